This is an optimization exercise on Yosys and OpenROAD, whose aim is small area, a short achievable clock period and few clock cycles per item, not a production implementation.
At most, simulation tests tie the RTL to the original design; equivalence was not proved.
Runs are listed by start time; runs that overlapped did not see each other's results, and the first one shown may already differ from the original design.
Not every run is shown, and edits may drop behaviour that the tests do not exercise.
For runs 3 to 11, 15, 17, 19 and 20, only the layout was checked, not whether the RTL still works.

==> flow/design.v <==
`timescale 1ns/10ps
`default_nettype none
module exec_timer (
  input  logic clk,
  input  logic rst_n,
  input  logic start,
  output logic done
);
  localparam int CNT_W = $clog2(3 + 1);
  logic [CNT_W-1:0] count;
  always_ff @(posedge clk) begin
    if (!rst_n) count <= '0;
    else if (start) count <= CNT_W'(3);
    else if (count != '0) count <= count - 1'b1;
  end
  assign done = (count == CNT_W'(1));
endmodule
`default_nettype wire
`timescale 1ns/10ps
`default_nettype none
module add_unit (
  input  logic               clk,
  input  logic               rst_n,
  input  logic               disp_valid,
  input  logic [2:0]         disp_dest,
  input  logic [32-1:0] disp_a,
  input  logic [32-1:0] disp_b,
  output logic               disp_unit_busy,
  output logic               cdb_valid,
  output logic [2:0]         cdb_dest,
  output logic [32-1:0] cdb_data
);
  logic               busy_q;
  logic               done;
  logic [32-1:0] sum_q;
  logic [2:0]         dest_q;
  exec_timer timer_inst (
    .clk   (clk),
    .rst_n (rst_n),
    .start (disp_valid),
    .done  (done)
  );
  always_ff @(posedge clk) begin
    if (!rst_n) busy_q <= 1'b0;
    else if (disp_valid) busy_q <= 1'b1;
    else if (done) busy_q <= 1'b0;
  end
  always_ff @(posedge clk) begin
    if (disp_valid) begin
      sum_q  <= disp_a + disp_b;
      dest_q <= disp_dest;
    end
  end
  assign disp_unit_busy = busy_q;
  assign cdb_valid      = done;
  assign cdb_dest       = dest_q;
  assign cdb_data       = sum_q;
endmodule
`default_nettype wire
`timescale 1ns/10ps
`default_nettype none
module res_station #(
  parameter int DEPTH = 4
) (
  input  logic               clk,
  input  logic               rst_n,
  input  logic               issue_valid,
  input  logic [2:0]         issue_dest,
  input  logic [2:0]         issue_a_src,
  input  logic [32-1:0] issue_a_val,
  input  logic               issue_a_busy,
  input  logic [2:0]         issue_b_src,
  input  logic [32-1:0] issue_b_val,
  input  logic               issue_b_busy,
  output logic               issue_full,
  output logic               disp_valid,
  output logic [2:0]         disp_dest,
  output logic [32-1:0] disp_a,
  output logic [32-1:0] disp_b,
  input  logic               disp_unit_busy,
  input  logic               cdb_valid,
  input  logic [2:0]         cdb_dest,
  input  logic [32-1:0] cdb_data
);
  localparam int IDX_W = $clog2(DEPTH);
  logic [DEPTH-1:0]   in_use;
  logic [DEPTH-1:0]   a_rdy;
  logic [DEPTH-1:0]   b_rdy;
  logic [2:0]         dest_q [DEPTH];
  logic [2:0]         a_src  [DEPTH];
  logic [2:0]         b_src  [DEPTH];
  logic [32-1:0] a_val  [DEPTH];
  logic [32-1:0] b_val  [DEPTH];
  logic [DEPTH-1:0] ready;
  logic [IDX_W-1:0] free_idx;
  logic [IDX_W-1:0] disp_idx;
  assign ready = in_use & a_rdy & b_rdy;
  assign issue_full = &in_use;
  always_comb begin
    free_idx = '0;
    disp_idx = '0;
    for (int i = DEPTH - 1; i >= 0; i--) begin
      if (!in_use[i]) free_idx = IDX_W'(i);
      if (ready[i]) disp_idx = IDX_W'(i);
    end
  end
  assign disp_valid = |ready && !disp_unit_busy;
  assign disp_dest  = dest_q[disp_idx];
  assign disp_a     = a_val[disp_idx];
  assign disp_b     = b_val[disp_idx];
  always_ff @(posedge clk) begin
    if (!rst_n) begin
      in_use <= '0;
    end else begin
      if (disp_valid) begin
        in_use[disp_idx] <= 1'b0;
      end
      if (issue_valid) begin
        in_use[free_idx] <= 1'b1;
      end
    end
  end
  always_ff @(posedge clk) begin
    for (int i = 0; i < DEPTH; i++) begin
      if (in_use[i] && !a_rdy[i] && cdb_valid && cdb_dest == a_src[i]) begin
        a_val[i] <= cdb_data;
        a_rdy[i] <= 1'b1;
      end
      if (in_use[i] && !b_rdy[i] && cdb_valid && cdb_dest == b_src[i]) begin
        b_val[i] <= cdb_data;
        b_rdy[i] <= 1'b1;
      end
    end
    if (issue_valid) begin
      dest_q[free_idx] <= issue_dest;
      a_src[free_idx]  <= issue_a_src;
      b_src[free_idx]  <= issue_b_src;
      a_val[free_idx]  <= issue_a_val;
      b_val[free_idx]  <= issue_b_val;
      a_rdy[free_idx]  <= !issue_a_busy;
      b_rdy[free_idx]  <= !issue_b_busy;
    end
  end
endmodule
`default_nettype wire
`timescale 1ns/10ps
`default_nettype none
module reg_file (
  input  logic                 clk,
  input  logic                 rst_n,
  input  logic                 issue_valid,
  input  logic [2:0]           issue_dest,
  input  logic [2:0]           rd_a_idx,
  input  logic [2:0]           rd_b_idx,
  output logic [32-1:0]   rd_a_data,
  output logic [32-1:0]   rd_b_data,
  output logic                 rd_a_busy,
  output logic                 rd_b_busy,
  output logic [8-1:0] rd_busy,
  input  logic                 cdb_valid,
  input  logic [2:0]           cdb_dest,
  input  logic [32-1:0]   cdb_data,
  input  logic [2:0]           dbg_sel,
  output logic [32-1:0]   dbg_data
);
  logic [32-1:0]   regs [8];
  logic [8-1:0] busy;
  always_comb begin
    if (rd_a_idx == '0) rd_a_data = '0;
    else if (cdb_valid && cdb_dest == rd_a_idx) rd_a_data = cdb_data;
    else rd_a_data = regs[rd_a_idx];
    if (rd_b_idx == '0) rd_b_data = '0;
    else if (cdb_valid && cdb_dest == rd_b_idx) rd_b_data = cdb_data;
    else rd_b_data = regs[rd_b_idx];
  end
  assign rd_a_busy = (rd_a_idx != '0) && busy[rd_a_idx] && !(cdb_valid && cdb_dest == rd_a_idx);
  assign rd_b_busy = (rd_b_idx != '0) && busy[rd_b_idx] && !(cdb_valid && cdb_dest == rd_b_idx);
  assign rd_busy = busy;
  assign dbg_data = (dbg_sel == '0) ? '0 : regs[dbg_sel];
  always_ff @(posedge clk) begin
    if (!rst_n) begin
      busy <= '0;
      for (int i = 0; i < 8; i++) begin
        regs[i] <= (i == 0) ? '0 : 32'(1);
      end
    end else begin
      if (cdb_valid && cdb_dest != '0) begin
        regs[cdb_dest] <= cdb_data;
        busy[cdb_dest] <= 1'b0;
      end
      if (issue_valid && issue_dest != '0) begin
        busy[issue_dest] <= 1'b1;
      end
    end
  end
endmodule
`default_nettype wire
`timescale 1ns/10ps
`default_nettype none
module issue_ctrl (
  input  logic                 clk,
  input  logic                 rst_n,
  input  logic                 instr_req,
  input  logic [11:0]          instr,
  output logic                 instr_ack,
  output logic                 issue_valid,
  output logic [2:0]           issue_dest,
  output logic [2:0]           issue_a_src,
  output logic [32-1:0]   issue_a_val,
  output logic                 issue_a_busy,
  output logic [2:0]           issue_b_src,
  output logic [32-1:0]   issue_b_val,
  output logic                 issue_b_busy,
  input  logic                 issue_full,
  output logic [2:0]           rd_a_idx,
  output logic [2:0]           rd_b_idx,
  input  logic [32-1:0]   rd_a_data,
  input  logic [32-1:0]   rd_b_data,
  input  logic                 rd_a_busy,
  input  logic                 rd_b_busy,
  input  logic [8-1:0] rd_busy
);
  localparam logic [2:0] OP_ADDF = 3'b011;
  localparam logic [1:0] IDLE  = 2'd0;
  localparam logic [1:0] ISSUE = 2'd1;
  localparam logic [1:0] ACK   = 2'd2;
  logic [1:0]  state;
  logic [11:0] instr_q;
  logic [2:0]  op;
  logic [2:0]  dest;
  logic        is_add;
  logic        can_issue;
  assign op        = instr_q[11:9];
  assign dest      = instr_q[8:6];
  assign rd_a_idx  = instr_q[5:3];
  assign rd_b_idx  = instr_q[2:0];
  assign is_add    = (op == OP_ADDF);
  assign can_issue = is_add && !rd_busy[dest] && !issue_full;
  assign issue_valid  = (state == ISSUE) && can_issue;
  assign issue_dest   = dest;
  assign issue_a_src  = rd_a_idx;
  assign issue_a_val  = rd_a_data;
  assign issue_a_busy = rd_a_busy;
  assign issue_b_src  = rd_b_idx;
  assign issue_b_val  = rd_b_data;
  assign issue_b_busy = rd_b_busy;
  assign instr_ack = (state == ACK);
  always_ff @(posedge clk) begin
    if (!rst_n) begin
      state <= IDLE;
    end else begin
      case (state)
        IDLE: if (instr_req) state <= ISSUE;
        ISSUE: if (!is_add || can_issue) state <= ACK;
        ACK: if (!instr_req) state <= IDLE;
        default: state <= IDLE;
      endcase
    end
  end
  always_ff @(posedge clk) begin
    if (state == IDLE && instr_req) begin
      instr_q <= instr;
    end
  end
endmodule
`default_nettype wire
`timescale 1ns/10ps
`default_nettype none
module tomasulo_core (
  input  logic               clk,
  input  logic               rst_n,
  input  logic               instr_req,
  input  logic [11:0]        instr,
  output logic               instr_ack,
  output logic               cdb_valid,
  output logic [2:0]         cdb_dest,
  output logic [32-1:0] cdb_data,
  input  logic [2:0]         dbg_sel,
  output logic [32-1:0] dbg_data
);
  logic                 issue_valid;
  logic [2:0]           issue_dest;
  logic [2:0]           issue_a_src;
  logic [32-1:0]   issue_a_val;
  logic                 issue_a_busy;
  logic [2:0]           issue_b_src;
  logic [32-1:0]   issue_b_val;
  logic                 issue_b_busy;
  logic                 issue_full;
  logic [2:0]           rd_a_idx;
  logic [2:0]           rd_b_idx;
  logic [32-1:0]   rd_a_data;
  logic [32-1:0]   rd_b_data;
  logic                 rd_a_busy;
  logic                 rd_b_busy;
  logic [8-1:0] rd_busy;
  logic                 disp_valid;
  logic [2:0]           disp_dest;
  logic [32-1:0]   disp_a;
  logic [32-1:0]   disp_b;
  logic                 disp_unit_busy;
  issue_ctrl issue_ctrl_inst (
    .clk          (clk),
    .rst_n        (rst_n),
    .instr_req    (instr_req),
    .instr        (instr),
    .instr_ack    (instr_ack),
    .issue_valid  (issue_valid),
    .issue_dest   (issue_dest),
    .issue_a_src  (issue_a_src),
    .issue_a_val  (issue_a_val),
    .issue_a_busy (issue_a_busy),
    .issue_b_src  (issue_b_src),
    .issue_b_val  (issue_b_val),
    .issue_b_busy (issue_b_busy),
    .issue_full   (issue_full),
    .rd_a_idx     (rd_a_idx),
    .rd_b_idx     (rd_b_idx),
    .rd_a_data    (rd_a_data),
    .rd_b_data    (rd_b_data),
    .rd_a_busy    (rd_a_busy),
    .rd_b_busy    (rd_b_busy),
    .rd_busy      (rd_busy)
  );
  reg_file reg_file_inst (
    .clk         (clk),
    .rst_n       (rst_n),
    .issue_valid (issue_valid),
    .issue_dest  (issue_dest),
    .rd_a_idx    (rd_a_idx),
    .rd_b_idx    (rd_b_idx),
    .rd_a_data   (rd_a_data),
    .rd_b_data   (rd_b_data),
    .rd_a_busy   (rd_a_busy),
    .rd_b_busy   (rd_b_busy),
    .rd_busy     (rd_busy),
    .cdb_valid   (cdb_valid),
    .cdb_dest    (cdb_dest),
    .cdb_data    (cdb_data),
    .dbg_sel     (dbg_sel),
    .dbg_data    (dbg_data)
  );
  res_station res_station_inst (
    .clk            (clk),
    .rst_n          (rst_n),
    .issue_valid    (issue_valid),
    .issue_dest     (issue_dest),
    .issue_a_src    (issue_a_src),
    .issue_a_val    (issue_a_val),
    .issue_a_busy   (issue_a_busy),
    .issue_b_src    (issue_b_src),
    .issue_b_val    (issue_b_val),
    .issue_b_busy   (issue_b_busy),
    .issue_full     (issue_full),
    .disp_valid     (disp_valid),
    .disp_dest      (disp_dest),
    .disp_a         (disp_a),
    .disp_b         (disp_b),
    .disp_unit_busy (disp_unit_busy),
    .cdb_valid      (cdb_valid),
    .cdb_dest       (cdb_dest),
    .cdb_data       (cdb_data)
  );
  add_unit add_unit_inst (
    .clk            (clk),
    .rst_n          (rst_n),
    .disp_valid     (disp_valid),
    .disp_dest      (disp_dest),
    .disp_a         (disp_a),
    .disp_b         (disp_b),
    .disp_unit_busy (disp_unit_busy),
    .cdb_valid      (cdb_valid),
    .cdb_dest       (cdb_dest),
    .cdb_data       (cdb_data)
  );
endmodule
`default_nettype wire
==> flow/run.sh <==
#!/bin/bash
# synth_recipe.tcl (not shown) runs the flow's synth.tcl, then flattens the netlist and writes it again
# the make line also repeats each setting of config.mk as NAME=value (left out here)
make -C /OpenROAD-flow-scripts/flow DESIGN_CONFIG=/design/flow/config.mk WORK_HOME=/design/flow/orfs CLKGATE_MAP_FILE= SYNTH_SCRIPT=/design/flow/synth_recipe.tcl finish
==> flow/config.mk <==
export PLATFORM = sky130hd
export DESIGN_NAME = tomasulo_core
export DESIGN_NICKNAME = tomasulo_core
export VERILOG_FILES = /design/flow/design.v
export SDC_FILE = /design/flow/constraint.sdc
export NUM_CORES = 4
export LEC_CHECK = 0
export CAP_MARGIN = 20
export CORE_MARGIN = 2
export CORE_UTILIZATION = 40
export SLEW_MARGIN = 20
==> flow/constraint.sdc <==
create_clock -name core_clock -period 5.0 [get_ports {clk}]
set_input_delay 1.0000 -clock core_clock [delete_from_list [all_inputs] [get_ports {clk}]]
set_output_delay 1.0000 -clock core_clock [all_outputs]
set_load 0.01 [all_outputs]
==> results of run 1 <==
path summary, 6_finish.rpt:
kind | from | to | depth (start not counted) | slack (ns)
min | res_station_inst.dest_q[0][0] | add_unit_inst.dest_q[0] | 2 | 0.52
max reg2reg | res_station_inst.in_use[3] | add_unit_inst.sum_q[28] | 14 | 0.71
max | res_station_inst.in_use[3] | add_unit_inst.sum_q[28] | 14 | 0.71
min reg2reg | res_station_inst.dest_q[0][0] | add_unit_inst.dest_q[0] | 2 | 0.52
sequential cells by signal, indices dropped and copies added, names as in the netlist, named ones only:
| name | flops |
|---|---|
| add_unit_inst.sum_q | 32 |
| issue_ctrl_inst.state | 2 |
| reg_file_inst.busy | 8 |
| res_station_inst.b_src | 12 |
| res_station_inst.b_val | 128 |
| res_station_inst.in_use | 4 |
| add_unit_inst.busy_q | 1 |
| res_station_inst.dest_q | 12 |
| issue_ctrl_inst.instr_q | 12 |
| add_unit_inst.dest_q | 3 |
| add_unit_inst.timer_inst.count | 2 |
| reg_file_inst.regs | 256 |
| res_station_inst.a_src | 12 |
| res_station_inst.a_val | 128 |
| res_station_inst.b_rdy | 4 |
| res_station_inst.a_rdy | 4 |
placed cells by master, fill, tap and decap left out, types with 7 or more instances in the layout:
master           netlist  final
a211oi_1              65     65
a21boi_0               8      8
a21o_1                 8      8
a21oi_1               71     71
a221oi_1              31     31
a222oi_1              18     18
a22oi_1                8      8
and2_1               251    251
buf_12                 0      8
buf_4                 18     78
clkbuf_1             151     18
clkbuf_16              0     71
clkdlybuf4s50_1        0     83
clkinv_1               0     13
clkinv_2               0      9
dfxtp_1               31     25
edfxtp_1             595    595
ha_1                  49     49
inv_1                 52     51
mux2_2                40     40
mux2i_1               65     65
mux4_2               164    164
nand2_1              745    742
nand3_1               17     17
nand4_1                9      9
nor2_1               189    183
nor2b_1               13     12
nor3_1                64     59
o21a_1                 9      9
o21ai_0               48     42
o21bai_1               7      7
o22ai_1               48     48
o41ai_4                0      8
xnor2_1               39     39
xor2_1                21     21
metrics by stage:
step | util (%) | area [um^2] | std cells | hold WS (ns)
after floorplan | - | 33900 | 2954 | 0.464
final | 45.9 | 38400 | 4163 | 0.521
after global placement | 43.3 | 36200 | 4038 | 0.507
after detailed placement | 43.3 | 36200 | 4038 | 0.503
after global routing | 45.9 | 38400 | 4162 | 0.544
after CTS | 45.8 | 38400 | 4161 | 0.525
worst register-to-register path, stage by stage, from the launching register on:
cell and delay (ns):
dfxtp_1 0.41, nand3_1 0.31, a31oi_4 0.55, buf_4 0.29, nor2_1 0.06, nor3_1 0.28
fa_1 0.29, a21oi_1 0.10, nor2_1 0.16, o211ai_1 0.20, o21a_1 0.30, nor4_1 0.60
o31a_1 0.29, nor3_1 0.08, a211oi_1 0.20
routing by layer:
metal	track usage, %	wire (um)
met1	32.8	42900
met2	39.4	49500
met3	4.01	9330
met4	11.7	5040
met5	0	16
cell type report:
cell class | count | area, um^2 | area share [%]
multi-input combinational | 2052 | 14500 | 37.8
antenna | 1 | 2.50 | 0.00652
clock buffer | 93 | 1900 | 4.95
inverter | 55 | 206 | 0.538
sequential | 626 | 18500 | 48.2
tap | 1134 | 1420 | 3.70
timing repair buffer | 172 | 1610 | 4.20
clock inverter | 30 | 228 | 0.593
cells by family (layout without fill, tap and decap cells):
family	Yosys count	count (layout)	share of synthesized area, %
AO/OA/AOI/OAI	353	353	7.07
XOR/XNOR	60	60	1.55
adder cells (fa/ha/maj)	50	50	1.87
buffers and inverters	276	350	3.45
flip-flops	626	626	54.6
multiplexers	269	269	14.2
other	0	1	0
AND/OR/NAND/NOR	1320	1320	17.3
==> impl_metrics.csv, run 1 <==
group,metric,value,unit
clock_network,ctsRootBufferMaster,"clkbuf_16",
logic_synthesis,ys_seq_area_share,54.6,%
job,drv_cap,0,
logic_synthesis,syn_inst,2954,
critical_path,arrival,4.73,ns
global_route,grt_pass1_vias,24803,
critical_path,cp.required,5.44,ns
clock_network,htree_levels,3,
clock_network,cts_tree,"built",
worst_hold_path,hp-class,"reg2reg",
final_layout,drive_gt1_share,14.4,%
global_route,grt_pass1_wl,158,mm
critical_path,crit_family,"compound AO/OA/AOI/OAI gates",
floorplanning,row_count,106,
sta,setup_viol_count_final,0,
global_route,grt_max_degree,66,
detailed_routing,vias_per_cell,5.90,
critical_path,slowest_stage,"nor4_1",
global_route,grt_usage,24.6,%
clock_network,clkTransAtPathRegs,0.06,ns
logic_synthesis,synthTopCellsByArea,"edfxtp_1 53%, mux4_2 11%, nand2_1 8.3%, and2_1 4.6%, nor2_1 2.1%",
logic_synthesis,ys_seq_elements,626,
sta,slew_viol_final,0,
detailed_routing,wl_per_cell,25.6,um
detailed_routing,drt_iter0_markers,2834,
sta,finalWorstSetupSlack,0.708,ns
logic_synthesis,ys.flop_type,"edfxtp_1",
clock_network,holdBufCountCts,0,
sta,tns,0,ns
final_layout,layout.nets,3044,
clock_network,clk_latency,0.62,ns
sta,finalCritPeriodShare,85.8,%
placed_design,place_ws,0.726,ns
floorplanning,start_util,40.5,%
logic_synthesis,syn_area,33900,um^2
placed_design,gp_congestion,0.935,
logic_synthesis,yosysWarnings,5,
floorplanning,die_x,295,um
logic_synthesis,yosysMostFrequentCell,"nand2_1",
floorplanning,ios,87,
critical_path,crit_path_max_fanout,11,
sta,max_slew_margin,27.9,%
sta,rsz0062_at_grt,"no",
placed_design,io_buffer_count,86,
final_layout,synthToLayoutAreaGrowth,13.4,%
logic_synthesis,yosys-top-cells-count,"745 x nand2_1, 595 x edfxtp_1, 251 x and2_1",
logic_synthesis,synth_edf_count,595,
status,status,"finished clean",
critical_path,worstPathCellList,"nand3_1 -> a31oi_4 -> buf_4 -> nor2_1 -> nor3_1 -> fa_1 -> a21oi_1 -> nor2_1 -> o211ai_1 -> o21a_1 -> nor4_1 -> o31a_1 -> nor3_1 -> a211oi_1",
detailed_routing,first_pass_iters,7,
sta,timing.fmax,233,MHz
logic_synthesis,synth.distinct_cells,61,
clock_network,cts_inserted_buffers,69,
critical_path,slowest_delay,0.60,ns
detailed_routing,drt_wl_total,107,mm
placed_design,hpwl,66.5,mm
logic_synthesis,yosysTopAreaCell,"edfxtp_1",
logic_synthesis,syn-num-nets,3022,
clock_network,cts_buffer_depth,3,
floorplanning,core,83700,um^2
clock_network,post_cts_buffers,0,
floorplanning,die_y,295,um
logic_synthesis,ys_async_sr_fraction,0,%
clock_network,cts.sinks,626,
sta,hold_violations,0,
final_layout,nFillCells,7452,
detailed_routing,num_vias,24561,
critical_path,cp_num_buf_inv,1,
clock_network,ctsResizeCount,0,
floorplanning,die_area,87000,um^2
detailed_routing,ant_nets,0,
critical_path,critPathCaptureType,"flop",
global_route,grt_antenna_before_repair,2,
critical_path,start_kind,"flop",
logic_synthesis,synth_top_area_share,52.8,%
sta,tightest_slew,1.08,ns
sta,fin_crit,4.29,ns
sta,clock_skew,0.0243,ns
critical_path,path_class,"reg2reg",
detailed_routing,drc,0,
logic_synthesis,syn_avg_cell_area,11.5,um^2
global_route,overflow,0,
Testbench counts, summed over its fixed seeds: cycles 16,002, items 3,200.
Power of run 1 is not shown: the default activity estimate is doubtful for this run.
==> inputs of run 2 (changes only) <==
==> flow/design.v (replaced) <==
`timescale 1ns/10ps
`default_nettype none
module add_unit (
  input  logic               clk,
  input  logic               rst_n,
  input  logic               step_a,
  input  logic               step_b,
  input  logic [2:0]         wr_dest,
  input  logic [32-1:0] rd_data,
  output logic [32-1:0] sum,
  output logic               cdb_valid,
  output logic [2:0]         cdb_dest,
  output logic [32-1:0] cdb_data
);
  logic [32-1:0] acc_q;
  assign sum = (step_b ? acc_q : '0) + rd_data;
  always_ff @(posedge clk) begin
    if (step_a || step_b) acc_q <= sum;
  end
  always_ff @(posedge clk) begin
    if (!rst_n) cdb_valid <= 1'b0;
    else cdb_valid <= step_b;
  end
  always_ff @(posedge clk) begin
    if (step_b) cdb_dest <= wr_dest;
  end
  assign cdb_data = acc_q;
endmodule
`default_nettype wire
`timescale 1ns/10ps
`default_nettype none
module reg_file (
  input  logic               clk,
  input  logic               rst_n,
  input  logic               wr_en,
  input  logic [2:0]         wr_dest,
  input  logic [32-1:0] wr_data,
  input  logic [2:0]         rd_idx,
  output logic [32-1:0] rd_data,
  input  logic [2:0]         dbg_sel,
  output logic [32-1:0] dbg_data
);
  logic [32-1:0] regs [1:8-1];
  logic [32-1:0] wd;
  assign rd_data  = (rd_idx == '0) ? '0 : regs[rd_idx];
  assign dbg_data = (dbg_sel == '0) ? '0 : regs[dbg_sel];
  assign wd = rst_n ? wr_data : 32'(1);
  always_ff @(posedge clk) begin
    for (int i = 1; i < 8; i++) begin
      if (!rst_n || (wr_en && wr_dest == 3'(i))) regs[i] <= wd;
    end
  end
endmodule
`default_nettype wire
`timescale 1ns/10ps
`default_nettype none
module issue_ctrl (
  input  logic       clk,
  input  logic       rst_n,
  input  logic       instr_req,
  input  logic [11:0] instr,
  output logic       instr_ack,
  output logic [2:0] rd_idx,
  output logic       step_a,
  output logic       step_b,
  output logic [2:0] wr_dest
);
  localparam logic [2:0] OP_ADDF = 3'b011;
  logic       req_q;
  logic       new_req;
  logic [2:0] b_q;
  assign instr_ack = instr_req;
  assign new_req   = instr_req && !req_q;
  always_ff @(posedge clk) req_q <= instr_req;
  always_ff @(posedge clk) begin
    if (!rst_n) begin
      step_a <= 1'b0;
      step_b <= 1'b0;
    end else begin
      step_a <= new_req && (instr[11:9] == OP_ADDF);
      step_b <= step_a;
    end
  end
  always_ff @(posedge clk) begin
    if (new_req) begin
      rd_idx  <= instr[5:3];
      b_q     <= instr[2:0];
      wr_dest <= instr[8:6];
    end else if (step_a) begin
      rd_idx  <= b_q;
    end
  end
endmodule
`default_nettype wire
`timescale 1ns/10ps
`default_nettype none
module tomasulo_core (
  input  logic               clk,
  input  logic               rst_n,
  input  logic               instr_req,
  input  logic [11:0]        instr,
  output logic               instr_ack,
  output logic               cdb_valid,
  output logic [2:0]         cdb_dest,
  output logic [32-1:0] cdb_data,
  input  logic [2:0]         dbg_sel,
  output logic [32-1:0] dbg_data
);
  logic [2:0]         rd_idx;
  logic [32-1:0] rd_data;
  logic               step_a;
  logic               step_b;
  logic [2:0]         wr_dest;
  logic [32-1:0] sum;
  issue_ctrl issue_ctrl_inst (
    .clk       (clk),
    .rst_n     (rst_n),
    .instr_req (instr_req),
    .instr     (instr),
    .instr_ack (instr_ack),
    .rd_idx    (rd_idx),
    .step_a    (step_a),
    .step_b    (step_b),
    .wr_dest   (wr_dest)
  );
  reg_file reg_file_inst (
    .clk      (clk),
    .rst_n    (rst_n),
    .wr_en    (step_b),
    .wr_dest  (wr_dest),
    .wr_data  (sum),
    .rd_idx   (rd_idx),
    .rd_data  (rd_data),
    .dbg_sel  (dbg_sel),
    .dbg_data (dbg_data)
  );
  add_unit add_unit_inst (
    .clk       (clk),
    .rst_n     (rst_n),
    .step_a    (step_a),
    .step_b    (step_b),
    .wr_dest   (wr_dest),
    .rd_data   (rd_data),
    .sum       (sum),
    .cdb_valid (cdb_valid),
    .cdb_dest  (cdb_dest),
    .cdb_data  (cdb_data)
  );
endmodule
`default_nettype wire
==> run 2 against run 1 <==
Compared with the run above: area after synthesis shrank 58%; cell count shrank 58%; global-route usage shrank 0.61 points; register-to-register slack lost 0.06 ns; worst setup slack lost 0.061 ns; clock-buffer cell count shrank 62; hold slack lost 0.052 ns; wire length shrank 58%; clock skew shrank 0.0046 ns.
==> impl_metrics.csv, run 2 <==
group,metric,value,unit
clock_network,post_cts_buffers,0,
logic_synthesis,syn_inst,1179,
logic_synthesis,synth_comb_area_leader,"compound AO/OA/AOI/OAI gates",
detailed_routing,ant_nets,0,
critical_path,arrival,4.68,ns
clock_network,cts_tree,"built",
sta,timing.fmax,230,MHz
detailed_routing,drt_iter0_markers,1210,
final_layout,drive_gt1_share,13.9,%
final_layout,synthToLayoutAreaGrowth,18.1,%
final_layout,layout.nets,1322,
placed_design,gp_congestion,0.960,
logic_synthesis,synth_edf_count,268,
logic_synthesis,synth.distinct_cells,70,
global_route,grt_pass1_wl,66.1,mm
sta,tightest_slew,0.852,ns
logic_synthesis,synth.area.mux_share,8.96,%
floorplanning,start_util,40.3,%
floorplanning,row_count,69,
sta,fin_crit,4.35,ns
logic_synthesis,synthTopCellsByArea,"edfxtp_1 56%, mux2i_1 3.6%, a21oi_1 3.5%, mux4_2 3.2%, and2_1 2.7%",
final_layout,largest_reg_flops,224,
floorplanning,die_x,193,um
clock_network,clkTransAtPathRegs,0.06,ns
final_layout,reg_top3,"reg_file_inst.regs: 224 flops, add_unit_inst.acc_q: 32 flops",
clock_network,cts_buffer_depth,3,
final_layout,final_common_cell,"edfxtp_1",
sta,hold_violations,0,
status,status,"finished clean",
logic_synthesis,synth_top_area_share,56.5,%
logic_synthesis,syn_area,14200,um^2
detailed_routing,num_vias,10502,
critical_path,critPathCaptureType,"flop",
floorplanning,die_y,193,um
placed_design,hpwl,29.8,mm
sta,finalCritPeriodShare,87.1,%
logic_synthesis,yosysMostFrequentCell,"edfxtp_1",
clock_network,htree_levels,1,
clock_network,ctsRootBufferMaster,"clkbuf_16",
sta,clock_skew,0.0198,ns
floorplanning,core,35300,um^2
critical_path,start_kind,"flop",
worst_hold_path,hp-class,"reg2reg",
logic_synthesis,ys_seq_area_share,57.1,%
detailed_routing,wl_per_cell,25.3,um
logic_synthesis,yosysTopAreaCell,"edfxtp_1",
critical_path,crit_path_max_fanout,42,
logic_synthesis,ys_seq_elements,272,
floorplanning,die_area,37100,um^2
global_route,grt_antenna_before_repair,0,
placed_design,io_buffer_count,86,
final_layout,mostFrequentLayoutCells,"268 x edfxtp_1, 100 x a21oi_1, 98 x nand2_1",
final_layout,antennaDiodeCount,0,
sta,setup_viol_count_final,0,
detailed_routing,drt_wl_total,44.3,mm
sta,slew_viol_final,0,
detailed_routing,drc,0,
final_layout,top_register,"reg_file_inst.regs",
global_route,grt_pass1_vias,10441,
logic_synthesis,synth_xor_area_share,1.72,%
sta,tns,0,ns
logic_synthesis,ys_async_sr_fraction,0,%
logic_synthesis,ys.flop_type,"edfxtp_1",
floorplanning,ios,87,
detailed_routing,first_pass_iters,6,
logic_synthesis,syn-num-nets,1229,
detailed_routing,vias_per_cell,5.99,
job,drv_cap,0,
global_route,grt_usage,24.0,%
critical_path,r2r_slack,0.65,ns
clock_network,holdBufCountCts,0,
logic_synthesis,synthSimpleGateAreaFrac,10.4,%
clock_network,clk_latency,0.56,ns
critical_path,cp.required,5.33,ns
logic_synthesis,synth_compound_area_share,16.2,%
logic_synthesis,synth_adder_area_share,2.86,%
logic_synthesis,syn_avg_cell_area,12.1,um^2
sta,rsz0062_at_grt,"no",
sta,max_slew_margin,43.2,%
clock_network,cts_inserted_buffers,29,
global_route,grt_max_degree,82,
critical_path,path_class,"reg2reg",
logic_synthesis,yosysWarnings,36,
global_route,overflow,0,
logic_synthesis,yosys-top-cells-count,"268 x edfxtp_1, 100 x a21oi_1, 98 x nand2_1",
clock_network,ctsResizeCount,0,
clock_network,cts.sinks,272,
run 2: changes by cell type after synthesis, moves of 51 or more:
| cell | delta |
|---|---|
| nor2_1 | -108 |
| nor3_1 | -51 |
| and2_1 | -189 |
| clkbuf_1 | -105 |
| edfxtp_1 | -327 |
| mux4_2 | -144 |
| nand2_1 | -647 |
| a211oi_1 | -59 |
run 2: metal layers:
| metal | vias up | global-route usage (%) | part of all wire, % |
|---|---|---|---|
| met1 | 5177 | 34.0 | 43 |
| met3 | 73 | 4.73 | 9.8 |
| met5 | - | 0 | 0 |
| li1 | 4747 | - | - |
| met2 | 505 | 37.6 | 45 |
| met4 | 0 | 6.34 | 2.3 |
run 2: path summary, 6_finish.rpt:
check	from	endpoint	cells past startpoint
max	issue_ctrl_inst.rd_idx[1]	reg_file_inst.regs[2][24]	13
min	issue_ctrl_inst.step_a	issue_ctrl_inst.step_b	1
min reg2reg	issue_ctrl_inst.step_a	issue_ctrl_inst.step_b	1
max reg2reg	issue_ctrl_inst.rd_idx[1]	reg_file_inst.regs[2][24]	13
run 2: cells by family (layout without fill, tap and decap cells):
logic type	after synthesis	count (layout)
compound gates	339	339
simple gates	312	312
flops	272	272
mux	99	99
buf+inv	97	211
fa+ha+maj	32	32
xor+xnor	28	28
run 2: critical path, cell delays in order (launching register included):
cell and delay, ns:
edfxtp_1 0.37, buf_4 0.47, nor2_1 0.29, a221oi_1 0.47, ha_1 0.26, inv_1 0.07, fa_1 0.46, nor2b_2 0.19
o2111ai_2 0.14, a211oi_2 0.40, nor2_1 0.18, o211ai_2 0.21, xor2_1 0.23, and2_1 0.38
run 2: through the flow:
stage / hold slack [ns] / setup slack, ns / util, % / area, um^2 / instances
after floorplan: 0.441 / 1.19 / - / 14200 / 1179
after global placement: 0.456 / 0.587 / 44.9 / 15900 / 1702
after detailed placement: 0.465 / 0.591 / 44.9 / 15900 / 1702
after CTS: 0.475 / 0.591 / 47.6 / 16800 / 1754
after global routing: 0.505 / 0.291 / 47.6 / 16800 / 1754
final: 0.469 / 0.647 / 47.6 / 16800 / 1754
run 2: layout make-up:
cell class	count	area, um^2
Clock buffer	31	733
Clock inverter	21	225
Fill cell	3176	18500
Inverter	22	82.6
Multi-Input combinational cell	810	5800
Sequential cell	272	8130
Tap cell	461	577
Timing Repair Buffer	137	1280
Testbench counts for the RTL of run 2, summed over its fixed seeds: cycles 6,412, items 3,200.
Power of run 2 is not shown: the default activity estimate is doubtful for this run.
==> inputs of run 3 (changes only) <==
--- a/flow/design.v
+++ b/flow/design.v
@@ -3,7 +3,6 @@
 module add_unit (
   input  logic               clk,
   input  logic               rst_n,
-  input  logic               step_a,
   input  logic               step_b,
   input  logic [2:0]         wr_dest,
   input  logic [32-1:0] rd_data,
@@ -15,14 +14,12 @@
   logic [32-1:0] acc_q;
   assign sum = (step_b ? acc_q : '0) + rd_data;
   always_ff @(posedge clk) begin
-    if (step_a || step_b) acc_q <= sum;
+    acc_q    <= sum;
+    cdb_dest <= wr_dest;
   end
   always_ff @(posedge clk) begin
     if (!rst_n) cdb_valid <= 1'b0;
     else cdb_valid <= step_b;
-  end
-  always_ff @(posedge clk) begin
-    if (step_b) cdb_dest <= wr_dest;
   end
   assign cdb_data = acc_q;
 endmodule
@@ -35,14 +32,17 @@
   input  logic               wr_en,
   input  logic [2:0]         wr_dest,
   input  logic [32-1:0] wr_data,
-  input  logic [2:0]         rd_idx,
+  input  logic [8-2:0] rd_sel,
   output logic [32-1:0] rd_data,
   input  logic [2:0]         dbg_sel,
   output logic [32-1:0] dbg_data
 );
   logic [32-1:0] regs [1:8-1];
   logic [32-1:0] wd;
-  assign rd_data  = (rd_idx == '0) ? '0 : regs[rd_idx];
+  always_comb begin
+    rd_data = '0;
+    for (int i = 1; i < 8; i++) rd_data |= rd_sel[i-1] ? regs[i] : '0;
+  end
   assign dbg_data = (dbg_sel == '0) ? '0 : regs[dbg_sel];
   assign wd = rst_n ? wr_data : 32'(1);
   always_ff @(posedge clk) begin
@@ -55,20 +55,28 @@
 `timescale 1ns/10ps
 `default_nettype none
 module issue_ctrl (
-  input  logic       clk,
-  input  logic       rst_n,
-  input  logic       instr_req,
-  input  logic [11:0] instr,
-  output logic       instr_ack,
-  output logic [2:0] rd_idx,
-  output logic       step_a,
-  output logic       step_b,
-  output logic [2:0] wr_dest
+  input  logic                 clk,
+  input  logic                 rst_n,
+  input  logic                 instr_req,
+  input  logic [11:0]          instr,
+  output logic                 instr_ack,
+  output logic [8-2:0] rd_sel,
+  output logic                 step_a,
+  output logic                 step_b,
+  output logic [2:0]           wr_dest
 );
   localparam logic [2:0] OP_ADDF = 3'b011;
   logic       req_q;
   logic       new_req;
   logic [2:0] b_q;
+  logic [8-2:0] a_oh;
+  logic [8-2:0] b_oh;
+  always_comb begin
+    for (int i = 1; i < 8; i++) begin
+      a_oh[i-1] = (instr[5:3] == 3'(i));
+      b_oh[i-1] = (b_q == 3'(i));
+    end
+  end
   assign instr_ack = instr_req;
   assign new_req   = instr_req && !req_q;
   always_ff @(posedge clk) req_q <= instr_req;
@@ -83,12 +91,12 @@
   end
   always_ff @(posedge clk) begin
     if (new_req) begin
-      rd_idx  <= instr[5:3];
       b_q     <= instr[2:0];
       wr_dest <= instr[8:6];
-    end else if (step_a) begin
-      rd_idx  <= b_q;
     end
+  end
+  always_ff @(posedge clk) begin
+    rd_sel <= new_req ? a_oh : b_oh;
   end
 endmodule
 `default_nettype wire
@@ -106,7 +114,7 @@
   input  logic [2:0]         dbg_sel,
   output logic [32-1:0] dbg_data
 );
-  logic [2:0]         rd_idx;
+  logic [8-2:0] rd_sel;
   logic [32-1:0] rd_data;
   logic               step_a;
   logic               step_b;
@@ -118,7 +126,7 @@
     .instr_req (instr_req),
     .instr     (instr),
     .instr_ack (instr_ack),
-    .rd_idx    (rd_idx),
+    .rd_sel    (rd_sel),
     .step_a    (step_a),
     .step_b    (step_b),
     .wr_dest   (wr_dest)
@@ -129,7 +137,7 @@
     .wr_en    (step_b),
     .wr_dest  (wr_dest),
     .wr_data  (sum),
-    .rd_idx   (rd_idx),
+    .rd_sel   (rd_sel),
     .rd_data  (rd_data),
     .dbg_sel  (dbg_sel),
     .dbg_data (dbg_data)
@@ -137,7 +145,6 @@
   add_unit add_unit_inst (
     .clk       (clk),
     .rst_n     (rst_n),
-    .step_a    (step_a),
     .step_b    (step_b),
     .wr_dest   (wr_dest),
     .rd_data   (rd_data),
--- a/flow/config.mk
+++ b/flow/config.mk
@@ -7,5 +7,6 @@
 export LEC_CHECK = 0
 export CAP_MARGIN = 20
 export CORE_MARGIN = 2
-export CORE_UTILIZATION = 40
+export CORE_UTILIZATION = 60
+export SETUP_SLACK_MARGIN = 1.5
 export SLEW_MARGIN = 20
==> run 3 against run 2 <==
Compared with the run above: clock skew increased by 0.0014 ns; final area increased by 0.97%; cell count decreased by 9.4%; sequential cell count increased by 4; largest cell class unchanged.
==> impl_metrics.csv, run 3 <==
group,metric,value,unit
clock_network,cts_buffer_depth,3,
global_route,grt_pass1_vias,10146,
logic_synthesis,synth_edf_count,230,
detailed_routing,drc,0,
clock_network,cts.sinks,276,
logic_synthesis,synth_xor_area_share,1.60,%
final_layout,nFillCells,1477,
logic_synthesis,synth_comb_area_leader,"compound AO/OA/AOI/OAI gates",
final_layout,reg_top3,"reg_file_inst.regs: 224 flops, add_unit_inst.acc_q: 32 flops, issue_ctrl_inst.rd_sel: 7 flops",
sta,timing.fmax,289,MHz
clock_network,holdBufCountCts,0,
sta,finalWorstSetupSlack,1.54,ns
logic_synthesis,synth.area.mux_share,5.90,%
sta,tns,0,ns
critical_path,crit_path_max_fanout,10,
critical_path,slowest_stage,"clkdlybuf4s50_1",
job,drv_cap,0,
detailed_routing,drt_wl_total,41.1,mm
floorplanning,die_y,155,um
logic_synthesis,yosys-top-cells-count,"230 x edfxtp_1, 104 x a21oi_1, 90 x nor2_1",
clock_network,clk_latency,0.55,ns
sta,fin_crit,3.46,ns
logic_synthesis,synth_top_area_share,50.5,%
sta,hold_violations,0,
detailed_routing,wl_per_cell,25.9,um
critical_path,reg2reg_from,"issue_ctrl_inst.rd_sel[3]",
final_layout,antennaDiodeCount,0,
final_layout,utilization,75.5,%
floorplanning,row_count,55,
final_layout,mostFrequentLayoutCells,"230 x edfxtp_1, 99 x a21oi_1, 85 x nor2_1",
critical_path,arrival,2.46,ns
worst_hold_path,hp-class,"reg2reg",
worst_hold_path,hold_start,"issue_ctrl_inst.wr_dest[2]",
final_layout,final_common_cell,"edfxtp_1",
sta,tightest_slew,1.08,ns
clock_network,cts_tree,"built",
critical_path,cp.required,4.00,ns
sta,hold_slack,0.399,ns
worst_hold_path,hold_path_end,"add_unit_inst.cdb_dest[2]",
detailed_routing,vias_per_cell,6.67,
logic_synthesis,synthSimpleGateAreaFrac,11.4,%
floorplanning,die_x,155,um
clock_network,ctsRootBufferMaster,"clkbuf_16",
sta,slew_viol_final,0,
logic_synthesis,synth_compound_area_share,17.9,%
global_route,grt_antenna_before_repair,0,
final_layout,top_register,"reg_file_inst.regs",
clock_network,cts_inserted_buffers,28,
detailed_routing,ant_nets,0,
detailed_routing,drt_iter0_markers,1590,
sta,max_slew_margin,28.1,%
final_layout,seq_area,7840,um^2
global_route,overflow,0,
final_layout,largest_reg_flops,224,
logic_synthesis,synth_adder_area_share,3.17,%
placed_design,gp_congestion,0.921,
final_layout,layout.nets,1335,
final_layout,synthToLayoutAreaGrowth,24.2,%
critical_path,slowest_delay,0.48,ns
logic_synthesis,ys.flop_type,"edfxtp_1",
final_layout,multi_input_area,5960,um^2
floorplanning,start_util,60.8,%
critical_path,worstPathCellList,"buf_6 -> buf_12 -> or2_4 -> buf_4 -> a21oi_1 -> nor2_2 -> clkdlybuf4s50_1",
logic_synthesis,ys_seq_area_share,57.2,%
critical_path,critPathCaptureType,"output pin",
logic_synthesis,syn_avg_cell_area,11.6,um^2
logic_synthesis,syn_area,13700,um^2
critical_path,timing.rr.end,"reg_file_inst.regs[3][24]",
sta,setup_viol_count_final,0,
detailed_routing,first_pass_iters,7,
logic_synthesis,yosysTopAreaCell,"edfxtp_1",
critical_path,r2r.worst_path.cells,10,
logic_synthesis,yosysMostFrequentCell,"edfxtp_1",
logic_synthesis,syn_inst,1174,
detailed_routing,num_vias,10603,
sta,rsz0062_at_grt,"yes",
critical_path,path_class,"in2out",
sta,clock_skew,0.0212,ns
floorplanning,core,22500,um^2
placed_design,io_buffer_count,86,
global_route,grt_pass1_wl,59.8,mm
sta,finalCritPeriodShare,69.2,%
critical_path,start_kind,"primary input",
critical_path,r2r_slack,1.54,ns
clock_network,htree_levels,1,
final_layout,drive_gt1_share,17.4,%
global_route,grt_usage,33.3,%
placed_design,hpwl,24.2,mm
floorplanning,die_area,24000,um^2
logic_synthesis,ys_seq_elements,276,
logic_synthesis,synth.distinct_cells,66,
placed_design,place_ws,0.954,ns
logic_synthesis,ys_async_sr_fraction,0,%
floorplanning,ios,87,
logic_synthesis,syn-num-nets,1226,
global_route,grt_max_degree,38,
logic_synthesis,synthTopCellsByArea,"edfxtp_1 51%, dfxtp_1 6.7%, mux2i_1 4.8%, a22oi_1 4.0%, a21oi_1 3.8%",
clock_network,clkTransAtPathRegs,0.06,ns
status,status,"finished clean",
logic_synthesis,yosysWarnings,36,
worst_hold_path,hold_path_depth,0,
==> run 3: timing repair <==
action                                  in CTS  in global routing
gates resized for setup                     88                 61
endpoints found under the setup margin     137                153
setup buffers                               10                 15
gates cloned                                 7                  3
pin swaps                                   10                 35
==> run 3: cell type report <==
type	count	share of cell area [%]
flip-flops and latches	276	46.1
multi-input cells	802	35.1
repair buffers	159	10.6
clock buffers	37	4.68
well taps	285	2.10
clock inverters	15	1.04
inverters	16	0.354
==> run 3: logic make-up (layout without fill, tap and decap cells) <==
group / Yosys count / in the layout
AOI/OAI and AO/OA: 343 / 343
xor gates and xnor gates: 25 / 25
adders and majority gates: 34 / 34
buffers and inverters: 96 / 227
DFF: 276 / 276
muxes: 79 / 79
and+or+nand+nor: 321 / 321
==> run 3: metal layers <==
layer  routed length, um  share of wire (%)  global-route usage (%)  vias to the layer above
met4                 881                2.1                    7.94                        0
met2               18900                 46                    53.7                      626
met5                   0                  0                       0                        -
met1               16500                 40                    47.0                     5155
li1                    -                  -                       -                     4753
met3                4810                 12                    6.66                       69
==> run 3: stage by stage <==
stage,cell area [um^2],cells
finish,17000,1590
global route,17000,1590
global placement,14900,1503
CTS,16500,1572
floorplan,13700,1174
detailed placement,14900,1503
==> run 3: worst max-delay path, delay by kind of cell <==
family,cells,cell delay [ns]
buffers and inverters,4,0.95
and+or+nand+nor,2,0.36
AOI/OAI and AO/OA,1,0.15
==> run 3: worst max-delay path by stage <==
stage	slack [ns]	start	cells past startpoint	end
6_report	1.54	dbg_sel[1]	7	dbg_data[12]
5_1_grt	1.38	issue_ctrl_inst.rd_sel[3]	10	reg_file_inst.regs[6][31]
4_1_cts	1.38	dbg_sel[2]	9	dbg_data[18]
3_5_place_dp	0.95	dbg_sel[0]	7	dbg_data[16]
3_3_place_gp	0.96	dbg_sel[0]	7	dbg_data[12]
2_1_floorplan	1.60	issue_ctrl_inst.step_b	2	reg_file_inst.regs[4][0]
Power of run 3 is not shown: the default activity estimate is doubtful for this run.
==> inputs of run 4 (changes only) <==
--- a/flow/config.mk
+++ b/flow/config.mk
@@ -8,5 +8,5 @@
 export CAP_MARGIN = 20
 export CORE_MARGIN = 2
 export CORE_UTILIZATION = 60
-export SETUP_SLACK_MARGIN = 1.5
+export SETUP_SLACK_MARGIN = 2.0
 export SLEW_MARGIN = 20
==> run 4 against run 3 <==
Compared with the run above: first-iteration DRC count grew 13%; clock skew shrank 0.0070 ns; area after synthesis is the same; still clean on timing, DRC and antenna; global-route usage grew 3.9 points; critical path depth grew 7; largest cell class unchanged; sequential cell count is the same; fmax shrank 0.15%; synthesized cell count is the same; utilization grew 10 points; die area is the same.
==> impl_metrics.csv, run 4 <==
group,metric,value,unit
detailed_routing,drt_wl_total,48.5,mm
floorplanning,core,22500,um^2
floorplanning,row_count,55,
final_layout,utilization,85.8,%
clock_network,htree_levels,1,
detailed_routing,wl_per_cell,28.3,um
sta,tns,0,ns
logic_synthesis,synth_edf_count,230,
critical_path,critPathCaptureType,"flop",
logic_synthesis,ys_seq_elements,276,
critical_path,worstPathCellList,"buf_4 -> bufbuf_16 -> a22oi_1 -> nand3_1 -> ha_4 -> nand4_1 -> a211oi_2 -> a21oi_2 -> buf_6 -> buf_4 -> buf_6 -> a211oi_2 -> nor3_2 -> nor3_4",
detailed_routing,num_vias,11874,
final_layout,reg_top3,"reg_file_inst.regs: 224 flops, add_unit_inst.acc_q: 32 flops, issue_ctrl_inst.rd_sel: 7 flops",
critical_path,crit_path_max_fanout,16,
logic_synthesis,yosysTopAreaCell,"edfxtp_1",
clock_network,cts_tree,"built",
detailed_routing,drc,0,
critical_path,start_kind,"flop",
sta,setup_viol_count_final,0,
sta,finalWorstSetupSlack,1.54,ns
placed_design,gp_congestion,0.926,
placed_design,hpwl,24.6,mm
final_layout,nFillCells,1040,
clock_network,cts.sinks,276,
sta,clock_skew,0.0142,ns
clock_network,cts_buffer_depth,3,
job,drv_cap,0,
logic_synthesis,syn_inst,1174,
final_layout,top_register,"reg_file_inst.regs",
clock_network,cts_inserted_buffers,28,
sta,fin_crit,3.46,ns
detailed_routing,ant_nets,0,
logic_synthesis,synth.distinct_cells,66,
logic_synthesis,ys_async_sr_fraction,0,%
final_layout,final_common_cell,"edfxtp_1",
global_route,grt_pass1_vias,11359,
critical_path,slowest_stage,"dfxtp_4",
critical_path,path_class,"reg2reg",
floorplanning,die_y,155,um
final_layout,antennaDiodeCount,0,
logic_synthesis,synth_top_area_share,50.5,%
clock_network,holdBufCountCts,0,
final_layout,mostFrequentLayoutCells,"230 x edfxtp_1, 103 x buf_4, 68 x a22oi_1",
logic_synthesis,syn_avg_cell_area,11.6,um^2
global_route,grt_max_degree,35,
critical_path,cp_num_buf_inv,5,
logic_synthesis,yosys-top-cells-count,"230 x edfxtp_1, 104 x a21oi_1, 90 x nor2_1",
final_layout,largest_reg_flops,224,
sta,hold_slack,0.426,ns
placed_design,io_buffer_count,86,
sta,max_slew_margin,44.9,%
sta,slew_viol_final,0,
detailed_routing,vias_per_cell,6.94,
logic_synthesis,ys_seq_area_share,57.2,%
final_layout,drive_gt1_share,38.2,%
sta,hold_violations,0,
detailed_routing,drt_iter0_markers,1798,
sta,timing.fmax,289,MHz
floorplanning,die_area,24000,um^2
clock_network,clkTransAtPathRegs,0.06,ns
logic_synthesis,syn_area,13700,um^2
global_route,grt_pass1_wl,66.4,mm
detailed_routing,first_pass_iters,9,
clock_network,ctsRootBufferMaster,"clkbuf_16",
critical_path,cp.required,5.34,ns
critical_path,arrival,3.80,ns
global_route,overflow,0,
final_layout,layout.nets,1457,
placed_design,place_ws,0.985,ns
logic_synthesis,yosysWarnings,36,
worst_hold_path,hp-class,"reg2reg",
floorplanning,die_x,155,um
final_layout,synthToLayoutAreaGrowth,41.2,%
sta,rsz0062_at_grt,"yes",
critical_path,crit_family,"compound AO/OA/AOI/OAI gates",
floorplanning,start_util,60.8,%
floorplanning,ios,87,
clock_network,clk_latency,0.55,ns
logic_synthesis,ys.flop_type,"edfxtp_1",
critical_path,slowest_delay,0.35,ns
status,status,"finished clean",
logic_synthesis,synthTopCellsByArea,"edfxtp_1 51%, dfxtp_1 6.7%, mux2i_1 4.8%, a22oi_1 4.0%, a21oi_1 3.8%",
global_route,grt_usage,37.2,%
sta,tightest_slew,0.827,ns
logic_synthesis,syn-num-nets,1226,
sta,finalCritPeriodShare,69.3,%
logic_synthesis,yosysMostFrequentCell,"edfxtp_1",
global_route,grt_antenna_before_repair,0,
run 4: cell types whose count changed in the layout (fill, tap and decap cells not counted), moves of 19 or more:
cell | before | now
buf_6 | 11 | 48
a21oi_1 | 99 | 58
buf_4 | 45 | 103
a21oi_2 | 8 | 39
mux2i_1 | 60 | 41
buf_2 | 1 | 24
run 4: path summary, 6_finish.rpt:
check / from / to / slack, ns / depth (start not counted)
worst min register to register: issue_ctrl_inst.wr_dest[2] / add_unit_inst.cdb_dest[2] / 0.43 / 0
worst max-delay path: issue_ctrl_inst.rd_sel[0] / reg_file_inst.regs[3][23] / 1.54 / 14
worst min-delay path: issue_ctrl_inst.wr_dest[2] / add_unit_inst.cdb_dest[2] / 0.43 / 0
worst max register to register: issue_ctrl_inst.rd_sel[0] / reg_file_inst.regs[3][23] / 1.54 / 14
run 4: kinds of logic (layout without fill, tap and decap cells):
family	count (synthesis)	in the layout	share of synthesized area [%]
compound gates	343	343	17.9
simple gates	321	322	11.4
flops	276	276	57.2
buf+inv	96	347	2.80
mux	79	79	5.90
fa+ha+maj	34	34	3.17
xor+xnor	25	25	1.60
run 4: through the flow:
step / area [um^2] / std cells
detailed placement: 15100 / 1502
global placement: 15100 / 1502
CTS: 18300 / 1665
floorplan: 14000 / 1174
finish: 19300 / 1711
global route: 19300 / 1711
run 4: metal layers:
| metal | part of all wire [%] | wire [um] | global-route usage [%] | vias up |
|---|---|---|---|---|
| met1 | 36 | 17500 | 48.5 | 5787 |
| li1 | - | - | - | 4995 |
| met5 | 0 | 0 | 0 | - |
| met2 | 47 | 22900 | 60.7 | 936 |
| met3 | 13 | 6270 | 8.86 | 156 |
| met4 | 3.8 | 1870 | 14.8 | 0 |
run 4: worst reg2reg max path: cells and delay by family, from the launching register on:
kind            cells  cell delay (ns)
fa+ha+maj           1             0.35
compound gates      4             0.94
flops               1             0.35
simple gates        4             0.79
buf+inv             5             0.82
run 4: what timing repair did:
action | in CTS | in global routing
endpoints found under the setup margin | 242 | 237
gates resized for setup | 382 | 150
pin swaps | 125 | 103
hold endpoints to repair | 0 | 0
cloned | 14 | 3
setup buffers | 98 | 43
run 4: area by class of cell:
| cell class | count | area, um^2 | share of cell area, % |
|---|---|---|---|
| Inverter | 16 | 60.1 | 0.311 |
| Sequential cell | 276 | 7840 | 40.6 |
| Multi-Input combinational cell | 803 | 6930 | 35.9 |
| Clock inverter | 12 | 116 | 0.603 |
| Tap cell | 285 | 357 | 1.85 |
| Clock buffer | 39 | 833 | 4.32 |
| Timing Repair Buffer | 280 | 3160 | 16.4 |
Power of run 4 is not shown: the default activity estimate is doubtful for this run.
==> inputs of run 5 (changes only) <==
--- a/flow/design.v
+++ b/flow/design.v
@@ -43,7 +43,12 @@
     rd_data = '0;
     for (int i = 1; i < 8; i++) rd_data |= rd_sel[i-1] ? regs[i] : '0;
   end
-  assign dbg_data = (dbg_sel == '0) ? '0 : regs[dbg_sel];
+  logic [8-2:0] dbg_oh;
+  always_comb begin
+    for (int i = 1; i < 8; i++) dbg_oh[i-1] = (dbg_sel == 3'(i));
+    dbg_data = '0;
+    for (int i = 1; i < 8; i++) dbg_data |= dbg_oh[i-1] ? regs[i] : '0;
+  end
   assign wd = rst_n ? wr_data : 32'(1);
   always_ff @(posedge clk) begin
     for (int i = 1; i < 8; i++) begin
--- a/flow/config.mk
+++ b/flow/config.mk
@@ -8,5 +8,7 @@
 export CAP_MARGIN = 20
 export CORE_MARGIN = 2
 export CORE_UTILIZATION = 60
-export SETUP_SLACK_MARGIN = 2.0
+export CTS_BUF_LIST = sky130_fd_sc_hd__clkbuf_8
+export CTS_CLUSTER_SIZE = 30
+export SETUP_SLACK_MARGIN = 1.5
 export SLEW_MARGIN = 20
==> run 5 against run 4 <==
Compared with the run above: still clean; register-to-register slack lost 0.05 ns; clock skew grew 0.0061 ns; die area shrank 4.2%; area after synthesis shrank 4.3%.
==> impl_metrics.csv, run 5 <==
group,metric,value,unit
logic_synthesis,synthTopCellsByArea,"edfxtp_1 53%, dfxtp_1 7.0%, a22oi_1 4.7%, ha_1 3.3%, mux4_2 2.9%",
sta,hold_violations,0,
placed_design,hpwl,23.0,mm
global_route,grt_max_degree,42,
clock_network,cts_buffer_depth,3,
floorplanning,die_x,152,um
floorplanning,core,21600,um^2
critical_path,r2r.worst_path.cells,11,
global_route,use_met1,47.0,%
sta,fin_crit,3.51,ns
clock_network,cts_tree,"built",
floorplanning,ios,87,
detailed_routing,wl_per_cell,26.3,um
worst_hold_path,hp-class,"reg2reg",
logic_synthesis,ys_async_sr_fraction,0,%
clock_network,clk_latency,0.56,ns
global_route,grt_use_met3,9.61,%
critical_path,slowest_delay,0.44,ns
global_route,grt-busiest-layer,"met2",
clock_network,clkTransAtPathRegs,0.06,ns
clock_network,holdBufCountCts,0,
job,drv_cap,0,
logic_synthesis,yosysWarnings,4,
global_route,use_met2,52.2,%
detailed_routing,first_pass_iters,5,
sta,timing.fmax,285,MHz
final_layout,largest_reg_flops,224,
critical_path,path_class,"reg2reg",
critical_path,timing.rr.end,"reg_file_inst.regs[3][29]",
logic_synthesis,synth.distinct_cells,59,
critical_path,cp.required,5.33,ns
final_layout,final_common_cell,"edfxtp_1",
critical_path,crit_top_cell,"a31oi_4",
critical_path,worstPathCellList,"buf_6 -> a222oi_1 -> nand3_2 -> ha_4 -> nand2_1 -> a211oi_4 -> nand4_1 -> a31oi_4 -> o21ai_4 -> a31oi_4 -> mux2i_4",
detailed_routing,drt_iter0_markers,1229,
worst_hold_path,hold_start,"issue_ctrl_inst.wr_dest[2]",
critical_path,critPathCaptureType,"flop",
logic_synthesis,ys_seq_area_share,59.8,%
sta,tns,0,ns
detailed_routing,drc,0,
logic_synthesis,synth_edf_count,230,
global_route,grt_pass1_wl,56.1,mm
sta,clock_skew,0.0203,ns
sta,max_slew_margin,58.8,%
logic_synthesis,yosys-top-cells-count,"230 x edfxtp_1, 82 x a22oi_1, 55 x and2_1, 55 x nand2_1",
floorplanning,die_y,152,um
logic_synthesis,ys_seq_elements,276,
placed_design,postPlaceCellArea,14400,um^2
global_route,grt_pass1_vias,9512,
detailed_routing,drt_wl_total,39.0,mm
placed_design,place_ws,0.808,ns
critical_path,arrival,3.84,ns
critical_path,start_kind,"flop",
logic_synthesis,yosysTopAreaCell,"edfxtp_1",
logic_synthesis,ys.flop_type,"edfxtp_1",
final_layout,fin_area,16500,um^2
final_layout,synthToLayoutAreaGrowth,26.5,%
final_layout,layout.nets,1224,
clock_network,cts_inserted_buffers,44,
sta,rsz0062_at_grt,"yes",
sta,finalCritPeriodShare,70.3,%
detailed_routing,vias_per_cell,6.59,
critical_path,slowest_stage,"a222oi_1",
detailed_routing,num_vias,9779,
sta,tightest_slew,0.618,ns
placed_design,gp_congestion,0.889,
critical_path,crit_path_max_fanout,9,
status,status,"finished clean",
floorplanning,start_util,60.5,%
worst_hold_path,hold_path_end,"add_unit_inst.cdb_dest[2]",
logic_synthesis,yosysMostFrequentCell,"edfxtp_1",
logic_synthesis,syn_avg_cell_area,13.0,um^2
final_layout,utilization,76.5,%
critical_path,r2r_slack,1.49,ns
logic_synthesis,syn_inst,1010,
logic_synthesis,synth_top_area_share,52.8,%
critical_path,reg2reg_from,"issue_ctrl_inst.rd_sel[3]",
placed_design,io_buffer_count,86,
worst_hold_path,hold_path_depth,0,
clock_network,cts.sinks,276,
global_route,overflow,0,
global_route,grt_usage,33.7,%
final_layout,top_register,"reg_file_inst.regs",
sta,setup_viol_count_final,0,
final_layout,drive_gt1_share,24.1,%
logic_synthesis,syn_area,13100,um^2
floorplanning,row_count,54,
global_route,grt_antenna_before_repair,2,
floorplanning,die_area,23000,um^2
final_layout,mostFrequentLayoutCells,"230 x edfxtp_1, 82 x a22oi_1, 61 x buf_4",
clock_network,ctsRootBufferMaster,"clkbuf_8",
detailed_routing,ant_nets,0,
clock_network,htree_levels,2,
logic_synthesis,syn-num-nets,1064,
sta,finalWorstSetupSlack,1.49,ns
final_layout,reg_top3,"reg_file_inst.regs: 224 flops, add_unit_inst.acc_q: 32 flops, issue_ctrl_inst.rd_sel: 7 flops",
sta,slew_viol_final,0,
## run 5: cell count changes in the layout (fill, tap and decap cells not counted), sizes merged, moves of 12 or more
cell / change
a21oi: -61
a221oi: +12
a22o: +15
buf: -134
dlygate4sd2: +18
inv: +18
mux2i: -45
mux4: +17
nand2b: -13
nor2: -53
o22ai: -17
## run 5: area by class of cell
type	instances	area [um^2]
Clock buffer	48	661
Inverter	24	90.1
Sequential cell	276	7850
Antenna cell	2	5.00
Clock inverter	30	233
Tap cell	280	350
Timing Repair Buffer	176	1910
Fill cell	1373	5070
Multi-Input combinational cell	648	5460
## run 5: cell families after synthesis
family / synth area share (%)
buffers and inverters: 2.56
xor gates and xnor gates: 1.87
DFF: 59.8
and+or+nand+nor: 8.90
muxes: 6.51
adders and majority gates: 3.50
AOI/OAI and AO/OA: 16.8
## run 5: how the worst max path moves through the flow
stage / depth (start not counted) / slack [ns] / to / from
4_1_cts: 6 / 1.42 / dbg_data[8] / dbg_sel[0]
6_report: 11 / 1.49 / reg_file_inst.regs[3][29] / issue_ctrl_inst.rd_sel[3]
3_5_place_dp: 7 / 0.81 / dbg_data[18] / dbg_sel[2]
3_3_place_gp: 7 / 0.83 / dbg_data[18] / dbg_sel[2]
5_1_grt: 14 / 1.37 / reg_file_inst.regs[6][26] / issue_ctrl_inst.rd_sel[6]
2_1_floorplan: 2 / 1.60 / reg_file_inst.regs[4][0] / issue_ctrl_inst.step_b
## run 5: per-stage QoR
step                std cells  hold slack (ns)
floorplan                1010            0.362
global placement         1348            0.394
detailed placement       1348            0.389
CTS                      1463            0.404
global route             1482            0.417
finish                   1484            0.409
## run 5: worst max-delay path, delay by kind of cell, from the launching register on
family | cells | cell delay (ns)
multiplexers | 1 | 0.42
AO/OA/AOI/OAI | 5 | 1.39
AND/OR/NAND/NOR | 3 | 0.54
adder cells (fa/ha/maj) | 1 | 0.35
flip-flops | 1 | 0.40
buffers and inverters | 1 | 0.17
## run 5: routing by layer
layer | vias up | wire [um]
met4 | 0 | 1020
met2 | 624 | 17800
met5 | - | 0
met3 | 84 | 4800
met1 | 4735 | 15500
li1 | 4336 | -
## run 5: timing repair
action                                  4_1_cts  5_1_grt
cloned                                        8        0
gates resized for setup                     123       63
pin swaps                                    32       42
setup buffers                                29       19
endpoints found under the setup margin      152      120
hold endpoints to repair                      0        0
Power of run 5 is not shown: the default activity estimate is doubtful for this run.
==> inputs of run 6 (changes only) <==
--- a/flow/design.v
+++ b/flow/design.v
@@ -12,7 +12,11 @@
   output logic [32-1:0] cdb_data
 );
   logic [32-1:0] acc_q;
-  assign sum = (step_b ? acc_q : '0) + rd_data;
+  prefix_add #(.W(32)) adder_inst (
+    .a   (step_b ? acc_q : '0),
+    .b   (rd_data),
+    .sum (sum)
+  );
   always_ff @(posedge clk) begin
     acc_q    <= sum;
     cdb_dest <= wr_dest;
@@ -22,6 +26,34 @@
     else cdb_valid <= step_b;
   end
   assign cdb_data = acc_q;
+endmodule
+module prefix_add #(
+  parameter int W = 32
+) (
+  input  logic [W-1:0] a,
+  input  logic [W-1:0] b,
+  output logic [W-1:0] sum
+);
+  localparam int L = $clog2(W);
+  logic [W-1:0] g [L+1];
+  logic [W-1:0] p [L+1];
+  always_comb begin
+    g[0] = a & b;
+    p[0] = a ^ b;
+    for (int l = 0; l < L; l++) begin
+      for (int i = 0; i < W; i++) begin
+        if ((i >> l) & 1) begin
+          g[l+1][i] = g[l][i] | (p[l][i] & g[l][((i >> l) << l) - 1]);
+          p[l+1][i] = p[l][i] & p[l][((i >> l) << l) - 1];
+        end else begin
+          g[l+1][i] = g[l][i];
+          p[l+1][i] = p[l][i];
+        end
+      end
+    end
+    sum[0] = p[0][0];
+    for (int i = 1; i < W; i++) sum[i] = p[0][i] ^ g[L][i-1];
+  end
 endmodule
 `default_nettype wire
 `timescale 1ns/10ps
--- a/flow/config.mk
+++ b/flow/config.mk
@@ -8,7 +8,5 @@
 export CAP_MARGIN = 20
 export CORE_MARGIN = 2
 export CORE_UTILIZATION = 60
-export CTS_BUF_LIST = sky130_fd_sc_hd__clkbuf_8
-export CTS_CLUSTER_SIZE = 30
 export SETUP_SLACK_MARGIN = 1.5
 export SLEW_MARGIN = 20
==> run 6 against run 5 <==
Compared with the run above: final area is 4.4% lower; utilization is 0.59 points lower; sequential share of layout area is 2.2 points higher; still clean; clock skew is 0.0092 ns lower; area after synthesis is 3.6% lower; via count is 8.2% lower; worst setup slack worse by 0.058 ns; critical path type unchanged.
==> impl_metrics.csv, run 6 <==
group,metric,value,unit
status,status,"finished clean",
final_layout,final_common_cell,"edfxtp_1",
critical_path,slowest_stage,"dfxtp_2",
clock_network,clk_latency,0.55,ns
sta,tightest_slew,0.661,ns
floorplanning,start_util,60.6,%
critical_path,slowest_delay,0.70,ns
sta,slew_viol_final,0,
global_route,overflow,0,
logic_synthesis,synth_top_area_share,54.7,%
detailed_routing,drc,0,
global_route,grt_pass1_wl,52.3,mm
logic_synthesis,ys.flop_type,"edfxtp_1",
floorplanning,die_area,22200,um^2
critical_path,cp.required,5.29,ns
logic_synthesis,syn_inst,918,
detailed_routing,first_pass_iters,8,
sta,hold_violations,0,
floorplanning,die_x,149,um
clock_network,cts.sinks,276,
logic_synthesis,yosys-top-cells-count,"230 x edfxtp_1, 93 x a22oi_1, 61 x and2_1",
global_route,grt_usage,31.5,%
final_layout,nFillCells,1303,
logic_synthesis,ys_seq_area_share,62.0,%
final_layout,largest_reg_flops,224,
placed_design,gp_congestion,0.842,
logic_synthesis,synth.distinct_cells,57,
logic_synthesis,syn_area,12600,um^2
clock_network,cts_inserted_buffers,28,
job,drv_cap,0,
clock_network,htree_levels,1,
floorplanning,row_count,53,
detailed_routing,drt_wl_total,35.1,mm
clock_network,cts_buffer_depth,3,
logic_synthesis,yosysWarnings,7,
worst_hold_path,hp-class,"reg2reg",
floorplanning,ios,87,
final_layout,seq_area,7840,um^2
final_layout,drive_gt1_share,24.0,%
final_layout,fin_area,15800,um^2
sta,fin_crit,3.57,ns
clock_network,cts_tree,"built",
final_layout,mostFrequentLayoutCells,"230 x edfxtp_1, 92 x a22oi_1, 52 x clkdlybuf4s50_1",
clock_network,holdBufCountCts,0,
detailed_routing,wl_per_cell,26.1,um
final_layout,layout.nets,1100,
logic_synthesis,syn_avg_cell_area,13.7,um^2
critical_path,path_class,"reg2reg",
logic_synthesis,synth_edf_count,230,
sta,rsz0062_at_grt,"yes",
detailed_routing,num_vias,8973,
worst_hold_path,hold_start,"issue_ctrl_inst.wr_dest[2]",
sta,tns,0,ns
placed_design,postPlaceCellArea,13900,um^2
worst_hold_path,hold_path_end,"add_unit_inst.cdb_dest[2]",
sta,finalCritPeriodShare,71.4,%
sta,clock_skew,0.0111,ns
clock_network,clkTransAtPathRegs,0.06,ns
critical_path,r2r_slack,1.43,ns
global_route,grt_pass1_vias,9128,
logic_synthesis,yosysTopAreaCell,"edfxtp_1",
critical_path,timing.rr.end,"reg_file_inst.regs[2][27]",
sta,timing.fmax,280,MHz
sta,max_slew_margin,56.0,%
worst_hold_path,hold_path_depth,0,
critical_path,r2r.worst_path.cells,14,
detailed_routing,drt_iter0_markers,992,
placed_design,io_buffer_count,86,
global_route,grt_antenna_before_repair,0,
clock_network,ctsRootBufferMaster,"clkbuf_16",
floorplanning,core,20800,um^2
critical_path,arrival,3.87,ns
final_layout,reg_top3,"reg_file_inst.regs: 224 flops, add_unit_inst.acc_q: 32 flops, issue_ctrl_inst.rd_sel: 7 flops",
final_layout,synthToLayoutAreaGrowth,25.3,%
final_layout,multi_input_area,4820,um^2
logic_synthesis,ys_async_sr_fraction,0,%
critical_path,reg2reg_from,"issue_ctrl_inst.rd_sel[5]",
logic_synthesis,synthTopCellsByArea,"edfxtp_1 55%, dfxtp_1 7.3%, a22oi_1 5.5%, mux4_2 3.4%, and2_1 3.0%",
critical_path,worstPathCellList,"buf_4 -> a22oi_1 -> nand3_1 -> ha_1 -> a21o_1 -> a21o_1 -> a21oi_2 -> nor2_2 -> a21oi_4 -> o21a_4 -> buf_4 -> o21bai_4 -> xor2_2 -> and2_4",
placed_design,hpwl,19.8,mm
detailed_routing,ant_nets,0,
critical_path,critPathCaptureType,"flop",
sta,setup_viol_count_final,0,
final_layout,top_register,"reg_file_inst.regs",
detailed_routing,vias_per_cell,6.68,
logic_synthesis,yosysMostFrequentCell,"edfxtp_1",
critical_path,crit_path_max_fanout,17,
logic_synthesis,ys_seq_elements,276,
global_route,grt_max_degree,43,
floorplanning,die_y,149,um
critical_path,start_kind,"flop",
final_layout,antennaDiodeCount,0,
logic_synthesis,syn-num-nets,971,
-- run 6: what timing repair did --
action / 4_1_cts / 5_1_grt
hold endpoints to repair: 0 / 0
setup buffers: 22 / 9
cloned: 6 / 0
gates resized for setup: 97 / 73
setup endpoints to repair: 184 / 147
pin swaps: 8 / 34
-- run 6: cell families (layout without fill, tap and decap cells) --
| logic type | count (synthesis) | in the layout | synth area share (%) |
|---|---|---|---|
| AO/OA/AOI/OAI | 236 | 236 | 14.4 |
| XOR/XNOR | 25 | 25 | 1.74 |
| adder cells (fa/ha/maj) | 35 | 35 | 3.77 |
| buffers and inverters | 72 | 223 | 2.22 |
| flip-flops | 276 | 276 | 62.0 |
| multiplexers | 62 | 62 | 7.07 |
| AND/OR/NAND/NOR | 212 | 212 | 8.80 |
-- run 6: final cells by class --
cell class                      count  area share, %
Clock buffer                       39           5.33
Clock inverter                     13          0.902
Inverter                           14          0.348
Multi-Input combinational cell    570           30.5
Sequential cell                   276           49.6
Tap cell                          275           2.18
Timing Repair Buffer              157           11.2
-- run 6: worst max path at each step --
stage	from	end	slack, ns	cells after the start
global placement	dbg_sel[1]	dbg_data[2]	0.92	6
detailed placement	dbg_sel[1]	dbg_data[14]	0.88	6
CTS	dbg_sel[0]	dbg_data[14]	1.42	6
floorplan	dbg_sel[0]	dbg_data[16]	1.58	6
global route	reg_file_inst.regs[3][0]	reg_file_inst.regs[7][26]	1.31	14
finish	issue_ctrl_inst.rd_sel[5]	reg_file_inst.regs[2][27]	1.43	14
-- run 6: critical path: cells and delay by family, from the launching register on --
family / cells / cell delay [ns]
adders and majority gates: 1 / 0.28
DFF: 1 / 0.70
xor gates and xnor gates: 1 / 0.15
and+or+nand+nor: 3 / 0.35
AOI/OAI and AO/OA: 7 / 1.28
buffers and inverters: 2 / 0.53
-- run 6: metrics by stage --
step                      setup slack, ns  utilization, %  cells  hold WS (ns)
after global routing                 1.31            75.9   1344         0.425
after CTS                            1.42            74.5   1334         0.421
after floorplan                      1.58               -    918         0.362
after detailed placement            0.875            66.8   1254         0.407
final                                1.43            75.9   1344         0.411
after global placement              0.915            66.8   1254         0.409
-- run 6: metal layers --
layer  track usage, %  routed length (um)  vias up
met1             41.7               13700     4518
li1                 -                   -     3888
met5                0                   0        -
met2             53.2               17600      498
met3             4.95                2950       69
met4             11.4                 848        0
Power of run 6 is not shown: the default activity estimate is doubtful for this run.
==> inputs of run 7 (changes only) <==
--- a/flow/design.v
+++ b/flow/design.v
@@ -59,32 +59,44 @@
 `timescale 1ns/10ps
 `default_nettype none
 module reg_file (
-  input  logic               clk,
-  input  logic               rst_n,
-  input  logic               wr_en,
-  input  logic [2:0]         wr_dest,
-  input  logic [32-1:0] wr_data,
-  input  logic [8-2:0] rd_sel,
-  output logic [32-1:0] rd_data,
-  input  logic [2:0]         dbg_sel,
-  output logic [32-1:0] dbg_data
-);
-  logic [32-1:0] regs [1:8-1];
-  logic [32-1:0] wd;
-  always_comb begin
-    rd_data = '0;
+  input  logic                 clk,
+  input  logic                 rst_n,
+  input  logic                 wr_en,
+  input  logic [2:0]           wr_dest,
+  input  logic [32-1:0]   wr_data,
+  input  logic [8-2:0] rd_sel_d,
+  output logic [32-1:0]   rd_data,
+  input  logic [2:0]           dbg_sel,
+  output logic [32-1:0]   dbg_data
+);
+  logic [32-1:0]   regs [1:8-1];
+  logic [8-2:0] fresh;
+  logic [8-2:0] fresh_d;
+  logic [8-2:0] wr_oh;
+  logic [8-2:0] rd_sel;
+  logic                 rd_fresh;
+  logic [8-2:0] dbg_oh;
+  always_comb begin
+    for (int i = 1; i < 8; i++) wr_oh[i-1] = wr_en && (wr_dest == 3'(i));
+    fresh_d = rst_n ? (fresh & ~wr_oh) : '1;
+  end
+  always_ff @(posedge clk) begin
+    fresh    <= fresh_d;
+    rd_sel   <= rd_sel_d & ~fresh_d;
+    rd_fresh <= |(rd_sel_d & fresh_d);
+  end
+  always_comb begin
+    rd_data = 32'(1) & {32{rd_fresh}};
     for (int i = 1; i < 8; i++) rd_data |= rd_sel[i-1] ? regs[i] : '0;
   end
-  logic [8-2:0] dbg_oh;
   always_comb begin
     for (int i = 1; i < 8; i++) dbg_oh[i-1] = (dbg_sel == 3'(i));
-    dbg_data = '0;
-    for (int i = 1; i < 8; i++) dbg_data |= dbg_oh[i-1] ? regs[i] : '0;
-  end
-  assign wd = rst_n ? wr_data : 32'(1);
+    dbg_data = 32'(1) & {32{|(dbg_oh & fresh)}};
+    for (int i = 1; i < 8; i++) dbg_data |= (dbg_oh[i-1] && !fresh[i-1]) ? regs[i] : '0;
+  end
   always_ff @(posedge clk) begin
     for (int i = 1; i < 8; i++) begin
-      if (!rst_n || (wr_en && wr_dest == 3'(i))) regs[i] <= wd;
+      if (wr_oh[i-1]) regs[i] <= wr_data;
     end
   end
 endmodule
@@ -97,7 +109,7 @@
   input  logic                 instr_req,
   input  logic [11:0]          instr,
   output logic                 instr_ack,
-  output logic [8-2:0] rd_sel,
+  output logic [8-2:0] rd_sel_d,
   output logic                 step_a,
   output logic                 step_b,
   output logic [2:0]           wr_dest
@@ -132,9 +144,7 @@
       wr_dest <= instr[8:6];
     end
   end
-  always_ff @(posedge clk) begin
-    rd_sel <= new_req ? a_oh : b_oh;
-  end
+  assign rd_sel_d = new_req ? a_oh : b_oh;
 endmodule
 `default_nettype wire
 `timescale 1ns/10ps
@@ -151,7 +161,7 @@
   input  logic [2:0]         dbg_sel,
   output logic [32-1:0] dbg_data
 );
-  logic [8-2:0] rd_sel;
+  logic [8-2:0] rd_sel_d;
   logic [32-1:0] rd_data;
   logic               step_a;
   logic               step_b;
@@ -163,7 +173,7 @@
     .instr_req (instr_req),
     .instr     (instr),
     .instr_ack (instr_ack),
-    .rd_sel    (rd_sel),
+    .rd_sel_d  (rd_sel_d),
     .step_a    (step_a),
     .step_b    (step_b),
     .wr_dest   (wr_dest)
@@ -174,7 +184,7 @@
     .wr_en    (step_b),
     .wr_dest  (wr_dest),
     .wr_data  (sum),
-    .rd_sel   (rd_sel),
+    .rd_sel_d (rd_sel_d),
     .rd_data  (rd_data),
     .dbg_sel  (dbg_sel),
     .dbg_data (dbg_data)
==> run 7 against run 6 <==
Compared with the run above: sequential share of layout area grew 2.5 points; wire length grew 4.6%; sequential cell count rose by 8; first-iteration DRC count increased by 37%; fmax increased by 0.37%; still clean; area after synthesis is 5.0% lower.
==> impl_metrics.csv, run 7 <==
group,metric,value,unit
sta,timing.fmax,281,MHz
clock_network,ctsRootBufferMaster,"clkbuf_16",
final_layout,fin_area,15400,um^2
sta,hold_violations,0,
critical_path,timing.rr.end,"reg_file_inst.regs[2][30]",
sta,max_slew_margin,39.8,%
floorplanning,ios,87,
floorplanning,core,19500,um^2
sta,tns,0,ns
floorplanning,die_area,21100,um^2
final_layout,antennaDiodeCount,0,
worst_hold_path,hold_path_depth,0,
final_layout,largest_reg_flops,224,
final_layout,synthToLayoutAreaGrowth,28.4,%
placed_design,postPlaceCellArea,13300,um^2
final_layout,reg_top3,"reg_file_inst.regs: 224 flops, add_unit_inst.acc_q: 32 flops",
worst_hold_path,hold_start,"issue_ctrl_inst.wr_dest[1]",
sta,slew_viol_final,0,
final_layout,drive_gt1_share,22.1,%
detailed_routing,drc,0,
logic_synthesis,syn_avg_cell_area,14.1,um^2
detailed_routing,vias_per_cell,7.03,
clock_network,cts_inserted_buffers,28,
sta,finalWorstSetupSlack,1.44,ns
logic_synthesis,syn_area,12000,um^2
logic_synthesis,syn_inst,852,
critical_path,cp.required,5.30,ns
clock_network,holdBufCountCts,0,
logic_synthesis,yosys-top-cells-count,"230 x edfxtp_1, 125 x a22oi_1, 65 x nand3_1",
sta,finalCritPeriodShare,71.2,%
critical_path,cp_num_buf_inv,2,
global_route,grt_pass1_vias,9136,
worst_hold_path,hold_path_end,"add_unit_inst.cdb_dest[1]",
critical_path,r2r.worst_path.cells,13,
floorplanning,row_count,51,
logic_synthesis,synth_edf_count,230,
sta,tightest_slew,0.900,ns
final_layout,mostFrequentLayoutCells,"230 x edfxtp_1, 125 x a22oi_1, 64 x nand3_1",
final_layout,final_common_cell,"edfxtp_1",
placed_design,io_buffer_count,86,
clock_network,htree_levels,1,
critical_path,start_kind,"flop",
sta,rsz0062_at_grt,"yes",
logic_synthesis,ys.flop_type,"edfxtp_1",
critical_path,crit_path_max_fanout,8,
clock_network,clk_latency,0.54,ns
logic_synthesis,synthTopCellsByArea,"edfxtp_1 58%, dfxtp_1 9.0%, a22oi_1 7.8%, a222oi_1 5.2%, ha_1 3.1%",
logic_synthesis,syn-num-nets,905,
placed_design,hpwl,19.0,mm
logic_synthesis,yosysTopAreaCell,"edfxtp_1",
logic_synthesis,yosysMostFrequentCell,"edfxtp_1",
clock_network,cts_buffer_depth,3,
job,drv_cap,0,
clock_network,cts.sinks,284,
logic_synthesis,ys_async_sr_fraction,0,%
logic_synthesis,synth_top_area_share,57.7,%
critical_path,path_class,"reg2reg",
worst_hold_path,hp-class,"reg2reg",
sta,hold_slack,0.404,ns
clock_network,clkTransAtPathRegs,0.06,ns
detailed_routing,ant_nets,0,
logic_synthesis,yosysWarnings,7,
floorplanning,die_x,145,um
critical_path,crit_top_cell,"buf_6",
critical_path,slowest_stage,"or4_1",
critical_path,arrival,3.86,ns
logic_synthesis,synth.distinct_cells,54,
detailed_routing,wl_per_cell,28.6,um
final_layout,layout.nets,1049,
critical_path,slowest_delay,0.52,ns
detailed_routing,first_pass_iters,8,
global_route,grt_pass1_wl,53.1,mm
critical_path,worstPathCellList,"buf_6 -> a222oi_1 -> nand3_1 -> ha_4 -> nand4_1 -> or4_1 -> o22a_1 -> a31oi_4 -> a41oi_2 -> nand2b_1 -> a21oi_2 -> xnor2_2 -> buf_6",
critical_path,reg2reg_from,"reg_file_inst.rd_sel[6]",
detailed_routing,num_vias,9024,
global_route,grt_usage,33.2,%
final_layout,seq_area,8010,um^2
sta,fin_crit,3.56,ns
logic_synthesis,ys_seq_elements,284,
floorplanning,start_util,61.3,%
global_route,grt_max_degree,33,
placed_design,gp_congestion,0.857,
sta,setup_viol_count_final,0,
sta,clock_skew,0.00874,ns
critical_path,critPathCaptureType,"flop",
final_layout,multi_input_area,4330,um^2
logic_synthesis,ys_seq_area_share,66.7,%
detailed_routing,drt_iter0_markers,1356,
critical_path,r2r_slack,1.44,ns
status,status,"finished clean",
detailed_routing,drt_wl_total,36.8,mm
final_layout,top_register,"reg_file_inst.regs",
clock_network,cts_tree,"built",
floorplanning,die_y,145,um
critical_path,crit_family,"compound AO/OA/AOI/OAI gates",
placed_design,place_ws,0.573,ns
final_layout,nFillCells,1137,
global_route,overflow,0,
global_route,grt_antenna_before_repair,0,
## run 7: routing by layer
layer | vias up | GRT usage [%] | wire length, um | share of wire, %
li1 | 3814 | - | - | -
met1 | 4384 | 43.9 | 12900 | 35
met2 | 686 | 53.9 | 17500 | 48
met3 | 140 | 6.19 | 4650 | 13
met4 | 0 | 15.3 | 1680 | 4.6
met5 | - | 0 | 0 | 0
## run 7: through the flow
step	utilization, %	instances
global placement	67.9	1181
CTS	76.4	1264
finish	78.7	1283
global route	78.7	1283
floorplan	-	852
detailed placement	67.9	1181
## run 7: what timing repair did
item	4_1_cts	5_1_grt
cloned	4	3
pin swaps	76	50
setup endpoints to repair	215	168
setup buffers	27	16
resized for setup	181	55
## run 7: cell families after synthesis
group	Yosys count	share of synthesized area (%)
buffers and inverters	58	1.85
adder cells (fa/ha/maj)	35	3.97
XOR/XNOR	24	1.75
multiplexers	5	0.449
AO/OA/AOI/OAI	253	17.0
AND/OR/NAND/NOR	193	8.25
flip-flops	284	66.7
## run 7: cell type report
class	count	share of cell area (%)
Tap cell	265	2.16
Clock inverter	9	0.806
Sequential cell	284	52.1
Inverter	8	0.195
Timing Repair Buffer	164	11.1
Multi-Input combinational cell	510	28.2
Clock buffer	43	5.45
## run 7: worst max path at each step
stage / startpoint / to / cells past startpoint
6_report: reg_file_inst.rd_sel[6] / reg_file_inst.regs[2][30] / 13
2_1_floorplan: reg_file_inst.rd_sel[4] / reg_file_inst.regs[1][23] / 13
3_5_place_dp: dbg_sel[0] / dbg_data[5] / 7
5_1_grt: reg_file_inst.rd_sel[2] / reg_file_inst.regs[2][30] / 13
4_1_cts: dbg_sel[1] / dbg_data[5] / 7
3_3_place_gp: dbg_sel[0] / dbg_data[16] / 7
## run 7: worst register-to-register path: stages (launching register included)
cell	delay, ns
dfxtp_4	0.41
buf_6	0.15
a222oi_1	0.32
nand3_1	0.19
ha_4	0.34
nand4_1	0.15
or4_1	0.52
o22a_1	0.21
a31oi_4	0.29
a41oi_2	0.20
nand2b_1	0.17
a21oi_2	0.09
xnor2_2	0.15
buf_6	0.13
Power of run 7 is not shown: the default activity estimate is doubtful for this run.
==> inputs of run 8 (changes only) <==
==> flow/flow/run.sh (new file) <==
#!/bin/bash
# The standard layout, with plain buffers (buf_1) on the ports in place of
# the delay cells that buffer_ports picks by default. Each tool's output is
# kept in standard_flow.log here and in ORFS's own logs under orfs/logs.
set -euo pipefail
export BUFFER_PORTS_ARGS="-buffer_cell sky130_fd_sc_hd__buf_1"
bash standard.sh > standard_flow.log 2>&1
==> flow/standard.sh (new file) <==
#!/bin/bash
# synth_recipe.tcl (not shown) runs the flow's synth.tcl, then flattens the netlist and writes it again
# the make line also repeats each setting of config.mk as NAME=value (left out here)
make -C /OpenROAD-flow-scripts/flow DESIGN_CONFIG=/design/flow/config.mk WORK_HOME=/design/flow/orfs CLKGATE_MAP_FILE= SYNTH_SCRIPT=/design/flow/synth_recipe.tcl "${@:-finish}"
removed: flow/run.sh
==> run 8 against run 7 <==
Compared with the run above: non-clock buffer count decreased by 18; utilization is 4.1 points lower; cell count fell by 1.3%; synthesized cell count is the same; hold slack better by 0.0040 ns; die area unchanged; global-route usage shrank 1.3 points; still clean; final area down 5.2%; fmax down 1.6%; clock-buffer cell count fell by 3.
==> impl_metrics.csv, run 8 <==
group,metric,value,unit
floorplanning,row_count,51,
global_route,grt_usage,31.9,%
clock_network,htree_levels,1,
logic_synthesis,ys_async_sr_fraction,0,%
detailed_routing,num_vias,8778,
clock_network,cts_buffer_depth,3,
placed_design,hpwl,19.3,mm
floorplanning,die_x,145,um
logic_synthesis,syn_avg_cell_area,14.1,um^2
floorplanning,start_util,61.3,%
sta,slew_viol_final,0,
floorplanning,ios,87,
floorplanning,core,19500,um^2
sta,timing.fmax,277,MHz
floorplanning,die_area,21100,um^2
sta,clock_skew,0.0115,ns
critical_path,critPathCaptureType,"flop",
job,drv_cap,0,
sta,fin_crit,3.61,ns
logic_synthesis,synthTopCellsByArea,"edfxtp_1 58%, dfxtp_1 9.0%, a22oi_1 7.8%, a222oi_1 5.2%, ha_1 3.1%",
detailed_routing,ant_nets,0,
final_layout,synthToLayoutAreaGrowth,21.7,%
logic_synthesis,ys_seq_elements,284,
floorplanning,die_y,145,um
final_layout,layout.nets,1032,
sta,rsz0062_at_grt,"yes",
global_route,grt_pass1_wl,51.2,mm
clock_network,cts_inserted_buffers,29,
final_layout,drive_gt1_share,18.6,%
logic_synthesis,syn_area,12000,um^2
detailed_routing,first_pass_iters,9,
global_route,grt_antenna_before_repair,0,
sta,setup_viol_count_final,0,
sta,tns,0,ns
critical_path,path_class,"reg2reg",
detailed_routing,drt_iter0_markers,1264,
critical_path,cp.required,5.28,ns
detailed_routing,drc,0,
logic_synthesis,ys_seq_area_share,66.7,%
logic_synthesis,synth_edf_count,230,
critical_path,cp-startpoint,"reg_file_inst.rd_sel[6]",
sta,max_slew_margin,32.6,%
final_layout,top_register,"reg_file_inst.regs",
placed_design,io_buffer_count,86,
clock_network,ctsRootBufferMaster,"clkbuf_16",
logic_synthesis,ys.flop_type,"edfxtp_1",
critical_path,reg2reg_from,"reg_file_inst.rd_sel[6]",
sta,tightest_slew,1.01,ns
final_layout,mostFrequentLayoutCells,"230 x edfxtp_1, 125 x a22oi_1, 84 x buf_1",
placed_design,gp_congestion,0.877,
detailed_routing,wl_met2,17.0,mm
critical_path,arrival,3.90,ns
critical_path,start_kind,"flop",
final_layout,largest_reg_flops,224,
detailed_routing,drt-met1-wl,13.0,mm
clock_network,clk_latency,0.54,ns
detailed_routing,drt_wl_total,34.9,mm
clock_network,cts.sinks,284,
logic_synthesis,synth_top_area_share,57.7,%
logic_synthesis,syn_inst,852,
global_route,grt_pass1_vias,8828,
global_route,grt_max_degree,33,
clock_network,clkTransAtPathRegs,0.06,ns
critical_path,slowest_stage,"dfxtp_4",
logic_synthesis,syn-num-nets,905,
final_layout,utilization,74.7,%
global_route,overflow,0,
worst_hold_path,hold_start,"issue_ctrl_inst.wr_dest[1]",
status,status,"finished clean",
sta,hold_violations,0,
worst_hold_path,hp-class,"reg2reg",
sta,finalCritPeriodShare,72.3,%
logic_synthesis,yosysMostFrequentCell,"edfxtp_1",
final_layout,antennaDiodeCount,0,
logic_synthesis,yosysTopAreaCell,"edfxtp_1",
sta,hold_slack,0.408,ns
detailed_routing,dr_wl_met3,4.00,mm
final_layout,final_common_cell,"edfxtp_1",
critical_path,slowest_delay,0.40,ns
final_layout,reg_top3,"reg_file_inst.regs: 224 flops, add_unit_inst.acc_q: 32 flops",
detailed_routing,vias_per_cell,6.93,
critical_path,crit_path_max_fanout,18,
critical_path,worstPathCellList,"buf_12 -> a222oi_1 -> nand3_1 -> ha_1 -> a21oi_1 -> o2111ai_1 -> a311oi_2 -> a31oi_4 -> and2_4 -> o21a_1 -> nor2_2 -> xnor2_2 -> buf_6",
logic_synthesis,synth.distinct_cells,54,
detailed_routing,top_layer_used,"met4",
logic_synthesis,yosys-top-cells-count,"230 x edfxtp_1, 125 x a22oi_1, 65 x nand3_1",
detailed_routing,wl_per_cell,27.6,um
logic_synthesis,yosysWarnings,7,
clock_network,holdBufCountCts,0,
clock_network,cts_tree,"built",
-- run 8: through the flow --
stage                     setup slack [ns]  std cells  cell area [um^2]
after floorplan                       1.63        852             12000
after global placement               0.976       1178             12800
after detailed placement             0.893       1178             12800
after CTS                             1.45       1245             14100
after global routing                  1.31       1266             14600
final                                 1.39       1266             14600
-- run 8: what timing repair did --
item                       CTS  global route
cloned                       0             2
setup buffers               14            19
setup endpoints to repair  205           176
pin swaps                   29            31
resized for setup           55            43
-- run 8: per-layer routing --
metal | up-vias | GRT usage, %
li1 | 3761 | -
met1 | 4305 | 43.3
met2 | 623 | 52.0
met3 | 89 | 4.78
met4 | 0 | 13.4
met5 | - | 0
-- run 8: worst paths after layout --
path / end / slack [ns] / depth (start not counted)
max: reg_file_inst.regs[4][28] / 1.39 / 13
min: add_unit_inst.cdb_dest[1] / 0.41 / 0
max reg2reg: reg_file_inst.regs[4][28] / 1.39 / 13
min reg2reg: add_unit_inst.cdb_dest[1] / 0.41 / 0
-- run 8: critical path, delay by kind of cell, from the launching register on --
kind | cells | cell delay (ns)
xor gates and xnor gates | 1 | 0.08
AOI/OAI and AO/OA | 6 | 1.69
buffers and inverters | 2 | 0.32
adders and majority gates | 1 | 0.39
DFF | 1 | 0.40
and+or+nand+nor | 3 | 0.48
-- run 8: final cells by class --
cell class / instances / area [um^2]
timing repair buffer: 146 / 920
fill: 1285 / 4950
clock inverter: 13 / 180
sequential: 284 / 8020
inverter: 8 / 30.0
clock buffer: 40 / 797
multi-input combinational: 510 / 4300
tap: 265 / 332
-- run 8: kinds of logic (layout without fill, tap and decap cells) --
family,after synthesis,after routing,synth area share (%)
buffers and inverters,58,207,1.85
AOI/OAI and AO/OA,253,253,17.0
xor gates and xnor gates,24,24,1.75
DFF,284,284,66.7
and+or+nand+nor,193,193,8.25
muxes,5,5,0.449
adders and majority gates,35,35,3.97
Power of run 8 is not shown: the default activity estimate is doubtful for this run.
==> inputs of run 9 (changes only) <==
--- a/flow/design.v
+++ b/flow/design.v
@@ -74,6 +74,7 @@
   logic [8-2:0] fresh_d;
   logic [8-2:0] wr_oh;
   logic [8-2:0] rd_sel;
+  logic [8-2:0] rd_sel_n;
   logic                 rd_fresh;
   logic [8-2:0] dbg_oh;
   always_comb begin
@@ -83,11 +84,15 @@
   always_ff @(posedge clk) begin
     fresh    <= fresh_d;
     rd_sel   <= rd_sel_d & ~fresh_d;
+    rd_sel_n <= ~(rd_sel_d & ~fresh_d);
     rd_fresh <= |(rd_sel_d & fresh_d);
   end
   always_comb begin
     rd_data = 32'(1) & {32{rd_fresh}};
-    for (int i = 1; i < 8; i++) rd_data |= rd_sel[i-1] ? regs[i] : '0;
+    for (int i = 1; i < 8; i++) begin
+      rd_data[15:0]  |= rd_sel[i-1] ? regs[i][15:0] : '0;
+      rd_data[31:16] |= !rd_sel_n[i-1] ? regs[i][31:16] : '0;
+    end
   end
   always_comb begin
     for (int i = 1; i < 8; i++) dbg_oh[i-1] = (dbg_sel == 3'(i));
==> flow/run.sh (new file) <==
#!/bin/bash
# synth_recipe.tcl (not shown) runs the flow's synth.tcl, then flattens the netlist and writes it again
# the make line also repeats each setting of config.mk as NAME=value (left out here)
make -C /OpenROAD-flow-scripts/flow DESIGN_CONFIG=/design/flow/config.mk WORK_HOME=/design/flow/orfs CLKGATE_MAP_FILE= SYNTH_SCRIPT=/design/flow/synth_recipe.tcl finish
removed: flow/flow/run.sh
removed: flow/standard.sh
==> run 9 against run 8 <==
Compared with the run above: final area up 4.7%; global-route usage increased by 1.6 points; worst setup slack better by 0.096 ns; first-iteration DRC count up 13%; utilization increased by 1.5 points; non-clock buffer count grew 14; area after synthesis is 1.5% higher; cell count grew 3.3%; fmax grew 2.7%; die area up 1.5%; critical endpoint is now reg_file_inst.regs[5][31].
==> impl_metrics.csv, run 9 <==
group,metric,value,unit
logic_synthesis,syn_area,12200,um^2
placed_design,hpwl,19.4,mm
logic_synthesis,synth.distinct_cells,51,
floorplanning,ios,87,
sta,fin_crit,3.52,ns
sta,rsz0062_at_grt,"yes",
clock_network,clkTransAtPathRegs,0.06,ns
final_layout,multi_input_area,4200,um^2
detailed_routing,vias_per_cell,6.97,
critical_path,arrival,3.81,ns
sta,setup_viol_count_final,0,
worst_hold_path,hold_path_end,"add_unit_inst.cdb_dest[1]",
critical_path,slowest_stage,"ha_1",
placed_design,gp_congestion,0.875,
detailed_routing,dr_wl_met3,4.45,mm
final_layout,drive_gt1_share,23.0,%
final_layout,largest_reg_flops,224,
worst_hold_path,hold_path_depth,0,
worst_hold_path,hold_start,"issue_ctrl_inst.wr_dest[1]",
clock_network,cts_buffer_depth,3,
sta,hold_slack,0.390,ns
sta,tns,0,ns
critical_path,path_class,"reg2reg",
sta,clock_skew,0.0117,ns
critical_path,slowest_delay,0.44,ns
final_layout,reg_top3,"reg_file_inst.regs: 224 flops, add_unit_inst.acc_q: 32 flops",
sta,slew_viol_final,0,
critical_path,start_kind,"flop",
sta,max_slew_margin,25.3,%
logic_synthesis,ys_seq_area_share,66.8,%
critical_path,critPathCaptureType,"flop",
logic_synthesis,ys_seq_elements,291,
global_route,overflow,0,
clock_network,ctsRootBufferMaster,"clkbuf_16",
clock_network,htree_levels,1,
final_layout,final_common_cell,"edfxtp_1",
final_layout,layout.nets,1069,
critical_path,timing.rr.end,"reg_file_inst.regs[5][31]",
global_route,grt_usage,33.5,%
detailed_routing,drc,0,
floorplanning,die_area,21400,um^2
detailed_routing,wl_met2,17.7,mm
sta,tightest_slew,1.12,ns
detailed_routing,drt_iter0_markers,1432,
critical_path,crit_path_max_fanout,8,
clock_network,clk_latency,0.54,ns
job,drv_cap,0,
logic_synthesis,yosysMostFrequentCell,"edfxtp_1",
sta,timing.fmax,284,MHz
placed_design,io_buffer_count,86,
final_layout,seq_area,8150,um^2
global_route,grt_pass1_vias,9175,
detailed_routing,num_vias,9120,
detailed_routing,wl_per_cell,28.1,um
logic_synthesis,ys.flop_type,"edfxtp_1",
logic_synthesis,syn_avg_cell_area,14.0,um^2
detailed_routing,top_layer_used,"met4",
floorplanning,row_count,52,
critical_path,worstPathCellList,"clkinvlp_4 -> a222oi_1 -> nand3_1 -> ha_1 -> nand2_2 -> o21ai_2 -> nand3_1 -> a31oi_2 -> o2111ai_4 -> a31oi_4 -> mux2i_1 -> nand4_1 -> buf_6",
clock_network,cts_tree,"built",
status,status,"finished clean",
floorplanning,die_x,146,um
final_layout,fin_area,15300,um^2
logic_synthesis,synth_top_area_share,56.8,%
logic_synthesis,synthTopCellsByArea,"edfxtp_1 57%, dfxtp_1 10%, a22oi_1 7.7%, a222oi_1 5.0%, ha_1 3.1%",
placed_design,postPlaceCellArea,13500,um^2
floorplanning,start_util,60.7,%
logic_synthesis,syn-num-nets,924,
logic_synthesis,yosysWarnings,7,
logic_synthesis,synth_edf_count,230,
clock_network,cts.sinks,291,
global_route,grt_max_degree,33,
sta,finalCritPeriodShare,70.4,%
worst_hold_path,hp-class,"reg2reg",
floorplanning,core,20000,um^2
final_layout,mostFrequentLayoutCells,"230 x edfxtp_1, 123 x a22oi_1, 66 x nand3_1",
logic_synthesis,yosysTopAreaCell,"edfxtp_1",
logic_synthesis,syn_inst,871,
floorplanning,die_y,146,um
logic_synthesis,yosys-top-cells-count,"230 x edfxtp_1, 125 x a22oi_1, 66 x nand3_1",
final_layout,top_register,"reg_file_inst.regs",
sta,hold_violations,0,
detailed_routing,drt_wl_total,36.7,mm
critical_path,reg2reg_from,"reg_file_inst.rd_sel_n[0]",
final_layout,synthToLayoutAreaGrowth,25.4,%
detailed_routing,ant_nets,0,
global_route,grt_pass1_wl,53.8,mm
critical_path,r2r_slack,1.48,ns
critical_path,r2r.worst_path.cells,13,
clock_network,cts_inserted_buffers,29,
global_route,grt_antenna_before_repair,0,
final_layout,nFillCells,1262,
critical_path,cp.required,5.29,ns
critical_path,crit_top_cell,"nand3_1",
detailed_routing,drt-met1-wl,13.4,mm
detailed_routing,first_pass_iters,7,
logic_synthesis,ys_async_sr_fraction,0,%
-- run 9: area by class of cell --
cell class / instances / share of cell area [%]
diodes: 1 / 0.0164
well taps: 270 / 2.21
multi-input cells: 510 / 27.5
flip-flops and latches: 291 / 53.4
clock inverters: 13 / 0.640
repair buffers: 160 / 10.1
inverters: 24 / 0.763
clock buffers: 39 / 5.33
-- run 9: routing by layer --
| metal | up-vias | track usage [%] |
|---|---|---|
| met1 | 4466 | 44.7 |
| met3 | 105 | 6.13 |
| met5 | - | 0 |
| met4 | 0 | 13.0 |
| met2 | 712 | 55.5 |
| li1 | 3837 | - |
-- run 9: kinds of logic (layout without fill, tap and decap cells) --
logic type	Yosys count	count (layout)	share of synthesized area, %
flops	291	291	66.8
fa+ha+maj	35	35	3.91
other cells	0	1	0
xor+xnor	25	25	1.80
mux	7	7	0.607
buf+inv	70	236	2.20
compound gates	247	247	16.4
simple gates	196	196	8.31
-- run 9: how the worst max path moves through the flow --
stage                                         start  cells after the start  slack, ns                   endpoint
after CTS                   reg_file_inst.rd_sel[3]                     13       1.39  reg_file_inst.regs[1][31]
after global placement                   dbg_sel[0]                      7       0.72               dbg_data[13]
after global routing      reg_file_inst.rd_sel_n[0]                     13       1.31  reg_file_inst.regs[1][31]
final                     reg_file_inst.rd_sel_n[0]                     13       1.48  reg_file_inst.regs[5][31]
after floorplan            reg_file_inst.regs[4][0]                     11       1.82   reg_file_inst.regs[1][9]
after detailed placement                 dbg_sel[0]                      7       0.69               dbg_data[11]
-- run 9: worst max-delay path, delay by kind of cell (launching register included) --
kind,cells,cell delay [ns]
multiplexers,1,0.22
buffers and inverters,2,0.33
AO/OA/AOI/OAI,5,1.44
AND/OR/NAND/NOR,4,0.48
flip-flops,1,0.36
adder cells (fa/ha/maj),1,0.44
-- run 9: what timing repair did --
action / CTS / global route
resized for setup: 185 / 43
pin swaps: 76 / 24
cloned: 4 / 1
setup buffers: 32 / 18
hold buffers: 0 / 0
endpoints found under the setup margin: 205 / 182
-- run 9: per-stage QoR --
step                      utilization (%)  instances  setup WS, ns
final                                76.1       1308          1.48
after global routing                 76.1       1307          1.31
after CTS                            74.2       1288          1.39
after detailed placement             67.2       1200         0.690
after global placement               67.2       1200         0.722
after floorplan                         -        871          1.82
Power of run 9 is not shown: the default activity estimate is doubtful for this run.
==> inputs of run 10 (changes only) <==
--- a/flow/design.v
+++ b/flow/design.v
@@ -74,7 +74,6 @@
   logic [8-2:0] fresh_d;
   logic [8-2:0] wr_oh;
   logic [8-2:0] rd_sel;
-  logic [8-2:0] rd_sel_n;
   logic                 rd_fresh;
   logic [8-2:0] dbg_oh;
   always_comb begin
@@ -84,15 +83,11 @@
   always_ff @(posedge clk) begin
     fresh    <= fresh_d;
     rd_sel   <= rd_sel_d & ~fresh_d;
-    rd_sel_n <= ~(rd_sel_d & ~fresh_d);
     rd_fresh <= |(rd_sel_d & fresh_d);
   end
   always_comb begin
     rd_data = 32'(1) & {32{rd_fresh}};
-    for (int i = 1; i < 8; i++) begin
-      rd_data[15:0]  |= rd_sel[i-1] ? regs[i][15:0] : '0;
-      rd_data[31:16] |= !rd_sel_n[i-1] ? regs[i][31:16] : '0;
-    end
+    for (int i = 1; i < 8; i++) rd_data |= rd_sel[i-1] ? regs[i] : '0;
   end
   always_comb begin
     for (int i = 1; i < 8; i++) dbg_oh[i-1] = (dbg_sel == 3'(i));
==> flow/flow/run.sh (new file) <==
#!/bin/bash
# The standard layout with two changes: plain buffers (buf_1) on the ports
# in place of the delay cells that buffer_ports picks by default, and a clock
# tree built from larger sink clusters without dummy balancing loads.
# Each tool's output is kept in standard_flow.log here and in ORFS's own logs
# under orfs/logs.
set -euo pipefail
export BUFFER_PORTS_ARGS="-buffer_cell sky130_fd_sc_hd__buf_1"
export CTS_ARGS="-sink_clustering_enable -repair_clock_nets -dont_use_dummy_load -sink_clustering_size 30 -sink_clustering_max_diameter 150"
bash standard.sh > standard_flow.log 2>&1
==> flow/standard.sh (new file) <==
#!/bin/bash
# synth_recipe.tcl (not shown) runs the flow's synth.tcl, then flattens the netlist and writes it again
# the make line also repeats each setting of config.mk as NAME=value (left out here)
make -C /OpenROAD-flow-scripts/flow DESIGN_CONFIG=/design/flow/config.mk WORK_HOME=/design/flow/orfs CLKGATE_MAP_FILE= SYNTH_SCRIPT=/design/flow/synth_recipe.tcl "${@:-finish}"
removed: flow/run.sh
==> run 10 against run 9 <==
Compared with the run above: cell count is 6.6% lower; via count is 4.8% lower; non-clock buffer count is 18 lower; fmax is 0.69% lower; largest cell class unchanged.
==> impl_metrics.csv, run 10 <==
group,metric,value,unit
final_layout,mostFrequentLayoutCells,"230 x edfxtp_1, 125 x a22oi_1, 84 x buf_1",
logic_synthesis,ys_seq_area_share,66.7,%
logic_synthesis,synth_edf_count,230,
logic_synthesis,syn_avg_cell_area,14.1,um^2
clock_network,clkTransAtPathRegs,0.11,ns
floorplanning,die_x,145,um
global_route,overflow,0,
detailed_routing,ant_nets,0,
final_layout,multi_input_area,4230,um^2
final_layout,seq_area,8010,um^2
clock_network,cts_inserted_buffers,13,
global_route,grt_max_degree,33,
detailed_routing,wl_per_cell,27.7,um
sta,timing.fmax,282,MHz
sta,tightest_slew,0.986,ns
clock_network,clk_latency,0.49,ns
clock_network,cts.sinks,284,
sta,setup_viol_count_final,0,
floorplanning,row_count,51,
final_layout,fin_area,13800,um^2
sta,fin_crit,3.54,ns
logic_synthesis,synth_top_area_share,57.7,%
placed_design,gp_congestion,0.877,
final_layout,drive_gt1_share,15.2,%
logic_synthesis,syn-num-nets,905,
final_layout,top_register,"reg_file_inst.regs",
critical_path,critPathCaptureType,"flop",
logic_synthesis,yosysWarnings,7,
critical_path,start_kind,"flop",
final_layout,largest_reg_flops,224,
logic_synthesis,yosys-top-cells-count,"230 x edfxtp_1, 125 x a22oi_1, 65 x nand3_1",
sta,hold_slack,0.446,ns
placed_design,postPlaceCellArea,12800,um^2
sta,clock_skew,0.0430,ns
detailed_routing,drt_wl_total,33.8,mm
final_layout,nFillCells,1376,
final_layout,synthToLayoutAreaGrowth,15.3,%
logic_synthesis,ys_seq_elements,284,
logic_synthesis,syn_area,12000,um^2
logic_synthesis,syn_inst,852,
detailed_routing,drt_iter0_markers,1342,
logic_synthesis,synthTopCellsByArea,"edfxtp_1 58%, dfxtp_1 9.0%, a22oi_1 7.8%, a222oi_1 5.2%, ha_1 3.1%",
sta,finalCritPeriodShare,70.9,%
sta,slew_viol_final,0,
final_layout,layout.nets,1012,
logic_synthesis,ys.flop_type,"edfxtp_1",
critical_path,cp.required,5.23,ns
clock_network,ctsRootBufferMaster,"clkbuf_16",
status,status,"finished clean",
floorplanning,start_util,61.3,%
logic_synthesis,yosysMostFrequentCell,"edfxtp_1",
global_route,grt_pass1_vias,8618,
global_route,grt_pass1_wl,50.2,mm
clock_network,holdBufCountCts,0,
global_route,grt_usage,31.1,%
clock_network,cts_tree,"built",
placed_design,hpwl,19.3,mm
sta,tns,0,ns
detailed_routing,num_vias,8678,
global_route,grt_antenna_before_repair,0,
critical_path,arrival,3.78,ns
clock_network,htree_levels,1,
placed_design,io_buffer_count,86,
floorplanning,die_y,145,um
sta,hold_violations,0,
final_layout,antennaDiodeCount,0,
critical_path,crit_path_max_fanout,8,
worst_hold_path,hp-class,"reg2reg",
sta,rsz0062_at_grt,"yes",
sta,max_slew_margin,34.1,%
floorplanning,die_area,21100,um^2
detailed_routing,drc,0,
logic_synthesis,ys_async_sr_fraction,0,%
job,drv_cap,0,
detailed_routing,first_pass_iters,7,
critical_path,r2r_slack,1.46,ns
critical_path,path_class,"reg2reg",
logic_synthesis,synth.distinct_cells,54,
final_layout,reg_top3,"reg_file_inst.regs: 224 flops, add_unit_inst.acc_q: 32 flops",
floorplanning,ios,87,
detailed_routing,vias_per_cell,7.10,
logic_synthesis,yosysTopAreaCell,"edfxtp_1",
final_layout,final_common_cell,"edfxtp_1",
floorplanning,core,19500,um^2
clock_network,cts_buffer_depth,3,
## run 10: changes by cell type in the layout (fill, tap and decap cells not counted), sizes merged, moves of 4 or more
cell           previous run  this run
clkinv                    9         0
dfxtp                    61        54
clkdlybuf4s50            52         0
clkbuf                   41        14
buf                     102       141
inv                      18         8
clkinvlp                  9         0
nor3                     10        16
or3                       6         2
a21oi                    18        14
## run 10: worst max-delay path: stages (launching register included)
cell      delay [ns]
dfxtp_4         0.39
buf_12          0.14
buf_8           0.13
a222oi_1        0.30
nand3_1         0.19
fa_2            0.42
a211oi_2        0.23
o211ai_1        0.23
and3_1          0.25
nor2_4          0.13
o21ai_4         0.09
a221o_2         0.43
a21oi_4         0.21
xnor2_4         0.12
## run 10: cell families after synthesis
group                      Yosys count  synth area share (%)
and+or+nand+nor                    193                  8.25
muxes                                5                 0.449
AOI/OAI and AO/OA                  253                  17.0
buffers and inverters               58                  1.85
DFF                                284                  66.7
adders and majority gates           35                  3.97
xor gates and xnor gates            24                  1.75
## run 10: metal layers
metal,global-route usage (%),routed length (um),up-vias
met1,43.6,12800,4247
met5,0,0,-
met2,51.0,16300,645
met4,11.6,911,0
met3,3.27,3780,85
li1,-,-,3701
## run 10: final timing paths
check             depth (start not counted)                        end                     from
hold / removal                            1     issue_ctrl_inst.step_b   issue_ctrl_inst.step_a
setup reg to reg                         13  reg_file_inst.regs[4][22]  reg_file_inst.rd_sel[0]
hold reg to reg                           1     issue_ctrl_inst.step_b   issue_ctrl_inst.step_a
setup / recovery                         13  reg_file_inst.regs[4][22]  reg_file_inst.rd_sel[0]
## run 10: cell type report
cell class	count	share of cell area (%)
inverter	8	0.217
clock buffer	13	2.35
tap	265	2.40
sequential	284	58.0
timing repair buffer	142	6.43
multi-input combinational	510	30.6
## run 10: timing repair
item	4_1_cts	5_1_grt
pin swaps	20	33
setup buffers	14	16
gates cloned	0	1
endpoints found under the setup margin	213	195
gates resized for setup	45	45
## run 10: metrics by stage
stage               utilization (%)  std cells  setup slack [ns]
finish                         70.7       1222              1.46
global route                   70.7       1222              1.35
CTS                            68.6       1205              1.47
detailed placement             65.4       1178             0.893
global placement               65.4       1178             0.976
floorplan                         -        852              1.63
Power of run 10 is not shown: the default activity estimate is doubtful for this run.
==> inputs of run 11 (changes only) <==
--- a/flow/config.mk
+++ b/flow/config.mk
@@ -8,5 +8,5 @@
 export CAP_MARGIN = 20
 export CORE_MARGIN = 2
 export CORE_UTILIZATION = 60
-export SETUP_SLACK_MARGIN = 1.5
+export SETUP_SLACK_MARGIN = 1.8
 export SLEW_MARGIN = 20
==> run 11 against run 10 <==
Compared with the run above: still clean; sequential share of layout area is 4.7 points lower; non-clock buffer count is 46 higher; hold slack worse by 0.052 ns; sequential cell count stayed put; area after synthesis stayed put; cell count is 3.8% higher; worst setup slack worse by 0.048 ns; final area is 8.7% higher; first-iteration DRC count is 14% higher; global-route usage is 4.3 points higher; wire length is 17% higher; critical path depth stayed put; critical path type unchanged; highest routed layer unchanged.
==> impl_metrics.csv, run 11 <==
group,metric,value,unit
sta,setup_viol_count_final,0,
clock_network,cts.sinks,284,
global_route,grt_pass1_vias,9240,
job,drv_cap,0,
final_layout,layout.nets,1058,
clock_network,clk_latency,0.50,ns
logic_synthesis,yosysTopAreaCell,"edfxtp_1",
detailed_routing,drc,0,
sta,fin_crit,3.59,ns
worst_hold_path,hp-class,"reg2reg",
clock_network,cts_inserted_buffers,13,
global_route,overflow,0,
final_layout,mostFrequentLayoutCells,"230 x edfxtp_1, 119 x a22oi_1, 65 x nand3_1",
global_route,grt_antenna_before_repair,0,
logic_synthesis,synthTopCellsByArea,"edfxtp_1 58%, dfxtp_1 9.0%, a22oi_1 7.8%, a222oi_1 5.2%, ha_1 3.1%",
status,status,"finished clean",
logic_synthesis,synth.distinct_cells,54,
detailed_routing,num_vias,9309,
global_route,grt_max_degree,36,
critical_path,start_kind,"flop",
final_layout,top_register,"reg_file_inst.regs",
worst_hold_path,hold_start,"issue_ctrl_inst.wr_dest[1]",
sta,max_slew_margin,31.1,%
final_layout,synthToLayoutAreaGrowth,25.4,%
floorplanning,die_area,21100,um^2
floorplanning,row_count,51,
sta,slew_viol_final,0,
critical_path,r2r.worst_path.cells,13,
logic_synthesis,yosysWarnings,7,
detailed_routing,wl_per_cell,31.1,um
detailed_routing,dr_wl_met3,5.26,mm
sta,tightest_slew,1.03,ns
sta,timing.fmax,278,MHz
critical_path,arrival,3.85,ns
floorplanning,die_y,145,um
worst_hold_path,hold_path_end,"add_unit_inst.cdb_dest[1]",
logic_synthesis,synth_edf_count,230,
final_layout,utilization,76.9,%
critical_path,r2r_slack,1.41,ns
logic_synthesis,syn_avg_cell_area,14.1,um^2
clock_network,holdBufCountCts,0,
final_layout,stdcell_count,1269,
detailed_routing,ant_nets,0,
sta,clock_skew,0.0437,ns
worst_hold_path,hold_path_depth,0,
clock_network,clkTransAtPathRegs,0.11,ns
final_layout,reg_top3,"reg_file_inst.regs: 224 flops, add_unit_inst.acc_q: 32 flops",
logic_synthesis,ys_seq_elements,284,
placed_design,gp_congestion,0.881,
detailed_routing,first_pass_iters,9,
clock_network,ctsRootBufferMaster,"clkbuf_16",
critical_path,reg2reg_from,"reg_file_inst.rd_sel[0]",
detailed_routing,top_layer_used,"met4",
logic_synthesis,ys.flop_type,"edfxtp_1",
critical_path,worstPathCellList,"buf_12 -> a222oi_1 -> nand3_1 -> ha_2 -> nand4_1 -> or4_1 -> o22a_1 -> a31oi_4 -> and2_4 -> o21a_1 -> nor2_2 -> xnor2_2 -> buf_6",
logic_synthesis,yosys-top-cells-count,"230 x edfxtp_1, 125 x a22oi_1, 65 x nand3_1",
detailed_routing,drt_wl_total,39.5,mm
final_layout,drive_gt1_share,25.7,%
critical_path,cp.required,5.26,ns
logic_synthesis,syn_inst,852,
logic_synthesis,syn_area,12000,um^2
logic_synthesis,yosysMostFrequentCell,"edfxtp_1",
final_layout,final_common_cell,"edfxtp_1",
critical_path,timing.rr.end,"reg_file_inst.regs[3][28]",
sta,tns,0,ns
critical_path,crit_path_max_fanout,16,
final_layout,largest_reg_flops,224,
logic_synthesis,syn-num-nets,905,
sta,rsz0062_at_grt,"yes",
detailed_routing,drt-met1-wl,13.9,mm
global_route,grt_usage,35.5,%
floorplanning,core,19500,um^2
sta,hold_violations,0,
detailed_routing,drt_iter0_markers,1528,
placed_design,dp.cells,1179,
critical_path,cp-startpoint,"reg_file_inst.rd_sel[0]",
logic_synthesis,synth_top_area_share,57.7,%
global_route,grt_pass1_wl,56.2,mm
clock_network,htree_levels,1,
detailed_routing,vias_per_cell,7.34,
critical_path,critPathCaptureType,"flop",
floorplanning,die_x,145,um
logic_synthesis,ys_seq_area_share,66.7,%
critical_path,slowest_delay,0.52,ns
placed_design,io_buffer_count,86,
logic_synthesis,ys_async_sr_fraction,0,%
floorplanning,ios,87,
critical_path,path_class,"reg2reg",
sta,finalCritPeriodShare,71.8,%
clock_network,cts_tree,"built",
clock_network,cts_buffer_depth,3,
floorplanning,start_util,61.3,%
placed_design,hpwl,19.3,mm
detailed_routing,wl_met2,18.6,mm
critical_path,slowest_stage,"or4_1",
==> run 11: cell types whose count changed in the layout (fill, tap and decap cells not counted), moves of 7 or more <==
| cell | delta |
|---|---|
| ha_1 | -7 |
| buf_12 | +10 |
| buf_16 | +10 |
| buf_1 | -31 |
| buf_4 | +14 |
| buf_2 | +25 |
| buf_6 | +12 |
==> run 11: kinds of logic (layout without fill, tap and decap cells) <==
group	count (synthesis)	count (layout)	share of synthesized area, %
buffers and inverters	58	209	1.85
xor gates and xnor gates	24	24	1.75
AOI/OAI and AO/OA	253	253	17.0
other	0	1	0
and+or+nand+nor	193	193	8.25
adders and majority gates	35	35	3.97
DFF	284	284	66.7
muxes	5	5	0.449
==> run 11: worst max-delay path, delay by kind of cell, from the launching register on <==
| family | cells | cell delay, ns |
|---|---|---|
| and+or+nand+nor | 5 | 1.12 |
| AOI/OAI and AO/OA | 4 | 0.96 |
| adders and majority gates | 1 | 0.43 |
| DFF | 1 | 0.39 |
| buffers and inverters | 2 | 0.31 |
| xor gates and xnor gates | 1 | 0.14 |
==> run 11: layout make-up <==
type | count | area [um^2]
clock buffers | 13 | 325
repair buffers | 188 | 1700
well taps | 265 | 332
fillers | 1165 | 4500
flip-flops and latches | 284 | 8010
multi-input cells | 510 | 4620
diodes | 1 | 2.50
inverters | 8 | 32.5
==> run 11: how the worst max path moves through the flow <==
stage	to	slack, ns
2_1_floorplan	reg_file_inst.regs[1][22]	1.81
3_3_place_gp	reg_file_inst.regs[4][30]	1.05
3_5_place_dp	reg_file_inst.regs[2][28]	0.88
4_1_cts	reg_file_inst.regs[6][30]	1.47
5_1_grt	reg_file_inst.regs[6][30]	1.32
6_report	reg_file_inst.regs[3][28]	1.41
==> run 11: repair_timing <==
item | CTS | global route
pin swaps | 111 | 64
gates resized for setup | 175 | 55
cloned | 10 | 2
setup buffers | 45 | 19
setup endpoints to repair | 240 | 231
==> run 11: metal layers <==
| layer | track usage [%] | vias to the layer above |
|---|---|---|
| met5 | 0 | - |
| li1 | - | 3808 |
| met2 | 57.0 | 747 |
| met3 | 6.57 | 148 |
| met4 | 15.5 | 0 |
| met1 | 47.7 | 4606 |
==> run 11: metrics by stage <==
stage | instance area, um^2 | hold slack, ns | setup slack [ns]
finish | 15000 | 0.393 | 1.41
global route | 15000 | 0.410 | 1.32
CTS | 14500 | 0.397 | 1.47
detailed placement | 12700 | 0.381 | 0.882
global placement | 12700 | 0.367 | 1.05
floorplan | 12000 | 0.361 | 1.81
Power of run 11 is not shown: the default activity estimate is doubtful for this run.
==> inputs of run 12 (changes only) <==
--- a/flow/design.v
+++ b/flow/design.v
@@ -4,16 +4,19 @@
   input  logic               clk,
   input  logic               rst_n,
   input  logic               step_b,
+  input  logic               fwd_d,
   input  logic [2:0]         wr_dest,
   input  logic [32-1:0] rd_data,
-  output logic [32-1:0] sum,
   output logic               cdb_valid,
   output logic [2:0]         cdb_dest,
   output logic [32-1:0] cdb_data
 );
   logic [32-1:0] acc_q;
+  logic [32-1:0] sum;
+  logic               fwd_q;
+  always_ff @(posedge clk) fwd_q <= fwd_d;
   prefix_add #(.W(32)) adder_inst (
-    .a   (step_b ? acc_q : '0),
+    .a   ((step_b || fwd_q) ? acc_q : '0),
     .b   (rd_data),
     .sum (sum)
   );
@@ -65,6 +68,7 @@
   input  logic [2:0]           wr_dest,
   input  logic [32-1:0]   wr_data,
   input  logic [8-2:0] rd_sel_d,
+  input  logic                 fwd_d,
   output logic [32-1:0]   rd_data,
   input  logic [2:0]           dbg_sel,
   output logic [32-1:0]   dbg_data
@@ -82,8 +86,8 @@
   end
   always_ff @(posedge clk) begin
     fresh    <= fresh_d;
-    rd_sel   <= rd_sel_d & ~fresh_d;
-    rd_fresh <= |(rd_sel_d & fresh_d);
+    rd_sel   <= fwd_d ? '0 : (rd_sel_d & ~fresh_d);
+    rd_fresh <= !fwd_d && |(rd_sel_d & fresh_d);
   end
   always_comb begin
     rd_data = 32'(1) & {32{rd_fresh}};
@@ -112,7 +116,8 @@
   output logic [8-2:0] rd_sel_d,
   output logic                 step_a,
   output logic                 step_b,
-  output logic [2:0]           wr_dest
+  output logic [2:0]           wr_dest,
+  output logic                 fwd_d
 );
   localparam logic [2:0] OP_ADDF = 3'b011;
   logic       req_q;
@@ -145,6 +150,7 @@
     end
   end
   assign rd_sel_d = new_req ? a_oh : b_oh;
+  assign fwd_d = new_req && step_b && (instr[5:3] == wr_dest) && (wr_dest != '0);
 endmodule
 `default_nettype wire
 `timescale 1ns/10ps
@@ -166,7 +172,7 @@
   logic               step_a;
   logic               step_b;
   logic [2:0]         wr_dest;
-  logic [32-1:0] sum;
+  logic               fwd_d;
   issue_ctrl issue_ctrl_inst (
     .clk       (clk),
     .rst_n     (rst_n),
@@ -176,15 +182,17 @@
     .rd_sel_d  (rd_sel_d),
     .step_a    (step_a),
     .step_b    (step_b),
-    .wr_dest   (wr_dest)
+    .wr_dest   (wr_dest),
+    .fwd_d     (fwd_d)
   );
   reg_file reg_file_inst (
     .clk      (clk),
     .rst_n    (rst_n),
-    .wr_en    (step_b),
-    .wr_dest  (wr_dest),
-    .wr_data  (sum),
+    .wr_en    (cdb_valid),
+    .wr_dest  (cdb_dest),
+    .wr_data  (cdb_data),
     .rd_sel_d (rd_sel_d),
+    .fwd_d    (fwd_d),
     .rd_data  (rd_data),
     .dbg_sel  (dbg_sel),
     .dbg_data (dbg_data)
@@ -193,9 +201,9 @@
     .clk       (clk),
     .rst_n     (rst_n),
     .step_b    (step_b),
+    .fwd_d     (fwd_d),
     .wr_dest   (wr_dest),
     .rd_data   (rd_data),
-    .sum       (sum),
     .cdb_valid (cdb_valid),
     .cdb_dest  (cdb_dest),
     .cdb_data  (cdb_data)
--- a/flow/config.mk
+++ b/flow/config.mk
@@ -8,5 +8,5 @@
 export CAP_MARGIN = 20
 export CORE_MARGIN = 2
 export CORE_UTILIZATION = 60
-export SETUP_SLACK_MARGIN = 1.8
+export SETUP_SLACK_MARGIN = 1.5
 export SLEW_MARGIN = 20
==> run 12 against run 11 <==
Compared with the run above: still clean on timing, DRC and antenna; worst setup slack improved by 0.19 ns; utilization decreased by 8.4 points; global-route usage decreased by 4.9 points; hold slack improved by 0.028 ns; critical path depth decreased by 5; critical endpoint is now dbg_data[22]; largest cell class unchanged.
==> impl_metrics.csv, run 12 <==
group,metric,value,unit
worst_hold_path,hold_path_depth,0,
detailed_routing,drc,0,
sta,timing.fmax,294,MHz
logic_synthesis,synth_edf_count,230,
critical_path,critPathCaptureType,"output pin",
logic_synthesis,synth_xor_area_share,1.89,%
clock_network,cts.sinks,285,
logic_synthesis,yosysWarnings,7,
final_layout,top_register,"reg_file_inst.regs",
placed_design,io_buffer_count,86,
critical_path,timing.rr.end,"add_unit_inst.acc_q[28]",
logic_synthesis,ys_seq_area_share,66.3,%
detailed_routing,drt_iter0_markers,1302,
global_route,grt_pass1_vias,8595,
sta,max_slew_margin,31.9,%
critical_path,path_class,"in2out",
logic_synthesis,ys_async_sr_fraction,0,%
logic_synthesis,synth_comb_area_leader,"compound AO/OA/AOI/OAI gates",
detailed_routing,first_pass_iters,7,
sta,finalCritPeriodShare,68.0,%
logic_synthesis,syn_inst,864,
logic_synthesis,ys.flop_type,"edfxtp_1",
detailed_routing,ant_nets,0,
final_layout,mostFrequentLayoutCells,"230 x edfxtp_1, 125 x a22oi_1, 85 x buf_1",
detailed_routing,wl_per_cell,27.3,um
logic_synthesis,yosysTopAreaCell,"edfxtp_1",
final_layout,reg_top3,"reg_file_inst.regs: 224 flops, add_unit_inst.acc_q: 32 flops",
sta,slew_viol_final,0,
floorplanning,ios,87,
sta,fin_crit,3.40,ns
global_route,grt_pass1_wl,50.0,mm
sta,rsz0062_at_grt,"no",
final_layout,drive_gt1_share,10.3,%
floorplanning,die_y,146,um
sta,tightest_slew,1.02,ns
worst_hold_path,hp-class,"reg2reg",
final_layout,final_common_cell,"edfxtp_1",
logic_synthesis,syn_area,12100,um^2
critical_path,arrival,2.40,ns
sta,tns,0,ns
critical_path,reg2reg_from,"reg_file_inst.rd_sel[6]",
final_layout,nFillCells,1410,
floorplanning,start_util,61.6,%
final_layout,antennaDiodeCount,0,
global_route,overflow,0,
worst_hold_path,hold_path_end,"add_unit_inst.cdb_dest[0]",
critical_path,worstPathCellList,"buf_1 -> nor2_1 -> nand2_1 -> nor2_2 -> buf_4 -> a222oi_1 -> nand3_1 -> buf_1",
final_layout,layout.nets,1005,
logic_synthesis,synth_top_area_share,57.2,%
clock_network,holdBufCountCts,0,
logic_synthesis,synth.area.mux_share,0.435,%
clock_network,cts_inserted_buffers,13,
critical_path,crit_family,"buffers and inverters",
detailed_routing,num_vias,8560,
sta,clock_skew,0.0506,ns
sta,hold_violations,0,
detailed_routing,drt_wl_total,33.2,mm
floorplanning,die_x,146,um
logic_synthesis,ys_seq_elements,285,
critical_path,slowest_delay,0.39,ns
clock_network,cts_tree,"built",
floorplanning,die_area,21300,um^2
global_route,grt_max_degree,34,
critical_path,crit_top_cell,"buf_1",
clock_network,clkTransAtPathRegs,0.11,ns
clock_network,clk_latency,0.50,ns
global_route,grt_antenna_before_repair,0,
critical_path,start_kind,"primary input",
critical_path,r2r.worst_path.cells,12,
logic_synthesis,syn-num-nets,917,
clock_network,cts_buffer_depth,3,
clock_network,htree_levels,1,
logic_synthesis,syn_avg_cell_area,14.0,um^2
sta,setup_viol_count_final,0,
critical_path,cp.required,4.00,ns
global_route,grt_usage,30.6,%
logic_synthesis,synth_adder_area_share,3.94,%
critical_path,cp_num_buf_inv,3,
floorplanning,row_count,51,
worst_hold_path,hold_start,"issue_ctrl_inst.wr_dest[0]",
placed_design,dp.cells,1192,
placed_design,hpwl,19.6,mm
placed_design,gp_congestion,0.864,
job,drv_cap,0,
logic_synthesis,synthSimpleGateAreaFrac,8.34,%
detailed_routing,vias_per_cell,7.05,
critical_path,r2r_slack,1.64,ns
logic_synthesis,synthTopCellsByArea,"edfxtp_1 57%, dfxtp_1 9.1%, a22oi_1 7.8%, a222oi_1 5.1%, ha_1 3.1%",
critical_path,slowest_stage,"a222oi_1",
final_layout,synthToLayoutAreaGrowth,11.2,%
logic_synthesis,yosysMostFrequentCell,"edfxtp_1",
final_layout,largest_reg_flops,224,
floorplanning,core,19600,um^2
logic_synthesis,synth.distinct_cells,58,
clock_network,ctsRootBufferMaster,"clkbuf_16",
critical_path,crit_path_max_fanout,20,
final_layout,stdcell_count,1215,
logic_synthesis,synth_compound_area_share,17.2,%
logic_synthesis,yosys-top-cells-count,"230 x edfxtp_1, 125 x a22oi_1, 67 x nand3_1",
status,status,"finished clean",
## run 12: timing repair
| item | in CTS | in global routing |
|---|---|---|
| endpoints found under the setup margin | 42 | 17 |
| setup buffers | 3 | 7 |
| hold endpoints to repair | 0 | 0 |
| resized for setup | 18 | 29 |
| pin swaps | 1 | 17 |
## run 12: logic make-up after synthesis
family / after synthesis
xor gates and xnor gates: 26
AOI/OAI and AO/OA: 259
adders and majority gates: 35
muxes: 5
and+or+nand+nor: 196
buffers and inverters: 58
DFF: 285
## run 12: final cells by class
class / instances / area [um^2] / area share, %
Clock buffer: 13 / 325 / 2.42
Multi-Input combinational cell: 521 / 4050 / 30.2
Sequential cell: 285 / 8020 / 59.8
Timing Repair Buffer: 123 / 661 / 4.92
Tap cell: 265 / 332 / 2.47
Inverter: 8 / 30.0 / 0.224
## run 12: worst register-to-register path, cell delays in order, from the launching register on
cell,delay [ns]
dfxtp_1,0.34
buf_6,0.23
a222oi_1,0.34
nand3_1,0.16
ha_1,0.38
nand4_1,0.22
or4_1,0.55
o22a_1,0.22
a31oi_4,0.26
and2_4,0.20
o21a_1,0.13
nor2_1,0.05
xnor2_1,0.12
## run 12: layer usage
layer / vias up / part of all wire, % / track usage, %
met4: 0 / 2.7 / 10.1
li1: 3706 / - / -
met3: 79 / 11 / 5.39
met2: 534 / 48 / 49.8
met5: - / 0 / 0
met1: 4241 / 39 / 42.1
## run 12: worst max-delay path by stage
stage / startpoint / to / slack, ns / cells after the start
after floorplan: add_unit_inst.cdb_valid / reg_file_inst.rd_fresh / 1.55 / 6
after global placement: dbg_sel[2] / dbg_data[7] / 1.07 / 7
after detailed placement: dbg_sel[2] / dbg_data[7] / 1.00 / 7
after CTS: reg_file_inst.rd_sel[2] / add_unit_inst.acc_q[28] / 1.51 / 12
after global routing: reg_file_inst.regs[2][0] / add_unit_inst.acc_q[15] / 1.48 / 13
final: dbg_sel[1] / dbg_data[22] / 1.60 / 8
## run 12: metrics by stage
step	instance area [um^2]	util [%]	hold slack, ns	setup slack, ns
global route	13400	68.5	0.421	1.48
floorplan	12100	-	0.364	1.55
finish	13400	68.5	0.421	1.60
global placement	12800	65.4	0.380	1.07
detailed placement	12800	65.4	0.396	1.00
CTS	13200	67.5	0.421	1.51
Testbench counts for the RTL of run 12, summed over its fixed seeds: cycles 6,412, items 3,200.
Power of run 12 is not shown: the default activity estimate is doubtful for this run.
==> inputs of run 13 (changes only) <==
--- a/flow/config.mk
+++ b/flow/config.mk
@@ -8,5 +8,5 @@
 export CAP_MARGIN = 20
 export CORE_MARGIN = 2
 export CORE_UTILIZATION = 60
-export SETUP_SLACK_MARGIN = 1.5
+export SETUP_SLACK_MARGIN = 1.7
 export SLEW_MARGIN = 20
==> run 13 against run 12 <==
Compared with the run above: clock skew increased by 0.0060 ns; non-clock buffer count increased by 49; hold slack got worse by 0.0071 ns; synthesized cell count unchanged; clock-buffer cell count unchanged; register-to-register slack got worse by 0.02 ns.
==> impl_metrics.csv, run 13 <==
group,metric,value,unit
status,status,"finished clean",
placed_design,io_buffer_count,86,
floorplanning,die_x,146,um
sta,setup_viol_count_final,0,
logic_synthesis,yosysMostFrequentCell,"edfxtp_1",
logic_synthesis,ys.flop_type,"edfxtp_1",
global_route,grt_pass1_vias,8832,
detailed_routing,drc,0,
placed_design,hpwl,19.8,mm
clock_network,cts_tree,"built",
final_layout,largest_reg_flops,224,
final_layout,reg_top3,"reg_file_inst.regs: 224 flops, add_unit_inst.acc_q: 32 flops",
logic_synthesis,yosysTopAreaCell,"edfxtp_1",
sta,rsz0062_at_grt,"yes",
global_route,grt_usage,31.9,%
sta,max_slew_margin,33.5,%
critical_path,path_class,"in2out",
sta,hold_slack,0.414,ns
detailed_routing,vias_per_cell,7.12,
floorplanning,core,19600,um^2
detailed_routing,ant_nets,0,
sta,fin_crit,3.46,ns
logic_synthesis,yosysWarnings,7,
logic_synthesis,synth_top_area_share,57.2,%
critical_path,crit_top_cell,"buf_12",
critical_path,arrival,2.46,ns
critical_path,worstPathCellList,"buf_6 -> buf_8 -> nand2_4 -> nor2_4 -> buf_12 -> buf_12 -> a222oi_1 -> nand3_1 -> buf_2",
sta,slew_viol_final,0,
logic_synthesis,synth.distinct_cells,58,
floorplanning,die_y,146,um
clock_network,cts_inserted_buffers,13,
logic_synthesis,syn_area,12100,um^2
sta,hold_violations,0,
sta,clock_skew,0.0565,ns
floorplanning,die_area,21300,um^2
detailed_routing,wl_per_cell,29.1,um
final_layout,top_register,"reg_file_inst.regs",
clock_network,clk_latency,0.50,ns
critical_path,r2r_slack,1.62,ns
sta,tns,0,ns
detailed_routing,first_pass_iters,8,
logic_synthesis,ys_seq_area_share,66.3,%
global_route,grt_max_degree,33,
logic_synthesis,syn-num-nets,917,
logic_synthesis,synth_edf_count,230,
sta,finalCritPeriodShare,69.2,%
final_layout,synthToLayoutAreaGrowth,19.0,%
floorplanning,ios,87,
floorplanning,row_count,51,
critical_path,crit_path_max_fanout,7,
critical_path,critPathCaptureType,"output pin",
logic_synthesis,synthTopCellsByArea,"edfxtp_1 57%, dfxtp_1 9.1%, a22oi_1 7.8%, a222oi_1 5.1%, ha_1 3.1%",
clock_network,htree_levels,1,
clock_network,cts_buffer_depth,3,
clock_network,ctsRootBufferMaster,"clkbuf_16",
final_layout,mostFrequentLayoutCells,"230 x edfxtp_1, 119 x a22oi_1, 65 x buf_1",
global_route,grt_antenna_before_repair,0,
clock_network,cts.sinks,285,
logic_synthesis,ys_async_sr_fraction,0,%
logic_synthesis,syn_avg_cell_area,14.0,um^2
logic_synthesis,yosys-top-cells-count,"230 x edfxtp_1, 125 x a22oi_1, 67 x nand3_1",
critical_path,start_kind,"primary input",
job,drv_cap,0,
global_route,overflow,0,
final_layout,layout.nets,1054,
sta,tightest_slew,0.995,ns
clock_network,clkTransAtPathRegs,0.11,ns
worst_hold_path,hp-class,"reg2reg",
detailed_routing,drt_wl_total,36.8,mm
detailed_routing,num_vias,8994,
global_route,grt_pass1_wl,51.8,mm
logic_synthesis,ys_seq_elements,285,
placed_design,gp_congestion,0.867,
sta,timing.fmax,289,MHz
final_layout,final_common_cell,"edfxtp_1",
critical_path,cp.required,4.00,ns
critical_path,slowest_stage,"a222oi_1",
clock_network,holdBufCountCts,0,
logic_synthesis,syn_inst,864,
floorplanning,start_util,61.6,%
detailed_routing,drt_iter0_markers,1591,
final_layout,drive_gt1_share,18.9,%
critical_path,slowest_delay,0.38,ns
final_layout,antennaDiodeCount,0,
[run 13: cell counts after synthesis]
No cell type changed its count.
[run 13: timing repair]
item	CTS	global route
gates cloned	1	11
gates resized for setup	65	79
endpoints found under the hold margin	0	0
setup buffers	21	22
setup endpoints to repair	46	42
pin swaps	29	65
[run 13: worst paths after layout]
kind                                   start                   endpoint  depth (start not counted)
setup reg to reg     reg_file_inst.rd_sel[0]    add_unit_inst.acc_q[28]                         12
setup / recovery                  dbg_sel[2]               dbg_data[16]                          9
hold / removal    issue_ctrl_inst.wr_dest[0]  add_unit_inst.cdb_dest[0]                          0
hold reg to reg   issue_ctrl_inst.wr_dest[0]  add_unit_inst.cdb_dest[0]                          0
[run 13: cell families after synthesis]
family                   after synthesis  share of synthesized area [%]
AND/OR/NAND/NOR                      196                           8.34
adder cells (fa/ha/maj)               35                           3.94
AO/OA/AOI/OAI                        259                           17.2
flip-flops                           285                           66.3
multiplexers                           5                          0.435
buffers and inverters                 58                           1.83
XOR/XNOR                              26                           1.89
[run 13: metrics by stage]
step | worst slack [ns] | util [%] | cell area (um^2) | std cells
after floorplan | 1.83 | - | 12100 | 864
after global placement | 1.12 | 65.7 | 12900 | 1196
after detailed placement | 1.07 | 65.7 | 12900 | 1196
after CTS | 1.68 | 69.9 | 13700 | 1231
after global routing | 1.51 | 73.3 | 14400 | 1264
final | 1.54 | 73.3 | 14400 | 1264
[run 13: per-layer routing]
metal,up-vias,track usage (%),share of wire [%]
met2,659,52.3,46
met4,2,12.6,4.7
met3,119,5.08,11
met1,4390,43.1,38
met5,-,0,0.13
li1,3824,-,-
[run 13: area by class of cell]
cell class	count	area (um^2)
flip-flops and latches	285	8020
fillers	1285	5230
clock buffers	13	325
repair buffers	172	1410
inverters	8	30.0
multi-input cells	521	4240
well taps	265	332
[run 13: worst max-delay path, delay by kind of cell]
family / cells / cell delay, ns
AND/OR/NAND/NOR: 3 / 0.35
buffers and inverters: 5 / 0.72
AO/OA/AOI/OAI: 1 / 0.38
Power of run 13 is not shown: the default activity estimate is doubtful for this run.
==> inputs of run 14 (changes only) <==
--- a/flow/config.mk
+++ b/flow/config.mk
@@ -8,5 +8,5 @@
 export CAP_MARGIN = 20
 export CORE_MARGIN = 2
 export CORE_UTILIZATION = 60
-export SETUP_SLACK_MARGIN = 1.7
+export SETUP_SLACK_MARGIN = 1.3
 export SLEW_MARGIN = 20
==> run 14 against run 13 <==
Compared with the run above: still clean on timing, DRC and antenna; non-clock buffer count shrank 56; sequential share of layout area grew 4.7 points; register-to-register slack lost 0.19 ns; largest cell class unchanged; highest routed layer is now met4.
==> impl_metrics.csv, run 14 <==
group,metric,value,unit
status,status,"finished clean",
detailed_routing,drc,0,
sta,max_slew_margin,31.8,%
critical_path,cp.required,5.35,ns
global_route,overflow,0,
clock_network,htree_levels,1,
sta,clock_skew,0.0488,ns
global_route,grt_pass1_wl,49.9,mm
detailed_routing,drt_iter0_markers,1373,
logic_synthesis,syn-num-nets,917,
final_layout,seq_area,8010,um^2
logic_synthesis,yosysTopAreaCell,"edfxtp_1",
floorplanning,die_x,146,um
sta,timing.fmax,280,MHz
logic_synthesis,yosys-top-cells-count,"230 x edfxtp_1, 125 x a22oi_1, 67 x nand3_1",
placed_design,hpwl,19.6,mm
logic_synthesis,syn_inst,864,
logic_synthesis,synth_edf_count,230,
logic_synthesis,syn_area,12100,um^2
detailed_routing,drt_wl_total,33.0,mm
sta,finalCritPeriodShare,71.5,%
critical_path,slowest_stage,"or4_1",
final_layout,top_register,"reg_file_inst.regs",
detailed_routing,ant_nets,0,
floorplanning,die_area,21300,um^2
clock_network,clkTransAtPathRegs,0.11,ns
placed_design,io_buffer_count,86,
logic_synthesis,ys.flop_type,"edfxtp_1",
sta,tns,0,ns
placed_design,dp.cells,1192,
logic_synthesis,ys_async_sr_fraction,0,%
logic_synthesis,yosysMostFrequentCell,"edfxtp_1",
clock_network,cts_tree,"built",
global_route,grt_antenna_before_repair,0,
final_layout,antennaDiodeCount,0,
sta,setup_viol_count_final,0,
sta,slew_viol_final,0,
detailed_routing,wl_per_cell,27.3,um
detailed_routing,vias_per_cell,7.05,
critical_path,slowest_delay,0.56,ns
critical_path,critPathCaptureType,"flop",
clock_network,cts.sinks,285,
critical_path,worstPathCellList,"buf_4 -> a222oi_1 -> nand3_1 -> ha_1 -> nand4_1 -> or4_1 -> o22a_1 -> a31oi_4 -> and2_1 -> o21a_1 -> nor2_1 -> xnor2_1",
clock_network,cts_inserted_buffers,13,
worst_hold_path,hp-class,"reg2reg",
logic_synthesis,ys_seq_elements,285,
critical_path,r2r.worst_path.cells,12,
floorplanning,die_y,146,um
final_layout,synthToLayoutAreaGrowth,9.61,%
global_route,grt_max_degree,34,
final_layout,largest_reg_flops,224,
final_layout,stdcell_count,1208,
floorplanning,row_count,51,
sta,hold_violations,0,
logic_synthesis,yosysWarnings,7,
logic_synthesis,synth.distinct_cells,58,
critical_path,start_kind,"flop",
detailed_routing,first_pass_iters,9,
final_layout,drive_gt1_share,8.80,%
worst_hold_path,hold_start,"issue_ctrl_inst.wr_dest[0]",
final_layout,layout.nets,998,
clock_network,cts_buffer_depth,3,
critical_path,path_class,"reg2reg",
critical_path,crit_path_max_fanout,12,
global_route,grt_pass1_vias,8572,
logic_synthesis,synth_top_area_share,57.2,%
floorplanning,ios,87,
sta,tightest_slew,1.02,ns
job,drv_cap,0,
sta,fin_crit,3.57,ns
detailed_routing,num_vias,8519,
final_layout,reg_top3,"reg_file_inst.regs: 224 flops, add_unit_inst.acc_q: 32 flops",
sta,rsz0062_at_grt,"no",
critical_path,reg2reg_from,"reg_file_inst.rd_sel[3]",
worst_hold_path,hold_path_depth,0,
critical_path,cp-startpoint,"reg_file_inst.rd_sel[3]",
final_layout,multi_input_area,3980,um^2
floorplanning,start_util,61.6,%
final_layout,nFillCells,1431,
critical_path,arrival,3.92,ns
final_layout,mostFrequentLayoutCells,"230 x edfxtp_1, 125 x a22oi_1, 85 x buf_1",
logic_synthesis,ys_seq_area_share,66.3,%
clock_network,ctsRootBufferMaster,"clkbuf_16",
logic_synthesis,synthTopCellsByArea,"edfxtp_1 57%, dfxtp_1 9.1%, a22oi_1 7.8%, a222oi_1 5.1%, ha_1 3.1%",
clock_network,clk_latency,0.50,ns
final_layout,final_common_cell,"edfxtp_1",
placed_design,gp_congestion,0.864,
floorplanning,core,19600,um^2
logic_synthesis,syn_avg_cell_area,14.0,um^2
global_route,grt_usage,30.5,%
==> run 14: path summary, 6_finish.rpt <==
path	endpoint	slack [ns]
max	add_unit_inst.acc_q[28]	1.43
max reg2reg	add_unit_inst.acc_q[28]	1.43
min reg2reg	add_unit_inst.cdb_dest[0]	0.42
min	add_unit_inst.cdb_dest[0]	0.42
==> run 14: layout make-up <==
type	instances	share of cell area, %
Timing Repair Buffer	116	4.21
Sequential cell	285	60.6
Multi-Input combinational cell	521	30.0
Tap cell	265	2.51
Inverter	8	0.227
Clock buffer	13	2.46
==> run 14: kinds of logic after synthesis <==
kind of cell | Yosys count | synth area share, %
flip-flops | 285 | 66.3
AO/OA/AOI/OAI | 259 | 17.2
AND/OR/NAND/NOR | 196 | 8.34
buffers and inverters | 58 | 1.83
adder cells (fa/ha/maj) | 35 | 3.94
XOR/XNOR | 26 | 1.89
multiplexers | 5 | 0.435
==> run 14: layer usage <==
| metal | share of wire, % | vias to the layer above | track usage (%) |
|---|---|---|---|
| li1 | - | 3697 | - |
| met5 | 0 | - | 0 |
| met2 | 47 | 566 | 49.7 |
| met1 | 39 | 4168 | 42.0 |
| met3 | 11 | 88 | 5.45 |
| met4 | 3.1 | 0 | 10.1 |
==> run 14: repair_timing <==
item | 4_1_cts | 5_1_grt
endpoints found under the setup margin | 36 | 19
setup buffers | 3 | 0
gates resized for setup | 8 | 11
hold buffers | 0 | 0
pin swaps | 1 | 0
==> run 14: through the flow <==
step / util [%] / area (um^2) / hold WS, ns / setup WS, ns
floorplan: - / 12100 / 0.364 / 1.55
global placement: 65.4 / 12800 / 0.380 / 1.07
detailed placement: 65.4 / 12800 / 0.396 / 1.00
CTS: 67.3 / 13200 / 0.421 / 1.32
global route: 67.5 / 13200 / 0.421 / 1.31
finish: 67.5 / 13200 / 0.422 / 1.43
==> run 14: worst max-delay path, delay by kind of cell (launching register included) <==
kind                     cells  cell delay (ns)
AO/OA/AOI/OAI                4             0.99
XOR/XNOR                     1             0.12
adder cells (fa/ha/maj)      1             0.39
buffers and inverters        1             0.27
flip-flops                   1             0.47
AND/OR/NAND/NOR              5             1.19
Power of run 14 is not shown: the default activity estimate is doubtful for this run.
==> inputs of run 15 (changes only) <==
--- a/flow/design.v
+++ b/flow/design.v
@@ -74,33 +74,25 @@
   output logic [32-1:0]   dbg_data
 );
   logic [32-1:0]   regs [1:8-1];
-  logic [8-2:0] fresh;
-  logic [8-2:0] fresh_d;
-  logic [8-2:0] wr_oh;
+  logic [32-1:0]   wd;
   logic [8-2:0] rd_sel;
-  logic                 rd_fresh;
   logic [8-2:0] dbg_oh;
-  always_comb begin
-    for (int i = 1; i < 8; i++) wr_oh[i-1] = wr_en && (wr_dest == 3'(i));
-    fresh_d = rst_n ? (fresh & ~wr_oh) : '1;
-  end
-  always_ff @(posedge clk) begin
-    fresh    <= fresh_d;
-    rd_sel   <= fwd_d ? '0 : (rd_sel_d & ~fresh_d);
-    rd_fresh <= !fwd_d && |(rd_sel_d & fresh_d);
-  end
-  always_comb begin
-    rd_data = 32'(1) & {32{rd_fresh}};
+  always_ff @(posedge clk) begin
+    rd_sel <= fwd_d ? '0 : rd_sel_d;
+  end
+  always_comb begin
+    rd_data = '0;
     for (int i = 1; i < 8; i++) rd_data |= rd_sel[i-1] ? regs[i] : '0;
   end
   always_comb begin
     for (int i = 1; i < 8; i++) dbg_oh[i-1] = (dbg_sel == 3'(i));
-    dbg_data = 32'(1) & {32{|(dbg_oh & fresh)}};
-    for (int i = 1; i < 8; i++) dbg_data |= (dbg_oh[i-1] && !fresh[i-1]) ? regs[i] : '0;
-  end
+    dbg_data = '0;
+    for (int i = 1; i < 8; i++) dbg_data |= dbg_oh[i-1] ? regs[i] : '0;
+  end
+  assign wd = rst_n ? wr_data : 32'(1);
   always_ff @(posedge clk) begin
     for (int i = 1; i < 8; i++) begin
-      if (wr_oh[i-1]) regs[i] <= wr_data;
+      if (!rst_n || (wr_en && wr_dest == 3'(i))) regs[i] <= wd;
     end
   end
 endmodule
@@ -143,11 +135,9 @@
       step_b <= step_a;
     end
   end
-  always_ff @(posedge clk) begin
-    if (new_req) begin
-      b_q     <= instr[2:0];
-      wr_dest <= instr[8:6];
-    end
+  always_ff @(posedge clk) b_q <= instr[2:0];
+  always_ff @(posedge clk) begin
+    if (new_req) wr_dest <= instr[8:6];
   end
   assign rd_sel_d = new_req ? a_oh : b_oh;
   assign fwd_d = new_req && step_b && (instr[5:3] == wr_dest) && (wr_dest != '0);
--- a/flow/config.mk
+++ b/flow/config.mk
@@ -8,5 +8,5 @@
 export CAP_MARGIN = 20
 export CORE_MARGIN = 2
 export CORE_UTILIZATION = 60
-export SETUP_SLACK_MARGIN = 1.3
+export SETUP_SLACK_MARGIN = 1.5
 export SLEW_MARGIN = 20
==> run 15 against run 14 <==
Compared with the run above: sequential share of layout area decreased by 4.9 points; still clean on timing, DRC and antenna; first-iteration DRC count decreased by 10%; clock-buffer cell count unchanged; register-to-register slack improved by 0.14 ns; synthesized cell count increased by 8.4%; non-clock buffer count increased by 16; critical endpoint is now dbg_data[19].
==> impl_metrics.csv, run 15 <==
group,metric,value,unit
status,status,"finished clean",
logic_synthesis,syn_inst,937,
logic_synthesis,synthSimpleGateAreaFrac,8.98,%
critical_path,r2r.worst_path.cells,11,
detailed_routing,drc,0,
logic_synthesis,yosysMostFrequentCell,"edfxtp_1",
clock_network,clk_latency,0.48,ns
logic_synthesis,ys.flop_type,"edfxtp_1",
logic_synthesis,yosys-top-cells-count,"227 x edfxtp_1, 87 x a22oi_1, 50 x dfxtp_1",
critical_path,reg2reg_from,"reg_file_inst.rd_sel[1]",
sta,tns,0,ns
final_layout,mostFrequentLayoutCells,"227 x edfxtp_1, 87 x a22oi_1, 81 x buf_1",
floorplanning,core,20800,um^2
sta,clock_skew,0.0547,ns
sta,finalCritPeriodShare,69.6,%
placed_design,hpwl,21.1,mm
critical_path,timing.rr.end,"add_unit_inst.acc_q[19]",
sta,tightest_slew,1.01,ns
sta,hold_violations,0,
sta,slew_viol_final,0,
logic_synthesis,synth_top_area_share,54.1,%
clock_network,htree_levels,1,
detailed_routing,drt_iter0_markers,1229,
final_layout,layout.nets,1082,
worst_hold_path,hold_start,"issue_ctrl_inst.wr_dest[0]",
clock_network,holdBufCountCts,0,
logic_synthesis,synth.area.mux_share,6.39,%
detailed_routing,wl_per_cell,26.9,um
detailed_routing,first_pass_iters,9,
placed_design,io_buffer_count,86,
clock_network,cts_buffer_depth,3,
detailed_routing,num_vias,8930,
global_route,grt_pass1_wl,51.5,mm
floorplanning,die_area,22200,um^2
critical_path,crit_path_max_fanout,6,
logic_synthesis,synth_edf_count,227,
sta,max_slew_margin,32.8,%
sta,timing.fmax,288,MHz
logic_synthesis,synth_adder_area_share,3.77,%
critical_path,cp.required,4.00,ns
sta,fin_crit,3.48,ns
final_layout,drive_gt1_share,13.3,%
logic_synthesis,yosysTopAreaCell,"edfxtp_1",
floorplanning,die_x,149,um
logic_synthesis,ys_seq_elements,277,
detailed_routing,drt_wl_total,35.0,mm
job,drv_cap,0,
critical_path,path_class,"in2out",
final_layout,synthToLayoutAreaGrowth,11.5,%
logic_synthesis,yosysWarnings,7,
logic_synthesis,synth_comb_area_leader,"compound AO/OA/AOI/OAI gates",
sta,rsz0062_at_grt,"yes",
logic_synthesis,ys_async_sr_fraction,0,%
placed_design,gp_congestion,0.836,
logic_synthesis,synth.distinct_cells,59,
critical_path,start_kind,"primary input",
logic_synthesis,synth_xor_area_share,1.88,%
detailed_routing,ant_nets,0,
clock_network,cts_inserted_buffers,13,
final_layout,antennaDiodeCount,0,
final_layout,top_register,"reg_file_inst.regs",
floorplanning,ios,87,
critical_path,critPathCaptureType,"output pin",
detailed_routing,vias_per_cell,6.86,
clock_network,cts_tree,"built",
clock_network,clkTransAtPathRegs,0.10,ns
final_layout,multi_input_area,4670,um^2
critical_path,r2r_slack,1.57,ns
logic_synthesis,syn-num-nets,990,
global_route,grt_max_degree,43,
logic_synthesis,syn_area,12600,um^2
global_route,grt_pass1_vias,8951,
logic_synthesis,syn_avg_cell_area,13.5,um^2
floorplanning,row_count,53,
logic_synthesis,synthTopCellsByArea,"edfxtp_1 54%, dfxtp_1 7.9%, a22oi_1 5.2%, ha_1 3.0%, mux4_2 2.7%",
critical_path,arrival,2.48,ns
final_layout,final_common_cell,"edfxtp_1",
clock_network,cts.sinks,277,
worst_hold_path,hold_path_depth,0,
worst_hold_path,hold_path_end,"add_unit_inst.cdb_dest[0]",
final_layout,nFillCells,1529,
worst_hold_path,hp-class,"reg2reg",
logic_synthesis,ys_seq_area_share,62.0,%
final_layout,seq_area,7830,um^2
final_layout,largest_reg_flops,224,
final_layout,reg_top3,"reg_file_inst.regs: 224 flops, add_unit_inst.acc_q: 32 flops, reg_file_inst.rd_sel: 7 flops",
logic_synthesis,synth_compound_area_share,14.8,%
floorplanning,start_util,60.6,%
sta,setup_viol_count_final,0,
global_route,overflow,0,
clock_network,ctsRootBufferMaster,"clkbuf_16",
global_route,grt_usage,30.9,%
floorplanning,die_y,149,um
global_route,grt_antenna_before_repair,0,
run 15: changes by cell type after synthesis, moves of 15 or more:
cell / change
mux2_2: +20
o21ai_0: +30
a222oi_1: -30
mux4_2: +15
nor2_1: +22
nand3_1: -24
a221oi_1: +15
mux2i_1: +19
a22oi_1: -38
and2_1: +36
run 15: what timing repair did:
action	in CTS	in global routing
gates cloned	3	1
endpoints found under the setup margin	42	28
setup buffers	0	10
resized for setup	21	17
pin swaps	0	7
run 15: metrics by stage:
stage | std cells | hold WS [ns] | util (%) | cell area [um^2] | setup slack, ns
2_1_floorplan | 937 | 0.369 | - | 12600 | 1.61
3_3_place_gp | 1275 | 0.391 | 64.3 | 13400 | 1.15
3_5_place_dp | 1275 | 0.394 | 64.3 | 13400 | 1.10
4_1_cts | 1291 | 0.359 | 66.7 | 13900 | 1.43
5_1_grt | 1302 | 0.354 | 67.5 | 14100 | 1.47
6_report | 1302 | 0.358 | 67.5 | 14100 | 1.52
run 15: critical path, cell delays in order:
cell      delay (ns)
buf_2           0.22
clkinv_4        0.16
buf_4           0.20
and2_1          0.29
a22oi_1         0.25
o21ai_0         0.19
buf_1           0.17
run 15: cells by family (layout without fill, tap and decap cells):
group / after synthesis / count (layout)
AO/OA/AOI/OAI: 252 / 252
adder cells (fa/ha/maj): 35 / 35
AND/OR/NAND/NOR: 218 / 218
XOR/XNOR: 27 / 27
buffers and inverters: 69 / 159
flip-flops: 277 / 277
multiplexers: 59 / 59
run 15: how the worst max path moves through the flow:
stage | start | endpoint | slack [ns] | depth (start not counted)
floorplan | add_unit_inst.cdb_valid | reg_file_inst.regs[2][0] | 1.61 | 2
global placement | dbg_sel[1] | dbg_data[22] | 1.15 | 8
detailed placement | dbg_sel[1] | dbg_data[22] | 1.10 | 8
CTS | dbg_sel[1] | dbg_data[22] | 1.43 | 8
global route | reg_file_inst.rd_sel[2] | add_unit_inst.acc_q[19] | 1.47 | 11
finish | dbg_sel[1] | dbg_data[19] | 1.52 | 7
run 15: area by class of cell:
type / instances / share of cell area (%)
repair buffers: 132 / 5.90
clock buffers: 13 / 2.31
multi-input cells: 591 / 33.2
inverters: 14 / 0.445
well taps: 275 / 2.45
flip-flops and latches: 277 / 55.7
run 15: layer usage:
layer	part of all wire [%]	track usage (%)	wire length, um	vias up
met1	39	40.9	13500	4438
li1	-	-	-	3886
met2	50	53.1	17400	546
met4	2.3	9.81	792	0
met3	9.5	4.77	3310	60
met5	0	0	0	-
Power of run 15 is not shown: the default activity estimate is doubtful for this run.
==> inputs of run 16 (changes only) <==
--- a/flow/design.v
+++ b/flow/design.v
@@ -74,25 +74,33 @@
   output logic [32-1:0]   dbg_data
 );
   logic [32-1:0]   regs [1:8-1];
-  logic [32-1:0]   wd;
+  logic [8-2:0] fresh;
+  logic [8-2:0] fresh_d;
+  logic [8-2:0] wr_oh;
   logic [8-2:0] rd_sel;
+  logic                 rd_fresh;
   logic [8-2:0] dbg_oh;
-  always_ff @(posedge clk) begin
-    rd_sel <= fwd_d ? '0 : rd_sel_d;
-  end
-  always_comb begin
-    rd_data = '0;
+  always_comb begin
+    for (int i = 1; i < 8; i++) wr_oh[i-1] = wr_en && (wr_dest == 3'(i));
+    fresh_d = rst_n ? (fresh & ~wr_oh) : '1;
+  end
+  always_ff @(posedge clk) begin
+    fresh    <= fresh_d;
+    rd_sel   <= fwd_d ? '0 : (rd_sel_d & ~fresh_d);
+    rd_fresh <= !fwd_d && |(rd_sel_d & fresh_d);
+  end
+  always_comb begin
+    rd_data = 32'(1) & {32{rd_fresh}};
     for (int i = 1; i < 8; i++) rd_data |= rd_sel[i-1] ? regs[i] : '0;
   end
   always_comb begin
     for (int i = 1; i < 8; i++) dbg_oh[i-1] = (dbg_sel == 3'(i));
-    dbg_data = '0;
-    for (int i = 1; i < 8; i++) dbg_data |= dbg_oh[i-1] ? regs[i] : '0;
-  end
-  assign wd = rst_n ? wr_data : 32'(1);
+    dbg_data = 32'(1) & {32{|(dbg_oh & fresh)}};
+    for (int i = 1; i < 8; i++) dbg_data |= (dbg_oh[i-1] && !fresh[i-1]) ? regs[i] : '0;
+  end
   always_ff @(posedge clk) begin
     for (int i = 1; i < 8; i++) begin
-      if (!rst_n || (wr_en && wr_dest == 3'(i))) regs[i] <= wd;
+      if (wr_oh[i-1]) regs[i] <= wr_data;
     end
   end
 endmodule
@@ -135,9 +143,11 @@
       step_b <= step_a;
     end
   end
-  always_ff @(posedge clk) b_q <= instr[2:0];
-  always_ff @(posedge clk) begin
-    if (new_req) wr_dest <= instr[8:6];
+  always_ff @(posedge clk) begin
+    if (new_req) begin
+      b_q     <= instr[2:0];
+      wr_dest <= instr[8:6];
+    end
   end
   assign rd_sel_d = new_req ? a_oh : b_oh;
   assign fwd_d = new_req && step_b && (instr[5:3] == wr_dest) && (wr_dest != '0);
--- a/flow/config.mk
+++ b/flow/config.mk
@@ -7,6 +7,6 @@
 export LEC_CHECK = 0
 export CAP_MARGIN = 20
 export CORE_MARGIN = 2
-export CORE_UTILIZATION = 60
+export CORE_UTILIZATION = 70
 export SETUP_SLACK_MARGIN = 1.5
 export SLEW_MARGIN = 20
==> run 16 against run 15 <==
Compared with the run above: wire length fell by 7.2%; clock-buffer cell count did not move; sequential cell count rose by 8; cell count fell by 9.7%; via count fell by 2.1%; area after synthesis fell by 4.2%; sequential share of layout area rose by 4.4 points; clock skew fell by 0.014 ns; utilization rose by 11 points; largest cell class unchanged.
==> impl_metrics.csv, run 16 <==
group,metric,value,unit
detailed_routing,num_vias,8739,
worst_hold_path,hold_path_depth,0,
floorplanning,core,17100,um^2
logic_synthesis,syn_avg_cell_area,14.0,um^2
worst_hold_path,hp-class,"reg2reg",
critical_path,crit_path_max_fanout,31,
clock_network,htree_levels,1,
clock_network,cts_buffer_depth,3,
critical_path,r2r_slack,1.63,ns
global_route,grt_max_degree,34,
critical_path,timing.rr.end,"add_unit_inst.acc_q[30]",
global_route,grt_pass1_wl,48.8,mm
clock_network,ctsRootBufferMaster,"clkbuf_16",
placed_design,io_buffer_count,86,
clock_network,holdBufCountCts,0,
sta,rsz0062_at_grt,"no",
floorplanning,die_area,18300,um^2
clock_network,clkTransAtPathRegs,0.10,ns
global_route,grt_usage,35.3,%
sta,hold_violations,0,
critical_path,start_kind,"primary input",
global_route,grt_pass1_vias,8630,
sta,fin_crit,3.42,ns
sta,tightest_slew,1.00,ns
final_layout,synthToLayoutAreaGrowth,10.6,%
worst_hold_path,hold_path_end,"add_unit_inst.cdb_dest[1]",
logic_synthesis,ys_seq_elements,285,
detailed_routing,wl_per_cell,27.7,um
logic_synthesis,ys.flop_type,"edfxtp_1",
clock_network,clk_latency,0.50,ns
global_route,overflow,0,
status,status,"finished clean",
critical_path,critPathCaptureType,"output pin",
sta,tns,0,ns
final_layout,antennaDiodeCount,0,
final_layout,fin_area,13300,um^2
worst_hold_path,hold_start,"issue_ctrl_inst.wr_dest[1]",
logic_synthesis,yosys-top-cells-count,"230 x edfxtp_1, 125 x a22oi_1, 67 x nand3_1",
logic_synthesis,ys_seq_area_share,66.3,%
critical_path,path_class,"in2out",
logic_synthesis,yosysTopAreaCell,"edfxtp_1",
final_layout,nFillCells,1027,
sta,timing.fmax,292,MHz
logic_synthesis,yosysMostFrequentCell,"edfxtp_1",
final_layout,layout.nets,1006,
final_layout,top_register,"reg_file_inst.regs",
floorplanning,ios,87,
final_layout,final_common_cell,"edfxtp_1",
logic_synthesis,synth_edf_count,230,
sta,clock_skew,0.0404,ns
detailed_routing,drt_wl_total,32.5,mm
placed_design,postPlaceCellArea,12800,um^2
job,drv_cap,0,
clock_network,cts_inserted_buffers,13,
final_layout,reg_top3,"reg_file_inst.regs: 224 flops, add_unit_inst.acc_q: 32 flops",
clock_network,cts.sinks,285,
global_route,grt_antenna_before_repair,0,
detailed_routing,ant_nets,0,
sta,finalCritPeriodShare,68.4,%
floorplanning,row_count,48,
floorplanning,die_y,135,um
final_layout,mostFrequentLayoutCells,"230 x edfxtp_1, 125 x a22oi_1, 85 x buf_1",
logic_synthesis,synth_top_area_share,57.2,%
critical_path,cp.required,4.00,ns
logic_synthesis,syn_area,12100,um^2
detailed_routing,drc,0,
logic_synthesis,synthTopCellsByArea,"edfxtp_1 57%, dfxtp_1 9.1%, a22oi_1 7.8%, a222oi_1 5.1%, ha_1 3.1%",
logic_synthesis,yosysWarnings,7,
detailed_routing,drt_iter0_markers,1414,
sta,setup_viol_count_final,0,
logic_synthesis,syn-num-nets,917,
sta,max_slew_margin,33.0,%
sta,slew_viol_final,0,
logic_synthesis,syn_inst,864,
floorplanning,start_util,70.8,%
critical_path,r2r.worst_path.cells,12,
logic_synthesis,ys_async_sr_fraction,0,%
floorplanning,die_x,135,um
detailed_routing,first_pass_iters,7,
detailed_routing,vias_per_cell,7.43,
clock_network,cts_tree,"built",
critical_path,arrival,2.42,ns
final_layout,largest_reg_flops,224,
placed_design,gp_congestion,0.864,
placed_design,hpwl,19.0,mm
critical_path,reg2reg_from,"issue_ctrl_inst.step_b",
logic_synthesis,synth.distinct_cells,58,
final_layout,drive_gt1_share,10.2,%
-- run 16: layout make-up --
| type | instances | area [um^2] | area share [%] |
|---|---|---|---|
| well taps | 225 | 282 | 2.11 |
| inverters | 8 | 30.0 | 0.225 |
| clock buffers | 13 | 325 | 2.44 |
| repair buffers | 124 | 647 | 4.85 |
| flip-flops and latches | 285 | 8020 | 60.1 |
| multi-input cells | 521 | 4040 | 30.3 |
-- run 16: what timing repair did --
item,4_1_cts,5_1_grt
setup endpoints to repair,43,12
gates resized for setup,15,25
pin swaps,1,10
setup buffers,2,7
-- run 16: per-layer routing --
metal  share of wire (%)  GRT usage (%)
met1                  36           47.2
met2                  49           59.5
met3                  12           6.02
met4                 3.1           12.2
met5                   0              0
-- run 16: logic make-up (layout without fill, tap and decap cells) --
logic type      count (synthesis)  count (layout)  synth area share [%]
compound gates                259             259                  17.2
xor+xnor                       26              26                  1.89
fa+ha+maj                      35              35                  3.94
buf+inv                        58             145                  1.83
flops                         285             285                  66.3
mux                             5               5                 0.435
simple gates                  196             196                  8.34
-- run 16: worst max-delay path: stages --
cell and delay [ns]:
buf_1 0.16, nand2_1 0.15, nor3b_2 0.20, buf_6 0.38
a222oi_1 0.17, nand3_1 0.12, buf_1 0.23
-- run 16: per-stage QoR --
step	instances	utilization, %	hold slack [ns]	worst slack [ns]
global placement	1154	74.9	0.380	1.06
detailed placement	1154	74.9	0.393	1.02
floorplan	864	-	0.364	1.55
finish	1176	78.2	0.426	1.58
global route	1176	78.2	0.444	1.46
CTS	1169	77.3	0.418	1.52
-- run 16: worst max path at each step --
stage                                    to  slack, ns                      from  cells past startpoint
floorplan            reg_file_inst.rd_fresh       1.55   add_unit_inst.cdb_valid                      6
global placement                dbg_data[6]       1.06                dbg_sel[2]                      7
detailed placement              dbg_data[6]       1.02                dbg_sel[2]                      7
CTS                 add_unit_inst.acc_q[30]       1.52   reg_file_inst.rd_sel[2]                     12
global route        add_unit_inst.acc_q[22]       1.46  reg_file_inst.regs[2][0]                     13
finish                         dbg_data[16]       1.58                dbg_sel[1]                      7
Testbench counts for the RTL of run 16, summed over its fixed seeds: cycles 6,412, items 3,200.
Power of run 16 is not shown: the default activity estimate is doubtful for this run.
==> inputs of run 17 (changes only) <==
--- a/flow/design.v
+++ b/flow/design.v
@@ -143,11 +143,9 @@
       step_b <= step_a;
     end
   end
-  always_ff @(posedge clk) begin
-    if (new_req) begin
-      b_q     <= instr[2:0];
-      wr_dest <= instr[8:6];
-    end
+  always_ff @(posedge clk) b_q <= instr[2:0];
+  always_ff @(posedge clk) begin
+    if (new_req) wr_dest <= instr[8:6];
   end
   assign rd_sel_d = new_req ? a_oh : b_oh;
   assign fwd_d = new_req && step_b && (instr[5:3] == wr_dest) && (wr_dest != '0);
--- a/flow/config.mk
+++ b/flow/config.mk
@@ -7,6 +7,6 @@
 export LEC_CHECK = 0
 export CAP_MARGIN = 20
 export CORE_MARGIN = 2
-export CORE_UTILIZATION = 70
+export CORE_UTILIZATION = 60
 export SETUP_SLACK_MARGIN = 1.5
 export SLEW_MARGIN = 20
==> run 17 against run 16 <==
Compared with the run above: final area is 0.10% lower; worst setup slack worse by 0.030 ns; synthesized cell count stayed put; die area is 16% higher; clock skew is 0.0057 ns lower; first-iteration DRC count is 8.6% lower; area after synthesis is 0.25% lower; via count is 1.9% lower; clock-buffer cell count stayed put.
==> impl_metrics.csv, run 17 <==
group,metric,value,unit
logic_synthesis,ys.flop_type,"edfxtp_1",
detailed_routing,num_vias,8572,
floorplanning,start_util,61.5,%
critical_path,cp.required,5.42,ns
detailed_routing,drc,0,
critical_path,slowest_stage,"dfxtp_2",
logic_synthesis,synth_adder_area_share,3.95,%
logic_synthesis,ys_async_sr_fraction,0,%
placed_design,io_buffer_count,86,
clock_network,cts_inserted_buffers,13,
logic_synthesis,synth_compound_area_share,17.3,%
placed_design,hpwl,19.2,mm
global_route,grt_pass1_wl,49.8,mm
detailed_routing,drt-met1-wl,12.6,mm
sta,tns,0,ns
clock_network,cts.sinks,285,
final_layout,antennaDiodeCount,0,
final_layout,top_register,"reg_file_inst.regs",
final_layout,final_common_cell,"edfxtp_1",
sta,hold_slack,0.427,ns
detailed_routing,drt_iter0_markers,1292,
sta,timing.fmax,290,MHz
job,drv_cap,0,
clock_network,holdBufCountCts,0,
floorplanning,row_count,51,
logic_synthesis,syn_area,12000,um^2
logic_synthesis,yosysWarnings,7,
critical_path,crit_path_max_fanout,22,
critical_path,worstPathCellList,"buf_4 -> a222oi_1 -> nand3_1 -> ha_4 -> a2111oi_4 -> o2111ai_1 -> a311oi_2 -> a31oi_4 -> a41oi_2 -> nand2b_1 -> a21oi_2 -> xnor2_1",
sta,slew_viol_final,0,
detailed_routing,ant_nets,0,
critical_path,path_class,"reg2reg",
logic_synthesis,synth.distinct_cells,58,
detailed_routing,vias_per_cell,7.09,
final_layout,mostFrequentLayoutCells,"227 x edfxtp_1, 125 x a22oi_1, 83 x buf_1",
final_layout,utilization,68.1,%
detailed_routing,top_layer_used,"met4",
logic_synthesis,syn_inst,864,
final_layout,synthToLayoutAreaGrowth,10.7,%
logic_synthesis,syn_avg_cell_area,13.9,um^2
sta,tightest_slew,0.776,ns
final_layout,stdcell_count,1209,
global_route,grt_antenna_before_repair,0,
critical_path,start_kind,"flop",
detailed_routing,wl_per_cell,27.2,um
sta,setup_viol_count_final,0,
logic_synthesis,synth_top_area_share,56.6,%
clock_network,clk_latency,0.48,ns
detailed_routing,dr_wl_met3,3.65,mm
sta,finalCritPeriodShare,69.0,%
logic_synthesis,ys_seq_elements,285,
clock_network,cts_buffer_depth,3,
sta,hold_violations,0,
floorplanning,die_x,146,um
final_layout,largest_reg_flops,224,
sta,fin_crit,3.45,ns
critical_path,slowest_delay,0.56,ns
floorplanning,ios,87,
sta,clock_skew,0.0347,ns
logic_synthesis,synth_xor_area_share,1.89,%
logic_synthesis,yosys-top-cells-count,"227 x edfxtp_1, 125 x a22oi_1, 67 x nand3_1",
placed_design,gp_congestion,0.879,
critical_path,critPathCaptureType,"flop",
sta,rsz0062_at_grt,"yes",
clock_network,cts_tree,"built",
floorplanning,die_y,146,um
sta,max_slew_margin,48.1,%
status,status,"finished clean",
logic_synthesis,synthTopCellsByArea,"edfxtp_1 57%, dfxtp_1 9.6%, a22oi_1 7.8%, a222oi_1 5.2%, ha_1 3.1%",
clock_network,ctsRootBufferMaster,"clkbuf_16",
final_layout,layout.nets,999,
critical_path,arrival,3.87,ns
final_layout,reg_top3,"reg_file_inst.regs: 224 flops, add_unit_inst.acc_q: 32 flops",
clock_network,clkTransAtPathRegs,0.11,ns
floorplanning,core,19600,um^2
detailed_routing,first_pass_iters,8,
logic_synthesis,yosysTopAreaCell,"edfxtp_1",
floorplanning,die_area,21200,um^2
logic_synthesis,yosysMostFrequentCell,"edfxtp_1",
final_layout,drive_gt1_share,9.85,%
logic_synthesis,ys_seq_area_share,66.2,%
global_route,grt_max_degree,34,
detailed_routing,wl_met2,15.7,mm
logic_synthesis,synth_edf_count,227,
clock_network,htree_levels,1,
logic_synthesis,synth_comb_area_leader,"compound AO/OA/AOI/OAI gates",
global_route,grt_pass1_vias,8640,
logic_synthesis,synth.area.mux_share,0.436,%
worst_hold_path,hp-class,"reg2reg",
logic_synthesis,syn-num-nets,917,
logic_synthesis,synthSimpleGateAreaFrac,8.36,%
global_route,grt_usage,30.5,%
global_route,overflow,0,
detailed_routing,drt_wl_total,32.9,mm
placed_design,dp.cells,1189,
-- run 17: logic make-up after synthesis --
family | after synthesis
compound gates | 259
simple gates | 196
xor+xnor | 26
fa+ha+maj | 35
flops | 285
mux | 5
buf+inv | 58
-- run 17: per-layer routing --
metal / up-vias / GRT usage (%)
met4: 0 / 12.9
met2: 630 / 49.2
met1: 4153 / 42.0
met5: - / 0
met3: 89 / 4.42
li1: 3700 / -
-- run 17: worst max-delay path: cells and delay by family (launching register included) --
family                     cells  cell delay (ns)
and+or+nand+nor                2             0.34
buffers and inverters          1             0.44
adders and majority gates      1             0.26
DFF                            1             0.56
xor gates and xnor gates       1             0.12
AOI/OAI and AO/OA              7             1.65
-- run 17: worst paths after layout --
check / start / to / slack (ns) / cells past startpoint
max: reg_file_inst.rd_sel[0] / add_unit_inst.acc_q[30] / 1.55 / 12
min: issue_ctrl_inst.wr_dest[1] / add_unit_inst.cdb_dest[1] / 0.43 / 0
max reg2reg: reg_file_inst.rd_sel[0] / add_unit_inst.acc_q[30] / 1.55 / 12
min reg2reg: issue_ctrl_inst.wr_dest[1] / add_unit_inst.cdb_dest[1] / 0.43 / 0
-- run 17: metrics by stage --
step | worst slack [ns] | cell area [um^2]
CTS | 1.51 | 13100
global placement | 1.21 | 12800
floorplan | 1.55 | 12000
global route | 1.47 | 13300
finish | 1.55 | 13300
detailed placement | 1.16 | 12800
-- run 17: timing repair --
action / in CTS / in global routing
setup buffers: 0 / 7
pin swaps: 2 / 11
resized for setup: 16 / 29
setup endpoints to repair: 40 / 23
-- run 17: final cells by class --
class	instances	area, um^2
Clock buffer	13	325
Fill cell	1403	6260
Inverter	8	30.0
Multi-Input combinational cell	521	4040
Sequential cell	285	7990
Tap cell	265	332
Timing Repair Buffer	117	618
Power of run 17 is not shown: the default activity estimate is doubtful for this run.
==> inputs of run 18 (changes only) <==
--- a/flow/design.v
+++ b/flow/design.v
@@ -143,9 +143,11 @@
       step_b <= step_a;
     end
   end
-  always_ff @(posedge clk) b_q <= instr[2:0];
-  always_ff @(posedge clk) begin
-    if (new_req) wr_dest <= instr[8:6];
+  always_ff @(posedge clk) begin
+    if (new_req) begin
+      b_q     <= instr[2:0];
+      wr_dest <= instr[8:6];
+    end
   end
   assign rd_sel_d = new_req ? a_oh : b_oh;
   assign fwd_d = new_req && step_b && (instr[5:3] == wr_dest) && (wr_dest != '0);
--- a/flow/config.mk
+++ b/flow/config.mk
@@ -5,8 +5,8 @@
 export SDC_FILE = /design/flow/constraint.sdc
 export NUM_CORES = 4
 export LEC_CHECK = 0
-export CAP_MARGIN = 20
+export CAP_MARGIN = 5
 export CORE_MARGIN = 2
 export CORE_UTILIZATION = 60
 export SETUP_SLACK_MARGIN = 1.5
-export SLEW_MARGIN = 20
+export SLEW_MARGIN = 5
==> run 18 against run 17 <==
Compared with the run above: worst setup slack improved by 0.048 ns; clock skew increased by 0.016 ns; non-clock buffer count increased by 6; wire length increased by 0.79%; die area increased by 0.24%; critical path depth decreased by 4; first-iteration DRC count increased by 0.77%; fmax increased by 1.4%.
==> impl_metrics.csv, run 18 <==
group,metric,value,unit
clock_network,htree_levels,1,
floorplanning,die_x,146,um
global_route,overflow,0,
logic_synthesis,ys.flop_type,"edfxtp_1",
detailed_routing,num_vias,8560,
critical_path,slowest_delay,0.39,ns
global_route,grt_pass1_wl,50.0,mm
detailed_routing,vias_per_cell,7.05,
detailed_routing,drc,0,
global_route,grt_usage,30.6,%
final_layout,synthToLayoutAreaGrowth,11.2,%
logic_synthesis,synthTopCellsByArea,"edfxtp_1 57%, dfxtp_1 9.1%, a22oi_1 7.8%, a222oi_1 5.1%, ha_1 3.1%",
logic_synthesis,yosysWarnings,7,
global_route,grt_max_degree,34,
floorplanning,start_util,61.6,%
logic_synthesis,ys_seq_elements,285,
clock_network,cts_inserted_buffers,13,
final_layout,largest_reg_flops,224,
clock_network,cts.sinks,285,
logic_synthesis,syn-num-nets,917,
final_layout,reg_top3,"reg_file_inst.regs: 224 flops, add_unit_inst.acc_q: 32 flops",
detailed_routing,drt_wl_total,33.2,mm
logic_synthesis,ys_seq_area_share,66.3,%
detailed_routing,ant_nets,0,
final_layout,mostFrequentLayoutCells,"230 x edfxtp_1, 125 x a22oi_1, 85 x buf_1",
sta,finalCritPeriodShare,68.0,%
clock_network,clk_latency,0.50,ns
placed_design,hpwl,19.6,mm
floorplanning,row_count,51,
final_layout,final_common_cell,"edfxtp_1",
global_route,grt_pass1_vias,8595,
sta,timing.fmax,294,MHz
critical_path,r2r.worst_path.cells,12,
logic_synthesis,syn_avg_cell_area,14.0,um^2
detailed_routing,wl_per_cell,27.3,um
detailed_routing,drt_iter0_markers,1302,
critical_path,start_kind,"primary input",
clock_network,cts_buffer_depth,3,
logic_synthesis,syn_inst,864,
floorplanning,ios,87,
placed_design,io_buffer_count,86,
clock_network,ctsRootBufferMaster,"clkbuf_16",
logic_synthesis,synth_top_area_share,57.2,%
sta,hold_violations,0,
sta,tns,0,ns
critical_path,cp-startpoint,"dbg_sel[1]",
sta,slew_viol_final,0,
floorplanning,die_y,146,um
critical_path,path_class,"in2out",
floorplanning,die_area,21300,um^2
final_layout,antennaDiodeCount,0,
worst_hold_path,hp-class,"reg2reg",
logic_synthesis,ys_async_sr_fraction,0,%
floorplanning,core,19600,um^2
critical_path,r2r_slack,1.64,ns
clock_network,clkTransAtPathRegs,0.11,ns
critical_path,cp.required,4.00,ns
sta,tightest_slew,1.02,ns
critical_path,crit_path_max_fanout,20,
critical_path,crit_family,"buffers and inverters",
logic_synthesis,synth.distinct_cells,58,
critical_path,path_depth,8,
sta,max_slew_margin,31.9,%
critical_path,slowest_stage,"a222oi_1",
critical_path,cp_num_buf_inv,3,
final_layout,layout.nets,1005,
final_layout,top_register,"reg_file_inst.regs",
sta,clock_skew,0.0506,ns
logic_synthesis,yosysTopAreaCell,"edfxtp_1",
sta,setup_viol_count_final,0,
logic_synthesis,yosysMostFrequentCell,"edfxtp_1",
logic_synthesis,synth_edf_count,230,
final_layout,nFillCells,1410,
sta,rsz0062_at_grt,"no",
sta,fin_crit,3.40,ns
critical_path,arrival,2.40,ns
global_route,grt_antenna_before_repair,0,
status,status,"finished clean",
critical_path,reg2reg_from,"reg_file_inst.rd_sel[6]",
critical_path,worstPathCellList,"buf_1 -> nor2_1 -> nand2_1 -> nor2_2 -> buf_4 -> a222oi_1 -> nand3_1 -> buf_1",
placed_design,gp_congestion,0.864,
logic_synthesis,yosys-top-cells-count,"230 x edfxtp_1, 125 x a22oi_1, 67 x nand3_1",
job,drv_cap,0,
clock_network,cts_tree,"built",
final_layout,drive_gt1_share,10.3,%
detailed_routing,first_pass_iters,7,
critical_path,crit_top_cell,"buf_1",
critical_path,critPathCaptureType,"output pin",
critical_path,timing.rr.end,"add_unit_inst.acc_q[28]",
logic_synthesis,syn_area,12100,um^2
critical_path,crit_path_end,"dbg_data[22]",
run 18: layout make-up:
| type | instances | area (um^2) | area share [%] |
|---|---|---|---|
| clock buffers | 13 | 325 | 2.42 |
| multi-input cells | 521 | 4050 | 30.2 |
| well taps | 265 | 332 | 2.47 |
| flip-flops and latches | 285 | 8020 | 59.8 |
| repair buffers | 123 | 661 | 4.92 |
| inverters | 8 | 30.0 | 0.224 |
run 18: metrics by stage:
stage / setup WS [ns] / std cells / utilization (%) / hold WS [ns] / instance area [um^2]
floorplan: 1.55 / 864 / - / 0.364 / 12100
global placement: 1.07 / 1192 / 65.4 / 0.380 / 12800
detailed placement: 1.00 / 1192 / 65.4 / 0.396 / 12800
CTS: 1.51 / 1208 / 67.5 / 0.421 / 13200
global route: 1.48 / 1215 / 68.5 / 0.421 / 13400
finish: 1.60 / 1215 / 68.5 / 0.421 / 13400
run 18: timing repair:
| item | in CTS | in global routing |
|---|---|---|
| pin swaps | 1 | 17 |
| setup endpoints to repair | 42 | 17 |
| setup buffers | 3 | 7 |
| resized for setup | 18 | 29 |
| hold buffers | 0 | 0 |
| hold endpoints to repair | 0 | 0 |
run 18: how the worst min path moves through the flow:
| stage | from | end | slack [ns] | cells past startpoint |
|---|---|---|---|---|
| detailed placement | issue_ctrl_inst.wr_dest[0] | add_unit_inst.cdb_dest[0] | 0.40 | 0 |
| CTS | issue_ctrl_inst.wr_dest[0] | add_unit_inst.cdb_dest[0] | 0.42 | 0 |
| global placement | issue_ctrl_inst.wr_dest[0] | add_unit_inst.cdb_dest[0] | 0.38 | 0 |
| global route | issue_ctrl_inst.wr_dest[0] | add_unit_inst.cdb_dest[0] | 0.42 | 0 |
| finish | issue_ctrl_inst.wr_dest[0] | add_unit_inst.cdb_dest[0] | 0.42 | 0 |
| floorplan | issue_ctrl_inst.wr_dest[1] | add_unit_inst.cdb_dest[1] | 0.36 | 0 |
run 18: cells by family after synthesis:
group	synth area share (%)
buffers and inverters	1.83
adders and majority gates	3.94
and+or+nand+nor	8.34
DFF	66.3
AOI/OAI and AO/OA	17.2
muxes	0.435
xor gates and xnor gates	1.89
run 18: metal layers:
metal  global-route usage, %  wire length (um)  vias up
met5                       0                 0        -
met4                    10.1               901        0
met3                    5.39              3570       79
met1                    42.1             12900     4241
li1                        -                 -     3706
met2                    49.8             15800      534
run 18: worst register-to-register path: cells and delay by family, from the launching register on:
family          cells  cell delay, ns
simple gates        5            1.18
fa+ha+maj           1            0.38
flops               1            0.34
buf+inv             1            0.23
xor+xnor            1            0.12
compound gates      4            0.95
Testbench counts for the RTL of run 18, summed over its fixed seeds: cycles 6,412, items 3,200.
Power of run 18 is not shown: the default activity estimate is doubtful for this run.
==> inputs of run 19 (changes only) <==
--- a/flow/design.v
+++ b/flow/design.v
@@ -45,9 +45,9 @@
     p[0] = a ^ b;
     for (int l = 0; l < L; l++) begin
       for (int i = 0; i < W; i++) begin
-        if ((i >> l) & 1) begin
-          g[l+1][i] = g[l][i] | (p[l][i] & g[l][((i >> l) << l) - 1]);
-          p[l+1][i] = p[l][i] & p[l][((i >> l) << l) - 1];
+        if (i >= (1 << l)) begin
+          g[l+1][i] = g[l][i] | (p[l][i] & g[l][i - (1 << l)]);
+          p[l+1][i] = p[l][i] & p[l][i - (1 << l)];
         end else begin
           g[l+1][i] = g[l][i];
           p[l+1][i] = p[l][i];
--- a/flow/config.mk
+++ b/flow/config.mk
@@ -5,8 +5,8 @@
 export SDC_FILE = /design/flow/constraint.sdc
 export NUM_CORES = 4
 export LEC_CHECK = 0
-export CAP_MARGIN = 5
+export CAP_MARGIN = 20
 export CORE_MARGIN = 2
 export CORE_UTILIZATION = 60
 export SETUP_SLACK_MARGIN = 1.5
-export SLEW_MARGIN = 5
+export SLEW_MARGIN = 20
==> run 19 against run 18 <==
Compared with the run above: clock-buffer cell count unchanged; still clean; highest routed layer unchanged; die area up 3.3%; non-clock buffer count decreased by 15.
==> impl_metrics.csv, run 19 <==
group,metric,value,unit
clock_network,ctsRootBufferMaster,"clkbuf_16",
logic_synthesis,syn_area,12500,um^2
critical_path,slowest_delay,0.38,ns
final_layout,mostFrequentLayoutCells,"230 x edfxtp_1, 126 x a22oi_1, 83 x buf_1",
final_layout,final_common_cell,"edfxtp_1",
clock_network,cts_inserted_buffers,13,
critical_path,start_kind,"primary input",
placed_design,gp_congestion,0.892,
sta,tns,0,ns
logic_synthesis,ys_seq_area_share,64.1,%
floorplanning,die_area,22000,um^2
critical_path,cp.required,4.00,ns
global_route,grt_antenna_before_repair,0,
detailed_routing,vias_per_cell,7.08,
final_layout,top_register,"reg_file_inst.regs",
clock_network,holdBufCountCts,0,
placed_design,hpwl,19.8,mm
detailed_routing,drc,0,
final_layout,synthToLayoutAreaGrowth,9.76,%
sta,tightest_slew,0.981,ns
clock_network,clk_latency,0.49,ns
floorplanning,core,20300,um^2
placed_design,io_buffer_count,86,
worst_hold_path,hp-class,"reg2reg",
detailed_routing,num_vias,9110,
logic_synthesis,ys.flop_type,"edfxtp_1",
critical_path,cp_num_buf_inv,3,
global_route,grt_max_degree,34,
critical_path,crit_family,"buffers and inverters",
floorplanning,row_count,52,
critical_path,reg2reg_from,"reg_file_inst.rd_sel[2]",
detailed_routing,ant_nets,0,
logic_synthesis,synthTopCellsByArea,"edfxtp_1 55%, dfxtp_1 8.8%, a22oi_1 7.6%, a222oi_1 5.0%, ha_1 3.1%",
logic_synthesis,syn_inst,949,
global_route,overflow,0,
floorplanning,die_y,148,um
critical_path,worstPathCellList,"buf_2 -> nor4b_2 -> bufbuf_16 -> a222oi_1 -> nand3_1 -> buf_1",
detailed_routing,drt_wl_total,33.6,mm
job,drv_cap,0,
critical_path,arrival,2.52,ns
clock_network,cts_tree,"built",
detailed_routing,first_pass_iters,9,
critical_path,r2r_slack,1.58,ns
global_route,grt_usage,30.1,%
final_layout,antennaDiodeCount,0,
floorplanning,start_util,61.5,%
critical_path,path_class,"in2out",
clock_network,htree_levels,1,
final_layout,layout.nets,1069,
detailed_routing,wl_per_cell,26.1,um
logic_synthesis,yosysTopAreaCell,"edfxtp_1",
logic_synthesis,yosysMostFrequentCell,"edfxtp_1",
sta,timing.fmax,284,MHz
detailed_routing,drt_iter0_markers,1264,
sta,max_slew_margin,34.5,%
logic_synthesis,ys_async_sr_fraction,0,%
clock_network,clkTransAtPathRegs,0.11,ns
logic_synthesis,yosys-top-cells-count,"230 x edfxtp_1, 126 x a22oi_1, 72 x nand3_1",
final_layout,nFillCells,1534,
critical_path,path_depth,6,
final_layout,reg_top3,"reg_file_inst.regs: 224 flops, add_unit_inst.acc_q: 32 flops",
sta,finalCritPeriodShare,70.4,%
critical_path,crit_path_end,"dbg_data[22]",
logic_synthesis,synth.distinct_cells,63,
logic_synthesis,yosysWarnings,7,
critical_path,crit_path_max_fanout,31,
sta,rsz0062_at_grt,"yes",
critical_path,slowest_stage,"a222oi_1",
status,status,"finished clean",
logic_synthesis,syn_avg_cell_area,13.2,um^2
global_route,grt_pass1_wl,50.6,mm
sta,setup_viol_count_final,0,
clock_network,cts_buffer_depth,3,
logic_synthesis,ys_seq_elements,285,
final_layout,largest_reg_flops,224,
sta,clock_skew,0.0388,ns
clock_network,cts.sinks,285,
worst_hold_path,hold_path_depth,0,
final_layout,drive_gt1_share,8.36,%
critical_path,cp-startpoint,"dbg_sel[0]",
clock_network,post_cts_buffers,0,
global_route,grt_pass1_vias,9065,
critical_path,critPathCaptureType,"output pin",
sta,fin_crit,3.52,ns
critical_path,r2r.worst_path.cells,12,
logic_synthesis,synth_top_area_share,55.3,%
sta,hold_violations,0,
floorplanning,die_x,148,um
logic_synthesis,synth_edf_count,230,
critical_path,timing.rr.end,"add_unit_inst.acc_q[27]",
sta,slew_viol_final,0,
floorplanning,ios,87,
logic_synthesis,syn-num-nets,999,
-- run 19: cell types whose count changed in the layout (fill, tap and decap cells not counted), moves of 5 or more --
cell	delta
nand2_1	+11
dfxtp_2	+5
a21o_1	-6
a21oi_1	+14
nor3_1	+5
inv_1	+7
xnor2_1	+5
nor2_1	+15
buf_4	-13
o21ai_0	+13
ha_1	+6
a21o_2	+5
nand3_1	+5
-- run 19: metal layers --
metal / wire length (um) / vias up / track usage (%)
li1: - / 3987 / -
met3: 3670 / 70 / 5.37
met5: 0 / - / 0
met1: 13600 / 4448 / 42.6
met2: 15500 / 605 / 48.1
met4: 842 / 0 / 9.38
-- run 19: final cells by class --
class / count / area, um^2 / share of cell area (%)
clock buffer: 13 / 325 / 2.37
inverter: 15 / 56.3 / 0.411
multi-input combinational: 596 / 4380 / 32.0
sequential: 285 / 8020 / 58.5
tap: 270 / 338 / 2.47
timing repair buffer: 108 / 586 / 4.27
-- run 19: worst min path at each step --
stage                                from                         to  slack (ns)
2_1_floorplan  issue_ctrl_inst.wr_dest[0]  add_unit_inst.cdb_dest[0]        0.36
3_3_place_gp   issue_ctrl_inst.wr_dest[0]  add_unit_inst.cdb_dest[0]        0.39
3_5_place_dp   issue_ctrl_inst.wr_dest[0]  add_unit_inst.cdb_dest[0]        0.38
4_1_cts        issue_ctrl_inst.wr_dest[1]  add_unit_inst.cdb_dest[1]        0.42
5_1_grt        issue_ctrl_inst.wr_dest[1]  add_unit_inst.cdb_dest[1]        0.43
6_report       issue_ctrl_inst.wr_dest[1]  add_unit_inst.cdb_dest[1]        0.41
-- run 19: worst register-to-register path: stages (launching register included) --
cell and delay, ns:
dfxtp_2 0.43, buf_6 0.24, a222oi_1 0.36, nand3_1 0.14, ha_1 0.37, nand2_1 0.11, a2111oi_2 0.37, nor2_1 0.18
a31oi_2 0.22, o2111ai_2 0.24, nand2_2 0.18, nor4b_1 0.06, or3_1 0.38
-- run 19: cell families after synthesis --
family / after synthesis / synth area share [%]
adders and majority gates: 32 / 3.27
muxes: 5 / 0.421
and+or+nand+nor: 230 / 9.37
buffers and inverters: 68 / 2.21
DFF: 285 / 64.1
AOI/OAI and AO/OA: 299 / 18.5
xor gates and xnor gates: 30 / 2.10
-- run 19: what timing repair did --
action,CTS,global route
gates cloned,0,0
setup endpoints to repair,40,15
resized for setup,20,22
pin swaps,0,2
-- run 19: through the flow --
step | cells | area (um^2) | util [%] | setup slack [ns] | hold slack [ns]
after floorplan | 949 | 12500 | - | 1.70 | 0.364
after global placement | 1274 | 13200 | 65.1 | 1.24 | 0.387
after detailed placement | 1274 | 13200 | 65.1 | 1.14 | 0.384
after CTS | 1287 | 13600 | 66.9 | 1.50 | 0.419
after global routing | 1287 | 13700 | 67.5 | 1.45 | 0.434
final | 1287 | 13700 | 67.5 | 1.48 | 0.414
Power of run 19 is not shown: the default activity estimate is doubtful for this run.
==> inputs of run 20 (changes only) <==
--- a/flow/design.v
+++ b/flow/design.v
@@ -38,24 +38,31 @@
   output logic [W-1:0] sum
 );
   localparam int L = $clog2(W);
-  logic [W-1:0] g [L+1];
-  logic [W-1:0] p [L+1];
-  always_comb begin
-    g[0] = a & b;
-    p[0] = a ^ b;
+  logic [W-1:0] p0;
+  logic [W-1:0] g;
+  logic [W-1:0] p;
+  always_comb begin
+    p0 = a ^ b;
+    g  = a & b;
+    p  = p0;
     for (int l = 0; l < L; l++) begin
       for (int i = 0; i < W; i++) begin
-        if (i >= (1 << l)) begin
-          g[l+1][i] = g[l][i] | (p[l][i] & g[l][i - (1 << l)]);
-          p[l+1][i] = p[l][i] & p[l][i - (1 << l)];
-        end else begin
-          g[l+1][i] = g[l][i];
-          p[l+1][i] = p[l][i];
+        if ((i + 1) % (2 << l) == 0) begin
+          g[i] = g[i] | (p[i] & g[i - (1 << l)]);
+          p[i] = p[i] & p[i - (1 << l)];
         end
       end
     end
-    sum[0] = p[0][0];
-    for (int i = 1; i < W; i++) sum[i] = p[0][i] ^ g[L][i-1];
+    for (int l = L - 2; l >= 0; l--) begin
+      for (int i = 0; i < W; i++) begin
+        if (i >= (2 << l) && (i + 1) % (2 << l) == (1 << l)) begin
+          g[i] = g[i] | (p[i] & g[i - (1 << l)]);
+          p[i] = p[i] & p[i - (1 << l)];
+        end
+      end
+    end
+    sum[0] = p0[0];
+    for (int i = 1; i < W; i++) sum[i] = p0[i] ^ g[i-1];
   end
 endmodule
 `default_nettype wire
==> run 20 against run 19 <==
Compared with the run above: sequential cell count unchanged; critical path type is now reg2reg; die area fell by 2.8%; area after synthesis fell by 2.9%; utilization increased by 0.82 points; clock skew up 0.012 ns; register-to-register slack got worse by 0.05 ns; worst setup slack improved by 0.049 ns; wire length shrank 1.6%; critical path depth up 8; highest routed layer unchanged; global-route usage grew 0.17 points.
==> impl_metrics.csv, run 20 <==
group,metric,value,unit
clock_network,cts_inserted_buffers,13,
detailed_routing,vias_per_cell,7.06,
job,drv_cap,0,
worst_hold_path,hold_start,"issue_ctrl_inst.wr_dest[0]",
critical_path,crit_path_max_fanout,3,
clock_network,ctsRootBufferMaster,"clkbuf_16",
floorplanning,die_x,146,um
placed_design,gp_congestion,0.835,
logic_synthesis,ys.flop_type,"edfxtp_1",
detailed_routing,ant_nets,0,
logic_synthesis,yosysMostFrequentCell,"edfxtp_1",
critical_path,crit_top_cell,"fa_2",
floorplanning,core,19700,um^2
final_layout,final_common_cell,"edfxtp_1",
floorplanning,row_count,51,
global_route,grt_pass1_vias,8535,
logic_synthesis,yosys-top-cells-count,"230 x edfxtp_1, 125 x a22oi_1, 68 x nand3_1",
global_route,grt_antenna_before_repair,0,
final_layout,reg_top3,"reg_file_inst.regs: 224 flops, add_unit_inst.acc_q: 32 flops",
sta,slew_viol_final,0,
logic_synthesis,ys_async_sr_fraction,0,%
sta,tightest_slew,1.14,ns
logic_synthesis,syn_area,12100,um^2
critical_path,arrival,3.94,ns
clock_network,cts.sinks,285,
sta,tns,0,ns
critical_path,slowest_stage,"fa_2",
final_layout,antennaDiodeCount,0,
detailed_routing,drt_iter0_markers,1412,
clock_network,htree_levels,1,
sta,hold_violations,0,
global_route,grt_usage,30.2,%
logic_synthesis,yosysTopAreaCell,"edfxtp_1",
final_layout,utilization,68.3,%
critical_path,r2r.worst_path.cells,14,
sta,clock_skew,0.0510,ns
logic_synthesis,synth.distinct_cells,54,
logic_synthesis,yosysWarnings,5,
final_layout,top_register,"reg_file_inst.regs",
floorplanning,die_area,21400,um^2
clock_network,clkTransAtPathRegs,0.11,ns
critical_path,path_class,"reg2reg",
sta,rsz0062_at_grt,"yes",
sta,setup_viol_count_final,0,
sta,finalCritPeriodShare,69.4,%
logic_synthesis,synth_top_area_share,57.0,%
floorplanning,start_util,61.7,%
logic_synthesis,synth_edf_count,230,
sta,max_slew_margin,23.9,%
placed_design,io_buffer_count,86,
critical_path,r2r_slack,1.53,ns
logic_synthesis,ys_seq_elements,285,
final_layout,drive_gt1_share,9.60,%
critical_path,timing.rr.end,"add_unit_inst.acc_q[26]",
logic_synthesis,syn_inst,865,
detailed_routing,num_vias,8563,
critical_path,slowest_delay,0.45,ns
detailed_routing,first_pass_iters,9,
detailed_routing,wl_per_cell,27.3,um
logic_synthesis,syn-num-nets,928,
worst_hold_path,hp-class,"reg2reg",
sta,fin_crit,3.47,ns
logic_synthesis,syn_avg_cell_area,14.0,um^2
clock_network,cts_buffer_depth,3,
sta,timing.fmax,288,MHz
floorplanning,ios,87,
critical_path,start_kind,"flop",
logic_synthesis,synthTopCellsByArea,"edfxtp_1 57%, dfxtp_1 9.1%, a22oi_1 7.7%, a222oi_1 5.1%, ha_1 3.0%",
global_route,grt_pass1_wl,49.2,mm
final_layout,mostFrequentLayoutCells,"230 x edfxtp_1, 125 x a22oi_1, 83 x buf_1",
logic_synthesis,ys_seq_area_share,66.1,%
floorplanning,die_y,146,um
clock_network,clk_latency,0.51,ns
critical_path,reg2reg_from,"reg_file_inst.regs[2][0]",
detailed_routing,drt_wl_total,33.1,mm
critical_path,critPathCaptureType,"flop",
critical_path,worstPathCellList,"a22o_1 -> a221oi_2 -> nand3_1 -> ha_2 -> fa_2 -> a211oi_2 -> o211ai_1 -> a311oi_1 -> o21ai_2 -> nand4_1 -> nand2_1 -> a31oi_2 -> fa_2 -> inv_1",
status,status,"finished clean",
final_layout,layout.nets,1013,
worst_hold_path,hold_path_depth,0,
global_route,grt_max_degree,33,
worst_hold_path,hold_path_end,"add_unit_inst.cdb_dest[0]",
placed_design,hpwl,18.6,mm
detailed_routing,drc,0,
clock_network,cts_tree,"built",
final_layout,largest_reg_flops,224,
critical_path,cp.required,5.47,ns
global_route,overflow,0,
final_layout,synthToLayoutAreaGrowth,10.8,%
## run 20: changes by cell type after synthesis, sizes merged, moves of 5 or more
cell / before / now
a21oi: 32 / 15
nor2b: 33 / 4
xor2: 12 / 4
and2: 5 / 23
o21ai: 26 / 13
inv: 15 / 37
nor3: 20 / 11
clkbuf: 51 / 43
o21a: 6 / 1
fa: 1 / 16
nor2: 36 / 17
a211oi: 7 / 1
## run 20: cell type report
type | count | area [um^2]
Clock buffer | 13 | 325
Timing Repair Buffer | 119 | 664
Inverter | 37 | 139
Sequential cell | 285 | 8030
Fill cell | 1433 | 6230
Tap cell | 265 | 332
Multi-Input combinational cell | 494 | 3940
## run 20: worst max-delay path, delay by kind of cell (launching register included)
| kind | cells | cell delay [ns] |
|---|---|---|
| and+or+nand+nor | 3 | 0.40 |
| buffers and inverters | 1 | 0.06 |
| adders and majority gates | 3 | 1.04 |
| AOI/OAI and AO/OA | 7 | 1.53 |
| DFF | 1 | 0.42 |
## run 20: layer usage
metal	global-route usage, %	vias up	share of wire (%)
met3	4.91	112	11
met2	51.3	622	49
met4	12.0	0	3.8
li1	-	3652	-
met1	39.3	4177	37
met5	0	-	0
## run 20: cells by family after synthesis
family / share of synthesized area, %
flip-flops: 66.1
adder cells (fa/ha/maj): 5.64
AO/OA/AOI/OAI: 15.9
multiplexers: 0.279
XOR/XNOR: 1.30
buffers and inverters: 2.80
AND/OR/NAND/NOR: 8.04
## run 20: how the worst max path moves through the flow
| stage | depth (start not counted) | slack [ns] | endpoint | start |
|---|---|---|---|---|
| 6_report | 14 | 1.53 | add_unit_inst.acc_q[26] | reg_file_inst.regs[2][0] |
| 2_1_floorplan | 14 | 1.88 | add_unit_inst.acc_q[30] | reg_file_inst.rd_sel[4] |
| 3_5_place_dp | 15 | 1.10 | add_unit_inst.acc_q[31] | reg_file_inst.rd_sel[1] |
| 4_1_cts | 14 | 1.49 | add_unit_inst.acc_q[31] | reg_file_inst.rd_sel[2] |
| 3_3_place_gp | 14 | 1.23 | add_unit_inst.acc_q[30] | reg_file_inst.rd_sel[1] |
| 5_1_grt | 14 | 1.32 | add_unit_inst.acc_q[26] | reg_file_inst.regs[2][0] |
## run 20: what timing repair did
action	in CTS	in global routing
setup endpoints to repair	45	42
gates resized for setup	32	20
pin swaps	8	8
setup buffers	7	4
hold buffers	0	0
## run 20: stage by stage
step | cell area [um^2] | instances | hold slack [ns] | worst slack, ns
floorplan | 12100 | 865 | 0.369 | 1.88
global placement | 12800 | 1189 | 0.383 | 1.23
detailed placement | 12800 | 1189 | 0.379 | 1.10
CTS | 13300 | 1209 | 0.395 | 1.49
global route | 13400 | 1213 | 0.425 | 1.32
finish | 13400 | 1213 | 0.392 | 1.53
Power of run 20 is not shown: the default activity estimate is doubtful for this run.
==> inputs of run 21 (changes only) <==
--- a/flow/design.v
+++ b/flow/design.v
@@ -38,31 +38,24 @@
   output logic [W-1:0] sum
 );
   localparam int L = $clog2(W);
-  logic [W-1:0] p0;
-  logic [W-1:0] g;
-  logic [W-1:0] p;
-  always_comb begin
-    p0 = a ^ b;
-    g  = a & b;
-    p  = p0;
+  logic [W-1:0] g [L+1];
+  logic [W-1:0] p [L+1];
+  always_comb begin
+    g[0] = a & b;
+    p[0] = a ^ b;
     for (int l = 0; l < L; l++) begin
       for (int i = 0; i < W; i++) begin
-        if ((i + 1) % (2 << l) == 0) begin
-          g[i] = g[i] | (p[i] & g[i - (1 << l)]);
-          p[i] = p[i] & p[i - (1 << l)];
+        if ((i >> l) & 1) begin
+          g[l+1][i] = g[l][i] | (p[l][i] & g[l][((i >> l) << l) - 1]);
+          p[l+1][i] = p[l][i] & p[l][((i >> l) << l) - 1];
+        end else begin
+          g[l+1][i] = g[l][i];
+          p[l+1][i] = p[l][i];
         end
       end
     end
-    for (int l = L - 2; l >= 0; l--) begin
-      for (int i = 0; i < W; i++) begin
-        if (i >= (2 << l) && (i + 1) % (2 << l) == (1 << l)) begin
-          g[i] = g[i] | (p[i] & g[i - (1 << l)]);
-          p[i] = p[i] & p[i - (1 << l)];
-        end
-      end
-    end
-    sum[0] = p0[0];
-    for (int i = 1; i < W; i++) sum[i] = p0[i] ^ g[i-1];
+    sum[0] = p[0][0];
+    for (int i = 1; i < W; i++) sum[i] = p[0][i] ^ g[L][i-1];
   end
 endmodule
 `default_nettype wire
--- a/flow/config.mk
+++ b/flow/config.mk
@@ -8,5 +8,5 @@
 export CAP_MARGIN = 20
 export CORE_MARGIN = 2
 export CORE_UTILIZATION = 60
-export SETUP_SLACK_MARGIN = 1.5
+export SETUP_SLACK_MARGIN = 1.6
 export SLEW_MARGIN = 20
==> run 21 against run 20 <==
Compared with the run above: register-to-register slack gained 0.13 ns; largest cell class unchanged; clock-buffer cell count is the same; via count up 1.5%; area after synthesis shrank 0.38%; still clean; fmax is 2.9% higher; worst setup slack better by 0.099 ns; cell count increased by 2.8%; wire length rose by 3.7%.
==> impl_metrics.csv, run 21 <==
group,metric,value,unit
detailed_routing,vias_per_cell,6.97,
job,drv_cap,0,
sta,max_slew_margin,34.8,%
worst_hold_path,hp-class,"reg2reg",
placed_design,hpwl,19.8,mm
clock_network,clkTransAtPathRegs,0.11,ns
critical_path,cp.required,4.00,ns
global_route,grt_max_degree,33,
critical_path,start_kind,"primary input",
critical_path,path_class,"in2out",
critical_path,slowest_delay,0.28,ns
logic_synthesis,synth.distinct_cells,58,
final_layout,final_common_cell,"edfxtp_1",
global_route,overflow,0,
logic_synthesis,syn_area,12100,um^2
sta,tns,0,ns
global_route,grt_pass1_vias,8697,
final_layout,synthToLayoutAreaGrowth,14.7,%
logic_synthesis,yosys-top-cells-count,"230 x edfxtp_1, 125 x a22oi_1, 67 x nand3_1",
final_layout,largest_reg_flops,224,
logic_synthesis,ys_seq_elements,285,
detailed_routing,drt_wl_total,34.3,mm
detailed_routing,first_pass_iters,9,
critical_path,r2r_slack,1.66,ns
detailed_routing,dr_wl_met3,3.92,mm
detailed_routing,num_vias,8695,
critical_path,timing.rr.end,"add_unit_inst.acc_q[28]",
critical_path,slowest_stage,"nor2_4",
clock_network,cts_tree,"built",
sta,tightest_slew,0.976,ns
clock_network,cts_inserted_buffers,13,
logic_synthesis,synth_top_area_share,57.2,%
sta,hold_slack,0.416,ns
detailed_routing,wl_met2,16.3,mm
final_layout,drive_gt1_share,14.4,%
clock_network,htree_levels,1,
detailed_routing,top_layer_used,"met4",
critical_path,arrival,2.37,ns
clock_network,cts.sinks,285,
sta,fin_crit,3.37,ns
status,status,"finished clean",
critical_path,reg2reg_from,"reg_file_inst.rd_sel[0]",
critical_path,critPathCaptureType,"output pin",
final_layout,reg_top3,"reg_file_inst.regs: 224 flops, add_unit_inst.acc_q: 32 flops",
detailed_routing,ant_nets,0,
final_layout,utilization,70.7,%
logic_synthesis,ys_seq_area_share,66.3,%
critical_path,crit_path_end,"dbg_data[16]",
placed_design,io_buffer_count,86,
sta,timing.fmax,296,MHz
critical_path,crit_path_max_fanout,13,
sta,finalCritPeriodShare,67.5,%
clock_network,cts_buffer_depth,3,
sta,setup_viol_count_final,0,
floorplanning,row_count,51,
sta,clock_skew,0.0490,ns
final_layout,layout.nets,1037,
global_route,grt_usage,31.3,%
critical_path,r2r.worst_path.cells,12,
floorplanning,ios,87,
logic_synthesis,yosysWarnings,7,
clock_network,ctsRootBufferMaster,"clkbuf_16",
logic_synthesis,syn_avg_cell_area,14.0,um^2
logic_synthesis,yosysTopAreaCell,"edfxtp_1",
floorplanning,die_area,21300,um^2
floorplanning,core,19600,um^2
final_layout,antennaDiodeCount,0,
logic_synthesis,ys_async_sr_fraction,0,%
floorplanning,die_x,146,um
clock_network,clk_latency,0.49,ns
detailed_routing,wl_per_cell,27.5,um
critical_path,worstPathCellList,"clkbuf_2 -> nor2_1 -> nand2_2 -> nor2_4 -> buf_12 -> a222oi_1 -> nand3_1 -> buf_1",
floorplanning,die_y,146,um
logic_synthesis,ys.flop_type,"edfxtp_1",
sta,rsz0062_at_grt,"yes",
logic_synthesis,syn_inst,864,
global_route,grt_antenna_before_repair,1,
detailed_routing,drt_iter0_markers,1344,
placed_design,gp_congestion,0.867,
sta,slew_viol_final,0,
final_layout,top_register,"reg_file_inst.regs",
logic_synthesis,synthTopCellsByArea,"edfxtp_1 57%, dfxtp_1 9.1%, a22oi_1 7.8%, a222oi_1 5.1%, ha_1 3.1%",
logic_synthesis,syn-num-nets,917,
sta,hold_violations,0,
detailed_routing,drt-met1-wl,12.9,mm
detailed_routing,drc,0,
critical_path,cp-startpoint,"dbg_sel[1]",
logic_synthesis,yosysMostFrequentCell,"edfxtp_1",
logic_synthesis,synth_edf_count,230,
global_route,grt_pass1_wl,51.0,mm
floorplanning,start_util,61.6,%
final_layout,mostFrequentLayoutCells,"230 x edfxtp_1, 125 x a22oi_1, 82 x buf_1",
## run 21: cell types whose count changed after synthesis, sizes merged, moves of 7 or more
cell,change
nor2,+7
xor2,+9
nand2,-10
fa,-11
nor2b,+29
and2,-20
inv,-29
## run 21: cells by family after synthesis
logic type | after synthesis | share of synthesized area [%]
fa+ha+maj | 35 | 3.94
buf+inv | 58 | 1.83
mux | 5 | 0.435
flops | 285 | 66.3
xor+xnor | 26 | 1.89
simple gates | 196 | 8.34
compound gates | 259 | 17.2
## run 21: cell type report
type                            count  area, um^2
Clock buffer                       13         325
Tap cell                          265         332
Fill cell                        1370        5750
Timing Repair Buffer              155        1010
Sequential cell                   285        8020
Inverter                            8        30.0
Multi-Input combinational cell    521        4130
## run 21: per-layer routing
layer | track usage [%] | up-vias
met5 | 0 | -
met4 | 11.4 | 0
li1 | - | 3784
met3 | 5.27 | 101
met1 | 42.5 | 4238
met2 | 51.6 | 572
## run 21: worst min path at each step
| stage | depth (start not counted) | endpoint | slack, ns | start |
|---|---|---|---|---|
| finish | 0 | add_unit_inst.cdb_dest[0] | 0.42 | issue_ctrl_inst.wr_dest[0] |
| global route | 0 | add_unit_inst.cdb_dest[0] | 0.44 | issue_ctrl_inst.wr_dest[0] |
| CTS | 0 | add_unit_inst.cdb_dest[0] | 0.41 | issue_ctrl_inst.wr_dest[0] |
| detailed placement | 0 | add_unit_inst.cdb_dest[0] | 0.39 | issue_ctrl_inst.wr_dest[0] |
| global placement | 0 | add_unit_inst.cdb_dest[0] | 0.38 | issue_ctrl_inst.wr_dest[0] |
| floorplan | 0 | add_unit_inst.cdb_dest[1] | 0.36 | issue_ctrl_inst.wr_dest[1] |
## run 21: stage by stage
step | instance area (um^2) | setup slack (ns) | cells
CTS | 13400 | 1.60 | 1219
detailed placement | 12900 | 1.07 | 1196
global placement | 12900 | 1.12 | 1196
finish | 13800 | 1.63 | 1247
global route | 13800 | 1.53 | 1247
floorplan | 12100 | 1.83 | 864
## run 21: timing repair
action,4_1_cts,5_1_grt
pin swaps,7,38
resized for setup,29,39
endpoints found under the setup margin,42,41
hold buffers,0,0
setup buffers,10,27
gates cloned,0,1
## run 21: worst max-delay path, delay by kind of cell
family	cells	cell delay [ns]
AND/OR/NAND/NOR	4	0.75
buffers and inverters	3	0.51
AO/OA/AOI/OAI	1	0.11
Testbench counts for the RTL of run 21, summed over its fixed seeds: cycles 6,412, items 3,200.
Power of run 21 is not shown: the default activity estimate is doubtful for this run.
==> inputs of run 22 (changes only) <==
--- a/flow/config.mk
+++ b/flow/config.mk
@@ -8,5 +8,6 @@
 export CAP_MARGIN = 20
 export CORE_MARGIN = 2
 export CORE_UTILIZATION = 60
-export SETUP_SLACK_MARGIN = 1.6
+export GPL_TIMING_DRIVEN = 0
+export SETUP_SLACK_MARGIN = 1.5
 export SLEW_MARGIN = 20
==> run 22 against run 21 <==
Compared with the run above: clock-buffer cell count unchanged; first-iteration DRC count rose by 1.8%; worst setup slack lost 0.065 ns; still clean; register-to-register slack got worse by 0.09 ns; cell count decreased by 0.24%; critical endpoint is now dbg_data[22].
==> impl_metrics.csv, run 22 <==
group,metric,value,unit
status,status,"finished clean",
logic_synthesis,synth_adder_area_share,3.94,%
critical_path,arrival,2.44,ns
logic_synthesis,yosysWarnings,7,
logic_synthesis,synth_xor_area_share,1.89,%
critical_path,cp.required,4.00,ns
final_layout,largest_reg_flops,224,
logic_synthesis,ys.flop_type,"edfxtp_1",
detailed_routing,drc,0,
logic_synthesis,yosysTopAreaCell,"edfxtp_1",
clock_network,clk_latency,0.49,ns
job,drv_cap,0,
detailed_routing,drt_wl_total,36.4,mm
final_layout,reg_top3,"reg_file_inst.regs: 224 flops, add_unit_inst.acc_q: 32 flops",
floorplanning,row_count,51,
final_layout,synthToLayoutAreaGrowth,13.1,%
final_layout,nFillCells,1405,
worst_hold_path,hold_path_end,"add_unit_inst.cdb_dest[0]",
sta,max_slew_margin,54.1,%
worst_hold_path,hp-class,"reg2reg",
critical_path,r2r_slack,1.57,ns
sta,rsz0062_at_grt,"yes",
logic_synthesis,ys_seq_area_share,66.3,%
sta,hold_violations,0,
final_layout,final_common_cell,"edfxtp_1",
detailed_routing,first_pass_iters,9,
final_layout,fin_area,13700,um^2
logic_synthesis,synthSimpleGateAreaFrac,8.34,%
placed_design,gp_congestion,0.948,
global_route,grt_antenna_before_repair,0,
clock_network,cts.sinks,285,
global_route,grt_pass1_wl,53.1,mm
floorplanning,start_util,61.6,%
detailed_routing,num_vias,8911,
logic_synthesis,synthTopCellsByArea,"edfxtp_1 57%, dfxtp_1 9.1%, a22oi_1 7.8%, a222oi_1 5.1%, ha_1 3.1%",
clock_network,cts_tree,"built",
global_route,overflow,0,
logic_synthesis,syn_inst,864,
global_route,grt-busiest-layer,"met2",
logic_synthesis,synth.area.mux_share,0.435,%
logic_synthesis,syn_area,12100,um^2
sta,slew_viol_final,0,
clock_network,cts_inserted_buffers,13,
final_layout,utilization,69.7,%
critical_path,reg2reg_from,"reg_file_inst.rd_sel[4]",
logic_synthesis,ys_seq_elements,285,
critical_path,path_class,"in2out",
final_layout,antennaDiodeCount,0,
clock_network,clkTransAtPathRegs,0.10,ns
logic_synthesis,synth_compound_area_share,17.2,%
critical_path,cp-startpoint,"dbg_sel[1]",
clock_network,htree_levels,1,
critical_path,timing.rr.end,"add_unit_inst.acc_q[15]",
sta,setup_viol_count_final,0,
sta,finalCritPeriodShare,68.7,%
floorplanning,die_x,146,um
logic_synthesis,synth_comb_area_leader,"compound AO/OA/AOI/OAI gates",
logic_synthesis,yosysMostFrequentCell,"edfxtp_1",
worst_hold_path,hold_start,"issue_ctrl_inst.wr_dest[0]",
detailed_routing,drt_iter0_markers,1368,
clock_network,cts_buffer_depth,3,
global_route,grt_pass1_vias,8726,
placed_design,dp.cells,1227,
clock_network,holdBufCountCts,0,
sta,tightest_slew,0.687,ns
logic_synthesis,yosys-top-cells-count,"230 x edfxtp_1, 125 x a22oi_1, 67 x nand3_1",
global_route,use_met2,53.3,%
clock_network,ctsRootBufferMaster,"clkbuf_16",
floorplanning,ios,87,
logic_synthesis,syn_avg_cell_area,14.0,um^2
floorplanning,die_y,146,um
logic_synthesis,syn-num-nets,917,
sta,fin_crit,3.44,ns
final_layout,top_register,"reg_file_inst.regs",
floorplanning,core,19600,um^2
detailed_routing,vias_per_cell,7.16,
final_layout,drive_gt1_share,12.1,%
global_route,grt_usage,33.6,%
sta,timing.fmax,291,MHz
detailed_routing,wl_per_cell,29.2,um
placed_design,postPlaceCellArea,13000,um^2
final_layout,mostFrequentLayoutCells,"230 x edfxtp_1, 125 x a22oi_1, 84 x buf_1",
global_route,grt_max_degree,31,
critical_path,crit_path_max_fanout,10,
logic_synthesis,synth.distinct_cells,58,
global_route,grt_use_met3,6.27,%
detailed_routing,ant_nets,0,
critical_path,critPathCaptureType,"output pin",
placed_design,hpwl,23.8,mm
floorplanning,die_area,21300,um^2
critical_path,r2r.worst_path.cells,13,
worst_hold_path,hold_path_depth,0,
global_route,use_met1,46.0,%
final_layout,layout.nets,1034,
placed_design,io_buffer_count,86,
logic_synthesis,ys_async_sr_fraction,0,%
logic_synthesis,synth_edf_count,230,
final_layout,stdcell_count,1244,
logic_synthesis,synth_top_area_share,57.2,%
sta,clock_skew,0.0418,ns
critical_path,start_kind,"primary input",
==> run 22: cell counts after synthesis <==
Identical to the previous run, type by type.
==> run 22: final cells by class <==
cell class              instances  area (um^2)  share of cell area, %
repair buffers                102          549                   4.02
multi-input cells             521         4040                   29.6
flip-flops and latches        285         8010                   58.6
plain buffers                  50          372                   2.72
inverters                       8         30.0                  0.220
clock buffers                  13          325                   2.38
well taps                     265          332                   2.43
==> run 22: cells by family after synthesis <==
group	after synthesis
flip-flops	285
AO/OA/AOI/OAI	259
AND/OR/NAND/NOR	196
buffers and inverters	58
adder cells (fa/ha/maj)	35
XOR/XNOR	26
multiplexers	5
==> run 22: what timing repair did <==
item / CTS / global route
pin swaps: 1 / 14
endpoints found under the hold margin: 0 / 0
gates cloned: 0 / 1
setup buffers: 1 / 2
endpoints found under the setup margin: 54 / 41
resized for setup: 86 / 51
==> run 22: worst max path at each step <==
stage          cells past startpoint  slack (ns)                      end
3_5_place_dp                       7        0.65             dbg_data[22]
5_1_grt                           12        1.47  add_unit_inst.acc_q[28]
3_3_place_gp                       6       -0.94   reg_file_inst.rd_fresh
2_1_floorplan                      6        1.55   reg_file_inst.rd_fresh
6_report                           7        1.56             dbg_data[22]
4_1_cts                            7        1.46             dbg_data[22]
==> run 22: metrics by stage <==
stage / hold slack, ns / TNS [ns] / setup WS [ns]
4_1_cts: 0.411 / 0 / 1.46
2_1_floorplan: 0.364 / 0 / 1.55
5_1_grt: 0.428 / 0 / 1.47
6_report: 0.410 / 0 / 1.56
3_5_place_dp: 0.386 / 0 / 0.646
3_3_place_gp: 0.378 / -22.68 / -0.937
==> run 22: layer usage <==
metal | share of wire (%) | vias up
met5 | 0 | -
met4 | 4.2 | 0
met3 | 12 | 117
met2 | 46 | 682
met1 | 38 | 4338
li1 | - | 3774
==> run 22: critical path: stages <==
cell,delay [ns]
buf_1,0.10
nand2b_1,0.21
nor3_2,0.27
clkbuf_4,0.39
a22oi_1,0.14
nand3_1,0.16
buf_2,0.16
Power of run 22 is not shown: the default activity estimate is doubtful for this run.
==> inputs of run 23 (changes only) <==
--- a/flow/config.mk
+++ b/flow/config.mk
@@ -8,6 +8,6 @@
 export CAP_MARGIN = 20
 export CORE_MARGIN = 2
 export CORE_UTILIZATION = 60
-export GPL_TIMING_DRIVEN = 0
+export PLACE_DENSITY = 0.72
 export SETUP_SLACK_MARGIN = 1.5
 export SLEW_MARGIN = 20
==> run 23 against run 22 <==
Compared with the run above: clock-buffer cell count unchanged; hold slack worse by 0.018 ns; highest routed layer unchanged; via count down 2.9%; critical path type is now reg2reg; still clean on timing, DRC and antenna; largest cell class unchanged; critical endpoint is now add_unit_inst.acc_q[28].
==> impl_metrics.csv, run 23 <==
group,metric,value,unit
status,status,"finished clean",
detailed_routing,ant_nets,0,
final_layout,drive_gt1_share,9.03,%
final_layout,synthToLayoutAreaGrowth,10.4,%
placed_design,gp_congestion,0.890,
critical_path,arrival,3.77,ns
sta,clock_skew,0.0519,ns
sta,hold_violations,0,
final_layout,layout.nets,996,
floorplanning,row_count,51,
critical_path,start_kind,"flop",
final_layout,final_common_cell,"edfxtp_1",
critical_path,cp-startpoint,"reg_file_inst.rd_sel[0]",
floorplanning,die_x,146,um
logic_synthesis,yosys-top-cells-count,"230 x edfxtp_1, 125 x a22oi_1, 67 x nand3_1",
final_layout,reg_top3,"reg_file_inst.regs: 224 flops, add_unit_inst.acc_q: 32 flops",
global_route,grt_max_degree,34,
final_layout,nFillCells,1384,
logic_synthesis,ys_seq_area_share,66.3,%
placed_design,hpwl,18.8,mm
sta,timing.fmax,292,MHz
logic_synthesis,synth_top_area_share,57.2,%
final_layout,largest_reg_flops,224,
critical_path,crit_path_max_fanout,20,
detailed_routing,vias_per_cell,7.18,
logic_synthesis,syn_avg_cell_area,14.0,um^2
final_layout,top_register,"reg_file_inst.regs",
sta,finalWorstSetupSlack,1.57,ns
global_route,grt_usage,30.7,%
logic_synthesis,ys.flop_type,"edfxtp_1",
clock_network,cts_buffer_depth,3,
critical_path,slowest_delay,0.53,ns
logic_synthesis,ys_async_sr_fraction,0,%
critical_path,critPathCaptureType,"flop",
sta,setup_viol_count_final,0,
logic_synthesis,syn_area,12100,um^2
detailed_routing,wl_per_cell,27.7,um
sta,max_slew_margin,34.5,%
sta,finalCritPeriodShare,68.6,%
worst_hold_path,hold_path_depth,0,
final_layout,mostFrequentLayoutCells,"230 x edfxtp_1, 125 x a22oi_1, 84 x buf_1",
logic_synthesis,ys_seq_elements,285,
detailed_routing,first_pass_iters,8,
sta,fin_crit,3.43,ns
sta,hold_slack,0.392,ns
clock_network,cts.sinks,285,
final_layout,antennaDiodeCount,0,
global_route,grt_pass1_vias,8713,
clock_network,cts_tree,"built",
floorplanning,start_util,61.6,%
critical_path,crit_path_end,"add_unit_inst.acc_q[28]",
clock_network,clk_latency,0.50,ns
sta,tightest_slew,0.981,ns
logic_synthesis,yosysTopAreaCell,"edfxtp_1",
critical_path,timing.rr.end,"add_unit_inst.acc_q[28]",
logic_synthesis,yosysWarnings,7,
critical_path,path_class,"reg2reg",
logic_synthesis,syn-num-nets,917,
sta,slew_viol_final,0,
logic_synthesis,synth.distinct_cells,58,
detailed_routing,drc,0,
critical_path,r2r.worst_path.cells,12,
clock_network,clkTransAtPathRegs,0.11,ns
detailed_routing,drt_wl_total,33.4,mm
critical_path,reg2reg_from,"reg_file_inst.rd_sel[0]",
global_route,grt_pass1_wl,50.2,mm
sta,tns,0,ns
logic_synthesis,syn_inst,864,
critical_path,slowest_stage,"or4_1",
placed_design,io_buffer_count,86,
critical_path,cp.required,5.34,ns
critical_path,r2r_slack,1.57,ns
floorplanning,ios,87,
global_route,overflow,0,
job,drv_cap,0,
final_layout,utilization,68.1,%
logic_synthesis,synth_edf_count,230,
floorplanning,die_y,146,um
logic_synthesis,synthTopCellsByArea,"edfxtp_1 57%, dfxtp_1 9.1%, a22oi_1 7.8%, a222oi_1 5.1%, ha_1 3.1%",
sta,rsz0062_at_grt,"yes",
clock_network,holdBufCountCts,0,
detailed_routing,num_vias,8657,
clock_network,cts_inserted_buffers,13,
logic_synthesis,yosysMostFrequentCell,"edfxtp_1",
clock_network,htree_levels,1,
global_route,grt_antenna_before_repair,0,
floorplanning,core,19600,um^2
floorplanning,die_area,21300,um^2
placed_design,place_ws,1.27,ns
critical_path,worstPathCellList,"buf_6 -> a222oi_1 -> nand3_1 -> ha_4 -> nand4_1 -> or4_1 -> o22a_1 -> a31oi_4 -> and2_4 -> o21a_1 -> nor2_1 -> xnor2_1",
clock_network,ctsRootBufferMaster,"clkbuf_16",
detailed_routing,drt_iter0_markers,1447,
worst_hold_path,hp-class,"reg2reg",
run 23: worst min-delay path by stage:
stage	startpoint	end	slack, ns
floorplan	issue_ctrl_inst.wr_dest[1]	add_unit_inst.cdb_dest[1]	0.36
global placement	issue_ctrl_inst.wr_dest[0]	add_unit_inst.cdb_dest[0]	0.38
detailed placement	issue_ctrl_inst.wr_dest[1]	add_unit_inst.cdb_dest[1]	0.38
CTS	issue_ctrl_inst.wr_dest[1]	add_unit_inst.cdb_dest[1]	0.39
global route	issue_ctrl_inst.wr_dest[1]	add_unit_inst.cdb_dest[1]	0.41
finish	issue_ctrl_inst.wr_dest[1]	add_unit_inst.cdb_dest[1]	0.39
run 23: worst max-delay path, delay by kind of cell, from the launching register on:
| family | cells | cell delay [ns] |
|---|---|---|
| buffers and inverters | 1 | 0.25 |
| XOR/XNOR | 1 | 0.11 |
| AO/OA/AOI/OAI | 4 | 0.92 |
| flip-flops | 1 | 0.45 |
| adder cells (fa/ha/maj) | 1 | 0.35 |
| AND/OR/NAND/NOR | 5 | 1.18 |
run 23: timing repair:
action / in CTS / in global routing
hold endpoints to repair: 0 / 0
setup buffers: 0 / 5
resized for setup: 16 / 28
endpoints found under the setup margin: 41 / 22
pin swaps: 0 / 8
run 23: cell type report:
cell class                      instances  area [um^2]  area share, %
Inverter                                8         30.0          0.225
Sequential cell                       285         8020           60.2
Clock buffer                           13          325           2.44
Multi-Input combinational cell        521         4030           30.2
Timing Repair Buffer                  114          599           4.49
Tap cell                              265          332           2.49
run 23: layer usage:
metal | GRT usage (%) | vias to the layer above | wire (um)
met5 | 0 | - | 0
met4 | 13.7 | 0 | 1090
met3 | 5.33 | 93 | 3650
met2 | 49.7 | 626 | 15900
met1 | 41.2 | 4247 | 12700
li1 | - | 3691 | -
run 23: cells by family (layout without fill, tap and decap cells):
logic type	Yosys count	count (layout)	share of synthesized area, %
mux	5	5	0.435
compound gates	259	259	17.2
fa+ha+maj	35	35	3.94
buf+inv	58	135	1.83
simple gates	196	196	8.34
flops	285	285	66.3
xor+xnor	26	26	1.89
run 23: stage by stage:
stage	cell area [um^2]	std cells
global placement	12800	1188
detailed placement	12800	1188
global route	13300	1206
CTS	13200	1201
floorplan	12100	864
finish	13300	1206
Power of run 23 is not shown: the default activity estimate is doubtful for this run.
==> inputs of run 24 (changes only) <==
--- a/flow/flow/run.sh
+++ b/flow/flow/run.sh
@@ -6,5 +6,5 @@
 # under orfs/logs.
 set -euo pipefail
 export BUFFER_PORTS_ARGS="-buffer_cell sky130_fd_sc_hd__buf_1"
-export CTS_ARGS="-sink_clustering_enable -repair_clock_nets -dont_use_dummy_load -sink_clustering_size 30 -sink_clustering_max_diameter 150"
+export CTS_ARGS="-sink_clustering_enable -repair_clock_nets -dont_use_dummy_load -sink_clustering_size 20 -sink_clustering_max_diameter 120 -buf_list sky130_fd_sc_hd__clkbuf_8"
 bash standard.sh > standard_flow.log 2>&1
--- a/flow/config.mk
+++ b/flow/config.mk
@@ -8,6 +8,5 @@
 export CAP_MARGIN = 20
 export CORE_MARGIN = 2
 export CORE_UTILIZATION = 60
-export PLACE_DENSITY = 0.72
 export SETUP_SLACK_MARGIN = 1.5
 export SLEW_MARGIN = 20
==> run 24 against run 23 <==
Compared with the run above: sequential cell count is the same; wire length grew 0.16%; critical endpoint is now dbg_data[24]; worst setup slack improved by 0.015 ns; still clean on timing, DRC and antenna; hold slack better by 0.029 ns; largest cell class unchanged; critical path depth down 4; critical path type is now in2out.
==> impl_metrics.csv, run 24 <==
group,metric,value,unit
sta,fin_crit,3.41,ns
critical_path,cp_num_buf_inv,3,
global_route,grt_max_degree,34,
critical_path,arrival,2.41,ns
logic_synthesis,synth_edf_count,230,
global_route,grt_pass1_wl,50.3,mm
sta,slew_viol_final,0,
detailed_routing,drt_wl_total,33.4,mm
logic_synthesis,syn_area,12100,um^2
detailed_routing,num_vias,8569,
final_layout,synthToLayoutAreaGrowth,10.8,%
final_layout,multi_input_area,4050,um^2
placed_design,gp_congestion,0.864,
detailed_routing,wl_per_cell,27.3,um
sta,hold_violations,0,
final_layout,final_common_cell,"edfxtp_1",
critical_path,slowest_stage,"a222oi_1",
sta,setup_viol_count_final,0,
final_layout,mostFrequentLayoutCells,"230 x edfxtp_1, 125 x a22oi_1, 85 x buf_1",
sta,finalCritPeriodShare,68.2,%
logic_synthesis,syn-num-nets,917,
clock_network,holdBufCountCts,0,
sta,max_slew_margin,31.3,%
detailed_routing,first_pass_iters,9,
critical_path,critPathCaptureType,"output pin",
clock_network,clk_latency,0.54,ns
global_route,overflow,0,
logic_synthesis,ys.flop_type,"edfxtp_1",
clock_network,htree_levels,1,
critical_path,crit_top_cell,"buf_1",
final_layout,drive_gt1_share,11.1,%
sta,tightest_slew,1.03,ns
sta,timing.fmax,293,MHz
logic_synthesis,synth.distinct_cells,58,
critical_path,crit_path_max_fanout,20,
sta,hold_slack,0.421,ns
detailed_routing,drt_iter0_markers,1350,
floorplanning,start_util,61.6,%
critical_path,slowest_delay,0.40,ns
critical_path,worstPathCellList,"buf_1 -> nor2_1 -> nand2_1 -> nor2_2 -> buf_4 -> a222oi_1 -> nand3_1 -> buf_1",
clock_network,cts_inserted_buffers,18,
placed_design,io_buffer_count,86,
floorplanning,die_y,146,um
job,drv_cap,0,
global_route,grt_pass1_vias,8683,
final_layout,nFillCells,1434,
sta,rsz0062_at_grt,"yes",
logic_synthesis,ys_async_sr_fraction,0,%
global_route,grt_usage,30.8,%
final_layout,utilization,68.3,%
floorplanning,die_x,146,um
logic_synthesis,synth_top_area_share,57.2,%
clock_network,cts_tree,"built",
critical_path,crit_family,"buffers and inverters",
final_layout,antennaDiodeCount,0,
placed_design,hpwl,19.6,mm
floorplanning,row_count,51,
logic_synthesis,yosysTopAreaCell,"edfxtp_1",
critical_path,start_kind,"primary input",
final_layout,reg_top3,"reg_file_inst.regs: 224 flops, add_unit_inst.acc_q: 32 flops",
clock_network,clkTransAtPathRegs,0.12,ns
critical_path,cp.required,4.00,ns
clock_network,cts_buffer_depth,3,
worst_hold_path,hp-class,"reg2reg",
logic_synthesis,syn_inst,864,
logic_synthesis,yosysWarnings,7,
logic_synthesis,synthTopCellsByArea,"edfxtp_1 57%, dfxtp_1 9.1%, a22oi_1 7.8%, a222oi_1 5.1%, ha_1 3.1%",
detailed_routing,vias_per_cell,7.01,
sta,clock_skew,0.0744,ns
sta,tns,0,ns
detailed_routing,ant_nets,0,
status,status,"finished clean",
critical_path,path_class,"in2out",
floorplanning,core,19600,um^2
logic_synthesis,yosys-top-cells-count,"230 x edfxtp_1, 125 x a22oi_1, 67 x nand3_1",
final_layout,largest_reg_flops,224,
detailed_routing,drc,0,
logic_synthesis,syn_avg_cell_area,14.0,um^2
floorplanning,ios,87,
final_layout,top_register,"reg_file_inst.regs",
logic_synthesis,yosysMostFrequentCell,"edfxtp_1",
global_route,grt_antenna_before_repair,0,
final_layout,layout.nets,1012,
logic_synthesis,ys_seq_area_share,66.3,%
final_layout,seq_area,8020,um^2
logic_synthesis,ys_seq_elements,285,
floorplanning,die_area,21300,um^2
clock_network,cts.sinks,285,
clock_network,ctsRootBufferMaster,"clkbuf_8",
## run 24: changes by cell type in the layout (fill, tap and decap cells not counted), moves of 3 or more
cell	delta
clkbuf_16	-13
clkbuf_8	+18
a21oi_1	-3
buf_8	-4
a21oi_2	+3
buf_12	+3
buf_4	+12
## run 24: worst register-to-register path: stages, from the launching register on
cell and delay [ns]:
dfxtp_1 0.35, buf_6 0.23, a222oi_1 0.40, nand3_1 0.14, ha_2 0.42, nand4_1 0.19
or4_1 0.51, o22a_1 0.22, a31oi_4 0.26, and2_4 0.20, o21a_1 0.13, nor2_1 0.05
xnor2_1 0.12
## run 24: cells by family after synthesis
logic type	count (synthesis)	share of synthesized area [%]
DFF	285	66.3
and+or+nand+nor	196	8.34
xor gates and xnor gates	26	1.89
muxes	5	0.435
AOI/OAI and AO/OA	259	17.2
buffers and inverters	58	1.83
adders and majority gates	35	3.94
## run 24: what timing repair did
action / CTS / global route
gates resized for setup: 19 / 29
pin swaps: 1 / 13
setup buffers: 3 / 9
endpoints found under the setup margin: 41 / 16
## run 24: final timing paths
kind / start / endpoint / slack [ns] / cells after the start
hold / removal: issue_ctrl_inst.wr_dest[0] / add_unit_inst.cdb_dest[0] / 0.42 / 0
setup / recovery: dbg_sel[1] / dbg_data[24] / 1.59 / 8
setup reg to reg: reg_file_inst.rd_sel[1] / add_unit_inst.acc_q[28] / 1.59 / 12
hold reg to reg: issue_ctrl_inst.wr_dest[0] / add_unit_inst.cdb_dest[0] / 0.42 / 0
## run 24: metal layers
metal,wire length (um),global-route usage [%],up-vias
met5,0,0,-
met4,1130,11.9,0
met3,3620,5.64,98
met2,15800,49.8,559
met1,12900,41.8,4193
li1,-,-,3719
## run 24: layout make-up
cell class / instances / share of cell area (%)
Timing Repair Buffer: 125 / 5.15
Inverter: 8 / 0.225
Clock buffer: 18 / 1.85
Tap cell: 265 / 2.48
Multi-Input combinational cell: 521 / 30.3
Sequential cell: 285 / 60.0
## run 24: metrics by stage
step | setup WS [ns] | std cells | instance area, um^2
floorplan | 1.55 | 864 | 12100
global placement | 1.07 | 1192 | 12800
detailed placement | 1.00 | 1192 | 12800
CTS | 1.50 | 1213 | 13200
global route | 1.46 | 1222 | 13400
finish | 1.59 | 1222 | 13400
Power of run 24 is not shown: the default activity estimate is doubtful for this run.
==> inputs of run 25 (changes only) <==
--- a/flow/flow/run.sh
+++ b/flow/flow/run.sh
@@ -6,5 +6,5 @@
 # under orfs/logs.
 set -euo pipefail
 export BUFFER_PORTS_ARGS="-buffer_cell sky130_fd_sc_hd__buf_1"
-export CTS_ARGS="-sink_clustering_enable -repair_clock_nets -dont_use_dummy_load -sink_clustering_size 20 -sink_clustering_max_diameter 120 -buf_list sky130_fd_sc_hd__clkbuf_8"
+export CTS_ARGS="-sink_clustering_enable -repair_clock_nets -dont_use_dummy_load -sink_clustering_size 30 -sink_clustering_max_diameter 150"
 bash standard.sh > standard_flow.log 2>&1
--- a/flow/config.mk
+++ b/flow/config.mk
@@ -5,6 +5,7 @@
 export SDC_FILE = /design/flow/constraint.sdc
 export NUM_CORES = 4
 export LEC_CHECK = 0
+export ABC_AREA = 1
 export CAP_MARGIN = 20
 export CORE_MARGIN = 2
 export CORE_UTILIZATION = 60
==> run 25 against run 24 <==
Compared with the run above: synthesized cell count is 56% higher; still clean on timing, DRC and antenna; area after synthesis grew 9.8%; worst setup slack got worse by 0.026 ns; via count is 20% higher; critical endpoint is now dbg_data[15]; hold slack lost 0.057 ns; sequential share of layout area shrank 4.7 points; global-route usage up 0.59 points.
==> impl_metrics.csv, run 25 <==
group,metric,value,unit
detailed_routing,drc,0,
clock_network,ctsRootBufferMaster,"clkbuf_16",
logic_synthesis,synth_top_area_share,52.1,%
critical_path,slowest_stage,"a221oi_1",
placed_design,hpwl,22.0,mm
critical_path,start_kind,"primary input",
final_layout,layout.nets,1504,
final_layout,mostFrequentLayoutCells,"420 x nand2_1, 230 x edfxtp_1, 157 x inv_1",
logic_synthesis,synth_xor_area_share,0.793,%
final_layout,seq_area,8010,um^2
floorplanning,die_area,23300,um^2
clock_network,cts_inserted_buffers,13,
logic_synthesis,ys.flop_type,"edfxtp_1",
critical_path,cp_num_buf_inv,4,
global_route,grt_max_degree,33,
logic_synthesis,syn_inst,1352,
sta,tightest_slew,1.00,ns
logic_synthesis,synth_comb_area_leader,"simple AND/OR/NAND/NOR gates",
critical_path,cp.required,4.00,ns
clock_network,htree_levels,1,
detailed_routing,top_layer_used,"met4",
floorplanning,ios,87,
sta,clock_skew,0.0423,ns
critical_path,slowest_delay,0.33,ns
logic_synthesis,synth_edf_count,230,
placed_design,gp_congestion,0.856,
logic_synthesis,synthTopCellsByArea,"edfxtp_1 52%, nand2_1 12%, dfxtp_1 8.3%, inv_1 4.5%, ha_1 2.8%",
final_layout,multi_input_area,4450,um^2
floorplanning,die_y,153,um
detailed_routing,drt_wl_total,36.8,mm
logic_synthesis,ys_seq_area_share,60.4,%
global_route,grt_usage,31.4,%
clock_network,cts.sinks,285,
global_route,grt_antenna_before_repair,0,
global_route,grt_pass1_vias,9845,
logic_synthesis,synthSimpleGateAreaFrac,19.1,%
clock_network,cts_buffer_depth,3,
logic_synthesis,yosys-top-cells-count,"420 x nand2_1, 230 x edfxtp_1, 160 x inv_1",
status,status,"finished clean",
clock_network,cts_tree,"built",
final_layout,final_common_cell,"nand2_1",
sta,fin_crit,3.44,ns
final_layout,largest_reg_flops,224,
logic_synthesis,synth.distinct_cells,44,
logic_synthesis,synth_adder_area_share,3.59,%
critical_path,worstPathCellList,"clkbuf_4 -> nand4_1 -> clkinv_4 -> buf_4 -> a221oi_1 -> nand2_1 -> buf_1",
floorplanning,die_x,153,um
critical_path,critPathCaptureType,"output pin",
logic_synthesis,yosysTopAreaCell,"edfxtp_1",
clock_network,clkTransAtPathRegs,0.11,ns
detailed_routing,drt_iter0_markers,1087,
final_layout,synthToLayoutAreaGrowth,9.29,%
worst_hold_path,hp-class,"reg2reg",
sta,rsz0062_at_grt,"yes",
final_layout,top_register,"reg_file_inst.regs",
final_layout,reg_top3,"reg_file_inst.regs: 224 flops, add_unit_inst.acc_q: 32 flops",
logic_synthesis,yosysWarnings,7,
detailed_routing,wl_met2,17.4,mm
critical_path,crit_family,"buffers and inverters",
critical_path,crit_path_max_fanout,10,
detailed_routing,dr_wl_met3,3.69,mm
logic_synthesis,syn_area,13300,um^2
sta,tns,0,ns
final_layout,drive_gt1_share,6.35,%
critical_path,arrival,2.44,ns
logic_synthesis,synth_compound_area_share,9.55,%
sta,hold_violations,0,
detailed_routing,vias_per_cell,5.93,
final_layout,antennaDiodeCount,0,
detailed_routing,drt-met1-wl,14.4,mm
final_layout,nFillCells,1763,
floorplanning,start_util,60.9,%
global_route,grt_pass1_wl,55.7,mm
floorplanning,row_count,54,
critical_path,path_class,"in2out",
floorplanning,core,21800,um^2
clock_network,clk_latency,0.49,ns
logic_synthesis,synth.area.mux_share,0,%
logic_synthesis,syn_avg_cell_area,9.80,um^2
sta,timing.fmax,291,MHz
sta,max_slew_margin,33.3,%
detailed_routing,first_pass_iters,6,
detailed_routing,wl_per_cell,21.3,um
detailed_routing,ant_nets,0,
detailed_routing,num_vias,10254,
job,drv_cap,0,
global_route,overflow,0,
sta,slew_viol_final,0,
sta,finalCritPeriodShare,68.8,%
placed_design,io_buffer_count,86,
sta,setup_viol_count_final,0,
logic_synthesis,yosysMostFrequentCell,"nand2_1",
logic_synthesis,ys_async_sr_fraction,0,%
logic_synthesis,syn-num-nets,1405,
logic_synthesis,ys_seq_elements,285,
==> run 25: worst min-delay path: stages, from the launching register on <==
cell     delay, ns
dfxtp_1       0.30
nand2_1       0.05
inv_1         0.03
==> run 25: timing repair <==
| item | 4_1_cts | 5_1_grt |
|---|---|---|
| hold endpoints to repair | 0 | 0 |
| hold buffers | 0 | 0 |
| pin swaps | 4 | 0 |
| cloned | 1 | 0 |
| gates resized for setup | 20 | 20 |
| setup buffers | 14 | 0 |
| endpoints found under the setup margin | 37 | 37 |
==> run 25: area by class of cell <==
type                    instances  share of cell area [%]
flip-flops and latches        285                    55.3
repair inverters                1                  0.0432
well taps                     280                    2.42
clock buffers                  13                    2.25
repair buffers                126                    4.71
multi-input cells             856                    30.7
inverters                     168                    4.58
==> run 25: layer usage <==
metal / up-vias / global-route usage, %
li1: 4785 / -
met1: 4803 / 42.3
met2: 566 / 52.0
met3: 100 / 4.64
met4: 0 / 12.1
met5: - / 0
==> run 25: final timing paths <==
path,start,to,slack [ns],depth (start not counted)
min reg2reg,issue_ctrl_inst.step_a,issue_ctrl_inst.step_b,0.36,2
max,dbg_sel[2],dbg_data[15],1.56,7
min,issue_ctrl_inst.step_a,issue_ctrl_inst.step_b,0.36,2
max reg2reg,reg_file_inst.rd_sel[4],add_unit_inst.acc_q[16],1.59,14
==> run 25: cells by family after synthesis <==
kind of cell / count (synthesis)
adder cells (fa/ha/maj): 35
AO/OA/AOI/OAI: 195
flip-flops: 285
buffers and inverters: 211
AND/OR/NAND/NOR: 614
XOR/XNOR: 12
==> run 25: metrics by stage <==
step	instance area (um^2)	hold slack (ns)	instances	setup slack (ns)	util (%)
floorplan	13300	0.365	1352	2.11	-
global placement	13900	0.383	1701	1.02	63.9
detailed placement	13900	0.381	1701	1.01	63.9
CTS	14400	0.372	1729	1.51	66.3
global route	14500	0.393	1729	1.46	66.6
finish	14500	0.364	1729	1.56	66.6
Power of run 25 is not shown: the default activity estimate is doubtful for this run.
==> inputs of run 26 (changes only) <==
--- a/flow/config.mk
+++ b/flow/config.mk
@@ -9,5 +9,5 @@
 export CAP_MARGIN = 20
 export CORE_MARGIN = 2
 export CORE_UTILIZATION = 60
-export SETUP_SLACK_MARGIN = 1.5
+export SETUP_SLACK_MARGIN = 1.7
 export SLEW_MARGIN = 20
==> run 26 against run 25 <==
Compared with the run above: clock-buffer cell count unchanged; worst setup slack better by 0.17 ns; hold slack improved by 0.0016 ns; sequential cell count is the same; critical path type unchanged; register-to-register slack improved by 0.31 ns; still clean; fmax grew 5.2%; critical endpoint is now dbg_data[2]; cell count up 1.4%; utilization is 1.7 points higher.
==> impl_metrics.csv, run 26 <==
group,metric,value,unit
detailed_routing,wl_per_cell,21.7,um
sta,hold_violations,0,
sta,finalCritPeriodShare,65.4,%
sta,fin_crit,3.27,ns
detailed_routing,vias_per_cell,5.96,
global_route,grt_usage,31.6,%
logic_synthesis,syn_inst,1352,
final_layout,reg_top3,"reg_file_inst.regs: 224 flops, add_unit_inst.acc_q: 32 flops",
final_layout,layout.nets,1528,
final_layout,fin_area,14900,um^2
sta,setup_viol_count_final,0,
critical_path,cp.required,4.00,ns
sta,tightest_slew,1.02,ns
critical_path,critPathCaptureType,"output pin",
floorplanning,start_util,60.9,%
critical_path,arrival,2.27,ns
final_layout,final_common_cell,"nand2_1",
logic_synthesis,yosysTopAreaCell,"edfxtp_1",
clock_network,cts.sinks,285,
logic_synthesis,yosys-top-cells-count,"420 x nand2_1, 230 x edfxtp_1, 160 x inv_1",
logic_synthesis,syn_area,13300,um^2
floorplanning,die_y,153,um
sta,rsz0062_at_grt,"yes",
logic_synthesis,synthSimpleGateAreaFrac,19.1,%
placed_design,gp_congestion,0.856,
floorplanning,ios,87,
final_layout,multi_input_area,4480,um^2
clock_network,holdBufCountCts,0,
logic_synthesis,ys_seq_area_share,60.4,%
final_layout,largest_reg_flops,224,
clock_network,cts_buffer_depth,3,
detailed_routing,num_vias,10442,
detailed_routing,drt_wl_total,38.1,mm
logic_synthesis,synth_adder_area_share,3.59,%
placed_design,place_ws,1.01,ns
logic_synthesis,synth.distinct_cells,44,
sta,timing.fmax,306,MHz
logic_synthesis,synth_compound_area_share,9.55,%
detailed_routing,drc,0,
critical_path,path_class,"in2out",
final_layout,nFillCells,1697,
logic_synthesis,synth_edf_count,230,
global_route,grt_max_degree,33,
clock_network,cts_tree,"built",
final_layout,mostFrequentLayoutCells,"416 x nand2_1, 230 x edfxtp_1, 156 x inv_1",
clock_network,ctsRootBufferMaster,"clkbuf_16",
placed_design,io_buffer_count,86,
clock_network,clk_latency,0.49,ns
status,status,"finished clean",
logic_synthesis,ys.flop_type,"edfxtp_1",
final_layout,drive_gt1_share,9.37,%
logic_synthesis,synth_top_area_share,52.1,%
placed_design,dp.cells,1701,
global_route,grt_pass1_vias,9949,
floorplanning,die_area,23300,um^2
logic_synthesis,synth_comb_area_leader,"simple AND/OR/NAND/NOR gates",
critical_path,crit_path_max_fanout,11,
global_route,grt_antenna_before_repair,0,
sta,tns,0,ns
job,drv_cap,0,
logic_synthesis,synth_xor_area_share,0.793,%
sta,clock_skew,0.0410,ns
final_layout,synthToLayoutAreaGrowth,12.1,%
worst_hold_path,hp-class,"reg2reg",
clock_network,cts_inserted_buffers,13,
critical_path,start_kind,"primary input",
logic_synthesis,ys_async_sr_fraction,0,%
final_layout,antennaDiodeCount,0,
global_route,grt_pass1_wl,56.1,mm
detailed_routing,ant_nets,0,
floorplanning,row_count,54,
sta,finalWorstSetupSlack,1.73,ns
floorplanning,core,21800,um^2
final_layout,top_register,"reg_file_inst.regs",
logic_synthesis,ys_seq_elements,285,
clock_network,htree_levels,1,
floorplanning,die_x,153,um
sta,slew_viol_final,0,
detailed_routing,drt_iter0_markers,1083,
logic_synthesis,yosysWarnings,7,
logic_synthesis,yosysMostFrequentCell,"nand2_1",
logic_synthesis,synth.area.mux_share,0,%
final_layout,seq_area,8020,um^2
global_route,overflow,0,
clock_network,clkTransAtPathRegs,0.11,ns
logic_synthesis,syn_avg_cell_area,9.80,um^2
detailed_routing,first_pass_iters,5,
logic_synthesis,syn-num-nets,1405,
logic_synthesis,synthTopCellsByArea,"edfxtp_1 52%, nand2_1 12%, dfxtp_1 8.3%, inv_1 4.5%, ha_1 2.8%",
placed_design,postPlaceCellArea,13900,um^2
final_layout,stdcell_count,1753,
sta,max_slew_margin,32.0,%
placed_design,hpwl,22.0,mm
-- run 26: kinds of logic (layout without fill, tap and decap cells) --
logic type	count (synthesis)	count (layout)
XOR/XNOR	12	12
buffers and inverters	211	332
flip-flops	285	285
AND/OR/NAND/NOR	614	614
AO/OA/AOI/OAI	195	195
adder cells (fa/ha/maj)	35	35
-- run 26: cell type report --
cell class                 count  area share (%)
sequential                   285            54.0
inverter                     168            4.55
multi-input combinational    856            30.2
tap                          280            2.36
timing repair buffer         149            6.64
timing repair inverter         2           0.118
clock buffer                  13            2.19
-- run 26: repair_timing --
item / CTS / global route
resized for setup: 49 / 45
endpoints found under the hold margin: 0 / 0
endpoints found under the setup margin: 49 / 41
setup buffers: 21 / 14
gates cloned: 1 / 3
pin swaps: 6 / 13
-- run 26: path summary, 6_finish.rpt --
kind                            slack (ns)                       to  depth (start not counted)               startpoint
worst max-delay path                  1.73              dbg_data[2]                          9               dbg_sel[0]
worst max register to register        1.90  add_unit_inst.acc_q[20]                         18  reg_file_inst.rd_sel[0]
worst min register to register        0.37   issue_ctrl_inst.step_b                          2   issue_ctrl_inst.step_a
worst min-delay path                  0.37   issue_ctrl_inst.step_b                          2   issue_ctrl_inst.step_a
-- run 26: per-stage QoR --
step                hold slack [ns]  util, %
floorplan                     0.365        -
global placement              0.383     63.9
detailed placement            0.381     63.9
CTS                           0.372     66.9
global route                  0.393     68.3
finish                        0.366     68.3
-- run 26: routing by layer --
| metal | track usage (%) | routed length, um |
|---|---|---|
| met5 | 0 | 0 |
| met4 | 12.4 | 1480 |
| met1 | 42.4 | 14700 |
| met3 | 4.58 | 3940 |
| met2 | 52.4 | 18000 |
-- run 26: critical path, stage by stage --
cell and delay, ns:
clkbuf_4 0.15, inv_4 0.06, nor2_4 0.15, nand3_4 0.24
inv_8 0.21, nand2_1 0.06, and3_1 0.16, nand3_1 0.07
buf_1 0.15
Power of run 26 is not shown: the default activity estimate is doubtful for this run.
==> inputs of run 27 (changes only) <==
--- a/flow/config.mk
+++ b/flow/config.mk
@@ -9,5 +9,5 @@
 export CAP_MARGIN = 20
 export CORE_MARGIN = 2
 export CORE_UTILIZATION = 60
-export SETUP_SLACK_MARGIN = 1.7
+export SETUP_SLACK_MARGIN = 1.9
 export SLEW_MARGIN = 20
==> run 27 against run 26 <==
Compared with the run above: hold slack is essentially flat; area after synthesis is the same; still clean on timing, DRC and antenna; global-route usage grew 1.7 points; critical endpoint is now dbg_data[25]; largest cell class unchanged; register-to-register slack gained 0.08 ns; sequential share of layout area shrank 2.2 points; non-clock buffer count grew 22; wire length grew 4.3%.
==> impl_metrics.csv, run 27 <==
group,metric,value,unit
sta,fin_crit,3.26,ns
logic_synthesis,ys_seq_elements,285,
logic_synthesis,ys_seq_area_share,60.4,%
critical_path,timing.rr.end,"add_unit_inst.acc_q[16]",
detailed_routing,wl_per_cell,22.3,um
logic_synthesis,synth_edf_count,230,
sta,tightest_slew,1.01,ns
critical_path,r2r_slack,1.98,ns
floorplanning,row_count,54,
worst_hold_path,hp-class,"reg2reg",
critical_path,cp.required,4.00,ns
placed_design,hpwl,22.0,mm
placed_design,gp_congestion,0.856,
logic_synthesis,yosysMostFrequentCell,"nand2_1",
logic_synthesis,syn_inst,1352,
detailed_routing,vias_per_cell,6.00,
floorplanning,start_util,60.9,%
floorplanning,die_y,153,um
critical_path,crit_path_max_fanout,7,
global_route,overflow,0,
global_route,grt_antenna_before_repair,0,
critical_path,reg2reg_from,"reg_file_inst.rd_sel[0]",
placed_design,io_buffer_count,86,
floorplanning,ios,87,
critical_path,path_class,"in2out",
sta,slew_viol_final,0,
logic_synthesis,ys.flop_type,"edfxtp_1",
global_route,grt_max_degree,33,
global_route,grt_usage,33.3,%
status,status,"finished clean",
sta,timing.fmax,307,MHz
final_layout,antennaDiodeCount,0,
logic_synthesis,yosysTopAreaCell,"edfxtp_1",
final_layout,final_common_cell,"nand2_1",
critical_path,worstPathCellList,"buf_12 -> nor2_4 -> nand2_2 -> nor2_4 -> buf_6 -> buf_6 -> nand2_2 -> o21ai_1 -> nor2_1 -> nand4_1 -> buf_2",
global_route,grt_pass1_vias,10248,
detailed_routing,drt_wl_total,39.7,mm
logic_synthesis,syn_avg_cell_area,9.80,um^2
critical_path,cp_num_buf_inv,4,
logic_synthesis,yosys-top-cells-count,"420 x nand2_1, 230 x edfxtp_1, 160 x inv_1",
clock_network,ctsRootBufferMaster,"clkbuf_16",
clock_network,htree_levels,1,
critical_path,critPathCaptureType,"output pin",
logic_synthesis,synthTopCellsByArea,"edfxtp_1 52%, nand2_1 12%, dfxtp_1 8.3%, inv_1 4.5%, ha_1 2.8%",
final_layout,largest_reg_flops,224,
job,drv_cap,0,
critical_path,start_kind,"primary input",
detailed_routing,drt_iter0_markers,969,
final_layout,layout.nets,1553,
detailed_routing,drc,0,
sta,rsz0062_at_grt,"yes",
clock_network,cts_buffer_depth,3,
clock_network,holdBufCountCts,0,
critical_path,r2r.worst_path.cells,16,
sta,clock_skew,0.0474,ns
critical_path,crit_family,"simple AND/OR/NAND/NOR gates",
floorplanning,die_x,153,um
final_layout,synthToLayoutAreaGrowth,16.9,%
sta,max_slew_margin,32.8,%
logic_synthesis,syn_area,13300,um^2
sta,tns,0,ns
critical_path,slowest_delay,0.20,ns
critical_path,path_depth,11,
critical_path,slowest_stage,"nor2_4",
critical_path,cp-startpoint,"dbg_sel[2]",
sta,setup_viol_count_final,0,
floorplanning,core,21800,um^2
detailed_routing,first_pass_iters,5,
global_route,grt_pass1_wl,59.0,mm
logic_synthesis,syn-num-nets,1405,
clock_network,cts_inserted_buffers,13,
final_layout,top_register,"reg_file_inst.regs",
logic_synthesis,yosysWarnings,7,
final_layout,mostFrequentLayoutCells,"398 x nand2_1, 230 x edfxtp_1, 155 x inv_1",
clock_network,cts.sinks,285,
clock_network,cts_tree,"built",
detailed_routing,num_vias,10660,
sta,hold_violations,0,
critical_path,arrival,2.26,ns
final_layout,reg_top3,"reg_file_inst.regs: 224 flops, add_unit_inst.acc_q: 32 flops",
detailed_routing,ant_nets,0,
critical_path,crit_path_end,"dbg_data[25]",
logic_synthesis,ys_async_sr_fraction,0,%
logic_synthesis,synth_top_area_share,52.1,%
logic_synthesis,synth.distinct_cells,44,
clock_network,clk_latency,0.50,ns
floorplanning,die_area,23300,um^2
clock_network,clkTransAtPathRegs,0.11,ns
final_layout,drive_gt1_share,14.8,%
sta,finalCritPeriodShare,65.2,%
==> run 27: worst min path at each step <==
stage,start,endpoint,slack [ns],depth (start not counted)
5_1_grt,issue_ctrl_inst.step_a,issue_ctrl_inst.step_b,0.39,2
4_1_cts,issue_ctrl_inst.step_a,issue_ctrl_inst.step_b,0.37,2
3_3_place_gp,issue_ctrl_inst.wr_dest[1],add_unit_inst.cdb_dest[1],0.38,0
6_report,issue_ctrl_inst.step_a,issue_ctrl_inst.step_b,0.37,2
2_1_floorplan,issue_ctrl_inst.wr_dest[1],add_unit_inst.cdb_dest[1],0.37,0
3_5_place_dp,issue_ctrl_inst.wr_dest[1],add_unit_inst.cdb_dest[1],0.38,0
==> run 27: per-layer routing <==
layer	GRT usage, %	part of all wire, %
met5	0	0
met4	14.5	5.2
met3	5.23	9.9
met2	54.5	46
met1	44.5	39
==> run 27: cell families (layout without fill, tap and decap cells) <==
logic type / count (synthesis) / in the layout / synth area share [%]
flip-flops: 285 / 285 / 60.4
XOR/XNOR: 12 / 12 / 0.793
AO/OA/AOI/OAI: 195 / 195 / 9.55
AND/OR/NAND/NOR: 614 / 615 / 19.1
adder cells (fa/ha/maj): 35 / 35 / 3.59
buffers and inverters: 211 / 356 / 6.56
==> run 27: repair_timing <==
| item | in CTS | in global routing |
|---|---|---|
| resized for setup | 164 | 45 |
| setup buffers | 45 | 11 |
| gates cloned | 7 | 1 |
| pin swaps | 33 | 20 |
| setup endpoints to repair | 52 | 47 |
==> run 27: metrics by stage <==
step / instances / setup slack (ns) / hold WS, ns / cell area, um^2 / utilization (%)
floorplan: 1352 / 2.11 / 0.365 / 13300 / -
global placement: 1701 / 1.02 / 0.383 / 13900 / 63.9
detailed placement: 1701 / 1.01 / 0.381 / 13900 / 63.9
CTS: 1766 / 1.77 / 0.372 / 15200 / 69.9
global route: 1778 / 1.71 / 0.393 / 15500 / 71.2
finish: 1778 / 1.74 / 0.365 / 15500 / 71.2
==> run 27: final cells by class <==
type | count | area [um^2]
timing repair buffer | 171 | 1340
fill | 1593 | 6260
inverter | 168 | 692
tap | 280 | 350
sequential | 285 | 8020
multi-input combinational | 857 | 4700
timing repair inverter | 4 | 58.8
clock buffer | 13 | 325
==> run 27: worst reg2reg max path, delay by kind of cell (launching register included) <==
family                   cells  cell delay [ns]
AO/OA/AOI/OAI                4             0.67
adder cells (fa/ha/maj)      3             1.04
buffers and inverters        3             0.32
AND/OR/NAND/NOR              6             0.58
flip-flops                   1             0.33
Power of run 27 is not shown: the default activity estimate is doubtful for this run.
==> inputs of run 28 (changes only) <==
--- a/flow/config.mk
+++ b/flow/config.mk
@@ -9,5 +9,5 @@
 export CAP_MARGIN = 20
 export CORE_MARGIN = 2
 export CORE_UTILIZATION = 60
-export SETUP_SLACK_MARGIN = 1.9
+export SETUP_SLACK_MARGIN = 2.1
 export SLEW_MARGIN = 20
==> run 28 against run 27 <==
Compared with the run above: cell count is 0.90% higher; critical path type unchanged; clock-buffer cell count stayed put; largest cell class unchanged; still clean on timing, DRC and antenna; sequential cell count stayed put.
==> impl_metrics.csv, run 28 <==
group,metric,value,unit
status,status,"finished clean",
final_layout,largest_reg_flops,224,
final_layout,top_register,"reg_file_inst.regs",
logic_synthesis,synth_top_area_share,52.1,%
sta,rsz0062_at_grt,"yes",
job,drv_cap,0,
final_layout,utilization,72.8,%
detailed_routing,ant_nets,0,
detailed_routing,vias_per_cell,6.05,
logic_synthesis,yosysMostFrequentCell,"nand2_1",
critical_path,cp-startpoint,"dbg_sel[2]",
logic_synthesis,yosysTopAreaCell,"edfxtp_1",
final_layout,mostFrequentLayoutCells,"394 x nand2_1, 230 x edfxtp_1, 155 x inv_1",
sta,setup_viol_count_final,0,
final_layout,synthToLayoutAreaGrowth,19.6,%
logic_synthesis,syn_inst,1352,
detailed_routing,wl_per_cell,22.5,um
logic_synthesis,synth.distinct_cells,44,
sta,slew_viol_final,0,
critical_path,r2r.worst_path.cells,15,
clock_network,clkTransAtPathRegs,0.11,ns
placed_design,postPlaceCellArea,13900,um^2
critical_path,arrival,2.29,ns
clock_network,cts_buffer_depth,3,
clock_network,holdBufCountCts,0,
critical_path,crit_path_end,"dbg_data[25]",
sta,fin_crit,3.29,ns
critical_path,critPathCaptureType,"output pin",
global_route,grt_usage,33.4,%
sta,hold_slack,0.367,ns
logic_synthesis,synthTopCellsByArea,"edfxtp_1 52%, nand2_1 12%, dfxtp_1 8.3%, inv_1 4.5%, ha_1 2.8%",
clock_network,ctsRootBufferMaster,"clkbuf_16",
floorplanning,die_area,23300,um^2
sta,finalCritPeriodShare,65.7,%
critical_path,reg2reg_from,"reg_file_inst.rd_sel[4]",
sta,tightest_slew,1.02,ns
detailed_routing,drt_iter0_markers,1020,
clock_network,cts.sinks,285,
logic_synthesis,syn_area,13300,um^2
detailed_routing,drt_wl_total,40.4,mm
logic_synthesis,yosys-top-cells-count,"420 x nand2_1, 230 x edfxtp_1, 160 x inv_1",
logic_synthesis,yosysWarnings,7,
final_layout,antennaDiodeCount,0,
detailed_routing,num_vias,10849,
placed_design,hpwl,22.0,mm
floorplanning,row_count,54,
critical_path,start_kind,"primary input",
sta,tns,0,ns
sta,hold_violations,0,
placed_design,gp_congestion,0.856,
clock_network,cts_tree,"built",
clock_network,htree_levels,1,
critical_path,path_class,"in2out",
sta,timing.fmax,304,MHz
sta,clock_skew,0.0486,ns
critical_path,cp.required,4.00,ns
logic_synthesis,ys_seq_elements,285,
sta,max_slew_margin,32.2,%
floorplanning,ios,87,
clock_network,clk_latency,0.50,ns
final_layout,fin_area,15800,um^2
final_layout,drive_gt1_share,17.6,%
floorplanning,start_util,60.9,%
detailed_routing,drc,0,
worst_hold_path,hp-class,"reg2reg",
critical_path,timing.rr.end,"add_unit_inst.acc_q[16]",
logic_synthesis,ys_seq_area_share,60.4,%
placed_design,io_buffer_count,86,
floorplanning,core,21800,um^2
logic_synthesis,syn-num-nets,1405,
floorplanning,die_y,153,um
floorplanning,die_x,153,um
detailed_routing,first_pass_iters,5,
final_layout,layout.nets,1569,
logic_synthesis,ys.flop_type,"edfxtp_1",
logic_synthesis,synth_edf_count,230,
critical_path,crit_path_max_fanout,7,
global_route,grt_pass1_vias,10280,
global_route,grt_pass1_wl,59.2,mm
critical_path,r2r_slack,2.21,ns
final_layout,final_common_cell,"nand2_1",
global_route,grt_max_degree,33,
clock_network,cts_inserted_buffers,13,
global_route,grt_antenna_before_repair,0,
final_layout,reg_top3,"reg_file_inst.regs: 224 flops, add_unit_inst.acc_q: 32 flops",
logic_synthesis,syn_avg_cell_area,9.80,um^2
logic_synthesis,ys_async_sr_fraction,0,%
global_route,overflow,0,
-- run 28: changes by cell type in the layout (fill, tap and decap cells not counted), sizes merged --
cell	change
buf	+14
clkbuf	+2
-- run 28: layout make-up --
cell class	instances	area, um^2
multi-input cells	857	4870
well taps	280	350
inverters	168	692
repair inverters	4	58.8
fillers	1543	5910
clock buffers	13	325
repair buffers	187	1520
flip-flops and latches	285	8030
-- run 28: how the worst min path moves through the flow --
stage	depth (start not counted)	to	slack, ns	start
after floorplan	0	add_unit_inst.cdb_dest[1]	0.37	issue_ctrl_inst.wr_dest[1]
after global routing	2	issue_ctrl_inst.step_b	0.39	issue_ctrl_inst.step_a
after detailed placement	0	add_unit_inst.cdb_dest[1]	0.38	issue_ctrl_inst.wr_dest[1]
final	2	issue_ctrl_inst.step_b	0.37	issue_ctrl_inst.step_a
after global placement	0	add_unit_inst.cdb_dest[1]	0.38	issue_ctrl_inst.wr_dest[1]
after CTS	2	issue_ctrl_inst.step_b	0.37	issue_ctrl_inst.step_a
-- run 28: timing repair --
item,4_1_cts,5_1_grt
pin swaps,36,33
setup buffers,50,21
gates cloned,7,2
resized for setup,183,73
setup endpoints to repair,60,49
-- run 28: critical path: stages --
cell,delay (ns)
buf_12,0.12
nor2_4,0.14
nand2_4,0.09
nor2_4,0.21
buf_6,0.17
buf_6,0.12
nand2_1,0.05
o21ai_1,0.08
nor2_1,0.06
nand4_1,0.10
buf_2,0.15
-- run 28: kinds of logic (layout without fill, tap and decap cells) --
group | count (synthesis) | count (layout) | synth area share (%)
adders and majority gates | 35 | 35 | 3.59
xor gates and xnor gates | 12 | 12 | 0.793
buffers and inverters | 211 | 372 | 6.56
and+or+nand+nor | 614 | 615 | 19.1
DFF | 285 | 285 | 60.4
AOI/OAI and AO/OA | 195 | 195 | 9.55
-- run 28: stage by stage --
| stage | cells | setup slack (ns) |
|---|---|---|
| after CTS | 1771 | 1.77 |
| after floorplan | 1352 | 2.11 |
| after detailed placement | 1701 | 1.01 |
| after global routing | 1794 | 1.68 |
| after global placement | 1701 | 1.02 |
| final | 1794 | 1.71 |
-- run 28: routing by layer --
metal / up-vias / track usage, % / part of all wire [%]
li1: 4925 / - / -
met1: 5086 / 45.0 / 37
met2: 703 / 54.5 / 47
met3: 135 / 5.01 / 11
met4: 0 / 14.7 / 4.8
met5: - / 0 / 0
Power of run 28 is not shown: the default activity estimate is doubtful for this run.

-- static timing again, ports no longer ideal --
The flow's constraints put no driver on any port. The routed layouts listed below were extracted and timed again, unchanged, in two steps. Step 1 (the two cells are an assumption about what drives the block):
set clk [get_ports {clk}]
set_driving_cell -lib_cell sky130_fd_sc_hd__clkbuf_16 $clk
set_driving_cell -lib_cell sky130_fd_sc_hd__buf_2 [delete_from_list [all_inputs] $clk]
Step 2 moves the port delays by t, midway between the first and last clock arrival at a register: inputs arrive t later, outputs are due t later. That takes back most of the time a late clock gives input paths. Three values: no drivers, after step 1, after step 2; two values: the first two.
run | t, ns | setup slack, ns | clock arrival spread, ns | worst register clock-pin slew, ns | worst slew at a driven data input, ns
run 1 | 0.675 | 0.708 / 0.708 / 0.708 | 0.028 / 0.027 | 0.06 / 0.06 | 0.03
run 2 | 0.599 | 0.647 / 0.633 / 0.633 | 0.020 / 0.020 | 0.06 / 0.06 | 0.04
run 3 | 0.591 | 1.540 / 1.412 / 1.412 | 0.022 / 0.021 | 0.07 / 0.07 | 0.15
run 4 | 0.588 | 1.535 / 1.535 / 1.535 | 0.014 / 0.014 | 0.07 / 0.07 | 0.16
run 5 | 0.597 | 1.487 / 1.437 / 1.437 | 0.021 / 0.021 | 0.07 / 0.07 | 0.09
run 6 | 0.589 | 1.429 / 1.429 / 1.429 | 0.012 / 0.011 | 0.07 / 0.07 | 0.09
run 7 | 0.582 | 1.442 / 1.442 / 1.442 | 0.009 / 0.008 | 0.07 / 0.07 | 0.03
run 8 | 0.579 | 1.385 / 1.385 / 1.385 | 0.012 / 0.012 | 0.06 / 0.06 | 0.03
run 9 | 0.582 | 1.482 / 1.462 / 1.462 | 0.012 / 0.012 | 0.07 / 0.07 | 0.04
run 10 | 0.516 | 1.457 / 1.457 / 1.457 | 0.043 / 0.043 | 0.11 / 0.11 | 0.03
run 11 | 0.524 | 1.409 / 1.409 / 1.409 | 0.044 / 0.044 | 0.12 / 0.12 | 0.06
run 12 | 0.523 | 1.598 / 1.572 / 1.572 | 0.051 / 0.050 | 0.11 / 0.11 | 0.03
run 13 | 0.522 | 1.538 / 1.506 / 1.506 | 0.058 / 0.057 | 0.11 / 0.11 | 0.05
run 14 | 0.522 | 1.425 / 1.425 / 1.425 | 0.048 / 0.049 | 0.11 / 0.11 | 0.03
run 15 | 0.508 | 1.522 / 1.496 / 1.496 | 0.063 / 0.063 | 0.11 / 0.11 | 0.04
run 16 | 0.522 | 1.581 / 1.555 / 1.555 | 0.041 / 0.041 | 0.11 / 0.11 | 0.04
run 17 | 0.518 | 1.550 / 1.550 / 1.550 | 0.042 / 0.042 | 0.11 / 0.11 | 0.03
run 18 | 0.523 | 1.598 / 1.572 / 1.572 | 0.051 / 0.050 | 0.11 / 0.11 | 0.03
run 19 | 0.516 | 1.480 / 1.457 / 1.457 | 0.039 / 0.039 | 0.11 / 0.11 | 0.03
run 20 | 0.532 | 1.529 / 1.529 / 1.529 | 0.053 / 0.053 | 0.12 / 0.12 | 0.04
run 21 | 0.516 | 1.627 / 1.603 / 1.603 | 0.049 / 0.050 | 0.11 / 0.11 | 0.04
run 22 | 0.521 | 1.563 / 1.539 / 1.539 | 0.042 / 0.042 | 0.11 / 0.11 | 0.03
run 23 | 0.517 | 1.573 / 1.557 / 1.557 | 0.054 / 0.054 | 0.11 / 0.11 | 0.04
run 24 | 0.548 | 1.588 / 1.562 / 1.562 | 0.075 / 0.074 | 0.12 / 0.12 | 0.03
run 25 | 0.518 | 1.562 / 1.539 / 1.539 | 0.043 / 0.042 | 0.11 / 0.11 | 0.03
run 26 | 0.524 | 1.731 / 1.671 / 1.671 | 0.041 / 0.041 | 0.11 / 0.11 | 0.06
run 27 | 0.522 | 1.740 / 1.693 / 1.693 | 0.047 / 0.048 | 0.11 / 0.11 | 0.06
run 28 | 0.522 | 1.715 / 1.663 / 1.663 | 0.049 / 0.049 | 0.11 / 0.11 | 0.06
After both steps every run listed still meets setup and hold. The setup slack of run 3, which loses most, moves by -0.128 ns with the drivers and by -0.128 ns with both steps.
